This design comes from an exercise in tuning for a short achievable clock period and few clock cycles per item on the open sky130 flow, not from production work. Only simulation tests tie the RTL to the original design; equivalence was not proved. The runs stand in the order in which they began. Some may have run side by side, so a run need not build on the results above it, and the first need not be the original design. The series may have gaps, and a smaller design here may also do less where the tests do not look. No activity file was given, so power comes from the tool's default toggle rates.

**design.v**
```verilog
package ooo_pkg;
    localparam int XLEN   = 32;
    localparam int REG_AW = 5;
    localparam logic [6:0] OPC_OP     = 7'b0110011;
    localparam logic [6:0] OPC_OP_IMM = 7'b0010011;
    localparam logic [3:0] ALU_ADD = 4'd0;
    localparam logic [3:0] ALU_SUB = 4'd1;
    localparam logic [3:0] ALU_AND = 4'd2;
    localparam logic [3:0] ALU_OR  = 4'd3;
    localparam logic [3:0] ALU_XOR = 4'd4;
    localparam logic [3:0] ALU_SLT = 4'd5;
    localparam logic [3:0] ALU_SLL = 4'd6;
    localparam logic [3:0] ALU_SRL = 4'd7;
endpackage
module fetch_queue #(
    parameter int FQ_DEPTH = 4
) (
    input  logic                     clk_i,
    input  logic                     arst_n_i,
    input  logic [ooo_pkg::XLEN-1:0] inst_i,
    output logic [ooo_pkg::XLEN-1:0] inst_addr_o,
    output logic                     inst_ce_o,
    input  logic                     fq_pop_i,
    output logic                     fq_valid_o,
    output logic [ooo_pkg::XLEN-1:0] fq_inst_o,
    output logic [ooo_pkg::XLEN-1:0] fq_pc_o
);
    localparam int XLEN  = ooo_pkg::XLEN;
    localparam int PTR_W = $clog2(FQ_DEPTH);
    localparam int CNT_W = $clog2(FQ_DEPTH + 1);
    logic [XLEN-1:0]  inst_mem [FQ_DEPTH];
    logic [XLEN-1:0]  pc_mem   [FQ_DEPTH];
    logic [PTR_W-1:0] wr_ptr_q;
    logic [PTR_W-1:0] rd_ptr_q;
    logic [CNT_W-1:0] count_q;
    logic [XLEN-1:0]  pc_q;
    logic [XLEN-1:0]  flight_pc_q;
    logic             flight_q;
    logic             run_q;
    logic             pop;
    assign inst_ce_o   = run_q && ((CNT_W+1)'(count_q) + (CNT_W+1)'(flight_q) < (CNT_W+1)'(FQ_DEPTH));
    assign inst_addr_o = pc_q;
    assign pop         = fq_pop_i && fq_valid_o;
    assign fq_valid_o  = (count_q != '0);
    assign fq_inst_o   = inst_mem[rd_ptr_q];
    assign fq_pc_o     = pc_mem[rd_ptr_q];
    always_ff @(posedge clk_i or negedge arst_n_i) begin
        if (!arst_n_i) begin
            run_q    <= 1'b0;
            pc_q     <= '0;
            flight_q <= 1'b0;
            wr_ptr_q <= '0;
            rd_ptr_q <= '0;
            count_q  <= '0;
        end else begin
            run_q    <= 1'b1;
            flight_q <= inst_ce_o;
            if (inst_ce_o) begin
                pc_q <= pc_q + 32'd4;
            end
            if (flight_q) begin
                wr_ptr_q <= wr_ptr_q + 1'b1;
            end
            if (pop) begin
                rd_ptr_q <= rd_ptr_q + 1'b1;
            end
            count_q <= count_q + CNT_W'(flight_q) - CNT_W'(pop);
        end
    end
    always_ff @(posedge clk_i) begin
        if (inst_ce_o) begin
            flight_pc_q <= pc_q;
        end
        if (flight_q) begin
            inst_mem[wr_ptr_q] <= inst_i;
            pc_mem[wr_ptr_q]   <= flight_pc_q;
        end
    end
endmodule
module rename_issue #(
    parameter int  ROB_DEPTH = 8,
    localparam int TAG_W     = $clog2(ROB_DEPTH)
) (
    input  logic                       clk_i,
    input  logic                       arst_n_i,
    input  logic                       fq_valid_i,
    input  logic [ooo_pkg::XLEN-1:0]   fq_inst_i,
    input  logic [ooo_pkg::XLEN-1:0]   fq_pc_i,
    output logic                       fq_pop_o,
    input  logic                       rob_full_i,
    input  logic [TAG_W-1:0]           rob_alloc_id_i,
    output logic                       rob_alloc_we_o,
    output logic [ooo_pkg::REG_AW-1:0] rob_alloc_rd_o,
    output logic [ooo_pkg::XLEN-1:0]   rob_alloc_pc_o,
    output logic [TAG_W-1:0]           query_id1_o,
    input  logic                       query_ready1_i,
    input  logic [ooo_pkg::XLEN-1:0]   query_value1_i,
    output logic [TAG_W-1:0]           query_id2_o,
    input  logic                       query_ready2_i,
    input  logic [ooo_pkg::XLEN-1:0]   query_value2_i,
    input  logic                       commit_valid_i,
    input  logic [TAG_W-1:0]           commit_id_i,
    input  logic [ooo_pkg::REG_AW-1:0] commit_rd_i,
    input  logic [ooo_pkg::XLEN-1:0]   commit_value_i,
    output logic                       disp_we_o,
    output logic [3:0]                 disp_op_o,
    output logic [ooo_pkg::XLEN-1:0]   disp_vj_o,
    output logic [TAG_W-1:0]           disp_qj_o,
    output logic                       disp_qj_valid_o,
    output logic [ooo_pkg::XLEN-1:0]   disp_vk_o,
    output logic [TAG_W-1:0]           disp_qk_o,
    output logic                       disp_qk_valid_o,
    output logic [TAG_W-1:0]           disp_dest_o,
    input  logic                       disp_full_i
);
    localparam int XLEN   = ooo_pkg::XLEN;
    localparam int REG_AW = ooo_pkg::REG_AW;
    localparam int NREGS  = 1 << REG_AW;
    logic [XLEN-1:0]   inst;
    logic              is_op;
    logic              is_imm;
    logic [REG_AW-1:0] rs1;
    logic [REG_AW-1:0] rs2;
    logic [REG_AW-1:0] rd;
    logic [XLEN-1:0]   imm;
    logic              issue;
    logic              rf_we;
    logic [XLEN-1:0]   rf_rs1;
    logic [XLEN-1:0]   rf_rs2;
    logic [XLEN-1:0]   regs      [NREGS];
    logic [TAG_W-1:0]  rat_tag_q [NREGS];
    logic [NREGS-1:0]  rat_busy_q;
    assign inst   = fq_inst_i;
    assign is_op  = (inst[6:0] == ooo_pkg::OPC_OP);
    assign is_imm = (inst[6:0] == ooo_pkg::OPC_OP_IMM);
    assign rs1    = inst[19:15];
    assign rs2    = inst[24:20];
    assign rd     = (is_op || is_imm) ? inst[11:7] : '0;
    assign imm    = {{(XLEN-12){inst[31]}}, inst[31:20]};
    assign rf_we  = commit_valid_i && (commit_rd_i != '0);
    always_comb begin
        case (inst[14:12])
            3'b000:  disp_op_o = (is_op && inst[30]) ? ooo_pkg::ALU_SUB : ooo_pkg::ALU_ADD;
            3'b001:  disp_op_o = ooo_pkg::ALU_SLL;
            3'b010:  disp_op_o = ooo_pkg::ALU_SLT;
            3'b100:  disp_op_o = ooo_pkg::ALU_XOR;
            3'b101:  disp_op_o = ooo_pkg::ALU_SRL;
            3'b110:  disp_op_o = ooo_pkg::ALU_OR;
            3'b111:  disp_op_o = ooo_pkg::ALU_AND;
            default: disp_op_o = ooo_pkg::ALU_ADD;
        endcase
    end
    always_comb begin
        if (rs1 == '0) begin
            rf_rs1 = '0;
        end else if (rf_we && commit_rd_i == rs1) begin
            rf_rs1 = commit_value_i;
        end else begin
            rf_rs1 = regs[rs1];
        end
        if (rs2 == '0) begin
            rf_rs2 = '0;
        end else if (rf_we && commit_rd_i == rs2) begin
            rf_rs2 = commit_value_i;
        end else begin
            rf_rs2 = regs[rs2];
        end
    end
    assign query_id1_o = rat_tag_q[rs1];
    assign query_id2_o = rat_tag_q[rs2];
    always_comb begin
        disp_vj_o       = rat_busy_q[rs1] ? query_value1_i : rf_rs1;
        disp_qj_o       = rat_tag_q[rs1];
        disp_qj_valid_o = rat_busy_q[rs1] && !query_ready1_i;
        disp_qk_o       = rat_tag_q[rs2];
        if (is_imm) begin
            disp_vk_o       = imm;
            disp_qk_valid_o = 1'b0;
        end else begin
            disp_vk_o       = rat_busy_q[rs2] ? query_value2_i : rf_rs2;
            disp_qk_valid_o = rat_busy_q[rs2] && !query_ready2_i;
        end
    end
    assign issue          = fq_valid_i && !rob_full_i && !disp_full_i;
    assign fq_pop_o       = issue;
    assign rob_alloc_we_o = issue;
    assign rob_alloc_rd_o = rd;
    assign rob_alloc_pc_o = fq_pc_i;
    assign disp_we_o      = issue;
    assign disp_dest_o    = rob_alloc_id_i;
    always_ff @(posedge clk_i) begin
        if (rf_we) begin
            regs[commit_rd_i] <= commit_value_i;
        end
        if (issue && rd != '0) begin
            rat_tag_q[rd] <= rob_alloc_id_i;
        end
    end
    always_ff @(posedge clk_i or negedge arst_n_i) begin
        if (!arst_n_i) begin
            rat_busy_q <= '0;
        end else begin
            if (rf_we && rat_tag_q[commit_rd_i] == commit_id_i) begin
                rat_busy_q[commit_rd_i] <= 1'b0;
            end
            if (issue && rd != '0) begin
                rat_busy_q[rd] <= 1'b1;
            end
        end
    end
endmodule
module reservation_station #(
    parameter int  RS_DEPTH  = 4,
    parameter int  ROB_DEPTH = 8,
    localparam int TAG_W     = $clog2(ROB_DEPTH)
) (
    input  logic                     clk_i,
    input  logic                     arst_n_i,
    input  logic                     disp_we_i,
    input  logic [3:0]               disp_op_i,
    input  logic [ooo_pkg::XLEN-1:0] disp_vj_i,
    input  logic [TAG_W-1:0]         disp_qj_i,
    input  logic                     disp_qj_valid_i,
    input  logic [ooo_pkg::XLEN-1:0] disp_vk_i,
    input  logic [TAG_W-1:0]         disp_qk_i,
    input  logic                     disp_qk_valid_i,
    input  logic [TAG_W-1:0]         disp_dest_i,
    output logic                     disp_full_o,
    input  logic                     cdb_valid_i,
    input  logic [TAG_W-1:0]         cdb_rob_id_i,
    input  logic [ooo_pkg::XLEN-1:0] cdb_value_i,
    output logic                     ex_valid_o,
    output logic [3:0]               ex_op_o,
    output logic [ooo_pkg::XLEN-1:0] ex_a_o,
    output logic [ooo_pkg::XLEN-1:0] ex_b_o,
    output logic [TAG_W-1:0]         ex_dest_o
);
    localparam int XLEN  = ooo_pkg::XLEN;
    localparam int IDX_W = $clog2(RS_DEPTH);
    logic [RS_DEPTH-1:0] busy_q;
    logic [RS_DEPTH-1:0] wait_j_q;
    logic [RS_DEPTH-1:0] wait_k_q;
    logic [RS_DEPTH-1:0] ready;
    logic [RS_DEPTH-1:0] cap_j;
    logic [RS_DEPTH-1:0] cap_k;
    logic [3:0]          op_q   [RS_DEPTH];
    logic [XLEN-1:0]     vj_q   [RS_DEPTH];
    logic [XLEN-1:0]     vk_q   [RS_DEPTH];
    logic [TAG_W-1:0]    qj_q   [RS_DEPTH];
    logic [TAG_W-1:0]    qk_q   [RS_DEPTH];
    logic [TAG_W-1:0]    dest_q [RS_DEPTH];
    logic [IDX_W-1:0]    sel_idx;
    logic [IDX_W-1:0]    free_idx;
    assign ready       = busy_q & ~wait_j_q & ~wait_k_q;
    assign disp_full_o = &busy_q;
    assign ex_valid_o  = |ready;
    assign ex_op_o     = op_q[sel_idx];
    assign ex_a_o      = vj_q[sel_idx];
    assign ex_b_o      = vk_q[sel_idx];
    assign ex_dest_o   = dest_q[sel_idx];
    always_comb begin
        sel_idx  = '0;
        free_idx = '0;
        for (int i = RS_DEPTH - 1; i >= 0; i--) begin
            if (ready[i]) begin
                sel_idx = IDX_W'(i);
            end
            if (!busy_q[i]) begin
                free_idx = IDX_W'(i);
            end
        end
    end
    always_comb begin
        for (int i = 0; i < RS_DEPTH; i++) begin
            cap_j[i] = cdb_valid_i && busy_q[i] && wait_j_q[i] && (qj_q[i] == cdb_rob_id_i);
            cap_k[i] = cdb_valid_i && busy_q[i] && wait_k_q[i] && (qk_q[i] == cdb_rob_id_i);
        end
    end
    always_ff @(posedge clk_i or negedge arst_n_i) begin
        if (!arst_n_i) begin
            busy_q   <= '0;
            wait_j_q <= '0;
            wait_k_q <= '0;
        end else begin
            for (int i = 0; i < RS_DEPTH; i++) begin
                if (disp_we_i && free_idx == IDX_W'(i)) begin
                    busy_q[i]   <= 1'b1;
                    wait_j_q[i] <= disp_qj_valid_i;
                    wait_k_q[i] <= disp_qk_valid_i;
                end else begin
                    if (ex_valid_o && sel_idx == IDX_W'(i)) begin
                        busy_q[i] <= 1'b0;
                    end
                    if (cap_j[i]) begin
                        wait_j_q[i] <= 1'b0;
                    end
                    if (cap_k[i]) begin
                        wait_k_q[i] <= 1'b0;
                    end
                end
            end
        end
    end
    always_ff @(posedge clk_i) begin
        for (int i = 0; i < RS_DEPTH; i++) begin
            if (disp_we_i && free_idx == IDX_W'(i)) begin
                op_q[i]   <= disp_op_i;
                vj_q[i]   <= disp_vj_i;
                qj_q[i]   <= disp_qj_i;
                vk_q[i]   <= disp_vk_i;
                qk_q[i]   <= disp_qk_i;
                dest_q[i] <= disp_dest_i;
            end else begin
                if (cap_j[i]) begin
                    vj_q[i] <= cdb_value_i;
                end
                if (cap_k[i]) begin
                    vk_q[i] <= cdb_value_i;
                end
            end
        end
    end
endmodule
module alu_exec #(
    parameter int  ROB_DEPTH = 8,
    localparam int TAG_W     = $clog2(ROB_DEPTH)
) (
    input  logic                     clk_i,
    input  logic                     arst_n_i,
    input  logic                     ex_valid_i,
    input  logic [3:0]               ex_op_i,
    input  logic [ooo_pkg::XLEN-1:0] ex_a_i,
    input  logic [ooo_pkg::XLEN-1:0] ex_b_i,
    input  logic [TAG_W-1:0]         ex_dest_i,
    output logic                     cdb_valid_o,
    output logic [TAG_W-1:0]         cdb_rob_id_o,
    output logic [ooo_pkg::XLEN-1:0] cdb_value_o
);
    localparam int XLEN = ooo_pkg::XLEN;
    logic [XLEN-1:0]  result;
    logic             valid_q;
    logic [TAG_W-1:0] tag_q;
    logic [XLEN-1:0]  value_q;
    always_comb begin
        case (ex_op_i)
            ooo_pkg::ALU_ADD: result = ex_a_i + ex_b_i;
            ooo_pkg::ALU_SUB: result = ex_a_i - ex_b_i;
            ooo_pkg::ALU_AND: result = ex_a_i & ex_b_i;
            ooo_pkg::ALU_OR:  result = ex_a_i | ex_b_i;
            ooo_pkg::ALU_XOR: result = ex_a_i ^ ex_b_i;
            ooo_pkg::ALU_SLT: result = XLEN'($signed(ex_a_i) < $signed(ex_b_i));
            ooo_pkg::ALU_SLL: result = ex_a_i << ex_b_i[4:0];
            ooo_pkg::ALU_SRL: result = ex_a_i >> ex_b_i[4:0];
            default:          result = '0;
        endcase
    end
    always_ff @(posedge clk_i or negedge arst_n_i) begin
        if (!arst_n_i) begin
            valid_q <= 1'b0;
        end else begin
            valid_q <= ex_valid_i;
        end
    end
    always_ff @(posedge clk_i) begin
        if (ex_valid_i) begin
            tag_q   <= ex_dest_i;
            value_q <= result;
        end
    end
    assign cdb_valid_o  = valid_q;
    assign cdb_rob_id_o = tag_q;
    assign cdb_value_o  = value_q;
endmodule
module reorder_buffer #(
    parameter int  ROB_DEPTH = 8,
    localparam int TAG_W     = $clog2(ROB_DEPTH)
) (
    input  logic                       clk_i,
    input  logic                       arst_n_i,
    input  logic                       alloc_we_i,
    input  logic [ooo_pkg::REG_AW-1:0] alloc_rd_i,
    input  logic [ooo_pkg::XLEN-1:0]   alloc_pc_i,
    output logic [TAG_W-1:0]           alloc_id_o,
    output logic                       full_o,
    input  logic [TAG_W-1:0]           query_id1_i,
    output logic                       query_ready1_o,
    output logic [ooo_pkg::XLEN-1:0]   query_value1_o,
    input  logic [TAG_W-1:0]           query_id2_i,
    output logic                       query_ready2_o,
    output logic [ooo_pkg::XLEN-1:0]   query_value2_o,
    input  logic                       cdb_valid_i,
    input  logic [TAG_W-1:0]           cdb_rob_id_i,
    input  logic [ooo_pkg::XLEN-1:0]   cdb_value_i,
    output logic                       commit_valid_o,
    output logic [TAG_W-1:0]           commit_id_o,
    output logic [ooo_pkg::REG_AW-1:0] commit_rd_o,
    output logic [ooo_pkg::XLEN-1:0]   commit_value_o,
    output logic [ooo_pkg::XLEN-1:0]   commit_pc_o
);
    localparam int XLEN   = ooo_pkg::XLEN;
    localparam int REG_AW = ooo_pkg::REG_AW;
    localparam int CNT_W  = $clog2(ROB_DEPTH + 1);
    logic [TAG_W-1:0]     head_q;
    logic [TAG_W-1:0]     tail_q;
    logic [CNT_W-1:0]     count_q;
    logic [ROB_DEPTH-1:0] ready_q;
    logic [REG_AW-1:0]    rd_q    [ROB_DEPTH];
    logic [XLEN-1:0]      pc_q    [ROB_DEPTH];
    logic [XLEN-1:0]      value_q [ROB_DEPTH];
    logic                 retire;
    assign alloc_id_o = tail_q;
    assign full_o     = (count_q == CNT_W'(ROB_DEPTH));
    assign retire         = (count_q != '0) && ready_q[head_q];
    assign commit_valid_o = retire;
    assign commit_id_o    = head_q;
    assign commit_rd_o    = rd_q[head_q];
    assign commit_value_o = value_q[head_q];
    assign commit_pc_o    = pc_q[head_q];
    assign query_ready1_o = ready_q[query_id1_i] || (cdb_valid_i && cdb_rob_id_i == query_id1_i);
    assign query_value1_o = ready_q[query_id1_i] ? value_q[query_id1_i] : cdb_value_i;
    assign query_ready2_o = ready_q[query_id2_i] || (cdb_valid_i && cdb_rob_id_i == query_id2_i);
    assign query_value2_o = ready_q[query_id2_i] ? value_q[query_id2_i] : cdb_value_i;
    always_ff @(posedge clk_i or negedge arst_n_i) begin
        if (!arst_n_i) begin
            head_q  <= '0;
            tail_q  <= '0;
            count_q <= '0;
            ready_q <= '0;
        end else begin
            if (alloc_we_i) begin
                tail_q          <= tail_q + 1'b1;
                ready_q[tail_q] <= 1'b0;
            end
            if (cdb_valid_i) begin
                ready_q[cdb_rob_id_i] <= 1'b1;
            end
            if (retire) begin
                head_q <= head_q + 1'b1;
            end
            count_q <= count_q + CNT_W'(alloc_we_i) - CNT_W'(retire);
        end
    end
    always_ff @(posedge clk_i) begin
        if (alloc_we_i) begin
            rd_q[tail_q] <= alloc_rd_i;
            pc_q[tail_q] <= alloc_pc_i;
        end
        if (cdb_valid_i) begin
            value_q[cdb_rob_id_i] <= cdb_value_i;
        end
    end
endmodule
module ooo_core #(
    parameter int ROB_DEPTH = 8,
    parameter int RS_DEPTH  = 4,
    parameter int FQ_DEPTH  = 4
) (
    input  logic                       clk_i,
    input  logic                       arst_n_i,
    output logic [ooo_pkg::XLEN-1:0]   inst_addr_o,
    output logic                       inst_ce_o,
    input  logic [ooo_pkg::XLEN-1:0]   inst_i,
    output logic                       commit_valid_o,
    output logic [ooo_pkg::XLEN-1:0]   commit_pc_o,
    output logic [ooo_pkg::REG_AW-1:0] commit_rd_o,
    output logic [ooo_pkg::XLEN-1:0]   commit_value_o
);
    localparam int XLEN   = ooo_pkg::XLEN;
    localparam int REG_AW = ooo_pkg::REG_AW;
    localparam int TAG_W  = $clog2(ROB_DEPTH);
    logic              fq_valid;
    logic              fq_pop;
    logic [XLEN-1:0]   fq_inst;
    logic [XLEN-1:0]   fq_pc;
    logic              rob_full;
    logic              rob_alloc_we;
    logic [TAG_W-1:0]  rob_alloc_id;
    logic [REG_AW-1:0] rob_alloc_rd;
    logic [XLEN-1:0]   rob_alloc_pc;
    logic [TAG_W-1:0]  query_id1;
    logic              query_ready1;
    logic [XLEN-1:0]   query_value1;
    logic [TAG_W-1:0]  query_id2;
    logic              query_ready2;
    logic [XLEN-1:0]   query_value2;
    logic              disp_we;
    logic [3:0]        disp_op;
    logic [XLEN-1:0]   disp_vj;
    logic [TAG_W-1:0]  disp_qj;
    logic              disp_qj_valid;
    logic [XLEN-1:0]   disp_vk;
    logic [TAG_W-1:0]  disp_qk;
    logic              disp_qk_valid;
    logic [TAG_W-1:0]  disp_dest;
    logic              disp_full;
    logic              ex_valid;
    logic [3:0]        ex_op;
    logic [XLEN-1:0]   ex_a;
    logic [XLEN-1:0]   ex_b;
    logic [TAG_W-1:0]  ex_dest;
    logic              cdb_valid;
    logic [TAG_W-1:0]  cdb_rob_id;
    logic [XLEN-1:0]   cdb_value;
    logic              commit_valid;
    logic [TAG_W-1:0]  commit_id;
    logic [REG_AW-1:0] commit_rd;
    logic [XLEN-1:0]   commit_value;
    fetch_queue #(.FQ_DEPTH(FQ_DEPTH)) u_fetch_queue (
        .clk_i(clk_i), .arst_n_i(arst_n_i),
        .inst_i(inst_i), .inst_addr_o(inst_addr_o), .inst_ce_o(inst_ce_o),
        .fq_pop_i(fq_pop), .fq_valid_o(fq_valid), .fq_inst_o(fq_inst), .fq_pc_o(fq_pc)
    );
    rename_issue #(.ROB_DEPTH(ROB_DEPTH)) u_rename_issue (
        .clk_i(clk_i), .arst_n_i(arst_n_i),
        .fq_valid_i(fq_valid), .fq_inst_i(fq_inst), .fq_pc_i(fq_pc), .fq_pop_o(fq_pop),
        .rob_full_i(rob_full), .rob_alloc_id_i(rob_alloc_id),
        .rob_alloc_we_o(rob_alloc_we), .rob_alloc_rd_o(rob_alloc_rd),
        .rob_alloc_pc_o(rob_alloc_pc),
        .query_id1_o(query_id1), .query_ready1_i(query_ready1), .query_value1_i(query_value1),
        .query_id2_o(query_id2), .query_ready2_i(query_ready2), .query_value2_i(query_value2),
        .commit_valid_i(commit_valid), .commit_id_i(commit_id), .commit_rd_i(commit_rd),
        .commit_value_i(commit_value),
        .disp_we_o(disp_we), .disp_op_o(disp_op), .disp_vj_o(disp_vj), .disp_qj_o(disp_qj),
        .disp_qj_valid_o(disp_qj_valid), .disp_vk_o(disp_vk), .disp_qk_o(disp_qk),
        .disp_qk_valid_o(disp_qk_valid), .disp_dest_o(disp_dest), .disp_full_i(disp_full)
    );
    reservation_station #(.RS_DEPTH(RS_DEPTH), .ROB_DEPTH(ROB_DEPTH)) u_rs (
        .clk_i(clk_i), .arst_n_i(arst_n_i),
        .disp_we_i(disp_we), .disp_op_i(disp_op), .disp_vj_i(disp_vj), .disp_qj_i(disp_qj),
        .disp_qj_valid_i(disp_qj_valid), .disp_vk_i(disp_vk), .disp_qk_i(disp_qk),
        .disp_qk_valid_i(disp_qk_valid), .disp_dest_i(disp_dest), .disp_full_o(disp_full),
        .cdb_valid_i(cdb_valid), .cdb_rob_id_i(cdb_rob_id), .cdb_value_i(cdb_value),
        .ex_valid_o(ex_valid), .ex_op_o(ex_op), .ex_a_o(ex_a), .ex_b_o(ex_b),
        .ex_dest_o(ex_dest)
    );
    alu_exec #(.ROB_DEPTH(ROB_DEPTH)) u_alu (
        .clk_i(clk_i), .arst_n_i(arst_n_i),
        .ex_valid_i(ex_valid), .ex_op_i(ex_op), .ex_a_i(ex_a), .ex_b_i(ex_b),
        .ex_dest_i(ex_dest),
        .cdb_valid_o(cdb_valid), .cdb_rob_id_o(cdb_rob_id), .cdb_value_o(cdb_value)
    );
    reorder_buffer #(.ROB_DEPTH(ROB_DEPTH)) u_rob (
        .clk_i(clk_i), .arst_n_i(arst_n_i),
        .alloc_we_i(rob_alloc_we), .alloc_rd_i(rob_alloc_rd), .alloc_pc_i(rob_alloc_pc),
        .alloc_id_o(rob_alloc_id), .full_o(rob_full),
        .query_id1_i(query_id1), .query_ready1_o(query_ready1), .query_value1_o(query_value1),
        .query_id2_i(query_id2), .query_ready2_o(query_ready2), .query_value2_o(query_value2),
        .cdb_valid_i(cdb_valid), .cdb_rob_id_i(cdb_rob_id), .cdb_value_i(cdb_value),
        .commit_valid_o(commit_valid), .commit_id_o(commit_id), .commit_rd_o(commit_rd),
        .commit_value_o(commit_value), .commit_pc_o(commit_pc_o)
    );
    assign commit_valid_o = commit_valid;
    assign commit_rd_o    = commit_rd;
    assign commit_value_o = commit_value;
endmodule
```
**run.sh**
```bash
#!/bin/bash
# synth_recipe.tcl (not shown) runs the flow's synth.tcl, then flattens the netlist and writes it again
# the make line also repeats each setting of config.mk as NAME=value (left out here)
make -C /OpenROAD-flow-scripts/flow DESIGN_CONFIG=/design/flow/config.mk WORK_HOME=/design/flow/orfs CLKGATE_MAP_FILE= SYNTH_SCRIPT=/design/flow/synth_recipe.tcl finish
```
**config.mk**
```make
export PLATFORM = sky130hd
export DESIGN_NAME = ooo_core
export DESIGN_NICKNAME = ooo_core
export VERILOG_FILES = /design/flow/design.v
export SDC_FILE = /design/flow/constraint.sdc
export NUM_CORES = 4
export LEC_CHECK = 0
export CAP_MARGIN = 20
export CORE_MARGIN = 2
export CORE_UTILIZATION = 40
export SLEW_MARGIN = 20
```
**constraint.sdc**
```tcl
create_clock -name core_clock -period 7.0 [get_ports {clk_i}]
set_input_delay 1.4000 -clock core_clock [delete_from_list [all_inputs] [get_ports {clk_i}]]
set_output_delay 1.4000 -clock core_clock [all_outputs]
set_load 0.01 [all_outputs]
```
==> flow_summary.ini, run 1 <==
[status]
outcome = complete, no violations

[synthesis]
syn_avg_cell_area_um2 = 13.3
synth.area.mux_share = 0.145
synth-compound-area-share = 0.113
synth_sequential_area_ratio = 0.595
number_of_flops_mapped_to_enable_cells_by_yosys = 2273
distinct_cell_type_count_after_synthesis = 99
yosys_warnings = 11
synthArstFlopShare = 0.0429
synthDominantAreaCellType = sky130_fd_sc_hd__edfxtp_1
yosys.area_share.adder = 0.0150
yosysTopAreaCellShare = 0.574
post_synth_and_or_nand_nor_area_fraction = 0.0927
synth-seq-cells = 2375
ys.flop_type = sky130_fd_sc_hd__edfxtp_1
synth_xor_area_frac = 0.00714
synth.area.top_cells = sky130_fd_sc_hd__edfxtp_1 (57%), sky130_fd_sc_hd__mux4_2 (8.9%), sky130_fd_sc_hd__nand2_1 (3.9%), sky130_fd_sc_hd__mux2i_1 (2.9%), sky130_fd_sc_hd__mux2_2 (2.3%)
gate_count_post_synth = 8928
synth_comb_area_leader = multiplexers
post_synth_instance_area_mm2 = 0.119

[sta]
slew_at_the_pin_with_the_worst_max_slew_slack_ns = 1.18
hold_slack_ns = 0.496
final.min_clock_period_ns = 6.56
setup_slack_after_layout_ns = 0.444
grt_setup_unrepaired = no
setup-violations-final = 0
final.setup.tns_ns = 0
slew_headroom = 0.216
fin_crit_sh = 0.937
timing.final.hold_violations = 0
drv_slew = 0
fin_worst_skew_ns = 0.0704
maxClockFrequency_mhz = 153

[clocking]
cts_tree = built
postCtsSetupBuffers = 0
clk-insertion-delay-late_ns = 0.92
cts-hold-fix-buffers = 0
cts_root_buf = sky130_fd_sc_hd__clkbuf_16
clk_pin_slew_worst_paths_ns = 0.06
cts_inserted_buffers = 265
post_cts_resized = 0
cts_sinks = 2375
ctsHtreeMaxLevel = 5
max-clock-path-buffers = 4

[global_route]
grtUsageTotal = 0.261
grt_first_pass_wirelength_um = 582000
antenna_found_initial = 7
grt_pass1_vias = 82517
grt-ovfl-total = 0
grt_max_degree = 103

[route]
routed-wl-met2_um = 188000
wl_met1_um = 161000
top_layer = met5
post_drt_via_cell_ratio = 6.45
drt_drc_violations_left = 0
wl_met3_um = 39200
detail-route-antenna-nets = 0
detail_route.wl_per_cell_um = 31.1
detailroute.via_count = 84248
totalWireLength_um = 406000
drtIter0Drc = 11654
drt_pre_antenna_iters = 8

[setup_path]
setup.worst_path.class = flop to flop
worst_ep_arrival_time_ns = 7.11
cp-start-kind = flop
worstPathMaxFanout = 38
timing.critical_path.required_ns = 7.56
worst_setup_path_end_kind = flop

[placed_design]
place_hpwl_um = 246000
routabilityCongestion = 0.949
dpl_worst_slack_ns = 0.579
count_of_buffers_from_port_buffering = 132

[run]
drv.max_cap_violation_count = 0

[floorplanning]
num_io_pins = 137
die_width_um = 549
area_of_the_core_mm2 = 0.297
floorplan.die.height_um = 549
std_cell_rows = 200
die_area_mm2 = 0.302
start_util = 0.401

[hold_path]
class_of_the_most_critical_hold_timing_path = primary input to asynchronous set/reset pin

[finish]
mostFrequentLayoutCell = sky130_fd_sc_hd__edfxtp_1
mostFrequentLayoutCells = sky130_fd_sc_hd__edfxtp_1 (2273), sky130_fd_sc_hd__nand2_1 (1249), sky130_fd_sc_hd__mux4_2 (464), sky130_fd_sc_hd__a21oi_1 (383), sky130_fd_sc_hd__mux2i_1 (339)
num-nets-final = 9082
proportion_of_layout_cells_with_a_drive_suffix_above_1 = 0.172
syn_to_final_growth_pct = 12.6
finalCoreUtilization = 0.452
## synthesized netlist by cell type (all sizes together), types with 136 or more instances
cell     number
o21ai       221
ha          136
a211oi      145
clkbuf      452
mux2        283
nand2      1251
inv         183
o2bb2ai     256
buf         276
nor2        329
mux2i       343
mux4        472
a21oi       383
edfxtp     2273
nand3       281
o22ai       142
## sequential cells by signal, indices dropped and copies added, names as in the netlist, 8 cells and up
| signal | cells |
|---|---|
| u_rename_issue.regs | 1024 |
| u_alu.value_q | 32 |
| u_rs.op_q | 12 |
| u_rob.value_q | 256 |
| u_fetch_queue.pc_q | 30 |
| u_fetch_queue.flight_pc_q | 30 |
| u_rob.rd_q | 40 |
| u_fetch_queue.inst_mem | 128 |
| u_rename_issue.rat_busy_q | 32 |
| u_rs.qj_q | 12 |
| u_rs.vk_q | 128 |
| u_rs.qk_q | 12 |
| u_rs.vj_q | 128 |
| u_fetch_queue.pc_mem | 120 |
| u_rename_issue.rat_tag_q | 96 |
| u_rob.ready_q | 8 |
| u_rs.dest_q | 12 |
| u_rob.pc_q | 240 |
## path summary, 6_finish.rpt
check,endpoint,slack [ns],cells after the start,from
max in group asynchronous,u_rob.head_q[2],4.87,2,arst_n_i
worst min-delay path,u_fetch_queue.rd_ptr_q[0],0.50,1,arst_n_i
worst max-delay path,u_alu.value_q[0],0.44,18,u_rs.busy_q[0]
worst min register to register,u_fetch_queue.pc_mem[2][9],0.50,0,u_fetch_queue.flight_pc_q[9]
min in group core_clock,u_fetch_queue.pc_mem[2][9],0.50,0,u_fetch_queue.flight_pc_q[9]
worst max register to register,u_alu.value_q[0],0.44,18,u_rs.busy_q[0]
## layer usage
| layer | vias up | GRT usage |
|---|---|---|
| met2 | 5100 | 0.415 |
| met5 | - | 0 |
| li1 | 35093 | - |
| met3 | 1106 | 0.0480 |
| met4 | 2 | 0.110 |
| met1 | 42947 | 0.352 |
## stage by stage
stage	cells	instance area, um^2
after detailed placement	12579	126000
after global placement	12579	126000
after floorplan	8931	119000
final	13054	134000
after CTS	13051	134000
after global routing	13054	134000
## area by class of cell
cell class,count,area [um^2]
tap,3939,4930
antenna,2,5.00
inverter,185,694
fill,26143,163000
clock buffer,336,7040
timing repair buffer,438,3970
clock inverter,136,1310
multi-input combinational,5643,45300
sequential,2375,70800
## critical path, stage by stage (launching register included)
cell and delay (ns):
sky130_fd_sc_hd__dfrtp_1 0.45, sky130_fd_sc_hd__or3b_2 0.89, sky130_fd_sc_hd__o31ai_4 0.40, sky130_fd_sc_hd__a2bb2oi_1 0.16
sky130_fd_sc_hd__nand2_1 0.28, sky130_fd_sc_hd__inv_1 0.15, sky130_fd_sc_hd__ha_1 0.26, sky130_fd_sc_hd__fa_1 0.47
sky130_fd_sc_hd__nor2b_1 0.13, sky130_fd_sc_hd__o21ai_0 0.10, sky130_fd_sc_hd__a21oi_1 0.32, sky130_fd_sc_hd__o21ai_0 0.31
sky130_fd_sc_hd__a211oi_1 0.63, sky130_fd_sc_hd__o21ai_0 0.47, sky130_fd_sc_hd__o21ai_0 0.27, sky130_fd_sc_hd__o21ai_0 0.14
sky130_fd_sc_hd__nor2_1 0.22, sky130_fd_sc_hd__nor4b_1 0.41, sky130_fd_sc_hd__o221ai_1 0.16
## cell families after synthesis
kind of cell / count (synthesis)
DFF: 2375
muxes: 1098
and+or+nand+nor: 2432
adders and majority gates: 140
buffers and inverters: 913
other: 2
AOI/OAI and AO/OA: 1871
xor gates and xnor gates: 97
Testbench counts, summed over its fixed seeds: cycles 38,958, insts 32,248.
Power of run 1 is left out: the tool's default activity adds up to more than one toggle a clock period on the data nets, which glitch-free logic cannot reach.
==> run 2, diff against run 1 <==
==> design.v (replaced) <==
package ooo_pkg;
    localparam int XLEN   = 32;
    localparam int REG_AW = 5;
    localparam logic [6:0] OPC_OP     = 7'b0110011;
    localparam logic [6:0] OPC_OP_IMM = 7'b0010011;
    localparam logic [3:0] ALU_ADD = 4'd0;
    localparam logic [3:0] ALU_SUB = 4'd1;
    localparam logic [3:0] ALU_AND = 4'd2;
    localparam logic [3:0] ALU_OR  = 4'd3;
    localparam logic [3:0] ALU_XOR = 4'd4;
    localparam logic [3:0] ALU_SLT = 4'd5;
    localparam logic [3:0] ALU_SLL = 4'd6;
    localparam logic [3:0] ALU_SRL = 4'd7;
endpackage
module alu_exec (
    input  logic [4:0]               op_i,    
    input  logic                     and_i,   
    input  logic [ooo_pkg::XLEN-1:0] a_i,
    input  logic [ooo_pkg::XLEN-1:0] b_i,
    output logic [ooo_pkg::XLEN-1:0] sum_o,
    output logic [ooo_pkg::XLEN-1:0] diff_o,
    output logic [ooo_pkg::XLEN-1:0] other_o
);
    localparam int XLEN = ooo_pkg::XLEN;
    logic            slt;
    logic [XLEN-1:0] sll;
    logic [XLEN-1:0] srl;
    logic [XLEN-1:0] lgc;
    assign sum_o  = a_i + b_i;
    assign diff_o = a_i - b_i;
    assign sll    = a_i << b_i[4:0];
    assign srl    = a_i >> b_i[4:0];
    assign slt    = $signed(a_i) < $signed(b_i);
    assign lgc    = and_i ? (a_i & b_i) : (a_i | b_i);
    assign other_o = ({XLEN{op_i[0]}} & sll)
                   | ({XLEN{op_i[1]}} & {{(XLEN-1){1'b0}}, slt})
                   | ({XLEN{op_i[2]}} & (a_i ^ b_i))
                   | ({XLEN{op_i[3]}} & srl)
                   | ({XLEN{op_i[4]}} & lgc);
endmodule
module ooo_core (
    input  logic                       clk_i,
    input  logic                       arst_n_i,
    output logic [ooo_pkg::XLEN-1:0]   inst_addr_o,
    output logic                       inst_ce_o,
    input  logic [ooo_pkg::XLEN-1:0]   inst_i,
    output logic                       commit_valid_o,
    output logic [ooo_pkg::XLEN-1:0]   commit_pc_o,
    output logic [ooo_pkg::REG_AW-1:0] commit_rd_o,
    output logic [ooo_pkg::XLEN-1:0]   commit_value_o
);
    localparam int XLEN   = ooo_pkg::XLEN;
    localparam int REG_AW = ooo_pkg::REG_AW;
    localparam int NREGS  = 1 << REG_AW;
    localparam int R_SUM  = 0;
    localparam int R_DIFF = 1;
    localparam int R_OTH  = 2;
    logic [XLEN-1:0] pc_q;
    logic            ce_q;
    logic            flight_q;
    assign inst_ce_o   = ce_q;
    assign inst_addr_o = pc_q;
    always_ff @(posedge clk_i or negedge arst_n_i) begin
        if (!arst_n_i) begin
            pc_q     <= '0;
            ce_q     <= 1'b1;
            flight_q <= 1'b0;
        end else begin
            pc_q     <= pc_q + 32'd4;
            ce_q     <= 1'b1;
            flight_q <= 1'b1;
        end
    end
    logic              d_valid_q;
    logic [XLEN-1:0]   ir_q;
    always_ff @(posedge clk_i or negedge arst_n_i) begin
        if (!arst_n_i) begin
            d_valid_q <= 1'b0;
        end else begin
            d_valid_q <= flight_q;
        end
    end
    always_ff @(posedge clk_i) begin
        ir_q <= inst_i;
    end
    logic              is_op;
    logic              is_imm;
    logic [REG_AW-1:0] rs1;
    logic [REG_AW-1:0] rs2;
    logic [REG_AW-1:0] rd;
    logic [XLEN-1:0]   imm;
    logic [2:0]        cls;
    logic [4:0]        op;
    assign is_op  = (ir_q[6:0] == ooo_pkg::OPC_OP);
    assign is_imm = (ir_q[6:0] == ooo_pkg::OPC_OP_IMM);
    assign rs1    = ir_q[19:15];
    assign rs2    = ir_q[24:20];
    assign rd     = (is_op || is_imm) ? ir_q[11:7] : '0;
    assign imm    = {{(XLEN-12){ir_q[31]}}, ir_q[31:20]};
    always_comb begin
        case (ir_q[14:12])
            3'b000:  cls = (is_op && ir_q[30]) ? 3'b010 : 3'b001;
            3'b011:  cls = 3'b001;
            default: cls = 3'b100;
        endcase
        case (ir_q[14:12])
            3'b001:  op = 5'b00001;
            3'b010:  op = 5'b00010;
            3'b100:  op = 5'b00100;
            3'b101:  op = 5'b01000;
            3'b110:  op = 5'b10000;
            3'b111:  op = 5'b10000;
            default: op = 5'b00000;
        endcase
    end
    logic              e_valid_q;
    logic [REG_AW-1:0] e_rd_q;
    logic [2:0]        e_cls_q;
    logic              w_valid_q;
    logic [REG_AW-1:0] w_rd_q;
    logic [2:0]        w_cls_q;
    logic [XLEN-1:0]   w_sum_q;
    logic [XLEN-1:0]   w_diff_q;
    logic [XLEN-1:0]   w_oth_q;
    logic [XLEN-1:0]   w_value;
    logic [XLEN-1:0]   regs [NREGS];
    assign w_value = ({XLEN{w_cls_q[R_SUM]}}  & w_sum_q)
                   | ({XLEN{w_cls_q[R_DIFF]}} & w_diff_q)
                   | ({XLEN{w_cls_q[R_OTH]}}  & w_oth_q);
    logic              e_hit1;
    logic              e_hit2;
    logic              w_hit1;
    logic              w_hit2;
    logic [XLEN-1:0]   a_d;
    logic [XLEN-1:0]   b_d;
    assign e_hit1 = e_valid_q && (e_rd_q == rs1) && (rs1 != '0);
    assign e_hit2 = e_valid_q && (e_rd_q == rs2) && (rs2 != '0) && !is_imm;
    assign w_hit1 = w_valid_q && (w_rd_q == rs1) && (rs1 != '0);
    assign w_hit2 = w_valid_q && (w_rd_q == rs2) && (rs2 != '0);
    always_comb begin
        if (rs1 == '0 || e_hit1) begin
            a_d = '0;
        end else if (w_hit1) begin
            a_d = w_value;
        end else begin
            a_d = regs[rs1];
        end
        if (is_imm) begin
            b_d = imm;
        end else if (rs2 == '0 || e_hit2) begin
            b_d = '0;
        end else if (w_hit2) begin
            b_d = w_value;
        end else begin
            b_d = regs[rs2];
        end
    end
    logic [4:0]      e_op_q;
    logic            e_and_q;
    logic [XLEN-1:0] e_a_q;
    logic [XLEN-1:0] e_b_q;
    logic [2:0]      e_fwd1_q;
    logic [2:0]      e_fwd2_q;
    logic [XLEN-1:0] e_a;
    logic [XLEN-1:0] e_b;
    logic [XLEN-1:0] e_sum;
    logic [XLEN-1:0] e_diff;
    logic [XLEN-1:0] e_oth;
    always_ff @(posedge clk_i or negedge arst_n_i) begin
        if (!arst_n_i) begin
            e_valid_q <= 1'b0;
        end else begin
            e_valid_q <= d_valid_q;
        end
    end
    always_ff @(posedge clk_i) begin
        e_rd_q   <= rd;
        e_cls_q  <= cls;
        e_op_q   <= op;
        e_and_q  <= ir_q[12];
        e_a_q    <= a_d;
        e_b_q    <= b_d;
        e_fwd1_q <= e_hit1 ? e_cls_q : 3'b000;
        e_fwd2_q <= e_hit2 ? e_cls_q : 3'b000;
    end
    assign e_a = e_a_q
               | ({XLEN{e_fwd1_q[R_SUM]}}  & w_sum_q)
               | ({XLEN{e_fwd1_q[R_DIFF]}} & w_diff_q)
               | ({XLEN{e_fwd1_q[R_OTH]}}  & w_oth_q);
    assign e_b = e_b_q
               | ({XLEN{e_fwd2_q[R_SUM]}}  & w_sum_q)
               | ({XLEN{e_fwd2_q[R_DIFF]}} & w_diff_q)
               | ({XLEN{e_fwd2_q[R_OTH]}}  & w_oth_q);
    alu_exec u_alu (
        .op_i(e_op_q), .and_i(e_and_q), .a_i(e_a), .b_i(e_b),
        .sum_o(e_sum), .diff_o(e_diff), .other_o(e_oth)
    );
    always_ff @(posedge clk_i or negedge arst_n_i) begin
        if (!arst_n_i) begin
            w_valid_q <= 1'b0;
        end else begin
            w_valid_q <= e_valid_q;
        end
    end
    always_ff @(posedge clk_i) begin
        w_rd_q   <= e_rd_q;
        w_cls_q  <= e_cls_q;
        w_sum_q  <= e_sum;
        w_diff_q <= e_diff;
        w_oth_q  <= e_oth;
        if (w_valid_q && w_rd_q != '0) begin
            regs[w_rd_q] <= w_value;
        end
    end
    logic              c_valid_q;
    logic [XLEN-1:0]   c_pc_q;
    logic [REG_AW-1:0] c_rd_q;
    logic [XLEN-1:0]   c_value_q;
    always_ff @(posedge clk_i or negedge arst_n_i) begin
        if (!arst_n_i) begin
            c_valid_q <= 1'b0;
            c_pc_q    <= '0;
        end else begin
            c_valid_q <= w_valid_q;
            if (c_valid_q) begin
                c_pc_q <= c_pc_q + 32'd4;
            end
        end
    end
    always_ff @(posedge clk_i) begin
        c_rd_q    <= w_rd_q;
        c_value_q <= w_value;
    end
    assign commit_valid_o = c_valid_q;
    assign commit_pc_o    = c_pc_q;
    assign commit_rd_o    = c_rd_q;
    assign commit_value_o = c_value_q;
endmodule
--- a/config.mk
+++ b/config.mk
@@ -6,6 +6,9 @@
 export NUM_CORES = 4
 export LEC_CHECK = 0
+export ABC_CLOCK_PERIOD_IN_PS = 2000
 export CAP_MARGIN = 20
 export CORE_MARGIN = 2
 export CORE_UTILIZATION = 40
+export SETUP_SLACK_MARGIN = 4.6
 export SLEW_MARGIN = 20
+export TNS_END_PERCENT = 100
==> run 2 against run 1 <==
Effect of this change: register-to-register slack gained 3.1 ns; synthesized cell count shrank 53%; critical endpoint is now w_diff_q[31]; cell area shrank 37%; non-clock buffer count grew 328; clock skew shrank 0.028 ns; final cell count shrank 45%; sequential share of layout area shrank 8.6 points.
==> flow_summary.ini, run 2 <==
[synthesis]
ys.flop_type = sky130_fd_sc_hd__edfxtp_1
synthDominantAreaCellType = sky130_fd_sc_hd__edfxtp_1
distinct_cell_type_count_after_synthesis = 84
syn_avg_cell_area_um2 = 15.5
number_of_flops_mapped_to_enable_cells_by_yosys = 1024
synth-seq-cells = 1345
yosys_warnings = 1
post_synth_instance_area_mm2 = 0.0652
synthArstFlopShare = 0.0483
yosysTopAreaCellShare = 0.471
synth.area.top_cells = sky130_fd_sc_hd__edfxtp_1 (47%), sky130_fd_sc_hd__mux4_2 (22%), sky130_fd_sc_hd__dfxtp_1 (7.9%), sky130_fd_sc_hd__mux2i_1 (3.0%), sky130_fd_sc_hd__dfrtp_1 (2.5%)
synth.top_cells.by_count = sky130_fd_sc_hd__edfxtp_1 (1024), sky130_fd_sc_hd__mux4_2 (640), sky130_fd_sc_hd__nand2_1 (353)
synth_sequential_area_ratio = 0.575
synthMostInstantiatedCell = sky130_fd_sc_hd__edfxtp_1
gate_count_post_synth = 4218

[sta]
maxClockFrequency_mhz = 289
fin_crit_sh = 0.494
drv_slew = 0
grt_setup_unrepaired = yes
timing.final.hold_violations = 0
setup-violations-final = 0
final.min_clock_period_ns = 3.46
hold_slack_ns = 0.351
fin_worst_skew_ns = 0.0421
final.setup.tns_ns = 0
slew_headroom = 0.338
slew_at_the_pin_with_the_worst_max_slew_slack_ns = 0.991

[route]
drtIter0Drc = 6889
detail_route.wl_per_cell_um = 32.1
post_drt_via_cell_ratio = 6.27
totalWireLength_um = 230000
drt_pre_antenna_iters = 9
detail-route-antenna-nets = 0
drt_drc_violations_left = 0
detailroute.via_count = 44938

[placed_design]
routabilityCongestion = 0.934
count_of_buffers_from_port_buffering = 131
place_hpwl_um = 124000

[pwr]
total_leakage_power_nw = 30.0
vdd_ir_drop_max_uv = 260
cellPowerDensity_mw_per_mm2 = 275

[finish]
largest_register_ffs = 1024
syn_to_final_growth_pct = 30.3
largest-register = regs
mostFrequentLayoutCell = sky130_fd_sc_hd__edfxtp_1
mostFrequentLayoutCells = sky130_fd_sc_hd__edfxtp_1 (1024), sky130_fd_sc_hd__mux4_2 (640), sky130_fd_sc_hd__buf_4 (359), sky130_fd_sc_hd__nand2_1 (295), sky130_fd_sc_hd__dfxtp_1 (206)
proportion_of_layout_cells_with_a_drive_suffix_above_1 = 0.444
num-nets-final = 5008

[global_route]
grt-ovfl-total = 0
antenna_found_initial = 7
grt_max_degree = 66
grt_pass1_vias = 43713
grtUsageTotal = 0.269
grt_first_pass_wirelength_um = 323000

[clocking]
clk_pin_slew_worst_paths_ns = 0.06
ctsHtreeMaxLevel = 4
cts-hold-fix-buffers = 0
cts_sinks = 1345
max-clock-path-buffers = 3
cts_root_buf = sky130_fd_sc_hd__clkbuf_16
clk-insertion-delay-late_ns = 0.81
cts_inserted_buffers = 150
cts_tree = built

[floorplanning]
floorplan.die.height_um = 408
start_util = 0.402
area_of_the_core_mm2 = 0.162
die_area_mm2 = 0.166
die_width_um = 408
std_cell_rows = 148
num_io_pins = 137

[setup_path]
regToRegStartpoint = e_fwd2_q[0]
setup.worst_path.class = flop to flop
worstPathMaxFanout = 6
timing.critical_path.required_ns = 7.73
worst_ep_arrival_time_ns = 4.19
worst_setup_path_end_kind = flop
worst_setup_path_startpoint = e_fwd2_q[0]
cp-start-kind = flop

[hold_path]
holdCritStartpoint = flight_q
class_of_the_most_critical_hold_timing_path = flop to flop

[status]
outcome = complete, no violations

[run]
drv.max_cap_violation_count = 0
-- run 2: changes by cell type after synthesis, moves of 240 or more --
cell                        before   now
sky130_fd_sc_hd__edfxtp_1     2273  1024
sky130_fd_sc_hd__o2bb2ai_1     256     1
sky130_fd_sc_hd__mux2_2        248     8
sky130_fd_sc_hd__dfxtp_1         0   256
sky130_fd_sc_hd__nand2_1      1251   353
sky130_fd_sc_hd__clkbuf_1      452   195
-- run 2: cells by family (layout without fill, tap and decap cells) --
logic type	Yosys count	count (layout)	synth area share
adder cells (fa/ha/maj)	101	101	0.0196
AND/OR/NAND/NOR	817	817	0.0558
other	2	39	0.000115
multiplexers	842	842	0.252
buffers and inverters	407	1147	0.0253
flip-flops	1345	1345	0.575
AO/OA/AOI/OAI	576	577	0.0549
XOR/XNOR	128	128	0.0172
-- run 2: report_power, final --
part / internal (mW) / switching (mW) / total [mW]
clock: 4.68 / 3.34 / 8.02
combinational: 2.36 / 3.14 / 5.50
sequential: 9.40 / 0.404 / 9.80
-- run 2: per-stage QoR --
step,instances,power [mW],area (um^2),setup WS (ns),utilization
after global routing,7171,24.0,85000,3.50,0.523
after global placement,6366,13.7,69500,2.69,0.428
final,7171,23.3,85000,3.54,0.523
after floorplan,4254,12.3,65900,3.83,-
after detailed placement,6370,13.7,69500,2.69,0.428
after CTS,7033,22.7,82200,3.58,0.506
-- run 2: final timing paths --
kind,slack (ns),endpoint,cells after the start
setup / recovery,3.54,w_diff_q[31],14
hold / removal,0.35,d_valid_q,0
setup reg to reg,3.54,w_diff_q[31],14
hold reg to reg,0.35,d_valid_q,0
max in group asynchronous,5.58,pc_q[22],2
min in group asynchronous,0.80,c_pc_q[26],2
-- run 2: timing repair --
item                        CTS  global route
cloned                       79             9
setup endpoints to repair  1217           403
resized for setup          1176           309
pin swaps                   140           130
setup buffers               310           128
-- run 2: area by class of cell --
type	count	area (um^2)
clock buffer	201	4170
multi-input combinational	2503	29700
clock inverter	73	773
timing repair buffer	766	9500
antenna	1	2.50
tap	2175	2720
fill	13018	77400
sequential	1345	37600
inverter	104	432
timing repair inverter	3	26.3
-- run 2: layer usage --
metal	vias up	routed length, um	share of wire	track usage
met4	6	8300	0.036	0.0858
met3	495	23300	0.10	0.0501
met2	2738	109000	0.47	0.430
met1	23560	89700	0.39	0.375
met5	-	43	0.00019	0
li1	18139	-	-	-
-- run 2: worst max-delay path: stages (launching register included) --
cell and delay (ns):
sky130_fd_sc_hd__dfxtp_4 0.38, sky130_fd_sc_hd__buf_12 0.16, sky130_fd_sc_hd__buf_12 0.13, sky130_fd_sc_hd__a21oi_4 0.13, sky130_fd_sc_hd__nand3_2 0.12, sky130_fd_sc_hd__ha_4 0.33, sky130_fd_sc_hd__or2b_4 0.16, sky130_fd_sc_hd__a31oi_4 0.11
sky130_fd_sc_hd__o311ai_4 0.29, sky130_fd_sc_hd__o21ai_2 0.12, sky130_fd_sc_hd__a221oi_2 0.36, sky130_fd_sc_hd__a41oi_2 0.26, sky130_fd_sc_hd__a221o_1 0.44, sky130_fd_sc_hd__nor4b_2 0.26, sky130_fd_sc_hd__a311o_1 0.14
Testbench counts for the RTL of run 2, summed over its fixed seeds: cycles 32,288, insts 32,248.
==> run 3, diff against run 2 <==
==> flow/run.sh (new file) <==
#!/bin/bash
# The standard layout (standard.sh), with one change to synthesis: the
# combinational logic is mapped by ABC with a delay-driven script
# (flow/abc_speed.script) and without Yosys's full-adder extraction.
# Registers are mapped before ABC, as in the standard synthesis, so the
# registers, their names and cell types are the standard synthesis's.
set -euo pipefail
here=$(pwd)
rm -rf "$here/scripts"
cp -r "$FLOW_HOME/scripts" "$here/scripts"
cp "$here/flow/abc_speed.script" "$here/scripts/abc_speed.script"
bash standard.sh SCRIPTS_DIR="$here/scripts" ADDER_MAP_FILE= synth > "$here/synth.log" 2>&1
bash standard.sh SCRIPTS_DIR="$here/scripts" > "$here/layout.log" 2>&1
==> flow/abc_speed.script (new file) <==
strash
dch
map -D 1200
buffer -p
upsize -D 1200
dnsize -D 1200
==> standard.sh (new file) <==
#!/bin/bash
# synth_recipe.tcl (not shown) runs the flow's synth.tcl, then flattens the netlist and writes it again
# the make line also repeats each setting of config.mk as NAME=value (left out here)
make -C /OpenROAD-flow-scripts/flow DESIGN_CONFIG=/design/flow/config.mk WORK_HOME=/design/flow/orfs CLKGATE_MAP_FILE= SYNTH_SCRIPT=/design/flow/synth_recipe.tcl "${@:-finish}"
--- a/config.mk
+++ b/config.mk
@@ -6,5 +6,4 @@
 export NUM_CORES = 4
 export LEC_CHECK = 0
-export ABC_CLOCK_PERIOD_IN_PS = 2000
 export CAP_MARGIN = 20
 export CORE_MARGIN = 2
removed: run.sh
==> run 3 against run 2 <==
Effect of this change: highest routed layer unchanged; clock power barely moved; still clean; critical path type unchanged; largest cell class unchanged; hold slack worse by 0.0015 ns; global-route usage rose by 10 points; clock skew about the same; via count rose by 57%; cell area is 5.6% higher; critical path depth shrank 1; non-clock buffer count is 154 higher.
==> flow_summary.ini, run 3 <==
[sta]
fin_worst_skew_ns = 0.0416
hold_slack_ns = 0.349
setup_slack_after_layout_ns = 4.03
final.min_clock_period_ns = 2.97
fin_crit_sh = 0.425
timing.final.hold_violations = 0
slew_at_the_pin_with_the_worst_max_slew_slack_ns = 1.17
final.setup.tns_ns = 0
setup-violations-final = 0
drv_slew = 0
maxClockFrequency_mhz = 336
grt_setup_unrepaired = yes
slew_headroom = 0.220

[clocking]
cts_tree = built
clk_pin_slew_worst_paths_ns = 0.06
cts_sinks = 1346
clk-insertion-delay-late_ns = 0.83
ctsHtreeMaxLevel = 4
cts_root_buf = sky130_fd_sc_hd__clkbuf_16
cts_inserted_buffers = 152
max-clock-path-buffers = 3
cts-hold-fix-buffers = 0

[setup_path]
critical_path.cell_chain = buf_12, a22oi_2, buf_4, nand2_8, clkbuf_16, buf_12, nand2_1, nand3_1, o21ai_1, nand2_1, o21ai_1, o21ai_1, o211ai_1
cp-endpoint = w_oth_q[18]
critical_path.slowest_cell = sky130_fd_sc_hd__o211ai_1
cp-start-kind = flop
timing.critical_path.required_ns = 7.62
cp_common_cell = sky130_fd_sc_hd__o21ai_1
critPathMaxStageDelay_ns = 0.70
worst_setup_path_startpoint = e_fwd2_q[0]
worst_setup_path_end_kind = flop
rrSetupSlack_ns = 4.03
r2r.worst_path.cells = 13
regToRegStartpoint = e_fwd2_q[0]
rr_endpoint = w_oth_q[18]
setup.worst_path.class = flop to flop
worst_ep_arrival_time_ns = 3.59
worstPathMaxFanout = 6

[route]
totalWireLength_um = 353000
wl_met1_um = 122000
detail_route.wl_per_cell_um = 34.4
detailroute.via_count = 70348
drtIter0Drc = 13409
detail-route-antenna-nets = 0
drt_drc_violations_left = 0
routed-wl-met2_um = 143000
post_drt_via_cell_ratio = 6.87
drt_pre_antenna_iters = 14
wl_met3_um = 57700
top_layer = met5

[finish]
num-nets-final = 7921
syn_to_final_growth_pct = 32.6
largest_register_ffs = 1024
proportion_of_layout_cells_with_a_drive_suffix_above_1 = 0.261
mostFrequentLayoutCells = sky130_fd_sc_hd__nor2_1 (1112), sky130_fd_sc_hd__o21ai_0 (1102), sky130_fd_sc_hd__edfxtp_1 (1024), sky130_fd_sc_hd__nand2_1 (658), sky130_fd_sc_hd__buf_4 (480)
largest-register = regs
finalCoreUtilization = 0.535
mostFrequentLayoutCell = sky130_fd_sc_hd__nor2_1

[floorplanning]
std_cell_rows = 150
die_area_mm2 = 0.172
num_io_pins = 137
floorplan.die.height_um = 415
die_width_um = 415
area_of_the_core_mm2 = 0.168
start_util = 0.404

[synthesis]
post_synth_instance_area_mm2 = 0.0676
gate_count_post_synth = 7320
yosys_warnings = 1
syn_avg_cell_area_um2 = 9.24
synthDominantAreaCellType = sky130_fd_sc_hd__edfxtp_1
synth.area.top_cells = sky130_fd_sc_hd__edfxtp_1 (45%), sky130_fd_sc_hd__o21ai_0 (9.3%), sky130_fd_sc_hd__dfxtp_1 (7.6%), sky130_fd_sc_hd__nor2_1 (6.8%), sky130_fd_sc_hd__nand2_1 (4.7%)
distinct_cell_type_count_after_synthesis = 82
synth.top_cells.by_count = sky130_fd_sc_hd__o21ai_0 (1251), sky130_fd_sc_hd__nor2_1 (1225), sky130_fd_sc_hd__edfxtp_1 (1024)
number_of_flops_mapped_to_enable_cells_by_yosys = 1024
ys.flop_type = sky130_fd_sc_hd__edfxtp_1
synthMostInstantiatedCell = sky130_fd_sc_hd__o21ai_0
yosysTopAreaCellShare = 0.455
synth_sequential_area_ratio = 0.555
synthArstFlopShare = 0.0483
synth-seq-cells = 1346

[global_route]
grtUsageTotal = 0.372
grt-ovfl-total = 0
grt_max_degree = 107
grt_pass1_vias = 62528
antenna_found_initial = 20
grt_first_pass_wirelength_um = 462000

[pwr]
design_power_total_mw = 24.4
vdd_ir_drop_max_uv = 227
total_leakage_power_nw = 32.3
cellPowerDensity_mw_per_mm2 = 272

[placed_design]
place_hpwl_um = 176000
dpl_worst_slack_ns = 2.85
count_of_buffers_from_port_buffering = 131
routabilityCongestion = 1.08

[status]
outcome = complete, no violations

[run]
drv.max_cap_violation_count = 0

[hold_path]
class_of_the_most_critical_hold_timing_path = flop to flop
==> run 3: changes by cell type after synthesis, moves of 120 or more <==
| cell | before | now |
|---|---|---|
| sky130_fd_sc_hd__a21oi_1 | 207 | 389 |
| sky130_fd_sc_hd__mux4_2 | 640 | 0 |
| sky130_fd_sc_hd__o21ai_0 | 52 | 1251 |
| sky130_fd_sc_hd__mux2i_1 | 194 | 15 |
| sky130_fd_sc_hd__clkbuf_1 | 195 | 488 |
| sky130_fd_sc_hd__nor2_1 | 221 | 1225 |
| sky130_fd_sc_hd__o22ai_1 | 2 | 294 |
| sky130_fd_sc_hd__nand3_1 | 84 | 204 |
| sky130_fd_sc_hd__nand2_1 | 353 | 846 |
| sky130_fd_sc_hd__o221ai_1 | 7 | 206 |
==> run 3: area by class of cell <==
class / count / area, um^2
Clock inverter: 69 / 668
Multi-Input combinational cell: 5270 / 32400
Tap cell: 2204 / 2760
Sequential cell: 1346 / 37700
Fill cell: 14282 / 77900
Inverter: 186 / 887
Timing Repair Buffer: 920 / 10900
Antenna cell: 22 / 55.1
Timing Repair inverter: 11 / 106
Clock buffer: 215 / 4280
==> run 3: how the worst min path moves through the flow <==
stage | depth (start not counted) | to | from
3_3_place_gp | 0 | e_valid_q | d_valid_q
4_1_cts | 0 | d_valid_q | flight_q
6_report | 0 | d_valid_q | flight_q
2_1_floorplan | 0 | c_rd_q[3] | w_rd_q[3]
3_5_place_dp | 0 | e_valid_q | d_valid_q
5_1_grt | 0 | e_valid_q | d_valid_q
==> run 3: per-layer routing <==
metal	vias to the layer above	global-route usage
met1	33928	0.481
li1	28046	-
met3	1751	0.123
met5	-	0
met4	16	0.251
met2	6607	0.528
==> run 3: cells by family (layout without fill, tap and decap cells) <==
group                  Yosys count  in the layout  share of synthesized area
AO/OA/AOI/OAI                 2613           2615                      0.232
AND/OR/NAND/NOR               2503           2508                      0.153
flip-flops                    1346           1346                      0.555
buffers and inverters          747           1401                     0.0449
XOR/XNOR                        94             94                     0.0126
multiplexers                    15             15                    0.00222
other                            2             60                   0.000111
==> run 3: worst max-delay path: cells and delay by family, from the launching register on <==
| kind | cells | cell delay [ns] |
|---|---|---|
| AO/OA/AOI/OAI | 5 | 1.38 |
| buffers and inverters | 4 | 0.61 |
| AND/OR/NAND/NOR | 4 | 0.40 |
| flip-flops | 1 | 0.35 |
==> run 3: timing repair <==
item	4_1_cts	5_1_grt
gates cloned	65	43
pin swaps	147	281
resized for setup	1501	649
endpoints found under the setup margin	1260	654
setup buffers	336	224
==> run 3: power by group <==
part           leakage [nW]  total (mW)  internal [mW]  switching [mW]
Combinational          17.5        6.45           2.25            4.20
Clock                  2.40        8.03           4.55            3.48
Sequential             12.4        9.94           9.35           0.592
==> run 3: metrics by stage <==
stage | instances | instance area, um^2
final | 10243 | 89700
after global placement | 9264 | 71000
after CTS | 9953 | 84400
after detailed placement | 9268 | 71000
after floorplan | 7356 | 67800
after global routing | 10221 | 89600
==> run 4, diff against run 3 <==
==> design.v (replaced) <==
package ooo_pkg;
    localparam int XLEN   = 32;
    localparam int REG_AW = 5;
    localparam logic [6:0] OPC_OP     = 7'b0110011;
    localparam logic [6:0] OPC_OP_IMM = 7'b0010011;
    localparam logic [3:0] ALU_ADD = 4'd0;
    localparam logic [3:0] ALU_SUB = 4'd1;
    localparam logic [3:0] ALU_AND = 4'd2;
    localparam logic [3:0] ALU_OR  = 4'd3;
    localparam logic [3:0] ALU_XOR = 4'd4;
    localparam logic [3:0] ALU_SLT = 4'd5;
    localparam logic [3:0] ALU_SLL = 4'd6;
    localparam logic [3:0] ALU_SRL = 4'd7;
endpackage
module alu_exec (
    input  logic [ooo_pkg::XLEN-1:0] add_a_i,
    input  logic [ooo_pkg::XLEN-1:0] add_b_i,
    input  logic                     slt_i,
    input  logic [ooo_pkg::XLEN-1:0] sh_a_i,
    input  logic [4:0]               sh_b_i,
    input  logic                     srl_i,
    input  logic [ooo_pkg::XLEN-1:0] lg_a_i,
    input  logic [ooo_pkg::XLEN-1:0] lg_b_i,
    input  logic [2:0]               lg_op_i,   
    output logic [ooo_pkg::XLEN-1:0] sum_o,
    output logic [ooo_pkg::XLEN-1:0] diff_o,
    output logic [ooo_pkg::XLEN-1:0] other_o
);
    localparam int XLEN = ooo_pkg::XLEN;
    logic            lt;
    logic [XLEN-1:0] shifted;
    logic [XLEN-1:0] lgc;
    assign sum_o  = add_a_i + add_b_i;
    assign diff_o = add_a_i - add_b_i;
    assign lt     = $signed(add_a_i) < $signed(add_b_i);
    assign shifted = srl_i ? (sh_a_i >> sh_b_i) : (sh_a_i << sh_b_i);
    assign lgc = ({XLEN{lg_op_i[0]}} & (lg_a_i ^ lg_b_i))
               | ({XLEN{lg_op_i[1]}} & (lg_a_i | lg_b_i))
               | ({XLEN{lg_op_i[2]}} & (lg_a_i & lg_b_i));
    assign other_o = shifted | lgc | {{(XLEN-1){1'b0}}, slt_i & lt};
endmodule
module ooo_core (
    input  logic                       clk_i,
    input  logic                       arst_n_i,
    output logic [ooo_pkg::XLEN-1:0]   inst_addr_o,
    output logic                       inst_ce_o,
    input  logic [ooo_pkg::XLEN-1:0]   inst_i,
    output logic                       commit_valid_o,
    output logic [ooo_pkg::XLEN-1:0]   commit_pc_o,
    output logic [ooo_pkg::REG_AW-1:0] commit_rd_o,
    output logic [ooo_pkg::XLEN-1:0]   commit_value_o
);
    localparam int XLEN   = ooo_pkg::XLEN;
    localparam int REG_AW = ooo_pkg::REG_AW;
    localparam int NREGS  = 1 << REG_AW;
    localparam int R_SUM  = 0;
    localparam int R_DIFF = 1;
    localparam int R_OTH  = 2;
    logic [XLEN-1:0] pc_q;
    logic            ce_q;
    logic            flight_q;
    assign inst_ce_o   = ce_q;
    assign inst_addr_o = pc_q;
    always_ff @(posedge clk_i or negedge arst_n_i) begin
        if (!arst_n_i) begin
            pc_q     <= '0;
            ce_q     <= 1'b1;
            flight_q <= 1'b0;
        end else begin
            pc_q     <= pc_q + 32'd4;
            ce_q     <= 1'b1;
            flight_q <= 1'b1;
        end
    end
    logic              d1_valid_q;
    logic [XLEN-1:0]   ir_q;
    logic [NREGS-1:0]  rd1_sel_q;
    logic [NREGS-1:0]  rd2_sel_q;
    logic [2:0]        hit1_q;      
    logic [2:0]        hit2_q;
    logic              d2_valid_q;
    logic [REG_AW-1:0] d2_rd_q;
    logic              e_valid_q;
    logic [REG_AW-1:0] e_rd_q;
    logic [2:0]        e_cls_q;
    logic              w_valid_q;
    logic [REG_AW-1:0] w_rd_q;
    logic [2:0]        w_cls_q;
    logic [XLEN-1:0]   w_sum_q;
    logic [XLEN-1:0]   w_diff_q;
    logic [XLEN-1:0]   w_oth_q;
    logic [XLEN-1:0]   w_value;
    logic              c_valid_q;
    logic [REG_AW-1:0] c_rd_q;
    logic [XLEN-1:0]   c_value_q;
    logic [XLEN-1:0]   regs [NREGS];
    logic              is_op;
    logic              is_imm;
    logic [REG_AW-1:0] rd;
    assign is_op  = (ir_q[6:0] == ooo_pkg::OPC_OP);
    assign is_imm = (ir_q[6:0] == ooo_pkg::OPC_OP_IMM);
    assign rd     = (is_op || is_imm) ? ir_q[11:7] : '0;
    logic [REG_AW-1:0] f_rs1;
    logic [REG_AW-1:0] f_rs2;
    logic              f_imm;
    logic [2:0]        f_hit1;
    logic [2:0]        f_hit2;
    assign f_rs1 = inst_i[19:15];
    assign f_rs2 = inst_i[24:20];
    assign f_imm = (inst_i[6:0] == ooo_pkg::OPC_OP_IMM);
    always_comb begin
        f_hit1 = 3'b000;
        f_hit2 = 3'b000;
        if (f_rs1 != '0) begin
            if (d1_valid_q && rd == f_rs1) begin
                f_hit1 = 3'b001;
            end else if (d2_valid_q && d2_rd_q == f_rs1) begin
                f_hit1 = 3'b010;
            end else if (e_valid_q && e_rd_q == f_rs1) begin
                f_hit1 = 3'b100;
            end
        end
        if (f_rs2 != '0 && !f_imm) begin
            if (d1_valid_q && rd == f_rs2) begin
                f_hit2 = 3'b001;
            end else if (d2_valid_q && d2_rd_q == f_rs2) begin
                f_hit2 = 3'b010;
            end else if (e_valid_q && e_rd_q == f_rs2) begin
                f_hit2 = 3'b100;
            end
        end
    end
    always_ff @(posedge clk_i or negedge arst_n_i) begin
        if (!arst_n_i) begin
            d1_valid_q <= 1'b0;
        end else begin
            d1_valid_q <= flight_q;
        end
    end
    always_ff @(posedge clk_i) begin
        ir_q   <= inst_i;
        hit1_q <= f_hit1;
        hit2_q <= f_hit2;
        for (int r = 0; r < NREGS; r++) begin
            rd1_sel_q[r] <= (f_rs1 == REG_AW'(r)) && (r != 0) && (f_hit1 == 3'b000);
            rd2_sel_q[r] <= (f_rs2 == REG_AW'(r)) && (r != 0) && (f_hit2 == 3'b000);
        end
    end
    logic [XLEN-1:0]   rf1;
    logic [XLEN-1:0]   rf2;
    always_comb begin
        rf1 = '0;
        rf2 = '0;
        for (int r = 1; r < NREGS; r++) begin
            rf1 = rf1 | ({XLEN{rd1_sel_q[r]}} & regs[r]);
            rf2 = rf2 | ({XLEN{rd2_sel_q[r]}} & regs[r]);
        end
    end
    logic [2:0]        cls;
    logic              use_add;
    logic              use_sh;
    logic              use_lg;
    logic [2:0]        lg_op;
    always_comb begin
        case (ir_q[14:12])
            3'b000:  cls = (is_op && ir_q[30]) ? 3'b010 : 3'b001;
            3'b011:  cls = 3'b001;
            default: cls = 3'b100;
        endcase
    end
    assign use_add = (ir_q[14:12] == 3'b000) || (ir_q[14:12] == 3'b011)
                  || (ir_q[14:12] == 3'b010);
    assign use_sh  = (ir_q[13:12] == 2'b01);
    assign lg_op   = {ir_q[14:12] == 3'b111, ir_q[14:12] == 3'b110, ir_q[14:12] == 3'b100};
    assign use_lg  = |lg_op;
    logic [XLEN-1:0]   d2_rf1_q;
    logic [XLEN-1:0]   d2_rf2_q;
    logic [2:0]        d2_hit1_q;
    logic [2:0]        d2_hit2_q;
    logic              d2_imm_q;
    logic [XLEN-1:0]   d2_immv_q;
    logic [2:0]        d2_cls_q;
    logic              d2_use_add_q;
    logic              d2_use_sh_q;
    logic              d2_use_lg_q;
    logic              d2_slt_q;
    logic              d2_srl_q;
    logic [2:0]        d2_lg_op_q;
    always_ff @(posedge clk_i or negedge arst_n_i) begin
        if (!arst_n_i) begin
            d2_valid_q <= 1'b0;
        end else begin
            d2_valid_q <= d1_valid_q;
        end
    end
    always_ff @(posedge clk_i) begin
        d2_rd_q      <= rd;
        d2_rf1_q     <= rf1;
        d2_rf2_q     <= rf2;
        d2_hit1_q    <= hit1_q;
        d2_hit2_q    <= hit2_q;
        d2_imm_q     <= is_imm;
        d2_immv_q    <= {{(XLEN-12){ir_q[31]}}, ir_q[31:20]};
        d2_cls_q     <= cls;
        d2_use_add_q <= use_add;
        d2_use_sh_q  <= use_sh;
        d2_use_lg_q  <= use_lg;
        d2_slt_q     <= (ir_q[14:12] == 3'b010);
        d2_srl_q     <= ir_q[14];
        d2_lg_op_q   <= lg_op;
    end
    assign w_value = ({XLEN{w_cls_q[R_SUM]}}  & w_sum_q)
                   | ({XLEN{w_cls_q[R_DIFF]}} & w_diff_q)
                   | ({XLEN{w_cls_q[R_OTH]}}  & w_oth_q);
    logic [XLEN-1:0]   a_d;
    logic [XLEN-1:0]   b_d;
    logic [2:0]        fwd1;
    logic [2:0]        fwd2;
    assign a_d  = d2_rf1_q
                | ({XLEN{d2_hit1_q[1]}} & w_value)
                | ({XLEN{d2_hit1_q[2]}} & c_value_q);
    assign b_d  = d2_imm_q ? d2_immv_q
                           : (d2_rf2_q
                            | ({XLEN{d2_hit2_q[1]}} & w_value)
                            | ({XLEN{d2_hit2_q[2]}} & c_value_q));
    assign fwd1 = d2_hit1_q[0] ? e_cls_q : 3'b000;
    assign fwd2 = d2_hit2_q[0] ? e_cls_q : 3'b000;
    logic [XLEN-1:0] add_a_q;
    logic [XLEN-1:0] add_b_q;
    logic [2:0]      add_f1_q;
    logic [2:0]      add_f2_q;
    logic            slt_q;
    logic [XLEN-1:0] sh_a_q;
    logic [4:0]      sh_b_q;
    logic [2:0]      sh_f1_q;
    logic [2:0]      sh_f2_q;
    logic            srl_q;
    logic [XLEN-1:0] lg_a_q;
    logic [XLEN-1:0] lg_b_q;
    logic [2:0]      lg_f1_q;
    logic [2:0]      lg_f2_q;
    logic [2:0]      lg_op_q;
    logic [XLEN-1:0] e_sum;
    logic [XLEN-1:0] e_diff;
    logic [XLEN-1:0] e_oth;
    always_ff @(posedge clk_i or negedge arst_n_i) begin
        if (!arst_n_i) begin
            e_valid_q <= 1'b0;
        end else begin
            e_valid_q <= d2_valid_q;
        end
    end
    always_ff @(posedge clk_i) begin
        e_rd_q   <= d2_rd_q;
        e_cls_q  <= d2_cls_q;
        add_a_q  <= d2_use_add_q ? a_d : '0;
        add_b_q  <= d2_use_add_q ? b_d : '0;
        add_f1_q <= d2_use_add_q ? fwd1 : 3'b000;
        add_f2_q <= d2_use_add_q ? fwd2 : 3'b000;
        slt_q    <= d2_slt_q;
        sh_a_q   <= d2_use_sh_q ? a_d : '0;
        sh_b_q   <= d2_use_sh_q ? b_d[4:0] : '0;
        sh_f1_q  <= d2_use_sh_q ? fwd1 : 3'b000;
        sh_f2_q  <= d2_use_sh_q ? fwd2 : 3'b000;
        srl_q    <= d2_srl_q;
        lg_a_q   <= d2_use_lg_q ? a_d : '0;
        lg_b_q   <= d2_use_lg_q ? b_d : '0;
        lg_f1_q  <= d2_use_lg_q ? fwd1 : 3'b000;
        lg_f2_q  <= d2_use_lg_q ? fwd2 : 3'b000;
        lg_op_q  <= d2_lg_op_q;
    end
    logic [XLEN-1:0] add_a;
    logic [XLEN-1:0] add_b;
    logic [XLEN-1:0] sh_a;
    logic [XLEN-1:0] sh_b;
    logic [XLEN-1:0] lg_a;
    logic [XLEN-1:0] lg_b;
    assign add_a = add_a_q
                   | ({XLEN{add_f1_q[R_SUM]}}  & w_sum_q)
                   | ({XLEN{add_f1_q[R_DIFF]}} & w_diff_q)
                   | ({XLEN{add_f1_q[R_OTH]}}  & w_oth_q);
    assign add_b = add_b_q
                   | ({XLEN{add_f2_q[R_SUM]}}  & w_sum_q)
                   | ({XLEN{add_f2_q[R_DIFF]}} & w_diff_q)
                   | ({XLEN{add_f2_q[R_OTH]}}  & w_oth_q);
    assign sh_a = sh_a_q
                  | ({XLEN{sh_f1_q[R_SUM]}}  & w_sum_q)
                  | ({XLEN{sh_f1_q[R_DIFF]}} & w_diff_q)
                  | ({XLEN{sh_f1_q[R_OTH]}}  & w_oth_q);
    assign sh_b = {{(XLEN-5){1'b0}}, sh_b_q}
                  | ({XLEN{sh_f2_q[R_SUM]}}  & w_sum_q)
                  | ({XLEN{sh_f2_q[R_DIFF]}} & w_diff_q)
                  | ({XLEN{sh_f2_q[R_OTH]}}  & w_oth_q);
    assign lg_a = lg_a_q
                  | ({XLEN{lg_f1_q[R_SUM]}}  & w_sum_q)
                  | ({XLEN{lg_f1_q[R_DIFF]}} & w_diff_q)
                  | ({XLEN{lg_f1_q[R_OTH]}}  & w_oth_q);
    assign lg_b = lg_b_q
                  | ({XLEN{lg_f2_q[R_SUM]}}  & w_sum_q)
                  | ({XLEN{lg_f2_q[R_DIFF]}} & w_diff_q)
                  | ({XLEN{lg_f2_q[R_OTH]}}  & w_oth_q);
    alu_exec u_alu (
        .add_a_i(add_a), .add_b_i(add_b), .slt_i(slt_q),
        .sh_a_i(sh_a), .sh_b_i(sh_b[4:0]), .srl_i(srl_q),
        .lg_a_i(lg_a), .lg_b_i(lg_b), .lg_op_i(lg_op_q),
        .sum_o(e_sum), .diff_o(e_diff), .other_o(e_oth)
    );
    always_ff @(posedge clk_i or negedge arst_n_i) begin
        if (!arst_n_i) begin
            w_valid_q <= 1'b0;
        end else begin
            w_valid_q <= e_valid_q;
        end
    end
    always_ff @(posedge clk_i) begin
        w_rd_q   <= e_rd_q;
        w_cls_q  <= e_cls_q;
        w_sum_q  <= e_sum;
        w_diff_q <= e_diff;
        w_oth_q  <= e_oth;
        if (w_valid_q && w_rd_q != '0) begin
            regs[w_rd_q] <= w_value;
        end
    end
    logic [XLEN-1:0]   c_pc_q;
    always_ff @(posedge clk_i or negedge arst_n_i) begin
        if (!arst_n_i) begin
            c_valid_q <= 1'b0;
            c_pc_q    <= '0;
        end else begin
            c_valid_q <= w_valid_q;
            if (c_valid_q) begin
                c_pc_q <= c_pc_q + 32'd4;
            end
        end
    end
    always_ff @(posedge clk_i) begin
        c_rd_q    <= w_rd_q;
        c_value_q <= w_value;
    end
    assign commit_valid_o = c_valid_q;
    assign commit_pc_o    = c_pc_q;
    assign commit_rd_o    = c_rd_q;
    assign commit_value_o = c_value_q;
endmodule
--- a/config.mk
+++ b/config.mk
@@ -8,5 +8,7 @@
 export CAP_MARGIN = 20
 export CORE_MARGIN = 2
-export CORE_UTILIZATION = 40
+export CORE_UTILIZATION = 70
+export CTS_CLUSTER_DIAMETER = 250
+export CTS_CLUSTER_SIZE = 64
 export SETUP_SLACK_MARGIN = 4.6
 export SLEW_MARGIN = 20
==> run 4 against run 3 <==
Effect of this change: the run now fails in global routing (5_1_grt); synthesized cell count fell by 7.1%; area after synthesis rose by 3.6%.
==> flow_summary.ini, run 4 <==
[status]
outcome = aborted with a tool error
failed_stage = global routing (5_1_grt)
firstError = [ERROR GRT-0232] Routing congestion too high. Check the congestion heatmap in the GUI.

[clocking]
cts_sinks = 1588
max-clock-path-buffers = 3
cts_inserted_buffers = 28
cts_root_buf = sky130_fd_sc_hd__clkbuf_16
ctsHtreeMaxLevel = 1

[global_route]
grt-ovfl-total = 24
grtUsageTotal = 0.778
grt_max_degree = 71

[placed_design]
dpl_worst_slack_ns = 2.85
routabilityCongestion = 1.11
place_hpwl_um = 205000
count_of_buffers_from_port_buffering = 131
placed_cell_count = 8054

[synthesis]
synthArstFlopShare = 0.0416
synth-seq-cells = 1588
synthDominantAreaCellType = sky130_fd_sc_hd__edfxtp_1
post_synth_instance_area_mm2 = 0.0700
gate_count_post_synth = 6798
synth.top_cells.by_count = sky130_fd_sc_hd__nand2_1 (1202), sky130_fd_sc_hd__edfxtp_1 (992), sky130_fd_sc_hd__a22oi_1 (595)
ys.flop_type = sky130_fd_sc_hd__edfxtp_1
syn_avg_cell_area_um2 = 10.3
distinct_cell_type_count_after_synthesis = 83
yosysTopAreaCellShare = 0.425
synthMostInstantiatedCell = sky130_fd_sc_hd__nand2_1
yosys_warnings = 1
number_of_flops_mapped_to_enable_cells_by_yosys = 992
synth_sequential_area_ratio = 0.600
synth.area.top_cells = sky130_fd_sc_hd__edfxtp_1 (43%), sky130_fd_sc_hd__dfxtp_1 (15%), sky130_fd_sc_hd__nand2_1 (6.4%), sky130_fd_sc_hd__a22oi_1 (6.4%), sky130_fd_sc_hd__nor2_1 (3.1%)

[floorplanning]
die_width_um = 320
floorplan.die.height_um = 320
std_cell_rows = 116
num_io_pins = 137
start_util = 0.703

[sta]
timing.repair.worst_endpoint_type = primary output
postGrtWorstEndpoint = commit_value_o[15]
-- run 4: cell types whose count changed after synthesis, moves of 202 or more --
cell,before,now
sky130_fd_sc_hd__nor2_1,1225,573
sky130_fd_sc_hd__dfxtp_1,257,530
sky130_fd_sc_hd__o22ai_1,294,50
sky130_fd_sc_hd__clkbuf_1,488,286
sky130_fd_sc_hd__o21ai_0,1251,258
sky130_fd_sc_hd__inv_1,169,378
sky130_fd_sc_hd__a22oi_1,50,595
sky130_fd_sc_hd__nand2_1,846,1202
-- run 4: metrics by stage --
step	area, um^2	hold WS, ns	utilization
floorplan	70400	0.310	-
global placement	73300	0.310	0.735
detailed placement	73400	0.312	0.736
CTS	80400	0.343	0.806
-- run 4: how the worst max path moves through the flow --
stage                          start  slack [ns]              end  depth (start not counted)
after CTS                 c_pc_q[15]        4.17  commit_pc_o[15]                          1
after global placement    inst_i[24]        2.87     rd2_sel_q[7]                          9
after detailed placement  inst_i[24]        2.85     rd2_sel_q[6]                          9
after floorplan           inst_i[24]        4.22    rd2_sel_q[24]                          8
-- run 4: kinds of logic after synthesis --
family	count (synthesis)	synth area share
AND/OR/NAND/NOR	2464	0.154
AO/OA/AOI/OAI	1892	0.189
flip-flops	1588	0.600
buffers and inverters	748	0.0427
XOR/XNOR	93	0.0121
multiplexers	11	0.00157
other	2	0.000107
-- run 4: what timing repair did --
item / 4_1_cts
pin swaps: 193
setup buffers: 301
setup endpoints to repair: 1134
hold buffers: 0
resized for setup: 1449
cloned: 15
-- run 4: routing by layer --
layer,GRT overflow,track usage
met5,0,0.428
met4,8,0.746
met3,13,0.667
met2,3,0.915
met1,0,0.778
Testbench counts for the RTL of run 4, summed over its fixed seeds: cycles 32,296, insts 32,248.
==> run 5, diff against run 4 <==
--- a/design.v
+++ b/design.v
@@ -64,13 +64,18 @@
     always_ff @(posedge clk_i or negedge arst_n_i) begin
         if (!arst_n_i) begin
-            pc_q     <= '0;
             ce_q     <= 1'b1;
             flight_q <= 1'b0;
         end else begin
-            pc_q     <= pc_q + 32'd4;
             ce_q     <= 1'b1;
             flight_q <= 1'b1;
         end
     end
+    always_ff @(posedge clk_i) begin
+        if (!arst_n_i) begin
+            pc_q <= '0;
+        end else begin
+            pc_q <= pc_q + 32'd4;
+        end
+    end
     logic              d1_valid_q;
     logic [XLEN-1:0]   ir_q;
@@ -143,16 +148,24 @@
         hit2_q <= f_hit2;
         for (int r = 0; r < NREGS; r++) begin
-            rd1_sel_q[r] <= (f_rs1 == REG_AW'(r)) && (r != 0) && (f_hit1 == 3'b000);
-            rd2_sel_q[r] <= (f_rs2 == REG_AW'(r)) && (r != 0) && (f_hit2 == 3'b000);
+            rd1_sel_q[r] <= (f_rs1 == REG_AW'(r)) && (r != 0);
+            rd2_sel_q[r] <= (f_rs2 == REG_AW'(r)) && (r != 0) && !f_imm;
         end
     end
-    logic [XLEN-1:0]   rf1;
-    logic [XLEN-1:0]   rf2;
+    logic [XLEN-1:0]   rf1_lo;
+    logic [XLEN-1:0]   rf1_hi;
+    logic [XLEN-1:0]   rf2_lo;
+    logic [XLEN-1:0]   rf2_hi;
     always_comb begin
-        rf1 = '0;
-        rf2 = '0;
-        for (int r = 1; r < NREGS; r++) begin
-            rf1 = rf1 | ({XLEN{rd1_sel_q[r]}} & regs[r]);
-            rf2 = rf2 | ({XLEN{rd2_sel_q[r]}} & regs[r]);
+        rf1_lo = '0;
+        rf1_hi = '0;
+        rf2_lo = '0;
+        rf2_hi = '0;
+        for (int r = 1; r < NREGS / 2; r++) begin
+            rf1_lo = rf1_lo | ({XLEN{rd1_sel_q[r]}} & regs[r]);
+            rf2_lo = rf2_lo | ({XLEN{rd2_sel_q[r]}} & regs[r]);
+        end
+        for (int r = NREGS / 2; r < NREGS; r++) begin
+            rf1_hi = rf1_hi | ({XLEN{rd1_sel_q[r]}} & regs[r]);
+            rf2_hi = rf2_hi | ({XLEN{rd2_sel_q[r]}} & regs[r]);
         end
     end
@@ -174,6 +187,8 @@
     assign lg_op   = {ir_q[14:12] == 3'b111, ir_q[14:12] == 3'b110, ir_q[14:12] == 3'b100};
     assign use_lg  = |lg_op;
-    logic [XLEN-1:0]   d2_rf1_q;
-    logic [XLEN-1:0]   d2_rf2_q;
+    logic [XLEN-1:0]   d2_rf1_lo_q;
+    logic [XLEN-1:0]   d2_rf1_hi_q;
+    logic [XLEN-1:0]   d2_rf2_lo_q;
+    logic [XLEN-1:0]   d2_rf2_hi_q;
     logic [2:0]        d2_hit1_q;
     logic [2:0]        d2_hit2_q;
@@ -196,6 +211,8 @@
     always_ff @(posedge clk_i) begin
         d2_rd_q      <= rd;
-        d2_rf1_q     <= rf1;
-        d2_rf2_q     <= rf2;
+        d2_rf1_lo_q  <= rf1_lo;
+        d2_rf1_hi_q  <= rf1_hi;
+        d2_rf2_lo_q  <= rf2_lo;
+        d2_rf2_hi_q  <= rf2_hi;
         d2_hit1_q    <= hit1_q;
         d2_hit2_q    <= hit2_q;
@@ -217,9 +234,9 @@
     logic [2:0]        fwd1;
     logic [2:0]        fwd2;
-    assign a_d  = d2_rf1_q
+    assign a_d  = ({XLEN{d2_hit1_q == 3'b000}} & (d2_rf1_lo_q | d2_rf1_hi_q))
                 | ({XLEN{d2_hit1_q[1]}} & w_value)
                 | ({XLEN{d2_hit1_q[2]}} & c_value_q);
     assign b_d  = d2_imm_q ? d2_immv_q
-                           : (d2_rf2_q
+                           : (({XLEN{d2_hit2_q == 3'b000}} & (d2_rf2_lo_q | d2_rf2_hi_q))
                             | ({XLEN{d2_hit2_q[1]}} & w_value)
                             | ({XLEN{d2_hit2_q[2]}} & c_value_q));
@@ -323,17 +340,19 @@
         end
     end
+    logic [XLEN-1:0]   w_pc_q;
     logic [XLEN-1:0]   c_pc_q;
     always_ff @(posedge clk_i or negedge arst_n_i) begin
         if (!arst_n_i) begin
+            w_pc_q    <= '0;
             c_valid_q <= 1'b0;
-            c_pc_q    <= '0;
         end else begin
-            c_valid_q <= w_valid_q;
-            if (c_valid_q) begin
-                c_pc_q <= c_pc_q + 32'd4;
+            if (w_valid_q) begin
+                w_pc_q <= w_pc_q + 32'd4;
             end
+            c_valid_q <= w_valid_q;
         end
     end
     always_ff @(posedge clk_i) begin
+        c_pc_q    <= w_pc_q;
         c_rd_q    <= w_rd_q;
         c_value_q <= w_value;
==> flow/abc_speed.script (replaced) <==
strash
dch
map -D 900
buffer -p
upsize -D 900
dnsize -D 900
--- a/config.mk
+++ b/config.mk
@@ -8,7 +8,7 @@
 export CAP_MARGIN = 20
 export CORE_MARGIN = 2
-export CORE_UTILIZATION = 70
-export CTS_CLUSTER_DIAMETER = 250
-export CTS_CLUSTER_SIZE = 64
+export CORE_UTILIZATION = 50
+export CTS_CLUSTER_DIAMETER = 100
+export CTS_CLUSTER_SIZE = 30
 export SETUP_SLACK_MARGIN = 4.6
 export SLEW_MARGIN = 20
==> run 5 against run 4 <==
Effect of this change: the run now finishes clean; area after synthesis is 3.8% higher; synthesized cell count increased by 4.6%.
==> flow_summary.ini, run 5 <==
[global_route]
grt_most_used_layer = met2
grt_pass1_vias = 59533
globalRouteMet2Util = 0.600
antenna_found_initial = 24
grtUsageTotal = 0.420
grt_first_pass_wirelength_um = 442000
met3_usage = 0.124
grt-ovfl-total = 0
grt_max_degree = 71
global_route.usage.met1 = 0.563

[synthesis]
distinct_cell_type_count_after_synthesis = 72
number_of_flops_mapped_to_enable_cells_by_yosys = 992
post_synth_instance_area_mm2 = 0.0727
syn_avg_cell_area_um2 = 10.2
synth_sequential_area_ratio = 0.602
synth.top_cells.by_count = sky130_fd_sc_hd__nand2_1 (1267), sky130_fd_sc_hd__edfxtp_1 (992), sky130_fd_sc_hd__dfxtp_1 (654)
synthDominantAreaCellType = sky130_fd_sc_hd__edfxtp_1
ys.flop_type = sky130_fd_sc_hd__edfxtp_1
synth.area.top_cells = sky130_fd_sc_hd__edfxtp_1 (41%), sky130_fd_sc_hd__dfxtp_1 (18%), sky130_fd_sc_hd__nand2_1 (6.5%), sky130_fd_sc_hd__a22oi_1 (4.6%), sky130_fd_sc_hd__a221oi_1 (3.5%)
synth-seq-cells = 1682
synthArstFlopShare = 0.0214
synthMostInstantiatedCell = sky130_fd_sc_hd__nand2_1
yosys_warnings = 1
gate_count_post_synth = 7114
yosysTopAreaCellShare = 0.410

[clocking]
clk-insertion-delay-late_ns = 0.76
cts_inserted_buffers = 70
cts-hold-fix-buffers = 0
max-clock-path-buffers = 3
ctsHtreeMaxLevel = 3
cts_root_buf = sky130_fd_sc_hd__clkbuf_16
cts_tree = built
clk_pin_slew_worst_paths_ns = 0.12
cts_sinks = 1682

[floorplanning]
area_of_the_core_mm2 = 0.144
std_cell_rows = 139
die_area_mm2 = 0.148
start_util = 0.505
die_width_um = 385
floorplan.die.height_um = 385
num_io_pins = 137

[setup_path]
cp-start-kind = flop
worst_ep_arrival_time_ns = 1.35
timing.critical_path.required_ns = 5.60
setup.worst_path.class = flop to output port
critical_path.cell_chain = buf_6
rrSetupSlack_ns = 4.33
critical_path.slowest_cell = sky130_fd_sc_hd__dfxtp_4
worst_setup_path_end_kind = output port
regToRegStartpoint = lg_f2_q[2]
r2r.worst_path.cells = 8
critical_path.top_delay_family = flip-flops
rr_endpoint = w_oth_q[0]
critPathMaxStageDelay_ns = 0.45
critical_path_buf_inv_count = 1
worstPathMaxFanout = 2

[route]
post_drt_via_cell_ratio = 6.94
detailroute.via_count = 65627
drtIter0Drc = 10834
drt_pre_antenna_iters = 10
detail_route.wl_per_cell_um = 34.7
totalWireLength_um = 328000
drt_drc_violations_left = 0
detail-route-antenna-nets = 0

[finish]
mostFrequentLayoutCells = sky130_fd_sc_hd__nand2_1 (1107), sky130_fd_sc_hd__edfxtp_1 (992), sky130_fd_sc_hd__dfxtp_1 (508), sky130_fd_sc_hd__inv_1 (434), sky130_fd_sc_hd__nor2_1 (409)
instances_no_fill = 9460
syn_to_final_growth_pct = 20.4
filler_cell_count = 11862
largest-register = regs
largest_register_ffs = 992
proportion_of_layout_cells_with_a_drive_suffix_above_1 = 0.225
num-nets-final = 7527
mostFrequentLayoutCell = sky130_fd_sc_hd__nand2_1

[sta]
timing.final.hold_violations = 0
fin_worst_skew_ns = 0.0484
slew_at_the_pin_with_the_worst_max_slew_slack_ns = 1.27
fin_crit_sh = 0.392
final.setup.tns_ns = 0
final.min_clock_period_ns = 2.75
maxClockFrequency_mhz = 364
drv_slew = 0
slew_headroom = 0.151
grt_setup_unrepaired = yes
setup-violations-final = 0

[status]
outcome = complete, no violations

[pwr]
total_leakage_power_nw = 31.7
vdd_ir_drop_max_uv = 200
cellPowerDensity_mw_per_mm2 = 245

[placed_design]
count_of_buffers_from_port_buffering = 131
placed_cell_count = 8951
routabilityCongestion = 1.09
place_hpwl_um = 208000

[hold_path]
holdCritStartpoint = d2_lg_op_q[0]
class_of_the_most_critical_hold_timing_path = flop to flop
holdPathStages = 0
holdPathEnd = lg_op_q[0]

[run]
drv.max_cap_violation_count = 0
-- run 5: worst max path at each step --
stage                        startpoint                  to  cells past startpoint
final                     c_value_q[18]  commit_value_o[18]                      1
after floorplan              w_cls_q[2]          add_b_q[2]                      7
after global routing      c_value_q[13]  commit_value_o[13]                      1
after detailed placement     inst_i[19]           hit1_q[1]                      6
after global placement       inst_i[19]           hit1_q[1]                      6
after CTS                 c_value_q[18]  commit_value_o[18]                      1
-- run 5: per-layer routing --
metal / share of wire / routed length [um]
met4: 0.080 / 26100
met3: 0.14 / 46500
met2: 0.41 / 135000
met1: 0.37 / 120000
met5: 0.00083 / 273
-- run 5: cell type report --
cell class	instances	area, um^2	area share
Timing Repair inverter	2	12.5	0.000143
Clock inverter	16	269	0.00307
Sequential cell	1682	44100	0.504
Tap cell	1903	2380	0.0272
Antenna cell	8	20.0	0.000229
Timing Repair Buffer	669	6670	0.0762
Multi-Input combinational cell	4598	30300	0.346
Inverter	470	1850	0.0212
Clock buffer	112	1950	0.0223
-- run 5: logic make-up (layout without fill, tap and decap cells) --
| family | Yosys count | after routing | synth area share |
|---|---|---|---|
| AOI/OAI and AO/OA | 2017 | 2022 | 0.193 |
| other | 2 | 14 | 0.000103 |
| DFF | 1682 | 1682 | 0.602 |
| and+or+nand+nor | 2502 | 2504 | 0.150 |
| xor gates and xnor gates | 63 | 63 | 0.00759 |
| muxes | 3 | 3 | 0.000413 |
| buffers and inverters | 845 | 1269 | 0.0464 |
-- run 5: where the power goes --
| group | total [mW] | switching [mW] | internal (mW) |
|---|---|---|---|
| sequential | 12.1 | 0.910 | 11.2 |
| clock | 5.35 | 3.27 | 2.08 |
| combinational | 3.98 | 2.73 | 1.25 |
-- run 5: metrics by stage --
step	hold WS, ns	total power [mW]	cell area [um^2]	worst slack, ns	util
after floorplan	0.310	13.3	72800	4.37	-
after global placement	0.310	15.1	76500	3.42	0.531
after detailed placement	0.312	15.1	76500	3.41	0.531
after CTS	0.336	20.7	82400	4.27	0.572
after global routing	0.335	21.9	87500	4.26	0.608
final	0.336	21.5	87500	4.25	0.608
-- run 5: timing repair --
action,in CTS,in global routing
setup buffers,156,184
gates cloned,14,18
gates resized for setup,1124,740
pin swaps,68,287
setup endpoints to repair,862,728
Testbench counts for the RTL of run 5, summed over its fixed seeds: cycles 32,296, insts 32,248.
==> run 6, diff against run 5 <==
--- a/design.v
+++ b/design.v
@@ -61,5 +61,5 @@
     logic            flight_q;
     assign inst_ce_o   = ce_q;
-    assign inst_addr_o = pc_q;
+    assign inst_addr_o = addr_q;
     always_ff @(posedge clk_i or negedge arst_n_i) begin
         if (!arst_n_i) begin
@@ -71,5 +71,6 @@
         end
     end
-    always_ff @(posedge clk_i) begin
+    logic [XLEN-1:0] addr_q;
+    always_ff @(posedge clk_i or negedge arst_n_i) begin
         if (!arst_n_i) begin
             pc_q <= '0;
@@ -78,4 +79,11 @@
         end
     end
+    always_ff @(posedge clk_i) begin
+        if (!arst_n_i) begin
+            addr_q <= '0;
+        end else begin
+            addr_q <= pc_q + 32'd4;
+        end
+    end
     logic              d1_valid_q;
     logic [XLEN-1:0]   ir_q;
@@ -99,4 +107,5 @@
     logic [REG_AW-1:0] c_rd_q;
     logic [XLEN-1:0]   c_value_q;
+    logic [XLEN-1:0]   wb_value_q;   
     logic [XLEN-1:0]   regs [NREGS];
     logic              is_op;
@@ -236,9 +245,9 @@
     assign a_d  = ({XLEN{d2_hit1_q == 3'b000}} & (d2_rf1_lo_q | d2_rf1_hi_q))
                 | ({XLEN{d2_hit1_q[1]}} & w_value)
-                | ({XLEN{d2_hit1_q[2]}} & c_value_q);
+                | ({XLEN{d2_hit1_q[2]}} & wb_value_q);
     assign b_d  = d2_imm_q ? d2_immv_q
                            : (({XLEN{d2_hit2_q == 3'b000}} & (d2_rf2_lo_q | d2_rf2_hi_q))
                             | ({XLEN{d2_hit2_q[1]}} & w_value)
-                            | ({XLEN{d2_hit2_q[2]}} & c_value_q));
+                            | ({XLEN{d2_hit2_q[2]}} & wb_value_q));
     assign fwd1 = d2_hit1_q[0] ? e_cls_q : 3'b000;
     assign fwd2 = d2_hit2_q[0] ? e_cls_q : 3'b000;
@@ -338,12 +347,18 @@
         if (w_valid_q && w_rd_q != '0) begin
             regs[w_rd_q] <= w_value;
+            wb_value_q   <= w_value;
         end
     end
     logic [XLEN-1:0]   w_pc_q;
     logic [XLEN-1:0]   c_pc_q;
+    logic              r_valid_q;
+    logic [XLEN-1:0]   r_pc_q;
+    logic [REG_AW-1:0] r_rd_q;
+    logic [XLEN-1:0]   r_value_q;
     always_ff @(posedge clk_i or negedge arst_n_i) begin
         if (!arst_n_i) begin
             w_pc_q    <= '0;
             c_valid_q <= 1'b0;
+            r_valid_q <= 1'b0;
         end else begin
             if (w_valid_q) begin
@@ -351,4 +366,5 @@
             end
             c_valid_q <= w_valid_q;
+            r_valid_q <= c_valid_q;
         end
     end
@@ -357,8 +373,11 @@
         c_rd_q    <= w_rd_q;
         c_value_q <= w_value;
-    end
-    assign commit_valid_o = c_valid_q;
-    assign commit_pc_o    = c_pc_q;
-    assign commit_rd_o    = c_rd_q;
-    assign commit_value_o = c_value_q;
+        r_pc_q    <= c_pc_q;
+        r_rd_q    <= c_rd_q;
+        r_value_q <= c_value_q;
+    end
+    assign commit_valid_o = r_valid_q;
+    assign commit_pc_o    = r_pc_q;
+    assign commit_rd_o    = r_rd_q;
+    assign commit_value_o = r_value_q;
 endmodule
==> flow/abc_speed.script (replaced) <==
strash
dch
map -D 700
buffer -p
upsize -D 700
dnsize -D 700
--- a/config.mk
+++ b/config.mk
@@ -9,7 +9,7 @@
 export CORE_MARGIN = 2
 export CORE_UTILIZATION = 50
-export CTS_CLUSTER_DIAMETER = 100
+export CTS_CLUSTER_DIAMETER = 70
 export CTS_CLUSTER_SIZE = 30
-export SETUP_SLACK_MARGIN = 4.6
+export SETUP_SLACK_MARGIN = 5
 export SLEW_MARGIN = 20
 export TNS_END_PERCENT = 100
==> run 6 against run 5 <==
Effect of this change: hold slack lost 0.016 ns; global-route usage increased by 0.052 points; first-iteration DRC count increased by 5.1%; die area is 4.8% higher; combinational power grew 18%; clock skew is 0.0090 ns lower; clock-buffer cell count is 15 higher; critical path type unchanged; critical endpoint is now commit_valid_o; highest routed layer unchanged.
==> flow_summary.ini, run 6 <==
[finish]
mostFrequentLayoutCell = sky130_fd_sc_hd__nand2_1
mostFrequentLayoutCells = sky130_fd_sc_hd__nand2_1 (1072), sky130_fd_sc_hd__edfxtp_1 (1024), sky130_fd_sc_hd__dfxtp_1 (552), sky130_fd_sc_hd__buf_4 (419), sky130_fd_sc_hd__inv_1 (396)
largest_register_ffs = 992
finalCoreUtilization = 0.661
num-nets-final = 8048
syn_to_final_growth_pct = 31.5
layout.cell_area.non_filler_mm2 = 0.100
filler_cell_count = 11570
largest-register = regs
instances_no_fill = 10157
proportion_of_layout_cells_with_a_drive_suffix_above_1 = 0.309

[sta]
slew_headroom = 0.306
slew_at_the_pin_with_the_worst_max_slew_slack_ns = 1.04
timing.final.hold_violations = 0
final.min_clock_period_ns = 2.76
hold_slack_ns = 0.320
maxClockFrequency_mhz = 362
setup-violations-final = 0
fin_crit_sh = 0.394
grt_setup_unrepaired = yes
setup_slack_after_layout_ns = 4.24
fin_worst_skew_ns = 0.0394
drv_slew = 0
final.setup.tns_ns = 0

[placed_design]
routabilityCongestion = 1.02
count_of_buffers_from_port_buffering = 131
placed_cell_count = 9318
dpl_worst_slack_ns = 3.30
place_hpwl_um = 203000
dpl-instance-area_mm2 = 0.0802

[setup_path]
worstPathMaxFanout = 1
worst_ep_arrival_time_ns = 1.36
critPathMaxStageDelay_ns = 0.40
cp-start-kind = flop
setup.worst_path.class = flop to output port
timing.critical_path.required_ns = 5.60
critical_path.top_delay_family = flip-flops
critical_path_buf_inv_count = 1
worst_setup_path_end_kind = output port
critical_path.cell_chain = buf_2
critical_path.slowest_cell = sky130_fd_sc_hd__dfrtp_1

[route]
detail-route-antenna-nets = 0
post_drt_via_cell_ratio = 6.90
detail_route.wl_per_cell_um = 34.5
detailroute.via_count = 70033
drt_drc_violations_left = 0
drt_pre_antenna_iters = 10
drtIter0Drc = 11388
totalWireLength_um = 350000

[floorplanning]
start_util = 0.502
std_cell_rows = 143
num_io_pins = 137
die_width_um = 394
area_of_the_core_mm2 = 0.152
die_area_mm2 = 0.156
floorplan.die.height_um = 394

[global_route]
grt_pass1_vias = 63955
grt_max_degree = 71
grt_first_pass_wirelength_um = 471000
grtUsageTotal = 0.421
grt-ovfl-total = 0
antenna_found_initial = 33

[clocking]
cts_root_buf = sky130_fd_sc_hd__clkbuf_16
clk_pin_slew_worst_paths_ns = 0.10
cts_inserted_buffers = 117
cts_sinks = 1812
max-clock-path-buffers = 3
cts_tree = built
clk-insertion-delay-late_ns = 0.82
ctsHtreeMaxLevel = 3

[synthesis]
synth.top_cells.by_count = sky130_fd_sc_hd__nand2_1 (1326), sky130_fd_sc_hd__edfxtp_1 (1024), sky130_fd_sc_hd__dfxtp_1 (721)
synth-seq-cells = 1812
number_of_flops_mapped_to_enable_cells_by_yosys = 1024
yosysTopAreaCellShare = 0.403
synthDominantAreaCellType = sky130_fd_sc_hd__edfxtp_1
synthArstFlopShare = 0.0370
synth_sequential_area_ratio = 0.615
gate_count_post_synth = 7367
distinct_cell_type_count_after_synthesis = 70
ys.flop_type = sky130_fd_sc_hd__edfxtp_1
synthMostInstantiatedCell = sky130_fd_sc_hd__nand2_1
post_synth_instance_area_mm2 = 0.0762
syn_avg_cell_area_um2 = 10.3
yosys_warnings = 1
synth.area.top_cells = sky130_fd_sc_hd__edfxtp_1 (40%), sky130_fd_sc_hd__dfxtp_1 (19%), sky130_fd_sc_hd__nand2_1 (6.5%), sky130_fd_sc_hd__a22oi_1 (4.8%), sky130_fd_sc_hd__a221oi_1 (3.3%)

[pwr]
design_power_total_mw = 25.7
internal_power_component_mw = 17.2
total_leakage_power_nw = 37.0
vdd_ir_drop_max_uv = 241
sw_frac_of_total = 0.332
cellPowerDensity_mw_per_mm2 = 256
comb_power_share = 0.182
clock_power_share = 0.310
share_seq_of_total_power = 0.508
power_switching_mw = 8.52

[run]
drv.max_cap_violation_count = 0

[hold_path]
class_of_the_most_critical_hold_timing_path = flop to flop

[status]
outcome = complete, no violations
[run 6: changes by cell type in the layout (fill, tap and decap cells not counted), sizes merged, moves of 24 or more]
cell	previous run	this run
o21ai	282	253
buf	621	820
nand3	290	354
edfxtp	992	1024
a22oi	464	507
clkbuf	128	156
nand2	1289	1357
o221ai	81	25
inv	453	477
o211ai	80	104
dfxtp	654	721
dfrtp	36	67
[run 6: final cells by class]
class | instances | area (um^2) | area share
multi-input cells | 4745 | 34100 | 0.340
clock inverters | 96 | 1270 | 0.0127
well taps | 2030 | 2540 | 0.0253
clock buffers | 127 | 3060 | 0.0305
repair inverters | 2 | 15.0 | 0.000150
diodes | 9 | 22.5 | 0.000225
repair buffers | 888 | 10200 | 0.102
inverters | 448 | 1860 | 0.0185
flip-flops and latches | 1812 | 47200 | 0.471
[run 6: power groups by stage]
stage	Sequential, mW	Clock [mW]	Combinational, mW
CTS	12.9	7.98	3.88
global placement	13.1	0	2.98
global route	13.0	8.37	4.77
floorplan	12.6	0	1.60
finish	13.0	7.98	4.68
detailed placement	13.1	0	3.01
[run 6: final timing paths]
path	endpoint	slack, ns	from	cells past startpoint
hold reg to reg	r_value_q[1]	0.32	c_value_q[1]	0
min in group asynchronous	pc_q[3]	0.81	arst_n_i	2
setup / recovery	commit_valid_o	4.24	r_valid_q	1
max in group asynchronous	w_pc_q[2]	5.54	arst_n_i	2
setup reg to reg	w_sum_q[22]	4.33	add_f2_q[0]	14
hold / removal	r_value_q[1]	0.32	c_value_q[1]	0
[run 6: kinds of logic (layout without fill, tap and decap cells)]
family | count (synthesis) | after routing | synth area share
compound gates | 2050 | 2050 | 0.186
simple gates | 2608 | 2621 | 0.149
flops | 1812 | 1812 | 0.615
other cells | 2 | 15 | 0.0000985
xor+xnor | 66 | 66 | 0.00758
buf+inv | 827 | 1561 | 0.0433
mux | 2 | 2 | 0.000263
[run 6: metal layers]
metal / vias to the layer above / GRT usage / wire length, um
li1: 28833 / - / -
met1: 33968 / 0.537 / 124000
met2: 5732 / 0.602 / 145000
met3: 1478 / 0.145 / 48800
met4: 22 / 0.285 / 31600
met5: - / 0 / 276
[run 6: what timing repair did]
action | in CTS | in global routing
hold buffers | 0 | 0
cloned | 56 | 29
pin swaps | 399 | 444
setup endpoints to repair | 2267 | 1099
resized for setup | 1988 | 742
setup buffers | 333 | 189
Testbench counts for the RTL of run 6, summed over its fixed seeds: cycles 32,304, insts 32,248.
==> run 7, diff against run 6 <==
--- a/design.v
+++ b/design.v
@@ -90,6 +90,6 @@
     logic [NREGS-1:0]  rd1_sel_q;
     logic [NREGS-1:0]  rd2_sel_q;
-    logic [2:0]        hit1_q;      
-    logic [2:0]        hit2_q;
+    logic [3:0]        hit1_q;      
+    logic [3:0]        hit2_q;
     logic              d2_valid_q;
     logic [REG_AW-1:0] d2_rd_q;
@@ -118,28 +118,32 @@
     logic [REG_AW-1:0] f_rs2;
     logic              f_imm;
-    logic [2:0]        f_hit1;
-    logic [2:0]        f_hit2;
+    logic [3:0]        f_hit1;
+    logic [3:0]        f_hit2;
     assign f_rs1 = inst_i[19:15];
     assign f_rs2 = inst_i[24:20];
     assign f_imm = (inst_i[6:0] == ooo_pkg::OPC_OP_IMM);
     always_comb begin
-        f_hit1 = 3'b000;
-        f_hit2 = 3'b000;
+        f_hit1 = 4'b0000;
+        f_hit2 = 4'b0000;
         if (f_rs1 != '0) begin
             if (d1_valid_q && rd == f_rs1) begin
-                f_hit1 = 3'b001;
+                f_hit1 = 4'b0001;
             end else if (d2_valid_q && d2_rd_q == f_rs1) begin
-                f_hit1 = 3'b010;
+                f_hit1 = 4'b0010;
             end else if (e_valid_q && e_rd_q == f_rs1) begin
-                f_hit1 = 3'b100;
+                f_hit1 = 4'b0100;
+            end else if (w_valid_q && w_rd_q == f_rs1) begin
+                f_hit1 = 4'b1000;
             end
         end
         if (f_rs2 != '0 && !f_imm) begin
             if (d1_valid_q && rd == f_rs2) begin
-                f_hit2 = 3'b001;
+                f_hit2 = 4'b0001;
             end else if (d2_valid_q && d2_rd_q == f_rs2) begin
-                f_hit2 = 3'b010;
+                f_hit2 = 4'b0010;
             end else if (e_valid_q && e_rd_q == f_rs2) begin
-                f_hit2 = 3'b100;
+                f_hit2 = 4'b0100;
+            end else if (w_valid_q && w_rd_q == f_rs2) begin
+                f_hit2 = 4'b1000;
             end
         end
@@ -200,6 +204,6 @@
     logic [XLEN-1:0]   d2_rf2_lo_q;
     logic [XLEN-1:0]   d2_rf2_hi_q;
-    logic [2:0]        d2_hit1_q;
-    logic [2:0]        d2_hit2_q;
+    logic [3:0]        d2_hit1_q;
+    logic [3:0]        d2_hit2_q;
     logic              d2_imm_q;
     logic [XLEN-1:0]   d2_immv_q;
@@ -243,11 +247,13 @@
     logic [2:0]        fwd1;
     logic [2:0]        fwd2;
-    assign a_d  = ({XLEN{d2_hit1_q == 3'b000}} & (d2_rf1_lo_q | d2_rf1_hi_q))
+    assign a_d  = ({XLEN{d2_hit1_q == 4'b0000}} & (d2_rf1_lo_q | d2_rf1_hi_q))
                 | ({XLEN{d2_hit1_q[1]}} & w_value)
-                | ({XLEN{d2_hit1_q[2]}} & wb_value_q);
+                | ({XLEN{d2_hit1_q[2]}} & c_value_q)
+                | ({XLEN{d2_hit1_q[3]}} & wb_value_q);
     assign b_d  = d2_imm_q ? d2_immv_q
-                           : (({XLEN{d2_hit2_q == 3'b000}} & (d2_rf2_lo_q | d2_rf2_hi_q))
+                           : (({XLEN{d2_hit2_q == 4'b0000}} & (d2_rf2_lo_q | d2_rf2_hi_q))
                             | ({XLEN{d2_hit2_q[1]}} & w_value)
-                            | ({XLEN{d2_hit2_q[2]}} & wb_value_q));
+                            | ({XLEN{d2_hit2_q[2]}} & c_value_q)
+                            | ({XLEN{d2_hit2_q[3]}} & wb_value_q));
     assign fwd1 = d2_hit1_q[0] ? e_cls_q : 3'b000;
     assign fwd2 = d2_hit2_q[0] ? e_cls_q : 3'b000;
@@ -345,8 +351,4 @@
         w_diff_q <= e_diff;
         w_oth_q  <= e_oth;
-        if (w_valid_q && w_rd_q != '0) begin
-            regs[w_rd_q] <= w_value;
-            wb_value_q   <= w_value;
-        end
     end
     logic [XLEN-1:0]   w_pc_q;
@@ -376,4 +378,8 @@
         r_rd_q    <= c_rd_q;
         r_value_q <= c_value_q;
+        if (c_valid_q && c_rd_q != '0) begin
+            regs[c_rd_q] <= c_value_q;
+            wb_value_q   <= c_value_q;
+        end
     end
     assign commit_valid_o = r_valid_q;
==> run 7 against run 6 <==
Effect of this change: largest power group unchanged; combinational power shrank about 10%; area after synthesis grew 0.30%; clock-buffer cell count down 1; register-to-register slack lost 0.09 ns; worst setup slack is essentially flat; clock skew rose by 0.0085 ns; hold slack improved by 0.0086 ns; via count fell by 0.96%; maximum frequency is essentially flat; routed wire length fell by 1.5%; power shrank 1.2%; utilization is essentially flat; critical endpoint is now w_sum_q[28].
==> flow_summary.ini, run 7 <==
[status]
outcome = complete, no violations

[clocking]
ctsHtreeMaxLevel = 3
max-clock-path-buffers = 3
clk-insertion-delay-late_ns = 0.81
clk_pin_slew_worst_paths_ns = 0.09
cts_sinks = 1816
cts_inserted_buffers = 116
cts_root_buf = sky130_fd_sc_hd__clkbuf_16
cts_tree = built
cts-hold-fix-buffers = 0

[route]
detail-route-antenna-nets = 0
detailroute.via_count = 69359
drt_pre_antenna_iters = 8
totalWireLength_um = 345000
drt_drc_violations_left = 0
detail_route.wl_per_cell_um = 33.8
drtIter0Drc = 10505
post_drt_via_cell_ratio = 6.78

[finish]
mostFrequentLayoutCells = sky130_fd_sc_hd__nand2_1 (1139), sky130_fd_sc_hd__edfxtp_1 (1024), sky130_fd_sc_hd__dfxtp_1 (556), sky130_fd_sc_hd__buf_4 (466), sky130_fd_sc_hd__nor2_1 (410)
proportion_of_layout_cells_with_a_drive_suffix_above_1 = 0.324
instances_no_fill = 10227
largest-register = regs
largest_register_ffs = 992
layout.cell_area.non_filler_mm2 = 0.100
num-nets-final = 8118
syn_to_final_growth_pct = 31.2
mostFrequentLayoutCell = sky130_fd_sc_hd__nand2_1

[sta]
timing.final.hold_violations = 0
maxClockFrequency_mhz = 362
final.min_clock_period_ns = 2.76
hold_slack_ns = 0.328
drv_slew = 0
grt_setup_unrepaired = yes
slew_headroom = 0.192
fin_worst_skew_ns = 0.0480
slew_at_the_pin_with_the_worst_max_slew_slack_ns = 1.21
setup-violations-final = 0
final.setup.tns_ns = 0
fin_crit_sh = 0.394

[setup_path]
cp_common_cell = sky130_fd_sc_hd__nand2_2
critPathMaxStageDelay_ns = 0.40
worst_setup_path_end_kind = flop
setup.worst_path.class = flop to flop
worst_ep_arrival_time_ns = 3.44
critical_path.slowest_cell = sky130_fd_sc_hd__dfxtp_4
critical_path.cell_chain = buf_6, buf_12, nand2_1, nand4_1, nand2_2, nand2_8, buf_6, nor2_4, nand2_2, nor3_4, nand2_2, a21o_1, nand3b_1, nand2_1
timing.critical_path.required_ns = 7.68
cp-start-kind = flop
worstPathMaxFanout = 8

[floorplanning]
area_of_the_core_mm2 = 0.152
num_io_pins = 137
die_area_mm2 = 0.156
std_cell_rows = 143
start_util = 0.503
die_width_um = 395
floorplan.die.height_um = 395

[placed_design]
routabilityCongestion = 0.979
place_hpwl_um = 205000
dpl-instance-area_mm2 = 0.0804
count_of_buffers_from_port_buffering = 131
placed_cell_count = 9375

[pwr]
design_power_total_mw = 25.4
total_leakage_power_nw = 37.1
vdd_ir_drop_max_uv = 260
cellPowerDensity_mw_per_mm2 = 253

[synthesis]
yosys_warnings = 1
distinct_cell_type_count_after_synthesis = 79
yosysTopAreaCellShare = 0.402
synth-seq-cells = 1816
synthArstFlopShare = 0.0369
synth_sequential_area_ratio = 0.614
gate_count_post_synth = 7418
post_synth_instance_area_mm2 = 0.0765
synthMostInstantiatedCell = sky130_fd_sc_hd__nand2_1
synthDominantAreaCellType = sky130_fd_sc_hd__edfxtp_1
number_of_flops_mapped_to_enable_cells_by_yosys = 1024
synth.area.top_cells = sky130_fd_sc_hd__edfxtp_1 (40%), sky130_fd_sc_hd__dfxtp_1 (19%), sky130_fd_sc_hd__nand2_1 (6.8%), sky130_fd_sc_hd__a22oi_1 (4.5%), sky130_fd_sc_hd__a221oi_1 (3.2%)
syn_avg_cell_area_um2 = 10.3
ys.flop_type = sky130_fd_sc_hd__edfxtp_1
synth.top_cells.by_count = sky130_fd_sc_hd__nand2_1 (1390), sky130_fd_sc_hd__edfxtp_1 (1024), sky130_fd_sc_hd__dfxtp_1 (725)

[global_route]
grtUsageTotal = 0.419
antenna_found_initial = 18
grt-ovfl-total = 0
grt_max_degree = 71
grt_first_pass_wirelength_um = 470000
grt_pass1_vias = 63262

[run]
drv.max_cap_violation_count = 0

[hold_path]
class_of_the_most_critical_hold_timing_path = flop to flop
run 7: cell count changes in the layout (fill, tap and decap cells not counted), moves of 26 or more:
cell,before,now
sky130_fd_sc_hd__o21ai_2,46,83
sky130_fd_sc_hd__o21ai_1,52,84
sky130_fd_sc_hd__o21ai_0,120,146
sky130_fd_sc_hd__nand4_1,253,186
sky130_fd_sc_hd__nand2_1,1072,1139
sky130_fd_sc_hd__o21a_1,52,10
sky130_fd_sc_hd__o211ai_1,104,67
sky130_fd_sc_hd__buf_4,419,466
sky130_fd_sc_hd__nand3_1,245,183
run 7: final timing paths:
kind	start	cells after the start	slack, ns	to
max in group asynchronous	arst_n_i	2	5.51	w_pc_q[4]
min reg2reg	c_pc_q[9]	0	0.33	r_pc_q[9]
max	add_f2_q[2]	14	4.24	w_sum_q[28]
min	c_pc_q[9]	0	0.33	r_pc_q[9]
min in group asynchronous	arst_n_i	1	0.60	w_pc_q[26]
max reg2reg	add_f2_q[2]	14	4.24	w_sum_q[28]
run 7: per-layer routing:
metal,global-route usage,wire length (um),up-vias
met1,0.534,123000,33615
met4,0.272,29900,14
li1,-,-,28736
met2,0.624,148000,5501
met5,0,97,-
met3,0.120,44600,1493
run 7: cells by family after synthesis:
logic type / after synthesis / synth area share
AOI/OAI and AO/OA: 2053 / 0.185
xor gates and xnor gates: 74 / 0.00848
and+or+nand+nor: 2611 / 0.146
other: 2 / 0.0000982
muxes: 13 / 0.00170
DFF: 1816 / 0.614
buffers and inverters: 849 / 0.0448
run 7: what timing repair did:
action / in CTS / in global routing
cloned: 51 / 10
gates resized for setup: 2083 / 715
pin swaps: 406 / 461
setup buffers: 390 / 170
setup endpoints to repair: 1523 / 741
run 7: worst max-delay path, delay by kind of cell, from the launching register on:
kind	cells	cell delay (ns)
simple gates	10	1.64
buf+inv	3	0.41
flops	1	0.40
compound gates	1	0.20
run 7: final cells by class:
class | instances | area [um^2]
inverters | 476 | 2000
clock buffers | 126 | 3020
repair buffers | 915 | 10000
well taps | 2030 | 2540
fillers | 11356 | 51600
flip-flops and latches | 1816 | 47300
multi-input cells | 4757 | 34100
repair inverters | 2 | 16.3
diodes | 10 | 25.0
clock inverters | 95 | 1320
run 7: power breakdown:
| part | internal, mW | switching, mW | total, mW | leakage, nW |
|---|---|---|---|---|
| Clock | 3.59 | 4.36 | 7.94 | 2.08 |
| Combinational | 1.43 | 2.76 | 4.19 | 18.7 |
| Sequential | 12.1 | 1.18 | 13.3 | 16.3 |
run 7: stage by stage:
step	utilization	setup slack [ns]
5_1_grt	0.660	4.23
3_3_place_gp	0.529	3.39
6_report	0.660	4.24
3_5_place_dp	0.529	3.39
4_1_cts	0.629	4.26
2_1_floorplan	-	4.49
Testbench counts for the RTL of run 7, summed over its fixed seeds: cycles 32,304, insts 32,248.
==> run 8, diff against run 7 <==
--- a/config.mk
+++ b/config.mk
@@ -8,5 +8,5 @@
 export CAP_MARGIN = 20
 export CORE_MARGIN = 2
-export CORE_UTILIZATION = 50
+export CORE_UTILIZATION = 60
 export CTS_CLUSTER_DIAMETER = 70
 export CTS_CLUSTER_SIZE = 30
==> run 8 against run 7 <==
Effect of this change: still clean; die area down 17%; cell area fell by 1.5%; final cell count decreased by 4.3%; via count grew 3.9%; critical endpoint is now w_sum_q[25].
==> flow_summary.ini, run 8 <==
[sta]
grt_setup_unrepaired = yes
fin_crit_sh = 0.410
timing.final.hold_violations = 0
final.min_clock_period_ns = 2.87
fin_worst_skew_ns = 0.0579
slew_headroom = 0.185
hold_slack_ns = 0.332
slew_at_the_pin_with_the_worst_max_slew_slack_ns = 1.22
drv_slew = 0
final.setup.tns_ns = 0
setup-violations-final = 0
maxClockFrequency_mhz = 348

[pwr]
sw_frac_of_total = 0.331
design_power_total_mw = 25.1
internal_power_component_mw = 16.8
power_switching_mw = 8.31
clock_power_share = 0.304
share_seq_of_total_power = 0.526
comb_power_share = 0.170
cellPowerDensity_mw_per_mm2 = 254
vdd_ir_drop_max_uv = 302
total_leakage_power_nw = 36.9

[finish]
largest-register = regs
proportion_of_layout_cells_with_a_drive_suffix_above_1 = 0.311
syn_to_final_growth_pct = 29.2
layout.cell_area.non_filler_mm2 = 0.0988
largest_register_ffs = 992
mostFrequentLayoutCell = sky130_fd_sc_hd__nand2_1
num-nets-final = 8062
mostFrequentLayoutCells = sky130_fd_sc_hd__nand2_1 (1144), sky130_fd_sc_hd__edfxtp_1 (1024), sky130_fd_sc_hd__dfxtp_1 (567), sky130_fd_sc_hd__inv_1 (413), sky130_fd_sc_hd__nor2_1 (412)

[synthesis]
syn_avg_cell_area_um2 = 10.3
yosysTopAreaCellShare = 0.402
synthDominantAreaCellType = sky130_fd_sc_hd__edfxtp_1
gate_count_post_synth = 7418
post_synth_instance_area_mm2 = 0.0765
yosys_warnings = 1
ys.flop_type = sky130_fd_sc_hd__edfxtp_1
number_of_flops_mapped_to_enable_cells_by_yosys = 1024
synthMostInstantiatedCell = sky130_fd_sc_hd__nand2_1
synthArstFlopShare = 0.0369
synth.area.top_cells = sky130_fd_sc_hd__edfxtp_1 (40%), sky130_fd_sc_hd__dfxtp_1 (19%), sky130_fd_sc_hd__nand2_1 (6.8%), sky130_fd_sc_hd__a22oi_1 (4.5%), sky130_fd_sc_hd__a221oi_1 (3.2%)
synth-seq-cells = 1816
distinct_cell_type_count_after_synthesis = 79
synth.top_cells.by_count = sky130_fd_sc_hd__nand2_1 (1390), sky130_fd_sc_hd__edfxtp_1 (1024), sky130_fd_sc_hd__dfxtp_1 (725)
synth_sequential_area_ratio = 0.614

[placed_design]
routabilityCongestion = 1.02
place_hpwl_um = 198000
count_of_buffers_from_port_buffering = 131
dpl-instance-area_mm2 = 0.0799

[setup_path]
cp-start-kind = flop
rrSetupSlack_ns = 4.13
worst_ep_arrival_time_ns = 3.52
timing.critical_path.required_ns = 7.65
critical_path.cell_chain = buf_12, buf_12, buf_16, nand2_1, nand4_1, nand3_2, nand2_4, nand2_1, o21ai_4, a21oi_4, nand2_2, nand3_2, nand4_1, nand2_1
critPathMaxStageDelay_ns = 0.44
setup.worst_path.class = flop to flop
critical_path.top_delay_family = simple AND/OR/NAND/NOR gates
critical_path_buf_inv_count = 3
critical_path.slowest_cell = sky130_fd_sc_hd__dfxtp_4
cp_common_cell = sky130_fd_sc_hd__nand2_1
worst_setup_path_end_kind = flop
worstPathMaxFanout = 8

[floorplanning]
std_cell_rows = 130
area_of_the_core_mm2 = 0.126
die_width_um = 361
floorplan.die.height_um = 361
start_util = 0.607
die_area_mm2 = 0.130
num_io_pins = 137

[route]
detail_route.wl_per_cell_um = 35.2
totalWireLength_um = 345000
drt_drc_violations_left = 0
post_drt_via_cell_ratio = 7.36
detailroute.via_count = 72032
drt_pre_antenna_iters = 15
detail-route-antenna-nets = 0
drtIter0Drc = 14416

[global_route]
grt_first_pass_wirelength_um = 467000
grt_max_degree = 71
grt-ovfl-total = 0
grt_pass1_vias = 66029
antenna_found_initial = 33
grtUsageTotal = 0.497

[run]
drv.max_cap_violation_count = 0

[clocking]
cts_sinks = 1816
clk_pin_slew_worst_paths_ns = 0.10
cts_inserted_buffers = 107
cts_root_buf = sky130_fd_sc_hd__clkbuf_16
ctsHtreeMaxLevel = 3
cts_tree = built
max-clock-path-buffers = 3
clk-insertion-delay-late_ns = 0.83

[hold_path]
class_of_the_most_critical_hold_timing_path = flop to flop

[status]
outcome = complete, no violations
[run 8: logic make-up (layout without fill, tap and decap cells)]
logic type	count (synthesis)	in the layout	share of synthesized area
compound gates	2053	2053	0.185
xor+xnor	74	74	0.00848
buf+inv	849	1548	0.0448
flops	1816	1816	0.614
mux	13	13	0.00170
other cells	2	27	0.0000982
simple gates	2611	2611	0.146
[run 8: per-layer routing]
layer	GRT usage	vias up	part of all wire
met5	0.00444	-	0.0017
met4	0.368	32	0.11
met3	0.195	2364	0.17
met2	0.718	7387	0.41
met1	0.602	33650	0.31
li1	-	28599	-
[run 8: metrics by stage]
| stage | std cells | setup WS, ns | utilization |
|---|---|---|---|
| final | 9792 | 4.13 | 0.784 |
| after global routing | 9776 | 4.15 | 0.783 |
| after CTS | 9609 | 4.29 | 0.746 |
| after detailed placement | 8993 | 3.39 | 0.634 |
| after global placement | 8993 | 3.37 | 0.634 |
| after floorplan | 7422 | 4.49 | - |
[run 8: power by group through the flow]
stage / clock, mW / combinational, mW / sequential [mW]
final: 7.62 / 4.27 / 13.2
after global routing: 7.94 / 4.35 / 13.1
after CTS: 7.52 / 3.56 / 13.0
after detailed placement: 0 / 2.79 / 13.2
after global placement: 0 / 2.77 / 13.2
after floorplan: 0 / 1.42 / 12.8
[run 8: worst paths after layout]
check | from | end | cells after the start
setup / recovery | add_f2_q[0] | w_sum_q[25] | 14
hold / removal | c_pc_q[29] | r_pc_q[29] | 0
setup reg to reg | add_f2_q[0] | w_sum_q[25] | 14
hold reg to reg | c_pc_q[29] | r_pc_q[29] | 0
max in group asynchronous | arst_n_i | w_pc_q[7] | 2
min in group asynchronous | arst_n_i | r_valid_q | 1
[run 8: repair_timing]
item	in CTS	in global routing
cloned	46	9
setup buffers	368	153
gates resized for setup	2029	777
endpoints found under the hold margin	0	0
pin swaps	410	437
setup endpoints to repair	1527	1056
hold buffers	0	0
[run 8: cell type report]
cell class                      instances  area (um^2)
Clock inverter                         85         1350
Tap cell                             1650         2060
Sequential cell                      1816        47300
Antenna cell                           21         52.6
Clock buffer                          117         2740
Timing Repair inverter                  3         23.8
Timing Repair Buffer                  867         9660
Inverter                              476         1960
Fill cell                            7524        27300
Multi-Input combinational cell       4757        33700
==> run 9, diff against run 8 <==
==> design.v (replaced) <==
package ooo_pkg;
    localparam int XLEN   = 32;
    localparam int REG_AW = 5;
    localparam logic [6:0] OPC_OP     = 7'b0110011;
    localparam logic [6:0] OPC_OP_IMM = 7'b0010011;
    localparam logic [3:0] ALU_ADD = 4'd0;
    localparam logic [3:0] ALU_SUB = 4'd1;
    localparam logic [3:0] ALU_AND = 4'd2;
    localparam logic [3:0] ALU_OR  = 4'd3;
    localparam logic [3:0] ALU_XOR = 4'd4;
    localparam logic [3:0] ALU_SLT = 4'd5;
    localparam logic [3:0] ALU_SLL = 4'd6;
    localparam logic [3:0] ALU_SRL = 4'd7;
endpackage
module alu_exec (
    input  logic [ooo_pkg::XLEN-1:0] add_a_i,
    input  logic [ooo_pkg::XLEN-1:0] add_b_i,
    input  logic                     slt_i,
    input  logic [ooo_pkg::XLEN-1:0] sl_a_i,
    input  logic [4:0]               sl_b_i,
    input  logic [ooo_pkg::XLEN-1:0] sr_a_i,
    input  logic [4:0]               sr_b_i,
    input  logic [ooo_pkg::XLEN-1:0] lg_a_i,
    input  logic [ooo_pkg::XLEN-1:0] lg_b_i,
    input  logic [2:0]               lg_op_i,   
    output logic [ooo_pkg::XLEN-1:0] sum_o,
    output logic [ooo_pkg::XLEN-1:0] diff_o,
    output logic [ooo_pkg::XLEN-1:0] other_o
);
    localparam int XLEN = ooo_pkg::XLEN;
    logic            lt;
    logic [XLEN-1:0] lgc;
    assign sum_o  = add_a_i + add_b_i;
    assign diff_o = add_a_i - add_b_i;
    assign lt     = $signed(add_a_i) < $signed(add_b_i);
    assign lgc = ({XLEN{lg_op_i[0]}} & (lg_a_i ^ lg_b_i))
               | ({XLEN{lg_op_i[1]}} & (lg_a_i | lg_b_i))
               | ({XLEN{lg_op_i[2]}} & (lg_a_i & lg_b_i));
    assign other_o = (sl_a_i << sl_b_i) | (sr_a_i >> sr_b_i) | lgc
                   | {{(XLEN-1){1'b0}}, slt_i & lt};
endmodule
module ooo_core (
    input  logic                       clk_i,
    input  logic                       arst_n_i,
    output logic [ooo_pkg::XLEN-1:0]   inst_addr_o,
    output logic                       inst_ce_o,
    input  logic [ooo_pkg::XLEN-1:0]   inst_i,
    output logic                       commit_valid_o,
    output logic [ooo_pkg::XLEN-1:0]   commit_pc_o,
    output logic [ooo_pkg::REG_AW-1:0] commit_rd_o,
    output logic [ooo_pkg::XLEN-1:0]   commit_value_o
);
    localparam int XLEN   = ooo_pkg::XLEN;
    localparam int REG_AW = ooo_pkg::REG_AW;
    localparam int NREGS  = 1 << REG_AW;
    localparam int R_SUM  = 0;
    localparam int R_DIFF = 1;
    localparam int R_OTH  = 2;
    logic [XLEN-1:0] pc_q;
    logic [XLEN-1:0] addr_q;
    logic            ce_q;
    logic            flight_q;
    assign inst_ce_o   = ce_q;
    assign inst_addr_o = addr_q;
    always_ff @(posedge clk_i or negedge arst_n_i) begin
        if (!arst_n_i) begin
            pc_q     <= '0;
            ce_q     <= 1'b1;
            flight_q <= 1'b0;
        end else begin
            pc_q     <= pc_q + 32'd4;
            ce_q     <= 1'b1;
            flight_q <= 1'b1;
        end
    end
    always_ff @(posedge clk_i) begin
        if (!arst_n_i) begin
            addr_q <= '0;
        end else begin
            addr_q <= pc_q + 32'd4;
        end
    end
    logic              d1_valid_q;
    logic [XLEN-1:0]   ir_q;
    logic [NREGS-1:0]  rd1_sel_q;
    logic [NREGS-1:0]  rd2_sel_q;
    logic [2:0]        hit1_q;      
    logic [2:0]        hit2_q;
    logic              d2_valid_q;
    logic [REG_AW-1:0] d2_rd_q;
    logic              e_valid_q;
    logic [REG_AW-1:0] e_rd_q;
    logic [2:0]        e_cls_q;
    logic              w_valid_q;
    logic [REG_AW-1:0] w_rd_q;
    logic [XLEN-1:0]   w_value_q;
    logic [XLEN-1:0]   wb_value_q;   
    logic [XLEN-1:0]   regs [NREGS];
    logic              is_op;
    logic              is_imm;
    logic [REG_AW-1:0] rd;
    assign is_op  = (ir_q[6:0] == ooo_pkg::OPC_OP);
    assign is_imm = (ir_q[6:0] == ooo_pkg::OPC_OP_IMM);
    assign rd     = (is_op || is_imm) ? ir_q[11:7] : '0;
    logic [REG_AW-1:0] f_rs1;
    logic [REG_AW-1:0] f_rs2;
    logic              f_imm;
    logic [2:0]        f_hit1;
    logic [2:0]        f_hit2;
    assign f_rs1 = inst_i[19:15];
    assign f_rs2 = inst_i[24:20];
    assign f_imm = (inst_i[6:0] == ooo_pkg::OPC_OP_IMM);
    always_comb begin
        f_hit1 = 3'b000;
        f_hit2 = 3'b000;
        if (f_rs1 != '0) begin
            if (d1_valid_q && rd == f_rs1) begin
                f_hit1 = 3'b001;
            end else if (d2_valid_q && d2_rd_q == f_rs1) begin
                f_hit1 = 3'b010;
            end else if (e_valid_q && e_rd_q == f_rs1) begin
                f_hit1 = 3'b100;
            end
        end
        if (f_rs2 != '0 && !f_imm) begin
            if (d1_valid_q && rd == f_rs2) begin
                f_hit2 = 3'b001;
            end else if (d2_valid_q && d2_rd_q == f_rs2) begin
                f_hit2 = 3'b010;
            end else if (e_valid_q && e_rd_q == f_rs2) begin
                f_hit2 = 3'b100;
            end
        end
    end
    always_ff @(posedge clk_i or negedge arst_n_i) begin
        if (!arst_n_i) begin
            d1_valid_q <= 1'b0;
        end else begin
            d1_valid_q <= flight_q;
        end
    end
    always_ff @(posedge clk_i) begin
        ir_q   <= inst_i;
        hit1_q <= f_hit1;
        hit2_q <= f_hit2;
        for (int r = 0; r < NREGS; r++) begin
            rd1_sel_q[r] <= (f_rs1 == REG_AW'(r)) && (r != 0);
            rd2_sel_q[r] <= (f_rs2 == REG_AW'(r)) && (r != 0) && !f_imm;
        end
    end
    logic [XLEN-1:0]   rf1_lo;
    logic [XLEN-1:0]   rf1_hi;
    logic [XLEN-1:0]   rf2_lo;
    logic [XLEN-1:0]   rf2_hi;
    always_comb begin
        rf1_lo = '0;
        rf1_hi = '0;
        rf2_lo = '0;
        rf2_hi = '0;
        for (int r = 1; r < NREGS / 2; r++) begin
            rf1_lo = rf1_lo | ({XLEN{rd1_sel_q[r]}} & regs[r]);
            rf2_lo = rf2_lo | ({XLEN{rd2_sel_q[r]}} & regs[r]);
        end
        for (int r = NREGS / 2; r < NREGS; r++) begin
            rf1_hi = rf1_hi | ({XLEN{rd1_sel_q[r]}} & regs[r]);
            rf2_hi = rf2_hi | ({XLEN{rd2_sel_q[r]}} & regs[r]);
        end
    end
    logic [2:0]        cls;
    logic              use_add;
    logic              use_sh;
    logic              use_lg;
    logic [2:0]        lg_op;
    always_comb begin
        case (ir_q[14:12])
            3'b000:  cls = (is_op && ir_q[30]) ? 3'b010 : 3'b001;
            3'b011:  cls = 3'b001;
            default: cls = 3'b100;
        endcase
    end
    assign use_add = (ir_q[14:12] == 3'b000) || (ir_q[14:12] == 3'b011)
                  || (ir_q[14:12] == 3'b010);
    assign use_sh  = (ir_q[13:12] == 2'b01);
    assign lg_op   = {ir_q[14:12] == 3'b111, ir_q[14:12] == 3'b110, ir_q[14:12] == 3'b100};
    assign use_lg  = |lg_op;
    logic [XLEN-1:0]   d2_rf1_lo_q;
    logic [XLEN-1:0]   d2_rf1_hi_q;
    logic [XLEN-1:0]   d2_rf2_lo_q;
    logic [XLEN-1:0]   d2_rf2_hi_q;
    logic [2:0]        d2_hit1_q;
    logic [2:0]        d2_hit2_q;
    logic              d2_imm_q;
    logic [XLEN-1:0]   d2_immv_q;
    logic [2:0]        d2_cls_q;
    logic              d2_use_add_q;
    logic              d2_use_sl_q;
    logic              d2_use_sr_q;
    logic              d2_use_lg_q;
    logic              d2_slt_q;
    logic [2:0]        d2_lg_op_q;
    always_ff @(posedge clk_i or negedge arst_n_i) begin
        if (!arst_n_i) begin
            d2_valid_q <= 1'b0;
        end else begin
            d2_valid_q <= d1_valid_q;
        end
    end
    always_ff @(posedge clk_i) begin
        d2_rd_q      <= rd;
        d2_rf1_lo_q  <= rf1_lo;
        d2_rf1_hi_q  <= rf1_hi;
        d2_rf2_lo_q  <= rf2_lo;
        d2_rf2_hi_q  <= rf2_hi;
        d2_hit1_q    <= hit1_q;
        d2_hit2_q    <= hit2_q;
        d2_imm_q     <= is_imm;
        d2_immv_q    <= {{(XLEN-12){ir_q[31]}}, ir_q[31:20]};
        d2_cls_q     <= cls;
        d2_use_add_q <= use_add;
        d2_use_sl_q  <= use_sh && !ir_q[14];
        d2_use_sr_q  <= use_sh && ir_q[14];
        d2_use_lg_q  <= use_lg;
        d2_slt_q     <= (ir_q[14:12] == 3'b010);
        d2_lg_op_q   <= lg_op;
    end
    logic [XLEN-1:0]   a_d;
    logic [XLEN-1:0]   b_d;
    assign a_d  = ({XLEN{d2_hit1_q == 3'b000}} & (d2_rf1_lo_q | d2_rf1_hi_q))
                | ({XLEN{d2_hit1_q[1]}} & w_value_q)
                | ({XLEN{d2_hit1_q[2]}} & wb_value_q);
    assign b_d  = d2_imm_q ? d2_immv_q
                           : (({XLEN{d2_hit2_q == 3'b000}} & (d2_rf2_lo_q | d2_rf2_hi_q))
                            | ({XLEN{d2_hit2_q[1]}} & w_value_q)
                            | ({XLEN{d2_hit2_q[2]}} & wb_value_q));
    logic [XLEN-1:0] add_a_q;
    logic [XLEN-1:0] add_b_q;
    logic            slt_q;
    logic [XLEN-1:0] sl_a_q;
    logic [4:0]      sl_b_q;
    logic [XLEN-1:0] sr_a_q;
    logic [4:0]      sr_b_q;
    logic [XLEN-1:0] lg_a_q;
    logic [XLEN-1:0] lg_b_q;
    logic [2:0]      lg_op_q;
    logic [XLEN-1:0] e_sum;
    logic [XLEN-1:0] e_diff;
    logic [XLEN-1:0] e_oth;
    alu_exec u_alu (
        .add_a_i(add_a_q), .add_b_i(add_b_q), .slt_i(slt_q),
        .sl_a_i(sl_a_q), .sl_b_i(sl_b_q), .sr_a_i(sr_a_q), .sr_b_i(sr_b_q),
        .lg_a_i(lg_a_q), .lg_b_i(lg_b_q), .lg_op_i(lg_op_q),
        .sum_o(e_sum), .diff_o(e_diff), .other_o(e_oth)
    );
    logic [2:0] fwd1;           
    logic [2:0] fwd2;
    logic       held1;          
    logic       held2;
    assign fwd1  = d2_hit1_q[0] ? e_cls_q : 3'b000;
    assign fwd2  = d2_hit2_q[0] ? e_cls_q : 3'b000;
    assign held1 = !d2_hit1_q[0];
    assign held2 = !d2_hit2_q[0];
    logic [XLEN-1:0] add_a_d;
    logic [XLEN-1:0] add_b_d;
    logic [XLEN-1:0] sl_a_d;
    logic [XLEN-1:0] sl_b_d;
    logic [XLEN-1:0] sr_a_d;
    logic [XLEN-1:0] sr_b_d;
    logic [XLEN-1:0] lg_a_d;
    logic [XLEN-1:0] lg_b_d;
    assign add_a_d = ({XLEN{d2_use_add_q && held1}}       & a_d)
                   | ({XLEN{d2_use_add_q && fwd1[R_SUM]}}  & e_sum)
                   | ({XLEN{d2_use_add_q && fwd1[R_DIFF]}} & e_diff)
                   | ({XLEN{d2_use_add_q && fwd1[R_OTH]}}  & e_oth);
    assign add_b_d = ({XLEN{d2_use_add_q && held2}}       & b_d)
                   | ({XLEN{d2_use_add_q && fwd2[R_SUM]}}  & e_sum)
                   | ({XLEN{d2_use_add_q && fwd2[R_DIFF]}} & e_diff)
                   | ({XLEN{d2_use_add_q && fwd2[R_OTH]}}  & e_oth);
    assign sl_a_d  = ({XLEN{d2_use_sl_q && held1}}        & a_d)
                   | ({XLEN{d2_use_sl_q && fwd1[R_SUM]}}   & e_sum)
                   | ({XLEN{d2_use_sl_q && fwd1[R_DIFF]}}  & e_diff)
                   | ({XLEN{d2_use_sl_q && fwd1[R_OTH]}}   & e_oth);
    assign sl_b_d  = ({XLEN{d2_use_sl_q && held2}}        & b_d)
                   | ({XLEN{d2_use_sl_q && fwd2[R_SUM]}}   & e_sum)
                   | ({XLEN{d2_use_sl_q && fwd2[R_DIFF]}}  & e_diff)
                   | ({XLEN{d2_use_sl_q && fwd2[R_OTH]}}   & e_oth);
    assign sr_a_d  = ({XLEN{d2_use_sr_q && held1}}        & a_d)
                   | ({XLEN{d2_use_sr_q && fwd1[R_SUM]}}   & e_sum)
                   | ({XLEN{d2_use_sr_q && fwd1[R_DIFF]}}  & e_diff)
                   | ({XLEN{d2_use_sr_q && fwd1[R_OTH]}}   & e_oth);
    assign sr_b_d  = ({XLEN{d2_use_sr_q && held2}}        & b_d)
                   | ({XLEN{d2_use_sr_q && fwd2[R_SUM]}}   & e_sum)
                   | ({XLEN{d2_use_sr_q && fwd2[R_DIFF]}}  & e_diff)
                   | ({XLEN{d2_use_sr_q && fwd2[R_OTH]}}   & e_oth);
    assign lg_a_d  = ({XLEN{d2_use_lg_q && held1}}        & a_d)
                   | ({XLEN{d2_use_lg_q && fwd1[R_SUM]}}   & e_sum)
                   | ({XLEN{d2_use_lg_q && fwd1[R_DIFF]}}  & e_diff)
                   | ({XLEN{d2_use_lg_q && fwd1[R_OTH]}}   & e_oth);
    assign lg_b_d  = ({XLEN{d2_use_lg_q && held2}}        & b_d)
                   | ({XLEN{d2_use_lg_q && fwd2[R_SUM]}}   & e_sum)
                   | ({XLEN{d2_use_lg_q && fwd2[R_DIFF]}}  & e_diff)
                   | ({XLEN{d2_use_lg_q && fwd2[R_OTH]}}   & e_oth);
    always_ff @(posedge clk_i or negedge arst_n_i) begin
        if (!arst_n_i) begin
            e_valid_q <= 1'b0;
        end else begin
            e_valid_q <= d2_valid_q;
        end
    end
    always_ff @(posedge clk_i) begin
        e_rd_q  <= d2_rd_q;
        e_cls_q <= d2_cls_q;
        add_a_q <= add_a_d;
        add_b_q <= add_b_d;
        slt_q   <= d2_slt_q;
        sl_a_q  <= sl_a_d;
        sl_b_q  <= sl_b_d[4:0];
        sr_a_q  <= sr_a_d;
        sr_b_q  <= sr_b_d[4:0];
        lg_a_q  <= lg_a_d;
        lg_b_q  <= lg_b_d;
        lg_op_q <= d2_lg_op_q;
    end
    always_ff @(posedge clk_i or negedge arst_n_i) begin
        if (!arst_n_i) begin
            w_valid_q <= 1'b0;
        end else begin
            w_valid_q <= e_valid_q;
        end
    end
    always_ff @(posedge clk_i) begin
        w_rd_q    <= e_rd_q;
        w_value_q <= ({XLEN{e_cls_q[R_SUM]}}  & e_sum)
                   | ({XLEN{e_cls_q[R_DIFF]}} & e_diff)
                   | ({XLEN{e_cls_q[R_OTH]}}  & e_oth);
        if (w_valid_q && w_rd_q != '0) begin
            regs[w_rd_q] <= w_value_q;
            wb_value_q   <= w_value_q;
        end
    end
    logic [XLEN-1:0]   w_pc_q;
    logic              c_valid_q;
    logic [XLEN-1:0]   c_pc_q;
    logic [REG_AW-1:0] c_rd_q;
    logic [XLEN-1:0]   c_value_q;
    always_ff @(posedge clk_i or negedge arst_n_i) begin
        if (!arst_n_i) begin
            w_pc_q    <= '0;
            c_valid_q <= 1'b0;
        end else begin
            if (w_valid_q) begin
                w_pc_q <= w_pc_q + 32'd4;
            end
            c_valid_q <= w_valid_q;
        end
    end
    always_ff @(posedge clk_i) begin
        c_pc_q    <= w_pc_q;
        c_rd_q    <= w_rd_q;
        c_value_q <= w_value_q;
    end
    assign commit_valid_o = c_valid_q;
    assign commit_pc_o    = c_pc_q;
    assign commit_rd_o    = c_rd_q;
    assign commit_value_o = c_value_q;
endmodule
--- a/config.mk
+++ b/config.mk
@@ -8,5 +8,5 @@
 export CAP_MARGIN = 20
 export CORE_MARGIN = 2
-export CORE_UTILIZATION = 60
+export CORE_UTILIZATION = 50
 export CTS_CLUSTER_DIAMETER = 70
 export CTS_CLUSTER_SIZE = 30
==> run 9 against run 8 <==
Effect of this change: cell area down 1.8%; register-to-register slack gained 0.25 ns; worst setup slack better by 0.15 ns; power shrank 4.0%; utilization fell by 12 points.
==> flow_summary.ini, run 9 <==
[synthesis]
yosys_warnings = 1
synthDominantAreaCellType = sky130_fd_sc_hd__edfxtp_1
synthArstFlopShare = 0.0389
number_of_flops_mapped_to_enable_cells_by_yosys = 1024
syn_avg_cell_area_um2 = 10.1
ys.flop_type = sky130_fd_sc_hd__edfxtp_1
synthMostInstantiatedCell = sky130_fd_sc_hd__nand2_1
synth-seq-cells = 1696
gate_count_post_synth = 7274
yosysTopAreaCellShare = 0.417
synth.area.top_cells = sky130_fd_sc_hd__edfxtp_1 (42%), sky130_fd_sc_hd__dfxtp_1 (16%), sky130_fd_sc_hd__nand2_1 (6.4%), sky130_fd_sc_hd__nand3_1 (4.3%), sky130_fd_sc_hd__a22oi_1 (3.7%)
synth.top_cells.by_count = sky130_fd_sc_hd__nand2_1 (1252), sky130_fd_sc_hd__edfxtp_1 (1024), sky130_fd_sc_hd__nand3_1 (630)
synth_sequential_area_ratio = 0.604
distinct_cell_type_count_after_synthesis = 72
post_synth_instance_area_mm2 = 0.0738

[floorplanning]
num_io_pins = 137
area_of_the_core_mm2 = 0.146
start_util = 0.505
floorplan.die.height_um = 388
std_cell_rows = 140
die_width_um = 388
die_area_mm2 = 0.151

[route]
detail_route.wl_per_cell_um = 35.1
drtIter0Drc = 10702
detail-route-antenna-nets = 0
detailroute.via_count = 67882
post_drt_via_cell_ratio = 6.91
drt_pre_antenna_iters = 9
totalWireLength_um = 345000
drt_drc_violations_left = 0

[global_route]
grt_first_pass_wirelength_um = 471000
global_route.usage.met1 = 0.573
grt-ovfl-total = 0
grtUsageTotal = 0.439
met3_usage = 0.129
antenna_found_initial = 23
grt_pass1_vias = 62089
grt_max_degree = 70
grt_most_used_layer = met2
globalRouteMet2Util = 0.638

[finish]
multi_input_area_mm2 = 0.0346
register_area_mm2 = 0.0449
largest_register_ffs = 992
mostFrequentLayoutCells = sky130_fd_sc_hd__nand2_1 (1051), sky130_fd_sc_hd__edfxtp_1 (1024), sky130_fd_sc_hd__inv_1 (519), sky130_fd_sc_hd__nand3_1 (471), sky130_fd_sc_hd__dfxtp_1 (437)
largest-register = regs
filler_cell_count = 11067
syn_to_final_growth_pct = 31.5
mostFrequentLayoutCell = sky130_fd_sc_hd__nand2_1
num-nets-final = 7823
layout.cell_area.non_filler_mm2 = 0.0970
proportion_of_layout_cells_with_a_drive_suffix_above_1 = 0.316

[sta]
setup-violations-final = 0
final.setup.tns_ns = 0
slew_headroom = 0.180
slew_at_the_pin_with_the_worst_max_slew_slack_ns = 1.23
maxClockFrequency_mhz = 368
fin_worst_skew_ns = 0.0420
final.min_clock_period_ns = 2.72
fin_crit_sh = 0.388
setup_slack_after_layout_ns = 4.28
drv_slew = 0
grt_setup_unrepaired = yes
timing.final.hold_violations = 0

[clocking]
max-clock-path-buffers = 3
cts_sinks = 1696
cts_root_buf = sky130_fd_sc_hd__clkbuf_16
clk-insertion-delay-late_ns = 0.81
cts_tree = built
ctsHtreeMaxLevel = 3
cts_inserted_buffers = 110
clk_pin_slew_worst_paths_ns = 0.10
cts-hold-fix-buffers = 0

[setup_path]
setup.worst_path.class = flop to output port
critical_path_buf_inv_count = 1
critPathMaxStageDelay_ns = 0.39
critical_path.slowest_cell = sky130_fd_sc_hd__dfrtp_1
critical_path.cell_chain = buf_6
worst_setup_path_end_kind = output port
timing.critical_path.required_ns = 5.60
critical_path.top_delay_family = flip-flops
cp-start-kind = flop
worstPathMaxFanout = 1
worst_ep_arrival_time_ns = 1.32

[pwr]
design_power_total_mw = 24.1
vdd_ir_drop_max_uv = 298
cellPowerDensity_mw_per_mm2 = 248
total_leakage_power_nw = 35.1

[placed_design]
dpl-instance-area_mm2 = 0.0778
place_hpwl_um = 216000
count_of_buffers_from_port_buffering = 131
routabilityCongestion = 1.02
dpl_worst_slack_ns = 3.29

[run]
drv.max_cap_violation_count = 0

[hold_path]
class_of_the_most_critical_hold_timing_path = flop to flop

[status]
outcome = complete, no violations
-- run 9: changes by cell type after synthesis, moves of 49 or more --
cell                      delta
sky130_fd_sc_hd__inv_1     +117
sky130_fd_sc_hd__a22oi_1    -96
sky130_fd_sc_hd__a21oi_1   -142
sky130_fd_sc_hd__dfxtp_1   -119
sky130_fd_sc_hd__nor2_1     -49
sky130_fd_sc_hd__nand4_1    -51
sky130_fd_sc_hd__nand2_1   -138
sky130_fd_sc_hd__nand3_1   +341
-- run 9: timing repair --
action | 4_1_cts | 5_1_grt
pin swaps | 387 | 373
gates cloned | 38 | 4
setup endpoints to repair | 1539 | 994
endpoints found under the hold margin | 0 | 0
setup buffers | 318 | 107
gates resized for setup | 2088 | 709
-- run 9: kinds of logic (layout without fill, tap and decap cells) --
kind of cell	Yosys count	in the layout	synth area share
buf+inv	951	1552	0.0500
mux	26	26	0.00355
compound gates	1900	1902	0.181
flops	1696	1696	0.604
xor+xnor	61	61	0.00775
simple gates	2638	2644	0.153
other cells	2	20	0.000102
-- run 9: through the flow --
step / hold slack, ns / instances / utilization
after CTS: 0.313 / 9693 / 0.633
after floorplan: 0.310 / 7278 / -
after global routing: 0.328 / 9804 / 0.664
after global placement: 0.311 / 9124 / 0.532
after detailed placement: 0.312 / 9127 / 0.533
final: 0.319 / 9818 / 0.664
-- run 9: final cells by class --
cell class | count | area share
Clock inverter | 97 | 0.0153
Timing Repair Buffer | 740 | 0.0854
Multi-Input combinational cell | 4639 | 0.357
Timing Repair inverter | 4 | 0.000271
Clock buffer | 113 | 0.0285
Tap cell | 1917 | 0.0247
Inverter | 598 | 0.0260
Sequential cell | 1696 | 0.463
Antenna cell | 14 | 0.000361
-- run 9: routing by layer --
| metal | wire, um | vias to the layer above |
|---|---|---|
| li1 | - | 28086 |
| met1 | 123000 | 33226 |
| met2 | 146000 | 5331 |
| met3 | 46900 | 1217 |
| met4 | 28900 | 22 |
| met5 | 147 | - |
-- run 9: where the power goes --
group | switching [mW] | internal, mW
clock network | 4.34 | 3.30
registers | 0.926 | 11.2
logic | 2.84 | 1.45
total | 8.10 | 16.0
-- run 9: path summary, 6_finish.rpt --
| check | from | end | slack, ns | cells after the start |
|---|---|---|---|---|
| setup / recovery | c_valid_q | commit_valid_o | 4.28 | 1 |
| hold / removal | d2_cls_q[1] | e_cls_q[1] | 0.32 | 0 |
| setup reg to reg | sl_b_q[0] | add_b_q[29] | 4.38 | 13 |
| hold reg to reg | d2_cls_q[1] | e_cls_q[1] | 0.32 | 0 |
| max in group asynchronous | arst_n_i | w_valid_q | 5.49 | 2 |
| min in group asynchronous | arst_n_i | pc_q[19] | 0.80 | 2 |
Testbench counts for the RTL of run 9, summed over its fixed seeds: cycles 32,296, insts 32,248.

separate check: timing with driven ports:
Ports are ideal in the flow. The routed layouts listed here were re-timed in OpenROAD.
Step 1: set_driving_cell puts a clkbuf_16 on clk_i and a buf_2 on each other input, an assumption about the parent block.
Step 2 also shifts input and output timing later by t, the mid clock arrival at the registers, as if the neighbouring blocks saw the same clock.
a / b / c = ideal / step 1 / step 2; a / b = the first two.
run	t, ns	setup WS [ns]	pins driven straight from the clock port
run 1	0.982	0.444 / 0.444 / 0.444	1
run 2	0.869	3.540 / 3.540 / 3.540	1
run 3	0.908	4.027 / 4.027 / 4.027	1
run 5	0.812	4.254 / 4.171 / 3.854	1
run 6	0.889	4.240 / 4.154 / 4.058	1
run 7	0.883	4.239 / 4.190 / 4.208	1
run 8	0.883	4.129 / 4.129 / 4.129	1
run 9	0.877	4.281 / 4.200 / 4.161	1
After both steps setup and hold are still met in every run listed. The setup slack of run 5, which loses most, moves by -0.083 ns with the drivers and by -0.400 ns with both steps.
